This is an optimization exercise on Yosys and OpenROAD, whose aim is a short achievable clock period, not a production implementation.
At most, simulation tests tie the RTL to the original design; equivalence was not proved.
Runs are listed by start time; runs that overlapped did not see each other's results, and the first one shown may already differ from the original design.
The series may have gaps, and a smaller design here may also do less where the tests do not look.
No functional check of the RTL was part of run 3.
In runs 5 to 14 the design's own scripts or RTL, not TritonCTS, make the clock network.
The clock input has no modelled driver; a real chip could not lean on it and would need a root buffer or a full tree.

## design/flow/design.v

```verilog
package pulse_pkg;
   typedef struct packed {
      logic [31:0] period;
      logic [31:0] sync_up;
      logic [31:0] p1width;
      logic [31:0] p2start;
      logic [31:0] att_down;
      logic [31:0] delay;
      logic [31:0] offres_delay;
      logic [6:0]  pp_pump;
      logic [6:0]  pp_probe;
      logic [6:0]  post_att;
      logic        double_pulse;
      logic        pump_on;
   } pulse_timing_t;
   typedef struct packed {
      logic [3:0]  addr;
      logic [31:0] data;
   } host_wr_t;
   typedef struct packed {
      logic        sync_on;
      logic        pulse_on;
      logic [6:0]  att1;
      logic [6:0]  att3;
      logic        record_start;
      logic        frame_start;
   } pulse_out_t;
endpackage
`timescale 1ns/1ps
module timing_loader
(
   input  logic          clk_pll,
   input  logic          resetn,
   input  logic          host_valid,
   input  pulse_pkg::host_wr_t      host_wr,
   output logic          host_ready,
   output logic          push,
   output pulse_pkg::pulse_timing_t push_data,
   input  logic          credit_return
);
   localparam int CRED_W = $clog2(4 + 1);
   logic              wr_acc;
   logic              commit_acc;
   logic [CRED_W-1:0] credits;
   pulse_pkg::pulse_timing_t     shadow;
   assign host_ready = (credits != '0);
   assign wr_acc     = host_valid && host_ready;
   assign commit_acc = wr_acc && (host_wr.addr == 4'd8);
   always_ff @(posedge clk_pll) begin
      if (resetn) begin
         shadow <= '0;
      end else if (wr_acc) begin
         case (host_wr.addr)
            4'd0:   shadow.period       <= host_wr.data;
            4'd1:  shadow.sync_up      <= host_wr.data;
            4'd2:  shadow.p1width      <= host_wr.data;
            4'd3:  shadow.p2start      <= host_wr.data;
            4'd4: shadow.att_down     <= host_wr.data;
            4'd5:    shadow.delay        <= host_wr.data;
            4'd6:   shadow.offres_delay <= host_wr.data;
            4'd7: begin
               shadow.pp_pump      <=
                  host_wr.data[0 +: $bits(shadow.pp_pump)];
               shadow.pp_probe     <=
                  host_wr.data[7 +: $bits(shadow.pp_probe)];
               shadow.post_att     <=
                  host_wr.data[14 +: $bits(shadow.post_att)];
               shadow.double_pulse <= host_wr.data[21];
               shadow.pump_on      <= host_wr.data[22];
            end
            default: ;
         endcase
      end
   end
   always_ff @(posedge clk_pll) begin
      if (resetn) begin
         push <= 1'b0;
      end else begin
         push <= commit_acc;
      end
   end
   always_ff @(posedge clk_pll) begin
      if (commit_acc) begin
         push_data <= shadow;
      end
   end
   always_ff @(posedge clk_pll) begin
      if (resetn) begin
         credits <= CRED_W'(4);
      end else begin
         credits <= credits - CRED_W'(commit_acc) + CRED_W'(credit_return);
      end
   end
endmodule
`timescale 1ns/1ps
module timing_fifo #(
   parameter int  DEPTH     = 4,
   parameter int  WIDTH     = 1
) (
   input  logic     clk_pll,
   input  logic     resetn,
   input  logic     push,
   input  logic [WIDTH-1:0] push_data,
   output logic     avail,
   output logic [WIDTH-1:0] head,
   input  logic     pop,
   output logic     credit_return
);
   localparam int PTR_W = (DEPTH > 1) ? $clog2(DEPTH) : 1;
   localparam int CNT_W = $clog2(DEPTH + 1);
   logic [WIDTH-1:0] mem [DEPTH];
   logic [PTR_W-1:0] wr_ptr;
   logic [PTR_W-1:0] rd_ptr;
   logic [CNT_W-1:0] count;
   logic             full;
   function automatic logic [PTR_W-1:0] ptr_inc(input logic [PTR_W-1:0] p);
      ptr_inc = (p == PTR_W'(DEPTH - 1)) ? '0 : p + 1'b1;
   endfunction
   assign avail = (count != '0);
   assign full  = (count == CNT_W'(DEPTH));
   assign head  = mem[rd_ptr];
   always_ff @(posedge clk_pll) begin
      if (push) begin
         mem[wr_ptr] <= push_data;
      end
   end
   always_ff @(posedge clk_pll) begin
      if (resetn) begin
         wr_ptr        <= '0;
         rd_ptr        <= '0;
         count         <= '0;
         credit_return <= 1'b0;
      end else begin
         if (push) begin
            wr_ptr <= ptr_inc(wr_ptr);
         end
         if (pop) begin
            rd_ptr <= ptr_inc(rd_ptr);
         end
         count         <= count + CNT_W'(push) - CNT_W'(pop);
         credit_return <= pop;
      end
   end
endmodule
`timescale 1ns/1ps
module pulse_sequencer
(
   input  logic          clk_pll,
   input  logic          resetn,
   input  logic          avail,
   input  pulse_pkg::pulse_timing_t head,
   output logic          pop,
   input  logic          pump,
   output pulse_pkg::pulse_out_t    pulse
);
   pulse_pkg::pulse_timing_t cur;
   logic          armed;
   logic [31:0]   counter;
   logic          frame_end;
   logic [31:0]   att1_end;
   logic [31:0]   att3_end;
   logic [31:0]   offres_end;
   logic [31:0]   rec_begin;
   logic          offres_win;
   pulse_pkg::pulse_out_t    pulse_nxt;
   assign frame_end = armed && (counter == cur.period);
   assign pop       = avail && (!armed || frame_end);
   assign att1_end   = cur.p1width + 32'd1;
   assign att3_end   = cur.sync_up - 32'(30);
   assign offres_end = cur.offres_delay + cur.p1width;
   assign rec_begin  = cur.sync_up + cur.delay;
   assign offres_win = cur.double_pulse &&
                       (counter > cur.offres_delay) &&
                       (counter < offres_end);
   always_comb begin
      pulse_nxt = '0;
      if (armed) begin
         pulse_nxt.sync_on = (counter < cur.sync_up);
         if (counter < cur.p1width) begin
            pulse_nxt.pulse_on = pump;
         end else if (counter < cur.p2start) begin
            pulse_nxt.pulse_on = 1'b0;
         end else if (counter < cur.sync_up) begin
            pulse_nxt.pulse_on = 1'b1;
         end else begin
            pulse_nxt.pulse_on = offres_win && !cur.pump_on;
         end
         if ((counter < att1_end) || (counter > cur.att_down)) begin
            pulse_nxt.att1 = cur.pp_pump;
         end else begin
            pulse_nxt.att1 = cur.pp_probe;
         end
         if ((counter < att3_end) || (counter > cur.att_down)) begin
            pulse_nxt.att3 = cur.post_att;
         end else begin
            pulse_nxt.att3 = '0;
         end
         pulse_nxt.record_start = (counter >= rec_begin) && (counter < cur.att_down);
         pulse_nxt.frame_start  = (counter == 32'd0);
      end
   end
   always_ff @(posedge clk_pll) begin
      if (resetn) begin
         armed   <= 1'b0;
         counter <= '0;
         pulse   <= '0;
      end else begin
         pulse <= pulse_nxt;
         if (pop) begin
            armed <= 1'b1;
         end
         if (!armed || frame_end) begin
            counter <= '0;
         end else begin
            counter <= counter + 32'd1;
         end
      end
   end
   always_ff @(posedge clk_pll) begin
      if (pop) begin
         cur <= head;
      end
   end
endmodule
`timescale 1ns/1ps
module pulse_timing_top
(
   input  logic       clk_pll,
   input  logic       resetn,
   input  logic       host_valid,
   input  logic [35:0] host_wr,
   output logic       host_ready,
   input  logic       pump,
   output logic [17:0] pulse
);
   logic          push;
   pulse_pkg::pulse_timing_t push_data;
   logic          credit_return;
   logic          avail;
   pulse_pkg::pulse_timing_t head;
   logic          pop;
   timing_loader i_loader (
      .clk_pll       (clk_pll),
      .resetn        (resetn),
      .host_valid    (host_valid),
      .host_wr       (host_wr),
      .host_ready    (host_ready),
      .push          (push),
      .push_data     (push_data),
      .credit_return (credit_return)
   );
   timing_fifo #(
      .DEPTH     (4),
      .WIDTH     ($bits(push_data))
   ) i_fifo (
      .clk_pll       (clk_pll),
      .resetn        (resetn),
      .push          (push),
      .push_data     (push_data),
      .avail         (avail),
      .head          (head),
      .pop           (pop),
      .credit_return (credit_return)
   );
   pulse_sequencer i_seq (
      .clk_pll (clk_pll),
      .resetn  (resetn),
      .avail   (avail),
      .head    (head),
      .pop     (pop),
      .pump    (pump),
      .pulse   (pulse)
   );
endmodule
```

## design/flow/run.sh

```bash
#!/bin/bash
# synth_recipe.tcl (not shown) runs the flow's synth.tcl, then flattens the netlist and writes it again
# the make line also repeats each setting of config.mk as NAME=value (left out here)
make -C /OpenROAD-flow-scripts/flow DESIGN_CONFIG=/design/flow/config.mk WORK_HOME=/design/flow/orfs CLKGATE_MAP_FILE= SYNTH_SCRIPT=/design/flow/synth_recipe.tcl finish
```

## design/flow/config.mk

```make
export PLATFORM = sky130hd
export DESIGN_NAME = pulse_timing_top
export DESIGN_NICKNAME = pulse_timing_top
export VERILOG_FILES = /design/flow/design.v
export SDC_FILE = /design/flow/constraint.sdc
export NUM_CORES = 4
export LEC_CHECK = 0
export CAP_MARGIN = 20
export CORE_MARGIN = 2
export CORE_UTILIZATION = 40
export SLEW_MARGIN = 20
```

## design/flow/constraint.sdc

```tcl
create_clock -name core_clock -period 4.6 [get_ports {clk_pll}]
set_input_delay 0.9200 -clock core_clock [delete_from_list [all_inputs] [get_ports {clk_pll}]]
set_output_delay 0.9200 -clock core_clock [all_outputs]
set_load 0.01 [all_outputs]
```

==> results of run 1 <==
cell usage in the layout, fill, tap and decap left out, types with 27 or more instances in the layout:
cell type	n
edfxtp_1	1482
nand2_1	584
a21oi_1	372
ha_1	356
dfxtp_1	279
mux4_2	247
inv_1	195
clkbuf_16	181
xnor2_1	127
nor2_1	117
a21o_1	101
buf_4	92
o21ai_0	89
nand4_1	81
nand3_1	62
clkdlybuf4s50_1	57
xor2_1	43
nor3_1	42
clkbuf_1	41
clkinv_2	29
nor2b_1	27
buf_12	27
repair_timing:
item / in CTS / in global routing
gates cloned: 0 / 0
pin swaps: 0 / 9
setup buffers: 0 / 6
resized for setup: 1 / 14
setup endpoints to repair: 5 / 9
Yosys cell counts, types with 21 or more instances:
master    instances  share of area [%]
nand2_1         586                3.0
nand3_1          63               0.44
nand4_1          81               0.70
clkbuf_1        124               0.64
dfxtp_1         310                8.6
ha_1            357                6.2
a21o_1          101                1.0
buf_1            34               0.18
nor4_1           23               0.20
edfxtp_1       1482                 61
nor2_1          122               0.63
a21oi_1         372                2.6
nand2b_1         21               0.18
xnor2_1         128                1.5
xor2_1           43               0.52
mux4_2          247                7.7
nor2b_1          28               0.24
inv_1           197                1.0
nor3_1           44               0.30
o21ai_0          93               0.64
worst max-delay path by stage:
| stage | from | endpoint | slack (ps) | cells past startpoint |
|---|---|---|---|---|
| 6_report | i_seq.cur[184]$_DFFE_PP_ | i_seq.pulse[4]$_SDFF_PP0_ | 200 | 20 |
| 5_1_grt | i_seq.cur[151]$_DFFE_PP_ | i_seq.pulse[16]$_SDFF_PP0_ | -30 | 22 |
| 4_1_cts | i_seq.cur[185]$_DFFE_PP_ | i_seq.pulse[4]$_SDFF_PP0_ | 8 | 20 |
| 3_5_place_dp | i_seq.cur[185]$_DFFE_PP_ | i_seq.pulse[7]$_SDFF_PP0_ | 30 | 20 |
| 3_3_place_gp | i_seq.cur[185]$_DFFE_PP_ | i_seq.pulse[8]$_SDFF_PP0_ | 10 | 20 |
| 2_1_floorplan | host_wr[33] | i_loader.credits[2]$_SDFF_PP1_ | -4140 | 11 |
logic make-up after synthesis:
kind of cell	after synthesis	synth area share (%)
multiplexers	250	7.72
flip-flops	1792	70.0
AO/OA/AOI/OAI	680	5.51
adder cells (fa/ha/maj)	361	6.28
AND/OR/NAND/NOR	1033	6.42
XOR/XNOR	171	2.07
buffers and inverters	379	2.00
routing by layer:
layer  share of wire, %  vias up
met4                2.7        0
met2                 49      983
li1                   -    18017
met5                  0        -
met1                 43    19916
met3                5.6      249
cell type report:
cell class                 count  area, µm²
clock buffer                 242       4960
clock inverter                90       1000
timing repair buffer         179       1860
multi-input combinational   2495      20400
inverter                     198        747
tap                         2370       2970
fill                       15631      97600
sequential                  1792      50800
antenna                        1       2.50
flip-flops by register name, summed over array words and instances (netlist names):
| register | flops |
|---|---|
| i_fifo.count | 3 |
| i_fifo.credit_return | 1 |
| i_fifo.mem | 988 |
| i_fifo.rd_ptr | 2 |
| i_fifo.wr_ptr | 2 |
| i_loader.credits | 3 |
| i_loader.push | 1 |
| i_loader.push_data | 247 |
| i_loader.shadow | 247 |
| i_seq.armed | 1 |
| i_seq.counter | 32 |
| i_seq.cur | 247 |
| i_seq.pulse | 18 |
through the flow:
step,TNS (ps),std cells,instance area [µm²],hold slack [ps],utilization [%]
final,0,7367,82700,415,45.9
after global routing,-44.4,7366,82700,432,45.9
after floorplan,-871060,4666,72600,408,-
after global placement,0,7027,76600,409,42.5
after detailed placement,0,7027,76600,413,42.5
after CTS,0,7359,82600,420,45.8
worst max-delay path, stage by stage, from the launching register on:
cell and delay [ps]:
edfxtp_1 380, buf_4 170, and4_1 240, or4_4 540, inv_2 90, nand2_4 70, nor3b_4 260, nand2_2 100
or4_4 540, nor2_2 110, xnor2_1 80, ha_1 310, nand4_1 90, nor2_2 150, nand4_1 110, or2_2 310
a31oi_1 180, a311oi_1 70, a22oi_1 210, buf_6 210, nor2_1 60
==> impl_summary.log, run 1 <==
INFO  metric gr-total-overflow = 0
INFO  metric fmax = 227 MHz
INFO  metric r2r_slack = around 200 ps
INFO  metric grt_pass1_vias = around 40000
INFO  metric detailroute.via_count = a little under 40000
INFO  metric globalRouteMet1Util = between 20% and 30%
INFO  metric synth_seq_cells = roughly 1800
INFO  metric critPathMaxFanout = 7
INFO  metric drt_pass1_iterations = 5
INFO  metric die_width = 430 µm
INFO  metric min-delay-start = i_loader.shadow[143]$_SDFFE_PP0P_
INFO  metric postSynthAreaPerCell = roughly 16 µm²
INFO  metric postRouteWirelength = between 150 and 200 mm
INFO  metric final_critical_path_setup_slack = 203 ps
INFO  metric synth_edf_count = ~1500
INFO  metric drt_iter0_drc = between 2000 and 3000
INFO  metric count_of_endpoints_failing_hold_in_the_final_timing_report = 0
INFO  metric tritoncts_clock_tree = built
INFO  metric cts_htree_levels = 4
INFO  metric die_height = around 430 µm
INFO  metric layer_with_the_highest_usage_after_global_routing = met2
INFO  metric placement.io_buffers = 58
INFO  metric critical_path.reg2reg.startpoint = i_seq.cur[184]$_DFFE_PP_
INFO  metric gr-usage-met2 = roughly 31%
INFO  metric worst_slew_pin_slew = 1100 ps
INFO  metric synth-async-reset-ratio = 0%
INFO  metric worst_r2r_endpoint = i_seq.pulse[4]$_SDFF_PP0_
INFO  metric ys_types = 72
INFO  metric finish.net_count = 5243
INFO  metric wire_length_of_the_first_global_routing_pass = 253 mm
INFO  metric timing.max_cap.violations = 0
INFO  metric drt-vias-per-instance = between 5 and 6
INFO  metric syn2layout_area_growth = 14.2%
INFO  metric gate_count_of_the_mapped_netlist = 4666
INFO  metric setup_repair_after_global_routing_missed_its_margin = true
INFO  metric antenna_found_initial = 7
INFO  metric cp_data_required_time = 5290 ps
INFO  metric floorplan.io_pins = 59
INFO  metric post_synth_instance_area = slightly above 70000 µm²
INFO  metric clkLatencyLatePin = around 820 ps
INFO  metric slew_violations = 0
INFO  metric finalWeightedCongestion = ~0.86
INFO  metric synth_seq_area_share = between 60% and 70%
INFO  metric criticalPathCategory = reg2reg
INFO  metric dpl.hpwl = between 100 and 150 mm
INFO  metric buffer_cell_driving_the_clock_tree_root = clkbuf_16
INFO  metric ys.warnings.count = 3
INFO  metric start_kind = flip-flop
INFO  metric setup_viol = 0
INFO  metric outcome = complete, no violations
INFO  metric clockBufferDepth = 3
INFO  metric ant_nets_after_route = 0
INFO  metric clock-sinks = 1792
INFO  metric grt_usage = 18.4%
INFO  metric post-route-min-period = 4400 ps
INFO  metric synth_fp_nets = ~5100
INFO  metric grt_start_max_net_pins = ~140
INFO  metric clk_pin_slew_worst_paths = roughly 60 ps
INFO  metric hold_path_depth = 0
INFO  metric floorplan.die_area = between 150000 and 200000 µm²
INFO  metric ctsHoldBuffers = 0
INFO  metric worstSetupEndpointType = flip-flop
INFO  metric core = 180000 µm²
INFO  metric clock_skew = 43.6 ps
INFO  metric whs_endpoint = i_loader.push_data[143]$_DFFE_PP_
INFO  metric worst_ep_arrival_time = roughly 5100 ps
INFO  metric wl_per_cell = around 23 µm
INFO  metric drc_errors = 0
INFO  metric worst_r2r_path_depth = 20
INFO  metric cts_made_buffers = 176
INFO  metric initial_core_util = approximately two fifths
INFO  metric pre_cts_ws = roughly 27 ps
INFO  metric timing.final.crit_share = between 90% and 100%
INFO  metric timing.max_slew.rel_slack = a little over a quarter
INFO  metric std_cell_rows = roughly 160
INFO  metric hp-class = reg2reg
INFO  metric final_layout_size_suffix_gt1_share = 14.4%
INFO  metric global_route.usage.met3 = 3.04%
INFO  metric dominantRegCellSynth = edfxtp_1
Power of run 1 is not shown: the default activity estimate is doubtful for this run.
==> run 2: changes to the inputs <==
--- a/design/flow/design.v
+++ b/design/flow/design.v
@@ -15,4 +15,28 @@
    } pulse_timing_t;
    typedef struct packed {
+      logic [31:0] t_sync;    
+      logic [31:0] t_p1w;     
+      logic [31:0] t_p2s;     
+      logic [31:0] t_offs;    
+      logic [31:0] t_offe;    
+      logic [31:0] t_att3;    
+      logic [31:0] t_rec;     
+      logic [31:0] t_attd;    
+      logic [31:0] t_per;     
+      logic [6:0]  pp_pump;
+      logic [6:0]  pp_probe;
+      logic [6:0]  post_att;
+      logic        offres_en;  
+      logic        z_sync;    
+      logic        z_p1w;     
+      logic        z_p2s;     
+      logic        z_offe;    
+      logic        z_att1;    
+      logic        z_att3;    
+      logic        z_rec;     
+      logic        z_attd;    
+      logic        z_per;     
+   } seq_set_t;
+   typedef struct packed {
       logic [3:0]  addr;
       logic [31:0] data;
@@ -36,5 +60,5 @@
    output logic          host_ready,
    output logic          push,
-   output pulse_pkg::pulse_timing_t push_data,
+   output pulse_pkg::pulse_timing_t shadow,
    input  logic          credit_return
 );
@@ -43,7 +67,7 @@
    logic              commit_acc;
    logic [CRED_W-1:0] credits;
-   pulse_pkg::pulse_timing_t     shadow;
-   assign host_ready = (credits != '0);
-   assign wr_acc     = host_valid && host_ready;
+   logic              ready_q;
+   assign host_ready = ready_q;
+   assign wr_acc     = host_valid && ready_q;
    assign commit_acc = wr_acc && (host_wr.addr == 4'd8);
    always_ff @(posedge clk_pll) begin
@@ -81,17 +105,56 @@
    end
    always_ff @(posedge clk_pll) begin
-      if (commit_acc) begin
-         push_data <= shadow;
-      end
-   end
-   always_ff @(posedge clk_pll) begin
       if (resetn) begin
          credits <= CRED_W'(4);
+         ready_q <= 1'b1;
       end else begin
          credits <= credits - CRED_W'(commit_acc) + CRED_W'(credit_return);
+         if (commit_acc) begin
+            ready_q <= credit_return || (credits != CRED_W'(1));
+         end else begin
+            ready_q <= ready_q || credit_return;
+         end
       end
    end
 endmodule
 `timescale 1ns/1ps
+module set_prep
+(
+   input  logic                     clk_pll,
+   input  pulse_pkg::pulse_timing_t shadow,
+   output pulse_pkg::seq_set_t      entry
+);
+   logic [31:0] s_offs, s_offe, s_att3, s_rec;
+   always_ff @(posedge clk_pll) begin
+      s_offs <= shadow.offres_delay + 32'd1;
+      s_offe <= shadow.offres_delay + shadow.p1width;
+      s_att3 <= shadow.sync_up - 32'(30);
+      s_rec  <= shadow.sync_up + shadow.delay;
+   end
+   always_comb begin
+      entry.t_sync    = shadow.sync_up;
+      entry.t_p1w     = shadow.p1width;
+      entry.t_p2s     = shadow.p2start;
+      entry.t_offs    = s_offs;
+      entry.t_offe    = s_offe;
+      entry.t_att3    = s_att3;
+      entry.t_rec     = s_rec;
+      entry.t_attd    = shadow.att_down;
+      entry.t_per     = shadow.period;
+      entry.pp_pump   = shadow.pp_pump;
+      entry.pp_probe  = shadow.pp_probe;
+      entry.post_att  = shadow.post_att;
+      entry.offres_en = shadow.double_pulse && !shadow.pump_on;
+      entry.z_sync    = (shadow.sync_up != '0);
+      entry.z_p1w     = (shadow.p1width != '0);
+      entry.z_p2s     = (shadow.p2start != '0);
+      entry.z_offe    = (s_offe != '0);
+      entry.z_att1    = (shadow.p1width != '1);
+      entry.z_att3    = (shadow.sync_up != 32'(30));
+      entry.z_rec     = (s_rec == '0);
+      entry.z_attd    = (shadow.att_down != '0);
+      entry.z_per     = (shadow.period == '0);
+   end
+endmodule
 module timing_fifo #(
    parameter int  DEPTH     = 4,
@@ -113,11 +176,8 @@
    logic [PTR_W-1:0] rd_ptr;
    logic [CNT_W-1:0] count;
-   logic             full;
    function automatic logic [PTR_W-1:0] ptr_inc(input logic [PTR_W-1:0] p);
       ptr_inc = (p == PTR_W'(DEPTH - 1)) ? '0 : p + 1'b1;
    endfunction
-   assign avail = (count != '0);
-   assign full  = (count == CNT_W'(DEPTH));
-   assign head  = mem[rd_ptr];
+   assign head = mem[rd_ptr];
    always_ff @(posedge clk_pll) begin
       if (push) begin
@@ -130,4 +190,5 @@
          rd_ptr        <= '0;
          count         <= '0;
+         avail         <= 1'b0;
          credit_return <= 1'b0;
       end else begin
@@ -139,4 +200,5 @@
          end
          count         <= count + CNT_W'(push) - CNT_W'(pop);
+         avail         <= push || (pop ? (count != CNT_W'(1)) : avail);
          credit_return <= pop;
       end
@@ -149,60 +211,53 @@
    input  logic          resetn,
    input  logic          avail,
-   input  pulse_pkg::pulse_timing_t head,
+   input  pulse_pkg::seq_set_t head,
    output logic          pop,
    input  logic          pump,
    output pulse_pkg::pulse_out_t    pulse
 );
-   pulse_pkg::pulse_timing_t cur;
+   pulse_pkg::seq_set_t cur;
+   pulse_pkg::seq_set_t nxt;
    logic          armed;
-   logic [31:0]   counter;
-   logic          frame_end;
-   logic [31:0]   att1_end;
-   logic [31:0]   att3_end;
-   logic [31:0]   offres_end;
-   logic [31:0]   rec_begin;
-   logic          offres_win;
+   logic [31:0]   cp;         
+   logic          start;      
+   logic          f_sync;     
+   logic          f_p1w;      
+   logic          f_p2s;      
+   logic          f_offs;     
+   logic          f_offe;     
+   logic          f_att1;     
+   logic          f_gtad;     
+   logic          f_att3;     
+   logic          f_rec;      
+   logic          f_attd;     
+   logic          f_zero;     
+   logic          f_end;      
    pulse_pkg::pulse_out_t    pulse_nxt;
-   assign frame_end = armed && (counter == cur.period);
-   assign pop       = avail && (!armed || frame_end);
-   assign att1_end   = cur.p1width + 32'd1;
-   assign att3_end   = cur.sync_up - 32'(30);
-   assign offres_end = cur.offres_delay + cur.p1width;
-   assign rec_begin  = cur.sync_up + cur.delay;
-   assign offres_win = cur.double_pulse &&
-                       (counter > cur.offres_delay) &&
-                       (counter < offres_end);
+   assign pop   = avail && (!armed || f_end);
+   assign start = armed ? f_end : pop;
+   assign nxt   = pop ? head : cur;
    always_comb begin
       pulse_nxt = '0;
       if (armed) begin
-         pulse_nxt.sync_on = (counter < cur.sync_up);
-         if (counter < cur.p1width) begin
+         pulse_nxt.sync_on = f_sync;
+         if (f_p1w) begin
             pulse_nxt.pulse_on = pump;
-         end else if (counter < cur.p2start) begin
+         end else if (f_p2s) begin
             pulse_nxt.pulse_on = 1'b0;
-         end else if (counter < cur.sync_up) begin
+         end else if (f_sync) begin
             pulse_nxt.pulse_on = 1'b1;
          end else begin
-            pulse_nxt.pulse_on = offres_win && !cur.pump_on;
-         end
-         if ((counter < att1_end) || (counter > cur.att_down)) begin
-            pulse_nxt.att1 = cur.pp_pump;
-         end else begin
-            pulse_nxt.att1 = cur.pp_probe;
+            pulse_nxt.pulse_on = cur.offres_en && f_offs && f_offe;
          end
-         if ((counter < att3_end) || (counter > cur.att_down)) begin
-            pulse_nxt.att3 = cur.post_att;
-         end else begin
-            pulse_nxt.att3 = '0;
-         end
-         pulse_nxt.record_start = (counter >= rec_begin) && (counter < cur.att_down);
-         pulse_nxt.frame_start  = (counter == 32'd0);
+         pulse_nxt.att1 = (f_att1 || f_gtad) ? cur.pp_pump : cur.pp_probe;
+         pulse_nxt.att3 = (f_att3 || f_gtad) ? cur.post_att : '0;
+         pulse_nxt.record_start = f_rec && f_attd;
+         pulse_nxt.frame_start  = f_zero;
       end
    end
    always_ff @(posedge clk_pll) begin
       if (resetn) begin
-         armed   <= 1'b0;
-         counter <= '0;
-         pulse   <= '0;
+         armed <= 1'b0;
+         pulse <= '0;
       end else begin
          pulse <= pulse_nxt;
@@ -210,9 +265,4 @@
             armed <= 1'b1;
          end
-         if (!armed || frame_end) begin
-            counter <= '0;
-         end else begin
-            counter <= counter + 32'd1;
-         end
       end
    end
@@ -222,4 +272,35 @@
       end
    end
+   always_ff @(posedge clk_pll) begin
+      if (start) begin
+         cp     <= 32'd1;
+         f_sync <= nxt.z_sync;
+         f_p1w  <= nxt.z_p1w;
+         f_p2s  <= nxt.z_p2s;
+         f_offs <= 1'b0;
+         f_offe <= nxt.z_offe;
+         f_att1 <= nxt.z_att1;
+         f_gtad <= 1'b0;
+         f_att3 <= nxt.z_att3;
+         f_rec  <= nxt.z_rec;
+         f_attd <= nxt.z_attd;
+         f_zero <= 1'b1;
+         f_end  <= nxt.z_per;
+      end else begin
+         cp     <= cp + 32'd1;
+         f_sync <= f_sync && (cp != cur.t_sync);
+         f_p1w  <= f_p1w  && (cp != cur.t_p1w);
+         f_p2s  <= f_p2s  && (cp != cur.t_p2s);
+         f_offs <= f_offs || (cp == cur.t_offs);
+         f_offe <= f_offe && (cp != cur.t_offe);
+         f_att1 <= f_att1 && f_p1w;
+         f_gtad <= !f_attd;
+         f_att3 <= f_att3 && (cp != cur.t_att3);
+         f_rec  <= f_rec  || (cp == cur.t_rec);
+         f_attd <= f_attd && (cp != cur.t_attd);
+         f_zero <= 1'b0;
+         f_end  <= (cp == cur.t_per);
+      end
+   end
 endmodule
 `timescale 1ns/1ps
@@ -235,8 +316,9 @@
 );
    logic          push;
-   pulse_pkg::pulse_timing_t push_data;
+   pulse_pkg::pulse_timing_t shadow;
+   pulse_pkg::seq_set_t      entry;
    logic          credit_return;
    logic          avail;
-   pulse_pkg::pulse_timing_t head;
+   pulse_pkg::seq_set_t      head;
    logic          pop;
    timing_loader i_loader (
@@ -247,15 +329,20 @@
       .host_ready    (host_ready),
       .push          (push),
-      .push_data     (push_data),
+      .shadow        (shadow),
       .credit_return (credit_return)
    );
+   set_prep i_prep (
+      .clk_pll (clk_pll),
+      .shadow  (shadow),
+      .entry   (entry)
+   );
    timing_fifo #(
       .DEPTH     (4),
-      .WIDTH     ($bits(push_data))
+      .WIDTH     ($bits(entry))
    ) i_fifo (
       .clk_pll       (clk_pll),
       .resetn        (resetn),
       .push          (push),
-      .push_data     (push_data),
+      .push_data     (entry),
       .avail         (avail),
       .head          (head),
==> impl_summary.log, run 2 <==
INFO  metric ant_nets_after_route = 0 (unchanged)
INFO  metric finalWeightedCongestion = 0.822 (was 0.863)
INFO  metric placement.io_buffers = 58 (unchanged)
INFO  metric drt_iter0_drc = 4663 (was 2906)
INFO  metric initial_core_util = 40.3% (was 40.2%)
INFO  metric clock-sinks = 2049 (was 1792)
INFO  metric post-route-min-period = 3180 ps (was 4400 ps)
INFO  metric std_cell_rows = 161 (was 156)
INFO  metric drc_errors = 0 (unchanged)
INFO  metric synthMostInstantiatedCell = edfxtp_1 (unchanged)
INFO  metric seqCellArea = 56900 µm² (was 50800 µm²)
INFO  metric yosys.area.top_type = edfxtp_1 (unchanged)
INFO  metric gr-total-overflow = 0 (unchanged)
INFO  metric die_width = 444 µm (was 430 µm)
INFO  metric finish.net_count = 4935 (was 5243)
INFO  metric worstSetupEndpointType = flip-flop (unchanged)
INFO  metric floorplan.die_area = 197000 µm² (was 185000 µm²)
INFO  metric count_of_endpoints_failing_hold_in_the_final_timing_report = 0 (unchanged)
INFO  metric cpPeakStageDelay = 540 ps (about the same)
INFO  metric synth_edf_count = 1586 (was 1482)
INFO  metric synth_common_cells = edfxtp_1 (1586), nand2_1 (591), dfxtp_1 (463) (was edfxtp_1 (1482), nand2_1 (586), a21oi_1 (372))
INFO  metric timing.final.crit_share = 69.1% (was 95.6%)
INFO  metric start_kind = flip-flop (unchanged)
INFO  metric ys.warnings.count = 4 (was 3)
INFO  metric clkLatencyLatePin = 840 ps (was 820 ps)
INFO  metric worst_ep_arrival_time = 3940 ps (was 5090 ps)
INFO  metric final_layout_size_suffix_gt1_share = 16.4% (was 14.4%)
INFO  metric syn2layout_area_growth = 14.0% (was 14.2%)
INFO  metric criticalPathCategory = reg2reg (unchanged)
INFO  metric hold_path_depth = 2 (was 0)
INFO  metric synth_seq_cells = 2049 (was 1792)
INFO  metric detailroute.via_count = 41784 (was 39165)
INFO  metric ys_types = 75 (was 72)
INFO  metric dpl.hpwl = 129 mm (was 109 mm)
INFO  metric clockBufferDepth = 3 (unchanged)
INFO  metric timing.max_slew.rel_slack = 19.2% (was 26.2%)
INFO  metric synth-async-reset-ratio = 0% (unchanged)
INFO  metric multi_input_area = 19600 µm² (was 20400 µm²)
INFO  metric fmax = 315 MHz (was 227 MHz)
INFO  metric timing.critical_path.slowest_stage_cell = dfxtp_1 (was or4_4)
INFO  metric synth_top_area_share = 61.5% (was 61.4%)
INFO  metric nFillCells = 16357 (was 15631)
INFO  metric cts_htree_levels = 4 (unchanged)
INFO  metric post_cts_resize_count = 0 (was 1)
INFO  metric cpMostUsedCell = a21oi_1
INFO  metric core = 192000 µm² (was 180000 µm²)
INFO  metric whs_endpoint = i_seq.pulse[0]$_SDFF_PP0_ (was i_loader.push_data[143]$_DFFE_PP_)
INFO  metric cts_made_buffers = 196 (was 176)
INFO  metric antenna_found_initial = 13 (was 7)
INFO  metric ctsHoldBuffers = 0 (unchanged)
INFO  metric reg.largest.list = i_fifo.mem: 1276 flops, i_seq.cur: 319 flops, i_loader.shadow: 247 flops
INFO  metric critical_path.reg2reg.startpoint = i_loader.shadow[151]$_SDFFE_PP0P_ (was i_seq.cur[184]$_DFFE_PP_)
INFO  metric r2r_slack = 1420 ps (was 200 ps)
INFO  metric grt_pass1_vias = 40850 (was 40062)
INFO  metric floorplan.io_pins = 59 (unchanged)
INFO  metric min-delay-start = i_seq.f_zero$_DFF_P_ (was i_loader.shadow[143]$_SDFFE_PP0P_)
INFO  metric clk_pin_slew_worst_paths = 60 ps (about the same)
INFO  metric critPathMaxFanout = 8 (was 7)
INFO  metric post_cts.repair.setup_buffers = 0 (unchanged)
INFO  metric cpLargestDelayFamily = compound AO/OA/AOI/OAI gates (was simple AND/OR/NAND/NOR gates)
INFO  metric drt-vias-per-instance = 5.56 (was 5.32)
INFO  metric synth_seq_area_share = 73.5% (was 70.0%)
INFO  metric clock_skew = 28.3 ps (was 43.6 ps)
INFO  metric wire_length_of_the_first_global_routing_pass = 298 mm (was 253 mm)
INFO  metric worst_slew_pin_slew = 1210 ps (was 1100 ps)
INFO  metric worst_r2r_path_depth = 10 (was 20)
INFO  metric final_common_cell = edfxtp_1 (unchanged)
INFO  metric postRouteWirelength = 209 mm (was 171 mm)
INFO  metric slew_violations = 0 (unchanged)
INFO  metric hp-class = reg2reg (unchanged)
INFO  metric outcome = complete, no violations (unchanged)
INFO  metric drt_pass1_iterations = 7 (was 5)
INFO  metric setup_viol = 0 (unchanged)
INFO  metric grt_usage = 21.1% (was 18.4%)
INFO  metric postSynthAreaPerCell = 16.6 µm² (was 15.5 µm²)
INFO  metric grt_start_max_net_pins = 137 (unchanged)
INFO  metric largest_register_ff_count = 1276 (was 988)
INFO  metric buffer_cell_driving_the_clock_tree_root = clkbuf_16 (unchanged)
INFO  metric setup_repair_after_global_routing_missed_its_margin = false (was true)
INFO  metric post_synth_instance_area = 77400 µm² (was 72400 µm²)
INFO  metric critPathLaunch = i_loader.shadow[151]$_SDFFE_PP0P_ (was i_seq.cur[184]$_DFFE_PP_)
INFO  metric critical_path.cell_chain = ha_1, fa_1, a211o_1, a21oi_1, o41ai_2, a21oi_1, a2bb2oi_1, or4b_1, a21oi_1, xor2_1 (was buf_4, and4_1, or4_4, inv_2, nand2_4, nor3b_4, nand2_2, or4_4, nor2_2, xnor2_1, ha_1, nand4_1, nor2_2, nand4_1, or2_2, a31oi_1, a311oi_1, a22oi_1, buf_6, nor2_1)
INFO  metric synth_fp_nets = 4769 (was 5067)
INFO  metric timing.max_cap.violations = 0 (unchanged)
INFO  metric post_synth_main_area_contributors = edfxtp_1 (62%), dfxtp_1 (12%), mux4_2 (9.3%) (was edfxtp_1 (61%), dfxtp_1 (8.6%), mux4_2 (7.7%))
INFO  metric cp_data_required_time = 5360 ps (was 5290 ps)
INFO  metric die_height = 444 µm (was 430 µm)
INFO  metric wl_per_cell = 27.9 µm (was 23.2 µm)
INFO  metric tritoncts_clock_tree = built (unchanged)
INFO  metric registers.top_by_ff_count = i_fifo.mem (unchanged)
INFO  metric gate_count_of_the_mapped_netlist = 4651 (was 4666)
INFO  metric worst_r2r_endpoint = i_prep.s_offe[30]$_DFF_P_ (was i_seq.pulse[4]$_SDFF_PP0_)
INFO  metric number_of_buffer_and_inverter_instances_along_the_worst_setup_path = 0 (was 3)
INFO  metric final_core_util = 45.9% (about the same)
INFO  metric final_cell_mix = edfxtp_1 (1586), nand2_1 (590), dfxtp_1 (445) (was edfxtp_1 (1482), nand2_1 (584), a21oi_1 (372))
INFO  metric dominantRegCellSynth = edfxtp_1 (unchanged)
## run 2: final cells by class
class	instances	area share, %
Antenna cell	4	0.0113
Timing Repair Buffer	189	2.12
Clock inverter	90	1.15
Tap cell	2526	3.58
Sequential cell	2049	64.5
Clock buffer	279	6.34
Inverter	31	0.136
Multi-Input combinational cell	2350	22.2
## run 2: cells by family after synthesis
| family | after synthesis | share of synthesized area (%) |
|---|---|---|
| multiplexers | 331 | 9.45 |
| AO/OA/AOI/OAI | 464 | 3.36 |
| AND/OR/NAND/NOR | 1047 | 6.24 |
| XOR/XNOR | 430 | 4.86 |
| adder cells (fa/ha/maj) | 78 | 1.30 |
| buffers and inverters | 252 | 1.31 |
| flip-flops | 2049 | 73.5 |
## run 2: per-stage QoR
step	hold WS, ps	cell area, µm²	cells	setup slack, ps	setup TNS [ps]
after floorplan	394	77500	4651	-2100	-347540
after global placement	424	81700	7145	1330	0
after detailed placement	427	81700	7145	1290	0
after CTS	433	88300	7514	1510	0
after global routing	464	88300	7515	1270	0
final	425	88300	7518	1420	0
## run 2: worst reg2reg max path: cells and delay by family, from the launching register on
family	cells	cell delay, ps
compound gates	6	1350
xor+xnor	1	150
fa+ha+maj	2	550
flops	1	540
simple gates	1	540
## run 2: worst max path at each step
stage,slack (ps),end,cells past startpoint
after floorplan,-2100,i_fifo.count[1]$_SDFF_PP0_,9
after global placement,1330,i_loader.credits[1]$_SDFF_PP0_,8
after detailed placement,1290,i_loader.credits[1]$_SDFF_PP0_,8
after CTS,1510,i_prep.s_offe[28]$_DFF_P_,10
after global routing,1270,i_prep.s_offe[30]$_DFF_P_,10
final,1420,i_prep.s_offe[30]$_DFF_P_,10
## run 2: layer usage
metal | vias up | global-route usage, % | routed length, µm
met5 | - | 0 | 0
met4 | 0 | 6.97 | 6530
met3 | 263 | 3.37 | 15700
met2 | 1533 | 33.3 | 98500
met1 | 21929 | 29.8 | 88700
li1 | 18059 | - | -
Power of run 2 is not shown: the default activity estimate is doubtful for this run.
==> run 3: changes to the inputs <==
--- a/design/flow/design.v
+++ b/design/flow/design.v
@@ -125,11 +125,26 @@
    output pulse_pkg::seq_set_t      entry
 );
+   logic [16:0] lo_offs, lo_offe, lo_att3, lo_rec;
+   logic [15:0] hi_offs, hi_offe, hi_att3, hi_rec;
    logic [31:0] s_offs, s_offe, s_att3, s_rec;
+   logic [31:0] k_att3;
+   assign k_att3 = 32'd0 - 32'(30);
    always_ff @(posedge clk_pll) begin
-      s_offs <= shadow.offres_delay + 32'd1;
-      s_offe <= shadow.offres_delay + shadow.p1width;
-      s_att3 <= shadow.sync_up - 32'(30);
-      s_rec  <= shadow.sync_up + shadow.delay;
-   end
+      lo_offs <= {1'b0, shadow.offres_delay[15:0]} + 17'd1;
+      hi_offs <= shadow.offres_delay[31:16];
+      lo_offe <= {1'b0, shadow.offres_delay[15:0]} + {1'b0, shadow.p1width[15:0]};
+      hi_offe <= shadow.offres_delay[31:16] + shadow.p1width[31:16];
+      lo_att3 <= {1'b0, shadow.sync_up[15:0]} + {1'b0, k_att3[15:0]};
+      hi_att3 <= shadow.sync_up[31:16] + k_att3[31:16];
+      lo_rec  <= {1'b0, shadow.sync_up[15:0]} + {1'b0, shadow.delay[15:0]};
+      hi_rec  <= shadow.sync_up[31:16] + shadow.delay[31:16];
+   end
+   assign s_offs = {hi_offs + 16'(lo_offs[16]), lo_offs[15:0]};
+   assign s_offe = {hi_offe + 16'(lo_offe[16]), lo_offe[15:0]};
+   assign s_att3 = {hi_att3 + 16'(lo_att3[16]), lo_att3[15:0]};
+   assign s_rec  = {hi_rec  + 16'(lo_rec[16]),  lo_rec[15:0]};
+   function automatic logic sum_zero(input logic [16:0] lo, input logic [15:0] hi);
+      sum_zero = (lo[15:0] == '0) && (lo[16] ? (hi == '1) : (hi == '0));
+   endfunction
    always_comb begin
       entry.t_sync    = shadow.sync_up;
@@ -149,8 +164,8 @@
       entry.z_p1w     = (shadow.p1width != '0);
       entry.z_p2s     = (shadow.p2start != '0);
-      entry.z_offe    = (s_offe != '0);
+      entry.z_offe    = !sum_zero(lo_offe, hi_offe);
       entry.z_att1    = (shadow.p1width != '1);
       entry.z_att3    = (shadow.sync_up != 32'(30));
-      entry.z_rec     = (s_rec == '0);
+      entry.z_rec     = sum_zero(lo_rec, hi_rec);
       entry.z_attd    = (shadow.att_down != '0);
       entry.z_per     = (shadow.period == '0);
@@ -220,4 +235,6 @@
    logic          armed;
    logic [31:0]   cp;         
+   logic [23:0]   cp_hi_inc;  
+   logic          cp_lo_ff;   
    logic          start;      
    logic          f_sync;     
@@ -274,5 +291,7 @@
    always_ff @(posedge clk_pll) begin
       if (start) begin
-         cp     <= 32'd1;
+         cp        <= 32'd1;
+         cp_lo_ff  <= 1'b0;
+         cp_hi_inc <= 24'd1;
          f_sync <= nxt.z_sync;
          f_p1w  <= nxt.z_p1w;
@@ -288,5 +307,10 @@
          f_end  <= nxt.z_per;
       end else begin
-         cp     <= cp + 32'd1;
+         cp[7:0]   <= cp[7:0] + 8'd1;
+         cp_lo_ff  <= (cp[7:0] == 8'hfe);
+         cp_hi_inc <= cp[31:8] + 24'd1;
+         if (cp_lo_ff) begin
+            cp[31:8] <= cp_hi_inc;
+         end
          f_sync <= f_sync && (cp != cur.t_sync);
          f_p1w  <= f_p1w  && (cp != cur.t_p1w);
--- a/design/flow/config.mk
+++ b/design/flow/config.mk
@@ -6,6 +6,9 @@
 export NUM_CORES = 4
 export LEC_CHECK = 0
+export ABC_CLOCK_PERIOD_IN_PS = 2000
 export CAP_MARGIN = 20
 export CORE_MARGIN = 2
-export CORE_UTILIZATION = 40
+export CORE_UTILIZATION = 70
+export PLACE_DENSITY = 0.8
+export SETUP_SLACK_MARGIN = 2.6
 export SLEW_MARGIN = 20
==> impl_summary.log, run 3 <==
INFO  metric clkLatencyLatePin = 810 ps (was 840 ps)
INFO  metric finalWeightedCongestion = 0.904 (was 0.822)
INFO  metric wire_length_of_the_first_global_routing_pass = 308 mm (was 298 mm)
INFO  metric clockBufferDepth = 3 (unchanged)
INFO  metric die_width = 340 µm (was 444 µm)
INFO  metric placedInstanceArea = 81600 µm² (was 81700 µm²)
INFO  metric criticalPathCategory = reg2reg (unchanged)
INFO  metric cts_htree_levels = 4 (unchanged)
INFO  metric timing.max_slew.rel_slack = 11.3% (was 19.2%)
INFO  metric buffer_cell_driving_the_clock_tree_root = clkbuf_16 (unchanged)
INFO  metric gate_count_of_the_mapped_netlist = 4796 (was 4651)
INFO  metric cp_data_required_time = 5270 ps (was 5360 ps)
INFO  metric worstSetupEndpointType = flip-flop (unchanged)
INFO  metric placement.io_buffers = 58 (unchanged)
INFO  metric dpl.hpwl = 121 mm (was 129 mm)
INFO  metric start_kind = flip-flop (unchanged)
INFO  metric registers.top_by_ff_count = i_fifo.mem (unchanged)
INFO  metric drc_errors = 0 (unchanged)
INFO  metric gr-total-overflow = 0 (unchanged)
INFO  metric outcome = complete, no violations (unchanged)
INFO  metric setup_viol = 0 (unchanged)
INFO  metric cts_made_buffers = 193 (was 196)
INFO  metric clock-sinks = 2078 (was 2049)
INFO  metric die_height = 340 µm (was 444 µm)
INFO  metric multi_input_area = 21400 µm² (was 19600 µm²)
INFO  metric wl_per_cell = 32.8 µm (was 27.9 µm)
INFO  metric synth_seq_cells = 2078 (was 2049)
INFO  metric post_synth_main_area_contributors = edfxtp_1 (60%), dfxtp_1 (12%), mux4_2 (9.1%) (was edfxtp_1 (62%), dfxtp_1 (12%), mux4_2 (9.3%))
INFO  metric synth-async-reset-ratio = 0% (unchanged)
INFO  metric fmax = 424 MHz (was 315 MHz)
INFO  metric setup_repair_after_global_routing_missed_its_margin = true (was false)
INFO  metric std_cell_rows = 123 (was 161)
INFO  metric postLayoutCellArea = 90900 µm² (was 88300 µm²)
INFO  metric ys.warnings.count = 4 (unchanged)
INFO  metric largest_register_ff_count = 1276 (unchanged)
INFO  metric postRouteWirelength = 221 mm (was 209 mm)
INFO  metric tritoncts_clock_tree = built (unchanged)
INFO  metric final_common_cell = edfxtp_1 (unchanged)
INFO  metric seqCellArea = 57700 µm² (was 56900 µm²)
INFO  metric grt_start_max_net_pins = 110 (was 137)
INFO  metric timing.final.crit_share = 51.3% (was 69.1%)
INFO  metric dominantRegCellSynth = edfxtp_1 (unchanged)
INFO  metric count_of_endpoints_failing_hold_in_the_final_timing_report = 0 (unchanged)
INFO  metric yosys.area.top_type = edfxtp_1 (unchanged)
INFO  metric syn2layout_area_growth = 15.4% (was 14.0%)
INFO  metric floorplan.io_pins = 59 (unchanged)
INFO  metric clock_skew = 44.3 ps (was 28.3 ps)
INFO  metric detailroute.via_count = 46321 (was 41784)
INFO  metric synth_top_area_share = 60.4% (was 61.5%)
INFO  metric worst_slew_pin_slew = 1330 ps (was 1210 ps)
INFO  metric ys_types = 57 (was 75)
INFO  metric synth_edf_count = 1586 (unchanged)
INFO  metric slew_violations = 0 (unchanged)
INFO  metric final_layout_size_suffix_gt1_share = 22.0% (was 16.4%)
INFO  metric initial_core_util = 70.4% (was 40.3%)
INFO  metric timing.max_cap.violations = 0 (unchanged)
INFO  metric synth_common_cells = edfxtp_1 (1586), nand2_1 (579), dfxtp_1 (492) (was edfxtp_1 (1586), nand2_1 (591), dfxtp_1 (463))
INFO  metric reg.largest.list = i_fifo.mem: 1276 flops, i_seq.cur: 319 flops, i_loader.shadow: 247 flops (unchanged)
INFO  metric synth_fp_nets = 4926 (was 4769)
INFO  metric floorplan.die_area = 115000 µm² (was 197000 µm²)
INFO  metric synthMostInstantiatedCell = edfxtp_1 (unchanged)
INFO  metric clk_pin_slew_worst_paths = 70 ps (was 60 ps)
INFO  metric ant_nets_after_route = 0 (unchanged)
INFO  metric final_cell_mix = edfxtp_1 (1586), nand2_1 (576), dfxtp_1 (403) (was edfxtp_1 (1586), nand2_1 (590), dfxtp_1 (445))
INFO  metric worst_ep_arrival_time = 3030 ps (was 3940 ps)
INFO  metric drt-vias-per-instance = 6.87 (was 5.56)
INFO  metric drt_iter0_drc = 6506 (was 4663)
INFO  metric drt_pass1_iterations = 6 (was 7)
INFO  metric core = 112000 µm² (was 192000 µm²)
INFO  metric critPathMaxFanout = 9 (was 8)
INFO  metric antenna_found_initial = 10 (was 13)
INFO  metric hp-class = reg2reg (unchanged)
INFO  metric finish.net_count = 5195 (was 4935)
INFO  metric post-route-min-period = 2360 ps (was 3180 ps)
INFO  metric nFillCells = 5203 (was 16357)
INFO  metric post_synth_instance_area = 78800 µm² (was 77400 µm²)
INFO  metric postSynthAreaPerCell = 16.4 µm² (was 16.6 µm²)
INFO  metric grt_pass1_vias = 45323 (was 40850)
INFO  metric synth_seq_area_share = 72.9% (was 73.5%)
INFO  metric grt_usage = 37.4% (was 21.1%)
[run 3: final cells by class]
type / count / area share [%]
sequential: 2078 / 63.5
multi-input combinational: 2457 / 23.5
clock buffer: 277 / 6.19
timing repair buffer: 302 / 3.61
tap: 1500 / 2.06
clock inverter: 90 / 1.00
inverter: 33 / 0.146
antenna: 6 / 0.0165
[run 3: kinds of logic (layout without fill, tap and decap cells)]
kind of cell	Yosys count	count (layout)	share of synthesized area [%]
DFF	2078	2078	72.9
and+or+nand+nor	1104	1108	6.39
xor gates and xnor gates	458	458	5.09
AOI/OAI and AO/OA	445	445	3.16
muxes	356	356	9.60
buffers and inverters	265	702	1.37
adders and majority gates	90	90	1.49
other	0	6	0
[run 3: repair_timing]
| item | in CTS | in global routing |
|---|---|---|
| endpoints found under the setup margin | 1625 | 680 |
| hold buffers | 0 | 0 |
| setup buffers | 87 | 38 |
| gates resized for setup | 328 | 144 |
| cloned | 4 | 7 |
| pin swaps | 57 | 42 |
[run 3: worst max-delay path: stages (launching register included)]
cell	delay, ps
dfxtp_2	410
ha_1	480
and3_1	290
o21ai_0	150
o21bai_2	190
o31ai_2	90
buf_4	150
buf_6	120
a311o_1	350
[run 3: routing by layer]
metal | wire length [µm] | share of wire [%] | up-vias | GRT usage [%]
met1 | 73300 | 33 | 23006 | 49.5
li1 | - | - | 18730 | -
met4 | 15400 | 6.9 | 14 | 20.9
met3 | 30000 | 14 | 844 | 10.0
met2 | 103000 | 46 | 3727 | 57.4
met5 | 97 | 0.044 | - | 0
[run 3: path summary, 6_finish.rpt]
path | startpoint | end | slack (ps) | depth (start not counted)
min | i_loader.shadow[45]$_SDFFE_PP0P_ | i_prep.hi_offs[6]$_DFF_P_ | 410 | 0
max | i_loader.shadow[206]$_SDFFE_PP0P_ | i_prep.hi_rec[14]$_DFF_P_ | 2240 | 8
min reg2reg | i_loader.shadow[45]$_SDFFE_PP0P_ | i_prep.hi_offs[6]$_DFF_P_ | 410 | 0
max reg2reg | i_loader.shadow[206]$_SDFFE_PP0P_ | i_prep.hi_rec[14]$_DFF_P_ | 2240 | 8
[run 3: metrics by stage]
step                      hold slack (ps)  setup TNS [ps]  std cells  setup WS (ps)  utilization (%)
after floorplan                       355         -347570       4796          -2130                -
after global placement                369               0       6234           1270             72.9
after detailed placement              370               0       6234           1250             72.9
after CTS                             389               0       6692           2380             80.1
after global routing                  406               0       6737           2200             81.1
final                                 406               0       6743           2240             81.2
Power of run 3 is not shown: the default activity estimate is doubtful for this run.
==> run 4: changes to the inputs <==
--- a/design/flow/design.v
+++ b/design/flow/design.v
@@ -125,26 +125,30 @@
    output pulse_pkg::seq_set_t      entry
 );
-   logic [16:0] lo_offs, lo_offe, lo_att3, lo_rec;
-   logic [15:0] hi_offs, hi_offe, hi_att3, hi_rec;
    logic [31:0] s_offs, s_offe, s_att3, s_rec;
-   logic [31:0] k_att3;
-   assign k_att3 = 32'd0 - 32'(30);
+   function automatic logic [31:0] pp_add(input logic [31:0] a,
+                                          input logic [31:0] b);
+      logic [31:0] g, p, gn, pn;
+      g = a & b;
+      p = a ^ b;
+      for (int l = 0; l < 5; l++) begin
+         gn = g;
+         pn = p;
+         for (int i = 0; i < 32; i++) begin
+            if (i >= (1 << l)) begin
+               gn[i] = g[i] | (p[i] & g[i - (1 << l)]);
+               pn[i] = p[i] & p[i - (1 << l)];
+            end
+         end
+         g = gn;
+         p = pn;
+      end
+      pp_add = a ^ b ^ {g[30:0], 1'b0};
+   endfunction
    always_ff @(posedge clk_pll) begin
-      lo_offs <= {1'b0, shadow.offres_delay[15:0]} + 17'd1;
-      hi_offs <= shadow.offres_delay[31:16];
-      lo_offe <= {1'b0, shadow.offres_delay[15:0]} + {1'b0, shadow.p1width[15:0]};
-      hi_offe <= shadow.offres_delay[31:16] + shadow.p1width[31:16];
-      lo_att3 <= {1'b0, shadow.sync_up[15:0]} + {1'b0, k_att3[15:0]};
-      hi_att3 <= shadow.sync_up[31:16] + k_att3[31:16];
-      lo_rec  <= {1'b0, shadow.sync_up[15:0]} + {1'b0, shadow.delay[15:0]};
-      hi_rec  <= shadow.sync_up[31:16] + shadow.delay[31:16];
+      s_offs <= pp_add(shadow.offres_delay, 32'd1);
+      s_offe <= pp_add(shadow.offres_delay, shadow.p1width);
+      s_att3 <= pp_add(shadow.sync_up, 32'd0 - 32'(30));
+      s_rec  <= pp_add(shadow.sync_up, shadow.delay);
    end
-   assign s_offs = {hi_offs + 16'(lo_offs[16]), lo_offs[15:0]};
-   assign s_offe = {hi_offe + 16'(lo_offe[16]), lo_offe[15:0]};
-   assign s_att3 = {hi_att3 + 16'(lo_att3[16]), lo_att3[15:0]};
-   assign s_rec  = {hi_rec  + 16'(lo_rec[16]),  lo_rec[15:0]};
-   function automatic logic sum_zero(input logic [16:0] lo, input logic [15:0] hi);
-      sum_zero = (lo[15:0] == '0) && (lo[16] ? (hi == '1) : (hi == '0));
-   endfunction
    always_comb begin
       entry.t_sync    = shadow.sync_up;
@@ -164,8 +168,8 @@
       entry.z_p1w     = (shadow.p1width != '0);
       entry.z_p2s     = (shadow.p2start != '0);
-      entry.z_offe    = !sum_zero(lo_offe, hi_offe);
+      entry.z_offe    = (s_offe != '0);
       entry.z_att1    = (shadow.p1width != '1);
       entry.z_att3    = (shadow.sync_up != 32'(30));
-      entry.z_rec     = sum_zero(lo_rec, hi_rec);
+      entry.z_rec     = (s_rec == '0);
       entry.z_attd    = (shadow.att_down != '0);
       entry.z_per     = (shadow.period == '0);
--- a/design/flow/config.mk
+++ b/design/flow/config.mk
@@ -9,6 +9,5 @@
 export CAP_MARGIN = 20
 export CORE_MARGIN = 2
-export CORE_UTILIZATION = 70
-export PLACE_DENSITY = 0.8
+export CORE_UTILIZATION = 55
 export SETUP_SLACK_MARGIN = 2.6
 export SLEW_MARGIN = 20
==> impl_summary.log, run 4 <==
INFO  metric outcome = complete, no violations (unchanged)
INFO  metric count_of_endpoints_failing_hold_in_the_final_timing_report = 0 (unchanged)
INFO  metric synthMostInstantiatedCell = edfxtp_1 (unchanged)
INFO  metric die_width = 381 µm (was 340 µm)
INFO  metric std_cell_rows = 138 (was 123)
INFO  metric synth_common_cells = edfxtp_1 (1586), nand2_1 (570), dfxtp_1 (488) (was edfxtp_1 (1586), nand2_1 (579), dfxtp_1 (492))
INFO  metric clock-sinks = 2074 (was 2078)
INFO  metric clk_pin_slew_worst_paths = 60 ps (was 70 ps)
INFO  metric min-delay-start = i_seq.f_zero$_DFF_P_ (was i_loader.shadow[45]$_SDFFE_PP0P_)
INFO  metric clock_skew = 25.6 ps (was 44.3 ps)
INFO  metric largest_register_ff_count = 1276 (unchanged)
INFO  metric buffer_cell_driving_the_clock_tree_root = clkbuf_16 (unchanged)
INFO  metric dpl.hpwl = 130 mm (was 121 mm)
INFO  metric postRouteWirelength = 220 mm (was 221 mm)
INFO  metric final_critical_path_setup_slack = 1670 ps (was 2240 ps)
INFO  metric reg.largest.list = i_fifo.mem: 1276 flops, i_seq.cur: 319 flops, i_loader.shadow: 247 flops (unchanged)
INFO  metric worst_ep_arrival_time = 3680 ps (was 3030 ps)
INFO  metric wire_length_of_the_first_global_routing_pass = 308 mm (about the same)
INFO  metric gr-total-overflow = 0 (unchanged)
INFO  metric finish.net_count = 5218 (was 5195)
INFO  metric placedInstanceArea = 82000 µm² (was 81600 µm²)
INFO  metric drt-vias-per-instance = 6.09 (was 6.87)
INFO  metric post_synth_main_area_contributors = edfxtp_1 (61%), dfxtp_1 (12%), mux4_2 (9.2%) (was edfxtp_1 (60%), dfxtp_1 (12%), mux4_2 (9.1%))
INFO  metric synth_edf_count = 1586 (unchanged)
INFO  metric critical_path.reg2reg.startpoint = i_loader.shadow[151]$_SDFFE_PP0P_ (was i_loader.shadow[206]$_SDFFE_PP0P_)
INFO  metric floorplan.die_area = 145000 µm² (was 115000 µm²)
INFO  metric postLayoutCellArea = 92900 µm² (was 90900 µm²)
INFO  metric critPathMaxFanout = 3 (was 9)
INFO  metric timing.final.crit_share = 63.8% (was 51.3%)
INFO  metric grt_start_max_net_pins = 142 (was 110)
INFO  metric criticalPathCategory = reg2reg (unchanged)
INFO  metric timing.max_cap.violations = 0 (unchanged)
INFO  metric post-route-min-period = 2930 ps (was 2360 ps)
INFO  metric final_cell_mix = edfxtp_1 (1586), nand2_1 (538), dfxtp_1 (382) (was edfxtp_1 (1586), nand2_1 (576), dfxtp_1 (403))
INFO  metric die_height = 381 µm (was 340 µm)
INFO  metric slew_violations = 0 (unchanged)
INFO  metric setup_viol = 0 (unchanged)
INFO  metric gate_count_of_the_mapped_netlist = 4718 (was 4796)
INFO  metric post_synth_instance_area = 78200 µm² (was 78800 µm²)
INFO  metric start_kind = flip-flop (unchanged)
INFO  metric ctsHoldBuffers = 0 (unchanged)
INFO  metric clockBufferDepth = 3 (unchanged)
INFO  metric ant_nets_after_route = 0 (unchanged)
INFO  metric drt_iter0_drc = 4788 (was 6506)
INFO  metric synth_top_area_share = 60.9% (was 60.4%)
INFO  metric setup_repair_after_global_routing_missed_its_margin = true (unchanged)
INFO  metric drt_pass1_iterations = 6 (unchanged)
INFO  metric placement.io_buffers = 58 (unchanged)
INFO  metric pre_cts_ws = 1340 ps (was 1250 ps)
INFO  metric antenna_found_initial = 8 (was 10)
INFO  metric whs_endpoint = i_seq.pulse[0]$_SDFF_PP0_ (was i_prep.hi_offs[6]$_DFF_P_)
INFO  metric hold_path_depth = 2 (was 0)
INFO  metric fmax = 341 MHz (was 424 MHz)
INFO  metric synth_seq_area_share = 73.4% (was 72.9%)
INFO  metric dominantRegCellSynth = edfxtp_1 (unchanged)
INFO  metric final_core_util = 65.8% (was 81.2%)
INFO  metric cts_htree_levels = 4 (unchanged)
INFO  metric grt_usage = 30.1% (was 37.4%)
INFO  metric synth-async-reset-ratio = 0% (unchanged)
INFO  metric grt_pass1_vias = 41918 (was 45323)
INFO  metric tritoncts_clock_tree = built (unchanged)
INFO  metric hp-class = reg2reg (unchanged)
INFO  metric final_layout_size_suffix_gt1_share = 25.9% (was 22.0%)
INFO  metric cp_data_required_time = 5340 ps (was 5270 ps)
INFO  metric nFillCells = 10002 (was 5203)
INFO  metric synth_fp_nets = 4838 (was 4926)
INFO  metric worstSetupEndpointType = flip-flop (unchanged)
INFO  metric worst_slew_pin_slew = 1240 ps (was 1330 ps)
INFO  metric initial_core_util = 55.4% (was 70.4%)
INFO  metric finalWeightedCongestion = 0.862 (was 0.904)
INFO  metric r2r_slack = 1670 ps (was 2240 ps)
INFO  metric drc_errors = 0 (unchanged)
INFO  metric ys_types = 59 (was 57)
INFO  metric wl_per_cell = 30.7 µm (was 32.8 µm)
INFO  metric cts_made_buffers = 204 (was 193)
INFO  metric worst_r2r_path_depth = 11 (was 8)
INFO  metric final_common_cell = edfxtp_1 (unchanged)
INFO  metric core = 141000 µm² (was 112000 µm²)
INFO  metric synth_seq_cells = 2074 (was 2078)
INFO  metric syn2layout_area_growth = 18.8% (was 15.4%)
INFO  metric registers.top_by_ff_count = i_fifo.mem (unchanged)
INFO  metric ys.warnings.count = 4 (unchanged)
INFO  metric postSynthAreaPerCell = 16.6 µm² (was 16.4 µm²)
INFO  metric yosys.area.top_type = edfxtp_1 (unchanged)
INFO  metric floorplan.io_pins = 59 (unchanged)
INFO  metric timing.max_slew.rel_slack = 16.9% (was 11.3%)
INFO  metric detailroute.via_count = 43654 (was 46321)
INFO  metric worst_r2r_endpoint = i_prep.s_offe[30]$_DFF_P_ (was i_prep.hi_rec[14]$_DFF_P_)
INFO  metric clkLatencyLatePin = 830 ps (was 810 ps)
[run 4: cell types whose count changed after synthesis, moves of 15 or more]
| cell | before | now |
|---|---|---|
| buf_2 | 67 | 35 |
| xnor2_1 | 188 | 158 |
| nor2_1 | 148 | 121 |
| clkbuf_2 | 0 | 18 |
| a21oi_1 | 309 | 326 |
| nand3_1 | 53 | 38 |
| nand4_1 | 82 | 67 |
[run 4: worst max path at each step]
stage / start / endpoint / slack (ps) / cells past startpoint
floorplan: i_seq.f_end$_DFF_P_ / i_fifo.count[1]$_SDFF_PP0_ / -2110 / 9
global placement: host_wr[33] / i_loader.credits[1]$_SDFF_PP0_ / 1410 / 10
detailed placement: host_wr[33] / i_loader.credits[1]$_SDFF_PP0_ / 1340 / 10
CTS: i_loader.shadow[151]$_SDFFE_PP0P_ / i_prep.s_offe[30]$_DFF_P_ / 1710 / 11
global route: i_loader.shadow[151]$_SDFFE_PP0P_ / i_prep.s_offe[30]$_DFF_P_ / 1510 / 11
finish: i_loader.shadow[151]$_SDFFE_PP0P_ / i_prep.s_offe[30]$_DFF_P_ / 1670 / 11
[run 4: kinds of logic after synthesis]
group           after synthesis  synth area share [%]
flops                      2074                  73.4
simple gates               1043                  6.09
compound gates              470                  3.34
xor+xnor                    430                  4.82
mux                         355                  9.66
buf+inv                     266                  1.36
fa+ha+maj                    80                  1.32
[run 4: metrics by stage]
step	std cells	hold slack [ps]	setup TNS, ps
floorplan	4718	394	-347580
global placement	6595	430	0
detailed placement	6595	443	0
CTS	7090	422	0
global route	7165	441	0
finish	7167	429	0
[run 4: layout make-up]
type	count	area, µm²	area share, %
Antenna cell	2	5.00	0.00539
Clock buffer	290	5740	6.18
Clock inverter	93	1040	1.12
Inverter	34	134	0.144
Multi-Input combinational cell	2382	21500	23.2
Sequential cell	2074	57700	62.1
Tap cell	1890	2360	2.55
Timing Repair Buffer	402	4420	4.75
[run 4: per-layer routing]
layer	global-route usage, %	part of all wire [%]	up-vias
met1	44.2	42	22768
li1	-	-	18721
met5	0	0	-
met2	46.3	47	1816
met4	10.2	3.5	0
met3	4.72	8.0	349
[run 4: timing repair]
action	CTS	global route
gates resized for setup	422	231
pin swaps	74	92
setup buffers	102	67
endpoints found under the setup margin	2121	419
cloned	10	8
[run 4: critical path: stages, from the launching register on]
cell,delay [ps]
dfxtp_4,350
ha_4,160
fa_2,360
a21oi_2,180
o21bai_2,90
a211oi_2,260
o31ai_2,120
or4_4,450
a311o_1,280
a21o_1,200
a221oi_2,260
xnor2_1,150
Power of run 4 is not shown: the default activity estimate is doubtful for this run.
==> run 5: changes to the inputs <==
==> design/flow/flow/run.sh (new file) <==
#!/bin/bash
# The standard layout, with the clock tree built by flow/cts_hook.tcl: the
# clock port drives four root buffers, each drives the leaf buffers of one
# quarter of the flip-flops. Every tool's output is logged in this folder.
set -euo pipefail
export PRE_CTS_TCL="$PWD/flow/cts_hook.tcl"
bash standard.sh > flow_orfs.log 2>&1
==> design/flow/flow/cts_hook.tcl (new file) <==
# Sourced by ORFS's CTS step (PRE_CTS_TCL) in place of TritonCTS: builds the
# two-level clock tree of mytree.tcl, then ORFS goes on with its own detailed
# placement and timing repair.
source [file join [file dirname [info script]] mytree.tcl]

proc clock_tree_synthesis { args } {
  set block [ord::get_db_block]
  set n [llength [[$block findNet clk_pll] getITerms]]
  # about 26 clock pins per leaf buffer
  set nleaf [expr { max(4, int(round($n / 26.0))) }]
  build_clock_tree 4 $nleaf sky130_fd_sc_hd__clkbuf_16
}
==> design/flow/flow/mytree.tcl (new file) <==
# A two-level clock tree: the clock port drives NROOT clkbuf_16 roots, each
# root drives the leaf clkbuf_16 buffers of its region, and each leaf drives
# about the same number of flip-flop clock pins. Regions come from recursive
# bisection of the flip-flop locations, so the tree is balanced by design.
proc bisect_groups {items n} {
  if {$n <= 1} { return [list $items] }
  set xs {}; set ys {}
  foreach it $items { lappend xs [lindex $it 1]; lappend ys [lindex $it 2] }
  set xs [lsort -integer $xs]; set ys [lsort -integer $ys]
  set k [expr {([lindex $xs end]-[lindex $xs 0]) >= ([lindex $ys end]-[lindex $ys 0]) ? 1 : 2}]
  set s [lsort -integer -index $k $items]
  set n1 [expr {$n / 2}]
  set h [expr {([llength $s] * $n1) / $n}]
  return [concat [bisect_groups [lrange $s 0 [expr {$h-1}]] $n1] \
                 [bisect_groups [lrange $s $h end] [expr {$n - $n1}]]]
}

proc centroid {g} {
  set sx 0; set sy 0
  foreach it $g { set sx [expr {$sx + [lindex $it 1]}]; set sy [expr {$sy + [lindex $it 2]}] }
  return [list [expr {$sx / [llength $g]}] [expr {$sy / [llength $g]}]]
}

proc build_clock_tree {nroot nleaf bufname} {
  set block [ord::get_db_block]
  set clknet [$block findNet clk_pll]
  set master [[ord::get_db] findMaster $bufname]
  set items {}
  foreach it [$clknet getITerms] {
    set inst [$it getInst]
    set b [$inst getBBox]
    lappend items [list $it [expr {([$b xMin]+[$b xMax])/2}] [expr {([$b yMin]+[$b yMax])/2}]]
  }
  puts "mytree: [llength $items] clock sinks"
  set rgroups [bisect_groups $items $nroot]
  set li 0
  set ri 0
  foreach rg $rgroups {
    set lgroups [bisect_groups $rg [expr {$nleaf / $nroot}]]
    set rnet [odb::dbNet_create $block "clknet_root_$ri"]
    $rnet setSigType CLOCK
    set rbuf [odb::dbInst_create $block $master "clkbuf_root_$ri"]
    set lpos {}
    foreach lg $lgroups {
      lassign [centroid $lg] cx cy
      set lnet [odb::dbNet_create $block "clknet_leaf_$li"]
      $lnet setSigType CLOCK
      set lbuf [odb::dbInst_create $block $master "clkbuf_leaf_$li"]
      $lbuf setLocation [expr {$cx - 2000}] [expr {$cy - 1360}]
      $lbuf setPlacementStatus PLACED
      [$lbuf findITerm X] connect $lnet
      [$lbuf findITerm A] connect $rnet
      foreach it $lg {
        set t [lindex $it 0]
        $t disconnect
        $t connect $lnet
      }
      lappend lpos [list $lbuf $cx $cy]
      incr li
    }
    lassign [centroid $lpos] cx cy
    $rbuf setLocation [expr {$cx - 2000}] [expr {$cy - 1360}]
    $rbuf setPlacementStatus PLACED
    [$rbuf findITerm A] connect $clknet
    [$rbuf findITerm X] connect $rnet
    puts "mytree: root $ri at $cx $cy, [llength $lgroups] leaves, [llength $rg] sinks"
    incr ri
  }
}
==> design/flow/standard.sh (new file) <==
#!/bin/bash
# synth_recipe.tcl (not shown) runs the flow's synth.tcl, then flattens the netlist and writes it again
# the make line also repeats each setting of config.mk as NAME=value (left out here)
make -C /OpenROAD-flow-scripts/flow DESIGN_CONFIG=/design/flow/config.mk WORK_HOME=/design/flow/orfs CLKGATE_MAP_FILE= SYNTH_SCRIPT=/design/flow/synth_recipe.tcl "${@:-finish}"
removed: design/flow/run.sh
==> impl_summary.log, run 5 <==
INFO  metric outcome = complete, no violations (unchanged)
INFO  metric post_synth_instance_area = 78200 µm² (unchanged)
INFO  metric synthesized_area_fraction_occupied_by_and_or_nand_nor_cells = 6.09% (unchanged)
INFO  metric placement.io_buffers = 58 (unchanged)
INFO  metric clk_pin_slew_worst_paths = 100 ps (was 60 ps)
INFO  metric worst_r2r_endpoint = i_prep.s_offe[30]$_DFF_P_ (unchanged)
INFO  metric worst_r2r_path_depth = 11 (unchanged)
INFO  metric die_height = 381 µm (unchanged)
INFO  metric grt_usage = 29.7% (was 30.1%)
INFO  metric critical_path.cell_chain = ha_4, fa_2, a21oi_2, o21bai_2, a211oi_2, o31ai_2, or4_4, a311o_1, a21o_1, a221oi_2, xnor2_1 (unchanged)
INFO  metric worst_slew_pin_slew = 1010 ps (was 1240 ps)
INFO  metric drt_pass1_iterations = 7 (was 6)
INFO  metric postRouteWirelength = 221 mm (was 220 mm)
INFO  metric finalWeightedCongestion = 0.862 (unchanged)
INFO  metric synth_fp_nets = 4838 (unchanged)
INFO  metric ant_nets_after_route = 0 (unchanged)
INFO  metric timing.max_slew.rel_slack = 32.9% (was 16.9%)
INFO  metric final_cell_mix = edfxtp_1 (1586), nand2_1 (480), dfxtp_1 (393) (was edfxtp_1 (1586), nand2_1 (538), dfxtp_1 (382))
INFO  metric postSynthAreaPerCell = 16.6 µm² (unchanged)
INFO  metric clkLatencyLatePin = 580 ps (was 830 ps)
INFO  metric cpPeakStageDelay = 440 ps (was 450 ps)
INFO  metric synth_seq_cells = 2074 (unchanged)
INFO  metric floorplan.die_area = 145000 µm² (unchanged)
INFO  metric placedInstanceArea = 82000 µm² (unchanged)
INFO  metric final_core_util = 63.7% (was 65.8%)
INFO  metric synth-adder-area-share = 1.32% (unchanged)
INFO  metric synth_edf_count = 1586 (unchanged)
INFO  metric synth_seq_area_share = 73.4% (unchanged)
INFO  metric yosys.area.top_type = edfxtp_1 (unchanged)
INFO  metric cp_data_required_time = 5110 ps (was 5340 ps)
INFO  metric clock_skew = 23.5 ps (was 25.6 ps)
INFO  metric fmax = 339 MHz (was 341 MHz)
INFO  metric critPathMaxFanout = 3 (unchanged)
INFO  metric core = 141000 µm² (unchanged)
INFO  metric final_common_cell = edfxtp_1 (unchanged)
INFO  metric ys_types = 59 (unchanged)
INFO  metric reg.largest.list = i_fifo.mem: 1276 flops, i_seq.cur: 319 flops, i_loader.shadow: 247 flops (unchanged)
INFO  metric criticalPathCategory = reg2reg (unchanged)
INFO  metric gr-total-overflow = 0 (unchanged)
INFO  metric worst_ep_arrival_time = 3460 ps (was 3680 ps)
INFO  metric wire_length_of_the_first_global_routing_pass = 308 mm (about the same)
INFO  metric setup_viol = 0 (unchanged)
INFO  metric hp-class = reg2reg (unchanged)
INFO  metric count_of_endpoints_failing_hold_in_the_final_timing_report = 0 (unchanged)
INFO  metric std_cell_rows = 138 (unchanged)
INFO  metric start_kind = flip-flop (unchanged)
INFO  metric finish.net_count = 5165 (was 5218)
INFO  metric min-delay-start = i_loader.shadow[59]$_SDFFE_PP0P_ (was i_seq.f_zero$_DFF_P_)
INFO  metric yosys.area_share.xor_xnor = 4.82% (unchanged)
INFO  metric hold-worst-slack = 463 ps (was 429 ps)
INFO  metric slew_violations = 0 (unchanged)
INFO  metric grt_start_max_net_pins = 142 (unchanged)
INFO  metric final_layout_size_suffix_gt1_share = 26.0% (was 25.9%)
INFO  metric whs_endpoint = i_loader.shadow[59]$_SDFFE_PP0P_ (was i_seq.pulse[0]$_SDFF_PP0_)
INFO  metric registers.top_by_ff_count = i_fifo.mem (unchanged)
INFO  metric ctsHoldBuffers = 0 (unchanged)
INFO  metric grt_pass1_vias = 41058 (was 41918)
INFO  metric gate_count_of_the_mapped_netlist = 4718 (unchanged)
INFO  metric ys.warnings.count = 4 (unchanged)
INFO  metric setup_repair_after_global_routing_missed_its_margin = true (unchanged)
INFO  metric dominantRegCellSynth = edfxtp_1 (unchanged)
INFO  metric totalNegativeSetupSlack = 0 ps (unchanged)
INFO  metric postLayoutCellArea = 89900 µm² (was 92900 µm²)
INFO  metric hold_path_depth = 2 (unchanged)
INFO  metric post_synth_main_area_contributors = edfxtp_1 (61%), dfxtp_1 (12%), mux4_2 (9.2%) (unchanged)
INFO  metric worstSetupEndpointType = flip-flop (unchanged)
INFO  metric syn2layout_area_growth = 15.0% (was 18.8%)
INFO  metric timing.final.crit_share = 64.1% (was 63.8%)
INFO  metric synthMostInstantiatedCell = edfxtp_1 (unchanged)
INFO  metric die_width = 381 µm (unchanged)
INFO  metric detailroute.via_count = 42960 (was 43654)
INFO  metric synth_common_cells = edfxtp_1 (1586), nand2_1 (570), dfxtp_1 (488) (unchanged)
INFO  metric largest_register_ff_count = 1276 (unchanged)
INFO  metric drt-vias-per-instance = 6.19 (was 6.09)
INFO  metric r2r_slack = 1650 ps (was 1670 ps)
INFO  metric drc_errors = 0 (unchanged)
INFO  metric critical_path.reg2reg.startpoint = i_loader.shadow[151]$_SDFFE_PP0P_ (unchanged)
INFO  metric dpl.hpwl = 130 mm (unchanged)
INFO  metric synth_compound_gate_area_share = 3.34% (unchanged)
INFO  metric synth_comb_area_leader = multiplexers (unchanged)
INFO  metric timing.critical_path.slowest_stage_cell = or4_4 (unchanged)
INFO  metric synth-async-reset-ratio = 0% (unchanged)
INFO  metric yosys-mux-area-fraction = 9.66% (unchanged)
INFO  metric wl_per_cell = 31.8 µm (was 30.7 µm)
INFO  metric nFillCells = 10185 (was 10002)
INFO  metric timing.max_cap.violations = 0 (unchanged)
INFO  metric synth_top_area_share = 60.9% (unchanged)
INFO  metric antenna_found_initial = 8 (unchanged)
INFO  metric drt_iter0_drc = 5227 (was 4788)
INFO  metric post-route-min-period = 2950 ps (was 2930 ps)
INFO  metric initial_core_util = 55.4% (unchanged)
INFO  metric floorplan.io_pins = 59 (unchanged)
run 5: changes by cell type in the layout (fill, tap and decap cells not counted), sizes merged:
cell | previous run | this run
buf | 354 | 413
dlygate4sd2 | 2 | 0
inv | 39 | 33
clkinv | 65 | 0
clkbuf | 298 | 103
bufinv | 19 | 0
clkdlybuf4s15 | 0 | 9
clkdlybuf4s50 | 30 | 21
clkinvlp | 4 | 1
bufbuf | 5 | 4
run 5: metrics by stage:
stage	cells	setup slack, ps
2_1_floorplan	4718	-2110
3_3_place_gp	6595	1410
3_5_place_dp	6595	1340
4_1_cts	6840	1710
5_1_grt	6933	1510
6_report	6935	1650
run 5: cells by family (layout without fill, tap and decap cells):
group	after synthesis	in the layout
DFF	2074	2074
and+or+nand+nor	1043	1047
AOI/OAI and AO/OA	470	470
xor gates and xnor gates	430	430
muxes	355	355
buffers and inverters	266	587
adders and majority gates	80	80
other	0	2
run 5: worst max-delay path, delay by kind of cell (launching register included):
kind	cells	cell delay, ps
xor+xnor	1	150
fa+ha+maj	2	520
compound gates	7	1390
simple gates	1	440
flops	1	370
run 5: worst max-delay path by stage:
stage / cells after the start / endpoint / start
2_1_floorplan: 9 / i_fifo.count[1]$_SDFF_PP0_ / i_seq.f_end$_DFF_P_
3_3_place_gp: 10 / i_loader.credits[1]$_SDFF_PP0_ / host_wr[33]
3_5_place_dp: 10 / i_loader.credits[1]$_SDFF_PP0_ / host_wr[33]
4_1_cts: 11 / i_prep.s_offe[30]$_DFF_P_ / i_loader.shadow[151]$_SDFFE_PP0P_
5_1_grt: 11 / i_prep.s_offe[30]$_DFF_P_ / i_loader.shadow[151]$_SDFFE_PP0P_
6_report: 11 / i_prep.s_offe[30]$_DFF_P_ / i_loader.shadow[151]$_SDFFE_PP0P_
run 5: final cells by class:
cell class / instances / area [µm²] / share of cell area, %
sequential: 2074 / 57700 / 64.1
multi-input combinational: 2382 / 21900 / 24.4
timing repair buffer: 469 / 5730 / 6.37
tap: 1890 / 2360 / 2.63
buffer: 84 / 2100 / 2.34
inverter: 34 / 136 / 0.152
antenna: 2 / 5.00 / 0.00556
run 5: repair_timing:
item / 4_1_cts / 5_1_grt
setup buffers: 126 / 89
endpoints found under the setup margin: 2172 / 350
resized for setup: 581 / 262
cloned: 35 / 4
pin swaps: 171 / 99
run 5: layer usage:
layer / up-vias / part of all wire [%] / track usage, %
met5: - / 0.010 / 0
met4: 4 / 3.6 / 7.99
met3: 285 / 7.3 / 3.23
met2: 1640 / 47 / 47.1
met1: 22634 / 42 / 44.5
li1: 18397 / - / -
Power of run 5 is not shown: the default activity estimate is doubtful for this run.
==> run 6: changes to the inputs <==
--- a/design/flow/design.v
+++ b/design/flow/design.v
@@ -68,4 +68,8 @@
    logic [CRED_W-1:0] credits;
    logic              ready_q;
+   logic [CRED_W-1:0] credits_inc;
+   logic [CRED_W-1:0] credits_dec;
+   assign credits_inc = credits + CRED_W'(1);
+   assign credits_dec = credits - CRED_W'(1);
    assign host_ready = ready_q;
    assign wr_acc     = host_valid && ready_q;
@@ -109,5 +113,9 @@
          ready_q <= 1'b1;
       end else begin
-         credits <= credits - CRED_W'(commit_acc) + CRED_W'(credit_return);
+         if (commit_acc && !credit_return) begin
+            credits <= credits_dec;
+         end else if (!commit_acc && credit_return) begin
+            credits <= credits_inc;
+         end
          if (commit_acc) begin
             ready_q <= credit_return || (credits != CRED_W'(1));
@@ -125,17 +133,32 @@
    output pulse_pkg::seq_set_t      entry
 );
-   logic [31:0] s_offs, s_offe, s_att3, s_rec;
-   function automatic logic [31:0] pp_add(input logic [31:0] a,
-                                          input logic [31:0] b);
-      logic [31:0] g, p, gn, pn;
-      g = a & b;
-      p = a ^ b;
-      for (int l = 0; l < 5; l++) begin
+   localparam int NCH = 8;
+   typedef struct packed {
+      logic [NCH-1:0]      co;    
+      logic [NCH-1:0][3:0] s;     
+   } psum_t;
+   function automatic psum_t chunk_add(input logic [31:0] a, input logic [31:0] b);
+      psum_t r;
+      logic [4:0] t;
+      for (int k = 0; k < NCH; k++) begin
+         t = {1'b0, a[4*k +: 4]} + {1'b0, b[4*k +: 4]};
+         r.s[k]  = t[3:0];
+         r.co[k] = t[4];
+      end
+      chunk_add = r;
+   endfunction
+   function automatic logic [NCH-1:0] chunk_cin(input psum_t x);
+      logic [NCH-1:0] g, p, gn, pn;
+      for (int k = 0; k < NCH; k++) begin
+         g[k] = x.co[k];
+         p[k] = (x.s[k] == 4'hf);
+      end
+      for (int l = 0; l < 3; l++) begin
          gn = g;
          pn = p;
-         for (int i = 0; i < 32; i++) begin
-            if (i >= (1 << l)) begin
-               gn[i] = g[i] | (p[i] & g[i - (1 << l)]);
-               pn[i] = p[i] & p[i - (1 << l)];
+         for (int k = 0; k < NCH; k++) begin
+            if (k >= (1 << l)) begin
+               gn[k] = g[k] | (p[k] & g[k - (1 << l)]);
+               pn[k] = p[k] & p[k - (1 << l)];
             end
          end
@@ -143,12 +166,48 @@
          p = pn;
       end
-      pp_add = a ^ b ^ {g[30:0], 1'b0};
+      chunk_cin = {g[NCH-2:0], 1'b0};
    endfunction
+   function automatic logic [31:0] chunk_sum(input psum_t x);
+      logic [NCH-1:0] c;
+      logic [31:0] r;
+      c = chunk_cin(x);
+      for (int k = 0; k < NCH; k++) begin
+         r[4*k +: 4] = x.s[k] + 4'(c[k]);
+      end
+      chunk_sum = r;
+   endfunction
+   function automatic logic chunk_zero(input psum_t x);
+      logic [NCH-1:0] c;
+      logic r;
+      c = chunk_cin(x);
+      r = 1'b1;
+      for (int k = 0; k < NCH; k++) begin
+         if (c[k] ? (x.s[k] != 4'hf) : (x.s[k] != 4'h0)) begin
+            r = 1'b0;
+         end
+      end
+      chunk_zero = r;
+   endfunction
+   psum_t p_offs, p_offe, p_att3, p_rec;
+   logic r_sync, r_p1w, r_p2s, r_att1, r_att3, r_attd, r_per, r_offen;
+   logic [31:0] s_offs, s_offe, s_att3, s_rec;
    always_ff @(posedge clk_pll) begin
-      s_offs <= pp_add(shadow.offres_delay, 32'd1);
-      s_offe <= pp_add(shadow.offres_delay, shadow.p1width);
-      s_att3 <= pp_add(shadow.sync_up, 32'd0 - 32'(30));
-      s_rec  <= pp_add(shadow.sync_up, shadow.delay);
+      p_offs <= chunk_add(shadow.offres_delay, 32'd1);
+      p_offe <= chunk_add(shadow.offres_delay, shadow.p1width);
+      p_att3 <= chunk_add(shadow.sync_up, 32'd0 - 32'(30));
+      p_rec  <= chunk_add(shadow.sync_up, shadow.delay);
+      r_sync  <= (shadow.sync_up != '0);
+      r_p1w   <= (shadow.p1width != '0);
+      r_p2s   <= (shadow.p2start != '0);
+      r_att1  <= (shadow.p1width != '1);
+      r_att3  <= (shadow.sync_up != 32'(30));
+      r_attd  <= (shadow.att_down != '0);
+      r_per   <= (shadow.period == '0);
+      r_offen <= shadow.double_pulse && !shadow.pump_on;
    end
+   assign s_offs = chunk_sum(p_offs);
+   assign s_offe = chunk_sum(p_offe);
+   assign s_att3 = chunk_sum(p_att3);
+   assign s_rec  = chunk_sum(p_rec);
    always_comb begin
       entry.t_sync    = shadow.sync_up;
@@ -164,14 +223,14 @@
       entry.pp_probe  = shadow.pp_probe;
       entry.post_att  = shadow.post_att;
-      entry.offres_en = shadow.double_pulse && !shadow.pump_on;
-      entry.z_sync    = (shadow.sync_up != '0);
-      entry.z_p1w     = (shadow.p1width != '0);
-      entry.z_p2s     = (shadow.p2start != '0);
-      entry.z_offe    = (s_offe != '0);
-      entry.z_att1    = (shadow.p1width != '1);
-      entry.z_att3    = (shadow.sync_up != 32'(30));
-      entry.z_rec     = (s_rec == '0);
-      entry.z_attd    = (shadow.att_down != '0);
-      entry.z_per     = (shadow.period == '0);
+      entry.offres_en = r_offen;
+      entry.z_sync    = r_sync;
+      entry.z_p1w     = r_p1w;
+      entry.z_p2s     = r_p2s;
+      entry.z_offe    = !chunk_zero(p_offe);
+      entry.z_att1    = r_att1;
+      entry.z_att3    = r_att3;
+      entry.z_rec     = chunk_zero(p_rec);
+      entry.z_attd    = r_attd;
+      entry.z_per     = r_per;
    end
 endmodule
--- a/design/flow/flow/cts_hook.tcl
+++ b/design/flow/flow/cts_hook.tcl
@@ -7,6 +7,6 @@
   set block [ord::get_db_block]
   set n [llength [[$block findNet clk_pll] getITerms]]
-  # about 26 clock pins per leaf buffer
-  set nleaf [expr { max(4, int(round($n / 26.0))) }]
+  # about 24 clock pins per leaf buffer
+  set nleaf [expr { max(4, int(round($n / 24.0))) }]
   build_clock_tree 4 $nleaf sky130_fd_sc_hd__clkbuf_16
 }
--- a/design/flow/config.mk
+++ b/design/flow/config.mk
@@ -10,4 +10,4 @@
 export CORE_MARGIN = 2
 export CORE_UTILIZATION = 55
-export SETUP_SLACK_MARGIN = 2.6
+export SETUP_SLACK_MARGIN = 2.9
 export SLEW_MARGIN = 20
==> impl_summary.log, run 6 <==
INFO  metric ys_types = 60 (was 59)
INFO  metric final_cell_mix = edfxtp_1 (1586), dfxtp_1 (402), nand2_1 (386) (was edfxtp_1 (1586), nand2_1 (480), dfxtp_1 (393))
INFO  metric worst_slew_pin_slew = 1120 ps (was 1010 ps)
INFO  metric outcome = complete, no violations (unchanged)
INFO  metric die_height = 384 µm (was 381 µm)
INFO  metric grt_usage = 32.6% (was 29.7%)
INFO  metric detailroute.via_count = 44896 (was 42960)
INFO  metric drt_pass1_iterations = 5 (was 7)
INFO  metric yosys-mux-area-fraction = 9.60% (was 9.66%)
INFO  metric worst_r2r_path_depth = 9 (was 11)
INFO  metric route.met3.wl = 21.1 mm (was 16.2 mm)
INFO  metric critPathMaxFanout = 4 (was 3)
INFO  metric worst_ep_arrival_time = 2620 ps (was 3460 ps)
INFO  metric wl_per_cell = 34.8 µm (was 31.8 µm)
INFO  metric synth_edf_count = 1586 (unchanged)
INFO  metric timing.final.crit_share = 49.8% (was 64.1%)
INFO  metric initial_core_util = 55.4% (about the same)
INFO  metric critical_path.reg2reg.startpoint = i_prep.p_att3[5]$_DFF_P_ (was i_loader.shadow[151]$_SDFFE_PP0P_)
INFO  metric wire_length_of_the_first_global_routing_pass = 333 mm (was 308 mm)
INFO  metric dpl.hpwl = 135 mm (was 130 mm)
INFO  metric postRouteWirelength = 248 mm (was 221 mm)
INFO  metric postSynthAreaPerCell = 16.8 µm² (was 16.6 µm²)
INFO  metric final_cell_count_no_fill = 7128 (was 6935)
INFO  metric std_cell_rows = 139 (was 138)
INFO  metric worstSetupEndpointType = flip-flop (unchanged)
INFO  metric grt_pass1_vias = 42138 (was 41058)
INFO  metric synth_seq_cells = 2104 (was 2074)
INFO  metric nFillCells = 9531 (was 10185)
INFO  metric registers.top_by_ff_count = i_fifo.mem (unchanged)
INFO  metric cpPeakStageDelay = 330 ps (was 440 ps)
INFO  metric count_of_endpoints_failing_hold_in_the_final_timing_report = 0 (unchanged)
INFO  metric post-route-min-period = 2290 ps (was 2950 ps)
INFO  metric clk_pin_slew_worst_paths = 100 ps (about the same)
INFO  metric numPlacedInstances = 6605 (was 6595)
INFO  metric post_synth_instance_area = 79500 µm² (was 78200 µm²)
INFO  metric post_synth_main_area_contributors = edfxtp_1 (60%), dfxtp_1 (13%), mux4_2 (9.0%) (was edfxtp_1 (61%), dfxtp_1 (12%), mux4_2 (9.2%))
INFO  metric placement.io_buffers = 58 (unchanged)
INFO  metric floorplan.io_pins = 59 (unchanged)
INFO  metric number_of_buffer_and_inverter_instances_along_the_worst_setup_path = 0 (unchanged)
INFO  metric synthMostInstantiatedCell = edfxtp_1 (unchanged)
INFO  metric finish.net_count = 5426 (was 5165)
INFO  metric yosys.area.top_type = edfxtp_1 (unchanged)
INFO  metric cpMostUsedCell = ha_4
INFO  metric setup_repair_after_global_routing_missed_its_margin = true (unchanged)
INFO  metric reg.largest.list = i_fifo.mem: 1276 flops, i_seq.cur: 319 flops, i_loader.shadow: 247 flops (unchanged)
INFO  metric antenna_found_initial = 10 (was 8)
INFO  metric synth_seq_area_share = 73.0% (was 73.4%)
INFO  metric final_layout_size_suffix_gt1_share = 32.8% (was 26.0%)
INFO  metric synth_fp_nets = 4937 (was 4838)
INFO  metric clock_skew = 33.3 ps (was 23.5 ps)
INFO  metric ys.warnings.count = 4 (unchanged)
INFO  metric synth_top_area_share = 59.9% (was 60.9%)
INFO  metric synthesized_area_fraction_occupied_by_and_or_nand_nor_cells = 5.75% (was 6.09%)
INFO  metric syn2layout_area_growth = 22.1% (was 15.0%)
INFO  metric synth-adder-area-share = 2.70% (was 1.32%)
INFO  metric cpLargestDelayFamily = compound AO/OA/AOI/OAI gates (unchanged)
INFO  metric ant_nets_after_route = 0 (unchanged)
INFO  metric hold-worst-slack = 382 ps (was 463 ps)
INFO  metric drc_errors = 0 (unchanged)
INFO  metric critical_path.cell_chain = and2_4, a41o_4, a21o_4, a21oi_4, o31ai_4, a21o_1, ha_4, ha_4, xor2_4 (was ha_4, fa_2, a21oi_2, o21bai_2, a211oi_2, o31ai_2, or4_4, a311o_1, a21o_1, a221oi_2, xnor2_1)
INFO  metric core = 143000 µm² (was 141000 µm²)
INFO  metric drt-vias-per-instance = 6.30 (was 6.19)
INFO  metric slew_violations = 0 (unchanged)
INFO  metric whs_endpoint = i_prep.p_offs[18]$_DFF_P_ (was i_loader.shadow[59]$_SDFFE_PP0P_)
INFO  metric synth_compound_gate_area_share = 2.54% (was 3.34%)
INFO  metric gr-total-overflow = 0 (unchanged)
INFO  metric timing.critical_path.slowest_stage_cell = dfxtp_2 (was or4_4)
INFO  metric largest_register_ff_count = 1276 (unchanged)
INFO  metric setup_viol = 0 (unchanged)
INFO  metric fmax = 436 MHz (was 339 MHz)
INFO  metric synth_common_cells = edfxtp_1 (1586), nand2_1 (534), dfxtp_1 (518) (was edfxtp_1 (1586), nand2_1 (570), dfxtp_1 (488))
INFO  metric gate_count_of_the_mapped_netlist = 4736 (was 4718)
INFO  metric dominantRegCellSynth = edfxtp_1 (unchanged)
INFO  metric drt_iter0_drc = 5497 (was 5227)
INFO  metric synth-async-reset-ratio = 0% (unchanged)
INFO  metric yosys.area_share.xor_xnor = 4.66% (was 4.82%)
INFO  metric timing.max_cap.violations = 0 (unchanged)
INFO  metric finalWeightedCongestion = 0.839 (was 0.862)
INFO  metric detailroute.wirelength.met2 = 117 mm (was 104 mm)
INFO  metric clkLatencyLatePin = 600 ps (was 580 ps)
INFO  metric final_common_cell = edfxtp_1 (unchanged)
INFO  metric hold_path_depth = 0 (was 2)
INFO  metric hp-class = reg2reg (unchanged)
INFO  metric wl_met1 = 97.4 mm (was 92.7 mm)
INFO  metric timing.max_slew.rel_slack = 25.6% (was 32.9%)
INFO  metric route.top_layer_used = met5 (unchanged)
INFO  metric worst_r2r_endpoint = i_fifo.mem[0][157]$_DFFE_PP_ (was i_prep.s_offe[30]$_DFF_P_)
INFO  metric floorplan.die_area = 148000 µm² (was 145000 µm²)
INFO  metric ctsHoldBuffers = 0 (unchanged)
INFO  metric min-delay-start = i_loader.shadow[41]$_SDFFE_PP0P_ (was i_loader.shadow[59]$_SDFFE_PP0P_)
INFO  metric synth_comb_area_leader = multiplexers (unchanged)
INFO  metric criticalPathCategory = reg2reg (unchanged)
INFO  metric seqCellArea = 58300 µm² (was 57700 µm²)
INFO  metric start_kind = flip-flop (unchanged)
INFO  metric grt_start_max_net_pins = 73 (was 142)
INFO  metric r2r_slack = 2310 ps (was 1650 ps)
INFO  metric die_width = 384 µm (was 381 µm)
INFO  metric multi_input_area = 24000 µm² (was 21900 µm²)
INFO  metric cp_data_required_time = 4920 ps (was 5110 ps)
## run 6: logic make-up (layout without fill, tap and decap cells)
| logic type | Yosys count | count (layout) |
|---|---|---|
| AOI/OAI and AO/OA | 370 | 370 |
| xor gates and xnor gates | 423 | 423 |
| adders and majority gates | 161 | 161 |
| buffers and inverters | 337 | 817 |
| DFF | 2104 | 2104 |
| muxes | 362 | 362 |
| other | 0 | 2 |
| and+or+nand+nor | 979 | 986 |
## run 6: area by class of cell
type / count / area share, %
sequential: 2104 / 60.1
multi-input combinational: 2302 / 24.8
timing repair buffer: 618 / 9.87
tap: 1903 / 2.45
buffer: 92 / 2.37
inverter: 107 / 0.431
antenna: 2 / 0.00516
## run 6: timing repair
| action | 4_1_cts | 5_1_grt |
|---|---|---|
| setup buffers | 234 | 83 |
| gates resized for setup | 1031 | 444 |
| gates cloned | 84 | 28 |
| endpoints found under the setup margin | 2514 | 1379 |
| pin swaps | 289 | 168 |
## run 6: how the worst max path moves through the flow
| stage | cells after the start | slack (ps) | endpoint | from |
|---|---|---|---|---|
| global placement | 8 | 1280 | i_loader.credits[2]$_SDFFE_PP1P_ | host_wr[33] |
| finish | 9 | 2310 | i_fifo.mem[0][157]$_DFFE_PP_ | i_prep.p_att3[5]$_DFF_P_ |
| floorplan | 9 | -2100 | i_fifo.count[1]$_SDFF_PP0_ | i_seq.f_end$_DFF_P_ |
| global route | 7 | 2210 | i_fifo.mem[0][5]$_DFFE_PP_ | i_prep.p_offe[14]$_DFF_P_ |
| detailed placement | 8 | 1090 | i_loader.credits[2]$_SDFFE_PP1P_ | host_wr[32] |
| CTS | 8 | 2170 | i_loader.shadow[173]$_SDFFE_PP0P_ | host_valid |
## run 6: worst reg2reg max path, cell delays in order (launching register included)
cell	delay, ps
dfxtp_2	330
and2_4	150
a41o_4	240
a21o_4	240
a21oi_4	210
o31ai_4	80
a21o_1	230
ha_4	200
ha_4	170
xor2_4	200
## run 6: through the flow
step / utilization (%) / area, µm² / setup TNS (ps) / setup WS [ps]
floorplan: - / 79600 / -347480 / -2100
global placement: 57.8 / 82900 / 0 / 1280
detailed placement: 57.8 / 82900 / 0 / 1090
CTS: 65.5 / 94000 / 0 / 2170
global route: 67.6 / 97000 / 0 / 2210
finish: 67.6 / 97000 / 0 / 2310
## run 6: routing by layer
metal,GRT usage (%),up-vias
li1,-,18714
met2,52.1,2099
met1,46.8,23694
met5,0,-
met4,11.1,2
met3,3.97,387
Power of run 6 is not shown: the default activity estimate is doubtful for this run.
==> run 7: changes to the inputs <==
--- a/design/flow/design.v
+++ b/design/flow/design.v
@@ -135,6 +135,7 @@
    localparam int NCH = 8;
    typedef struct packed {
-      logic [NCH-1:0]      co;    
-      logic [NCH-1:0][3:0] s;     
+      logic [NCH-1:0]      g;
+      logic [NCH-1:0]      p;
+      logic [NCH-1:0][3:0] s;
    } psum_t;
    function automatic psum_t chunk_add(input logic [31:0] a, input logic [31:0] b);
@@ -143,15 +144,15 @@
       for (int k = 0; k < NCH; k++) begin
          t = {1'b0, a[4*k +: 4]} + {1'b0, b[4*k +: 4]};
-         r.s[k]  = t[3:0];
-         r.co[k] = t[4];
+         r.s[k] = t[3:0];
+         r.g[k] = t[4];
+         r.p[k] = t[4] || (t[3:0] == 4'hf);
       end
       chunk_add = r;
    endfunction
-   function automatic logic [NCH-1:0] chunk_cin(input psum_t x);
-      logic [NCH-1:0] g, p, gn, pn;
-      for (int k = 0; k < NCH; k++) begin
-         g[k] = x.co[k];
-         p[k] = (x.s[k] == 4'hf);
-      end
+   function automatic logic [31:0] chunk_sum(input psum_t x);
+      logic [NCH-1:0] g, p, gn, pn, c;
+      logic [31:0] r;
+      g = x.g;
+      p = x.p;
       for (int l = 0; l < 3; l++) begin
          gn = g;
@@ -166,30 +167,17 @@
          p = pn;
       end
-      chunk_cin = {g[NCH-2:0], 1'b0};
-   endfunction
-   function automatic logic [31:0] chunk_sum(input psum_t x);
-      logic [NCH-1:0] c;
-      logic [31:0] r;
-      c = chunk_cin(x);
+      c = {g[NCH-2:0], 1'b0};
       for (int k = 0; k < NCH; k++) begin
-         r[4*k +: 4] = x.s[k] + 4'(c[k]);
+         r[4*k +: 4] = c[k] ? (x.s[k] + 4'd1) : x.s[k];
       end
       chunk_sum = r;
    endfunction
-   function automatic logic chunk_zero(input psum_t x);
-      logic [NCH-1:0] c;
-      logic r;
-      c = chunk_cin(x);
-      r = 1'b1;
-      for (int k = 0; k < NCH; k++) begin
-         if (c[k] ? (x.s[k] != 4'hf) : (x.s[k] != 4'h0)) begin
-            r = 1'b0;
-         end
-      end
-      chunk_zero = r;
+   function automatic logic sum_is_zero(input logic [31:0] a, input logic [31:0] b);
+      sum_is_zero = (((a ^ b) ^ {(a[30:0] | b[30:0]), 1'b0}) == '0);
    endfunction
    psum_t p_offs, p_offe, p_att3, p_rec;
-   logic r_sync, r_p1w, r_p2s, r_att1, r_att3, r_attd, r_per, r_offen;
    logic [31:0] s_offs, s_offe, s_att3, s_rec;
+   logic r_sync, r_p1w, r_p2s, r_att1, r_att3, r_attd, r_per, r_offen;
+   logic r_offe, r_rec;
    always_ff @(posedge clk_pll) begin
       p_offs <= chunk_add(shadow.offres_delay, 32'd1);
@@ -205,4 +193,6 @@
       r_per   <= (shadow.period == '0);
       r_offen <= shadow.double_pulse && !shadow.pump_on;
+      r_offe  <= !sum_is_zero(shadow.offres_delay, shadow.p1width);
+      r_rec   <= sum_is_zero(shadow.sync_up, shadow.delay);
    end
    assign s_offs = chunk_sum(p_offs);
@@ -227,8 +217,8 @@
       entry.z_p1w     = r_p1w;
       entry.z_p2s     = r_p2s;
-      entry.z_offe    = !chunk_zero(p_offe);
+      entry.z_offe    = r_offe;
       entry.z_att1    = r_att1;
       entry.z_att3    = r_att3;
-      entry.z_rec     = chunk_zero(p_rec);
+      entry.z_rec     = r_rec;
       entry.z_attd    = r_attd;
       entry.z_per     = r_per;
==> impl_summary.log, run 7 <==
INFO  metric outcome = complete, no violations (unchanged)
INFO  metric gr-total-overflow = 0 (unchanged)
INFO  metric yosys.area.top_type = edfxtp_1 (unchanged)
INFO  metric route.met3.wl = 17.0 mm (was 21.1 mm)
INFO  metric synth_common_cells = edfxtp_1 (1586), dfxtp_1 (544), nand2_1 (516) (was edfxtp_1 (1586), nand2_1 (534), dfxtp_1 (518))
INFO  metric wl_met1 = 92.9 mm (was 97.4 mm)
INFO  metric timing.max_cap.violations = 0 (unchanged)
INFO  metric cpLargestDelayFamily = flip-flops (was compound AO/OA/AOI/OAI gates)
INFO  metric synth-async-reset-ratio = 0% (unchanged)
INFO  metric final_core_util = 67.0% (was 67.6%)
INFO  metric fmax = 499 MHz (was 436 MHz)
INFO  metric timing.max_slew.rel_slack = 38.9% (was 25.6%)
INFO  metric criticalPathCategory = reg2out (was reg2reg)
INFO  metric grt_start_max_net_pins = 74 (was 73)
INFO  metric die_height = 390 µm (was 384 µm)
INFO  metric antenna_found_initial = 6 (was 10)
INFO  metric drt-vias-per-instance = 6.12 (was 6.30)
INFO  metric std_cell_rows = 141 (was 139)
INFO  metric dominantRegCellSynth = edfxtp_1 (unchanged)
INFO  metric ant_nets_after_route = 0 (unchanged)
INFO  metric synth_fp_nets = 5222 (was 4937)
INFO  metric start_kind = flip-flop (unchanged)
INFO  metric clk_pin_slew_worst_paths = 100 ps (about the same)
INFO  metric timing.critical_path.slowest_stage_cell = dfxtp_4 (was dfxtp_2)
INFO  metric floorplan.die_area = 152000 µm² (was 148000 µm²)
INFO  metric detailroute.via_count = 45332 (was 44896)
INFO  metric hp-class = reg2reg (unchanged)
INFO  metric largest_register_ff_count = 1276 (unchanged)
INFO  metric synth_top_area_share = 58.1% (was 59.9%)
INFO  metric drt_pass1_iterations = 5 (unchanged)
INFO  metric grt_usage = 30.6% (was 32.6%)
INFO  metric placement.io_buffers = 58 (unchanged)
INFO  metric post_synth_main_area_contributors = edfxtp_1 (58%), dfxtp_1 (13%), mux4_2 (8.8%) (was edfxtp_1 (60%), dfxtp_1 (13%), mux4_2 (9.0%))
INFO  metric number_of_buffer_and_inverter_instances_along_the_worst_setup_path = 1 (was 0)
INFO  metric clkLatencyLatePin = 600 ps (about the same)
INFO  metric critPathLaunch = i_loader.ready_q$_SDFF_PP1_ (was i_prep.p_att3[5]$_DFF_P_)
INFO  metric drc_errors = 0 (unchanged)
INFO  metric synth_edf_count = 1586 (unchanged)
INFO  metric dpl.hpwl = 137 mm (was 135 mm)
INFO  metric synth_seq_cells = 2130 (was 2104)
INFO  metric count_of_endpoints_failing_hold_in_the_final_timing_report = 0 (unchanged)
INFO  metric setup_repair_after_global_routing_missed_its_margin = true (unchanged)
INFO  metric post-route-min-period = 2000 ps (was 2290 ps)
INFO  metric clock_skew = 29.0 ps (was 33.3 ps)
INFO  metric registers.top_by_ff_count = i_fifo.mem (unchanged)
INFO  metric critical_path.cell_chain = buf_6 (was and2_4, a41o_4, a21o_4, a21oi_4, o31ai_4, a21o_1, ha_4, ha_4, xor2_4)
INFO  metric postSynthAreaPerCell = 16.4 µm² (was 16.8 µm²)
INFO  metric min-delay-start = i_loader.shadow[45]$_SDFFE_PP0P_ (was i_loader.shadow[41]$_SDFFE_PP0P_)
INFO  metric cpPeakStageDelay = 400 ps (was 330 ps)
INFO  metric grt_pass1_vias = 43373 (was 42138)
INFO  metric hold-worst-slack = 404 ps (was 382 ps)
INFO  metric postRouteWirelength = 242 mm (was 248 mm)
INFO  metric synthMostInstantiatedCell = edfxtp_1 (unchanged)
INFO  metric syn2layout_area_growth = 20.9% (was 22.1%)
INFO  metric slew_violations = 0 (unchanged)
INFO  metric reg.largest.list = i_fifo.mem: 1276 flops, i_seq.cur: 319 flops, i_loader.shadow: 247 flops (unchanged)
INFO  metric wire_length_of_the_first_global_routing_pass = 328 mm (was 333 mm)
INFO  metric synth_seq_area_share = 71.4% (was 73.0%)
INFO  metric setup_viol = 0 (unchanged)
INFO  metric ctsHoldBuffers = 0 (unchanged)
INFO  metric finish.net_count = 5720 (was 5426)
INFO  metric worst_ep_arrival_time = 1080 ps (was 2620 ps)
INFO  metric final_layout_size_suffix_gt1_share = 33.8% (was 32.8%)
INFO  metric final_common_cell = edfxtp_1 (unchanged)
INFO  metric wl_per_cell = 32.7 µm (was 34.8 µm)
INFO  metric detailroute.wirelength.met2 = 121 mm (was 117 mm)
INFO  metric initial_core_util = 55.4% (about the same)
INFO  metric route.top_layer_used = met5 (unchanged)
INFO  metric finalWeightedCongestion = 0.852 (was 0.839)
INFO  metric cp_data_required_time = 3680 ps (was 4920 ps)
INFO  metric drt_iter0_drc = 4787 (was 5497)
INFO  metric floorplan.io_pins = 59 (unchanged)
INFO  metric gate_count_of_the_mapped_netlist = 4985 (was 4736)
INFO  metric core = 148000 µm² (was 143000 µm²)
INFO  metric die_width = 390 µm (was 384 µm)
INFO  metric critical_path.reg2reg.startpoint = i_loader.shadow[84]$_SDFFE_PP0P_ (was i_prep.p_att3[5]$_DFF_P_)
INFO  metric final_cell_mix = edfxtp_1 (1586), dfxtp_1 (393), mux4_2 (319), nand2_1 (319), xor2_1 (288) (was edfxtp_1 (1586), dfxtp_1 (402), nand2_1 (386))
INFO  metric critPathMaxFanout = 4 (unchanged)
INFO  metric worstSetupEndpointType = primary output (was flip-flop)
INFO  metric worst_slew_pin_slew = 916 ps (was 1120 ps)
INFO  metric ys_types = 50 (was 60)
INFO  metric ys.warnings.count = 4 (unchanged)
INFO  metric post_synth_instance_area = 81900 µm² (was 79500 µm²)
INFO  metric timing.final.crit_share = 43.5% (was 49.8%)
==> run 7: routing by layer <==
metal	up-vias	global-route usage, %
met4	2	10.9
met3	394	3.50
met1	23804	41.1
li1	19403	-
met5	-	0
met2	1729	51.9
==> run 7: final cells by class <==
type                    instances  area (µm²)
fillers                     10069       48800
repair buffers                628        8840
flip-flops and latches       2130       59000
well taps                    1930        2410
diodes                          1        2.50
plain buffers                  92        2300
inverters                     167         654
multi-input cells            2464       25900
==> run 7: kinds of logic after synthesis <==
| kind of cell | share of synthesized area (%) |
|---|---|
| flops | 71.4 |
| simple gates | 5.52 |
| xor+xnor | 5.51 |
| mux | 9.91 |
| buf+inv | 2.10 |
| compound gates | 2.38 |
| fa+ha+maj | 3.16 |
==> run 7: worst register-to-register path, cell delays in order, from the launching register on <==
cell and delay [ps]:
dfxtp_1 410, inv_1 100, ha_1 310, xnor2_1 180, nor4_2 340, nand4_1 160, nor3_2 330
==> run 7: final timing paths <==
path,end,slack [ps],cells after the start
worst max-delay path,host_ready,2600,1
worst min-delay path,i_prep.p_offs[22]$_DFF_P_,400,0
worst max register to register,i_prep.r_rec$_DFF_P_,2640,6
worst min register to register,i_prep.p_offs[22]$_DFF_P_,400,0
==> run 7: through the flow <==
step                cells  TNS (ps)  setup WS (ps)  instance area [µm²]
finish               7412         0           2600                99000
detailed placement   6907         0            982                85600
floorplan            4985   -351080          -1130                82000
global route         7411         0           2550                99000
CTS                  7291         0           2100                94500
global placement     6907         0           1040                85600
==> run 7: repair_timing <==
item                        CTS  global route
pin swaps                   124           352
cloned                       57            37
setup buffers               235            83
setup endpoints to repair  2441          1168
gates resized for setup     761           869
Power of run 7 is not shown: the default activity estimate is doubtful for this run.
==> run 8: changes to the inputs <==
--- a/design/flow/design.v
+++ b/design/flow/design.v
@@ -73,5 +73,5 @@
    assign credits_dec = credits - CRED_W'(1);
    assign host_ready = ready_q;
-   assign wr_acc     = host_valid && ready_q;
+   assign wr_acc     = host_valid && (credits != '0);
    assign commit_acc = wr_acc && (host_wr.addr == 4'd8);
    always_ff @(posedge clk_pll) begin
@@ -247,5 +247,15 @@
       ptr_inc = (p == PTR_W'(DEPTH - 1)) ? '0 : p + 1'b1;
    endfunction
-   assign head = mem[rd_ptr];
+   logic [DEPTH-1:0] rd_sel;
+   logic [CNT_W-1:0] count_inc;
+   logic [CNT_W-1:0] count_dec;
+   always_comb begin
+      head = '0;
+      for (int i = 0; i < DEPTH; i++) begin
+         head = head | (mem[i] & {WIDTH{rd_sel[i]}});
+      end
+   end
+   assign count_inc = count + CNT_W'(1);
+   assign count_dec = count - CNT_W'(1);
    always_ff @(posedge clk_pll) begin
       if (push) begin
@@ -257,4 +267,5 @@
          wr_ptr        <= '0;
          rd_ptr        <= '0;
+         rd_sel        <= DEPTH'(1);
          count         <= '0;
          avail         <= 1'b0;
@@ -266,6 +277,11 @@
          if (pop) begin
             rd_ptr <= ptr_inc(rd_ptr);
+            rd_sel <= {rd_sel[DEPTH-2:0], rd_sel[DEPTH-1]};
+         end
+         if (push && !pop) begin
+            count <= count_inc;
+         end else if (!push && pop) begin
+            count <= count_dec;
          end
-         count         <= count + CNT_W'(push) - CNT_W'(pop);
          avail         <= push || (pop ? (count != CNT_W'(1)) : avail);
          credit_return <= pop;
==> impl_summary.log, run 8 <==
INFO  metric grt_start_max_net_pins = 79 (was 74)
INFO  metric postRouteWirelength = 257 mm (was 242 mm)
INFO  metric post-route-min-period = 2220 ps (was 2000 ps)
INFO  metric timing.final.crit_share = 48.3% (was 43.5%)
INFO  metric hold-worst-slack = 391 ps (was 404 ps)
INFO  metric finish.net_count = 6394 (was 5720)
INFO  metric registers.top_by_ff_count = i_fifo.mem (unchanged)
INFO  metric dominantRegCellSynth = edfxtp_1 (unchanged)
INFO  metric totalNegativeSetupSlack = 0 ps (unchanged)
INFO  metric yosys-mux-area-fraction = 0.667% (was 9.91%)
INFO  metric wl_per_cell = 31.9 µm (was 32.7 µm)
INFO  metric critical_path.reg2reg.startpoint = i_loader.credits[0]$_SDFFE_PP0P_ (was i_loader.shadow[84]$_SDFFE_PP0P_)
INFO  metric ys.warnings.count = 4 (unchanged)
INFO  metric criticalPathCategory = reg2reg (was reg2out)
INFO  metric synth_common_cells = edfxtp_1 (1586), nand2_1 (899), a22oi_1 (638) (was edfxtp_1 (1586), dfxtp_1 (544), nand2_1 (516))
INFO  metric synth-async-reset-ratio = 0% (unchanged)
INFO  metric std_cell_rows = 140 (was 141)
INFO  metric yosys.area_share.xor_xnor = 5.53% (was 5.51%)
INFO  metric synthMostInstantiatedCell = edfxtp_1 (unchanged)
INFO  metric final_layout_size_suffix_gt1_share = 26.7% (was 33.8%)
INFO  metric nFillCells = 10121 (was 10069)
INFO  metric reg.largest.list = i_fifo.mem: 1276 flops, i_seq.cur: 319 flops, i_loader.shadow: 247 flops (unchanged)
INFO  metric die_width = 388 µm (was 390 µm)
INFO  metric clkLatencyLatePin = 610 ps (was 600 ps)
INFO  metric slew_violations = 0 (unchanged)
INFO  metric timing.max_slew.rel_slack = 3.17% (was 38.9%)
INFO  metric multi_input_area = 25300 µm² (was 25900 µm²)
INFO  metric initial_core_util = 55.5% (was 55.4%)
INFO  metric detailroute.via_count = 50751 (was 45332)
INFO  metric route.top_layer_used = met5 (unchanged)
INFO  metric antennaDiodeCount = 0 (was 1)
INFO  metric critPathLaunch = i_loader.credits[0]$_SDFFE_PP0P_ (was i_loader.ready_q$_SDFF_PP1_)
INFO  metric post_synth_instance_area = 81000 µm² (was 81900 µm²)
INFO  metric grt_usage = 32.8% (was 30.6%)
INFO  metric wire_length_of_the_first_global_routing_pass = 353 mm (was 328 mm)
INFO  metric ys_types = 52 (was 50)
INFO  metric drt_pass1_iterations = 5 (unchanged)
INFO  metric critPathMaxFanout = 8 (was 4)
INFO  metric drt-vias-per-instance = 6.29 (was 6.12)
INFO  metric ctsHoldBuffers = 0 (unchanged)
INFO  metric dpl.hpwl = 141 mm (was 137 mm)
INFO  metric count_of_endpoints_failing_hold_in_the_final_timing_report = 0 (unchanged)
INFO  metric hp-class = reg2reg (unchanged)
INFO  metric core = 146000 µm² (was 148000 µm²)
INFO  metric die_height = 388 µm (was 390 µm)
INFO  metric finalWeightedCongestion = 0.865 (was 0.852)
INFO  metric timing.max_cap.violations = 0 (unchanged)
INFO  metric start_kind = flip-flop (unchanged)
INFO  metric worstSetupEndpointType = flip-flop (was primary output)
INFO  metric synthesized_area_fraction_occupied_by_and_or_nand_nor_cells = 7.10% (was 5.52%)
INFO  metric synth_seq_cells = 2130 (unchanged)
INFO  metric seqCellArea = 59000 µm² (about the same)
INFO  metric post_synth_main_area_contributors = edfxtp_1 (59%), dfxtp_1 (13%), a22oi_1 (5.9%) (was edfxtp_1 (58%), dfxtp_1 (13%), mux4_2 (8.8%))
INFO  metric gate_count_of_the_mapped_netlist = 5743 (was 4985)
INFO  metric fmax = 450 MHz (was 499 MHz)
INFO  metric gr-total-overflow = 0 (unchanged)
INFO  metric drc_errors = 0 (unchanged)
INFO  metric syn2layout_area_growth = 21.2% (was 20.9%)
INFO  metric largest_register_ff_count = 1276 (unchanged)
INFO  metric floorplan.die_area = 150000 µm² (was 152000 µm²)
INFO  metric detailroute.wirelength.met2 = 116 mm (was 121 mm)
INFO  metric route.met3.wl = 25.7 mm (was 17.0 mm)
INFO  metric placement.io_buffers = 58 (unchanged)
INFO  metric clk_pin_slew_worst_paths = 110 ps (was 100 ps)
INFO  metric synth-adder-area-share = 3.22% (was 3.16%)
INFO  metric setup_repair_after_global_routing_missed_its_margin = true (unchanged)
INFO  metric worst_slew_pin_slew = 1450 ps (was 916 ps)
INFO  metric worst_ep_arrival_time = 2720 ps (was 1080 ps)
INFO  metric wl_met1 = 104 mm (was 92.9 mm)
INFO  metric postSynthAreaPerCell = 14.1 µm² (was 16.4 µm²)
INFO  metric min-delay-start = i_loader.shadow[29]$_SDFFE_PP0P_ (was i_loader.shadow[45]$_SDFFE_PP0P_)
INFO  metric floorplan.io_pins = 59 (unchanged)
INFO  metric outcome = complete, no violations (unchanged)
INFO  metric synth_comb_area_leader = compound AO/OA/AOI/OAI gates (was multiplexers)
INFO  metric synth_compound_gate_area_share = 8.79% (was 2.38%)
INFO  metric synth_top_area_share = 58.8% (was 58.1%)
INFO  metric final_common_cell = edfxtp_1 (unchanged)
INFO  metric yosys.area.top_type = edfxtp_1 (unchanged)
INFO  metric cp_data_required_time = 5090 ps (was 3680 ps)
INFO  metric final_cell_mix = edfxtp_1 (1586), nand2_1 (680), a22oi_1 (638) (was edfxtp_1 (1586), dfxtp_1 (393), mux4_2 (319), nand2_1 (319), xor2_1 (288))
INFO  metric antenna_found_initial = 6 (unchanged)
INFO  metric synth_seq_area_share = 72.2% (was 71.4%)
INFO  metric clock_skew = 43.4 ps (was 29.0 ps)
INFO  metric synth_edf_count = 1586 (unchanged)
INFO  metric grt_pass1_vias = 47306 (was 43373)
INFO  metric setup_viol = 0 (unchanged)
INFO  metric ant_nets_after_route = 0 (unchanged)
INFO  metric drt_iter0_drc = 6291 (was 4787)
INFO  metric synth_fp_nets = 5982 (was 5222)
run 8: cell type report:
cell class	instances	area share [%]
inverter	165	0.695
multi-input combinational	3143	25.8
timing repair inverter	1	0.00764
timing repair buffer	622	8.67
tap	1917	2.44
buffer	92	2.34
sequential	2130	60.1
run 8: cell families (layout without fill, tap and decap cells):
group,Yosys count,after routing
AOI/OAI and AO/OA,1055,1055
xor gates and xnor gates,512,512
adders and majority gates,199,199
buffers and inverters,476,880
DFF,2130,2130
muxes,50,50
and+or+nand+nor,1321,1327
run 8: repair_timing:
action | 4_1_cts | 5_1_grt
gates resized for setup | 954 | 746
setup endpoints to repair | 2444 | 1131
cloned | 57 | 26
setup buffers | 225 | 117
pin swaps | 190 | 346
run 8: worst paths after layout:
path / to / slack (ps) / cells after the start
min reg2reg: i_prep.p_offs[6]$_DFF_P_ / 390 / 0
max reg2reg: i_loader.shadow[190]$_SDFFE_PP0P_ / 2380 / 12
min: i_prep.p_offs[6]$_DFF_P_ / 390 / 0
max: i_loader.shadow[190]$_SDFFE_PP0P_ / 2380 / 12
run 8: through the flow:
step	area [µm²]	instances	util, %	setup WS (ps)
2_1_floorplan	81100	5743	-	-1010
3_5_place_dp	84300	7553	57.8	1340
3_3_place_gp	84300	7553	57.8	1400
5_1_grt	98300	8070	67.3	2320
4_1_cts	93900	7927	64.3	2250
6_report	98300	8070	67.3	2380
run 8: per-layer routing:
metal	GRT usage, %	up-vias
met3	5.15	418
met1	48.3	26011
met4	11.5	2
met2	49.8	2509
met5	0	-
li1	-	21811
run 8: worst max-delay path: stages, from the launching register on:
cell and delay (ps):
dfxtp_4 370, inv_2 40, ha_4 150, ha_4 150, nand2b_4 160, nor3_4 210, buf_6 140, buf_12 130
and2_4 260, buf_12 140, buf_16 140, nand2_1 70, a21oi_1 150
Power of run 8 is not shown: the default activity estimate is doubtful for this run.
==> run 9: changes to the inputs <==
--- a/design/flow/design.v
+++ b/design/flow/design.v
@@ -37,4 +37,5 @@
       logic        z_attd;    
       logic        z_per;     
+      logic [8:0]  h0;
    } seq_set_t;
    typedef struct packed {
@@ -70,8 +71,19 @@
    logic [CRED_W-1:0] credits_inc;
    logic [CRED_W-1:0] credits_dec;
+   logic [CRED_W-1:0] credits_nxt;
+   logic              rdy_int;    
    assign credits_inc = credits + CRED_W'(1);
    assign credits_dec = credits - CRED_W'(1);
+   always_comb begin
+      if (commit_acc && !credit_return) begin
+         credits_nxt = credits_dec;
+      end else if (!commit_acc && credit_return) begin
+         credits_nxt = credits_inc;
+      end else begin
+         credits_nxt = credits;
+      end
+   end
    assign host_ready = ready_q;
-   assign wr_acc     = host_valid && (credits != '0);
+   assign wr_acc     = host_valid && rdy_int;
    assign commit_acc = wr_acc && (host_wr.addr == 4'd8);
    always_ff @(posedge clk_pll) begin
@@ -111,11 +123,9 @@
       if (resetn) begin
          credits <= CRED_W'(4);
+         rdy_int <= 1'b1;
          ready_q <= 1'b1;
       end else begin
-         if (commit_acc && !credit_return) begin
-            credits <= credits_dec;
-         end else if (!commit_acc && credit_return) begin
-            credits <= credits_inc;
-         end
+         credits <= credits_nxt;
+         rdy_int <= (credits_nxt != '0);
          if (commit_acc) begin
             ready_q <= credit_return || (credits != CRED_W'(1));
@@ -173,11 +183,36 @@
       chunk_sum = r;
    endfunction
-   function automatic logic sum_is_zero(input logic [31:0] a, input logic [31:0] b);
-      sum_is_zero = (((a ^ b) ^ {(a[30:0] | b[30:0]), 1'b0}) == '0);
+   function automatic logic [3:0] zero_parts(input logic [31:0] x);
+      logic [3:0] r;
+      for (int j = 0; j < 4; j++) begin
+         r[j] = (x[8*j +: 8] == 8'h00);
+      end
+      zero_parts = r;
+   endfunction
+   function automatic logic [3:0] sum_zero_parts(input logic [31:0] a, input logic [31:0] b);
+      sum_zero_parts = zero_parts((a ^ b) ^ {(a[30:0] | b[30:0]), 1'b0});
+   endfunction
+   function automatic logic [6:0] sum_hi_parts(input logic [31:0] a, input logic [31:0] b);
+      logic [23:0] x, y, v0, v1;
+      logic [8:0] lo;
+      logic [3:0] z0, z1;
+      x  = a[31:8];
+      y  = b[31:8];
+      lo = {1'b0, a[7:0]} + {1'b0, b[7:0]};
+      v0 = (x ^ y) ^ {(x[22:0] | y[22:0]), 1'b0};
+      v1 = ~(x ^ y) ^ {(x[22:0] & y[22:0]), 1'b0};
+      z0 = zero_parts({8'h00, v0});
+      z1 = zero_parts({8'h00, v1});
+      sum_hi_parts = {lo[8], z1[2:0], z0[2:0]};
+   endfunction
+   function automatic logic hi_zero(input logic [6:0] h);
+      hi_zero = h[6] ? (&h[5:3]) : (&h[2:0]);
    endfunction
    psum_t p_offs, p_offe, p_att3, p_rec;
    logic [31:0] s_offs, s_offe, s_att3, s_rec;
-   logic r_sync, r_p1w, r_p2s, r_att1, r_att3, r_attd, r_per, r_offen;
-   logic r_offe, r_rec;
+   logic [3:0] q_sync, q_p1w, q_p2s, q_p1max, q_att3, q_attd, q_per;
+   logic [3:0] q_offe, q_rec;
+   logic [6:0] h_offs, h_offe, h_att3, h_rec;
+   logic       r_offen;
    always_ff @(posedge clk_pll) begin
       p_offs <= chunk_add(shadow.offres_delay, 32'd1);
@@ -185,14 +220,18 @@
       p_att3 <= chunk_add(shadow.sync_up, 32'd0 - 32'(30));
       p_rec  <= chunk_add(shadow.sync_up, shadow.delay);
-      r_sync  <= (shadow.sync_up != '0);
-      r_p1w   <= (shadow.p1width != '0);
-      r_p2s   <= (shadow.p2start != '0);
-      r_att1  <= (shadow.p1width != '1);
-      r_att3  <= (shadow.sync_up != 32'(30));
-      r_attd  <= (shadow.att_down != '0);
-      r_per   <= (shadow.period == '0);
+      q_sync  <= zero_parts(shadow.sync_up);
+      q_p1w   <= zero_parts(shadow.p1width);
+      q_p2s   <= zero_parts(shadow.p2start);
+      q_p1max <= zero_parts(~shadow.p1width);
+      q_att3  <= zero_parts(shadow.sync_up ^ 32'(30));
+      q_attd  <= zero_parts(shadow.att_down);
+      q_per   <= zero_parts(shadow.period);
+      q_offe  <= sum_zero_parts(shadow.offres_delay, shadow.p1width);
+      q_rec   <= sum_zero_parts(shadow.sync_up, shadow.delay);
+      h_offs  <= sum_hi_parts(shadow.offres_delay, 32'd1);
+      h_offe  <= sum_hi_parts(shadow.offres_delay, shadow.p1width);
+      h_att3  <= sum_hi_parts(shadow.sync_up, 32'd0 - 32'(30));
+      h_rec   <= sum_hi_parts(shadow.sync_up, shadow.delay);
       r_offen <= shadow.double_pulse && !shadow.pump_on;
-      r_offe  <= !sum_is_zero(shadow.offres_delay, shadow.p1width);
-      r_rec   <= sum_is_zero(shadow.sync_up, shadow.delay);
    end
    assign s_offs = chunk_sum(p_offs);
@@ -214,13 +253,16 @@
       entry.post_att  = shadow.post_att;
       entry.offres_en = r_offen;
-      entry.z_sync    = r_sync;
-      entry.z_p1w     = r_p1w;
-      entry.z_p2s     = r_p2s;
-      entry.z_offe    = r_offe;
-      entry.z_att1    = r_att1;
-      entry.z_att3    = r_att3;
-      entry.z_rec     = r_rec;
-      entry.z_attd    = r_attd;
-      entry.z_per     = r_per;
+      entry.z_sync    = !(&q_sync);
+      entry.z_p1w     = !(&q_p1w);
+      entry.z_p2s     = !(&q_p2s);
+      entry.z_offe    = !(&q_offe);
+      entry.z_att1    = !(&q_p1max);
+      entry.z_att3    = !(&q_att3);
+      entry.z_rec     = &q_rec;
+      entry.z_attd    = !(&q_attd);
+      entry.z_per     = &q_per;
+      entry.h0        = {&q_sync[3:1], &q_p1w[3:1], &q_p2s[3:1], hi_zero(h_offs),
+                         hi_zero(h_offe), hi_zero(h_att3), hi_zero(h_rec),
+                         &q_attd[3:1], &q_per[3:1]};
    end
 endmodule
@@ -320,4 +362,15 @@
    logic          f_end;      
    pulse_pkg::pulse_out_t    pulse_nxt;
+   logic [8:0][31:0] thr;
+   logic [8:0]       eqh;       
+   logic [8:0]       eqh_inc;   
+   logic [8:0]       eq;        
+   assign thr = {cur.t_sync, cur.t_p1w, cur.t_p2s, cur.t_offs, cur.t_offe,
+                 cur.t_att3, cur.t_rec, cur.t_attd, cur.t_per};
+   always_comb begin
+      for (int i = 0; i < 9; i++) begin
+         eq[i] = eqh[i] && (cp[7:0] == thr[i][7:0]);
+      end
+   end
    assign pop   = avail && (!armed || f_end);
    assign start = armed ? f_end : pop;
@@ -359,8 +412,14 @@
    end
    always_ff @(posedge clk_pll) begin
+      for (int i = 0; i < 9; i++) begin
+         eqh_inc[i] <= (cp_hi_inc == thr[i][31:8]);
+      end
+   end
+   always_ff @(posedge clk_pll) begin
       if (start) begin
          cp        <= 32'd1;
          cp_lo_ff  <= 1'b0;
          cp_hi_inc <= 24'd1;
+         eqh       <= nxt.h0;
          f_sync <= nxt.z_sync;
          f_p1w  <= nxt.z_p1w;
@@ -381,17 +440,18 @@
          if (cp_lo_ff) begin
             cp[31:8] <= cp_hi_inc;
+            eqh      <= eqh_inc;
          end
-         f_sync <= f_sync && (cp != cur.t_sync);
-         f_p1w  <= f_p1w  && (cp != cur.t_p1w);
-         f_p2s  <= f_p2s  && (cp != cur.t_p2s);
-         f_offs <= f_offs || (cp == cur.t_offs);
-         f_offe <= f_offe && (cp != cur.t_offe);
+         f_sync <= f_sync && !eq[8];
+         f_p1w  <= f_p1w  && !eq[7];
+         f_p2s  <= f_p2s  && !eq[6];
+         f_offs <= f_offs || eq[5];
+         f_offe <= f_offe && !eq[4];
          f_att1 <= f_att1 && f_p1w;
          f_gtad <= !f_attd;
-         f_att3 <= f_att3 && (cp != cur.t_att3);
-         f_rec  <= f_rec  || (cp == cur.t_rec);
-         f_attd <= f_attd && (cp != cur.t_attd);
+         f_att3 <= f_att3 && !eq[3];
+         f_rec  <= f_rec  || eq[2];
+         f_attd <= f_attd && !eq[1];
          f_zero <= 1'b0;
-         f_end  <= (cp == cur.t_per);
+         f_end  <= eq[0];
       end
    end
==> impl_summary.log, run 9 <==
INFO  metric start_kind = input port (was flip-flop)
INFO  metric wire_length_of_the_first_global_routing_pass = 352 mm (was 353 mm)
INFO  metric initial_core_util = 55.5% (about the same)
INFO  metric antenna_found_initial = 12 (was 6)
INFO  metric clkLatencyLatePin = 610 ps (about the same)
INFO  metric timing.final.crit_share = 44.2% (was 48.3%)
INFO  metric outcome = complete, no violations (unchanged)
INFO  metric yosys.area.top_type = edfxtp_1 (unchanged)
INFO  metric post_synth_instance_area = 85700 µm² (was 81000 µm²)
INFO  metric drt_pass1_iterations = 8 (was 5)
INFO  metric cp_data_required_time = 5120 ps (was 5090 ps)
INFO  metric detailroute.via_count = 52920 (was 50751)
INFO  metric ys.warnings.count = 4 (unchanged)
INFO  metric criticalPathCategory = in2reg (was reg2reg)
INFO  metric die_height = 399 µm (was 388 µm)
INFO  metric drc_errors = 0 (unchanged)
INFO  metric dpl.hpwl = 142 mm (was 141 mm)
INFO  metric worst_slew_pin_slew = 1410 ps (was 1450 ps)
INFO  metric final_common_cell = edfxtp_1 (unchanged)
INFO  metric totalNegativeSetupSlack = 0 ps (unchanged)
INFO  metric clock_skew = 25.4 ps (was 43.4 ps)
INFO  metric drt-vias-per-instance = 6.23 (was 6.29)
INFO  metric min-delay-start = i_loader.shadow[27]$_SDFFE_PP0P_ (was i_loader.shadow[29]$_SDFFE_PP0P_)
INFO  metric fmax = 491 MHz (was 450 MHz)
INFO  metric core = 154000 µm² (was 146000 µm²)
INFO  metric postRouteWirelength = 258 mm (was 257 mm)
INFO  metric slew_violations = 0 (unchanged)
INFO  metric nFillCells = 11075 (was 10121)
INFO  metric synthMostInstantiatedCell = edfxtp_1 (unchanged)
INFO  metric synth_common_cells = edfxtp_1 (1631), nand2_1 (953), a22oi_1 (656) (was edfxtp_1 (1586), nand2_1 (899), a22oi_1 (638))
INFO  metric syn2layout_area_growth = 17.5% (was 21.2%)
INFO  metric final_cell_mix = edfxtp_1 (1631), nand2_1 (706), a22oi_1 (654) (was edfxtp_1 (1586), nand2_1 (680), a22oi_1 (638))
INFO  metric reg.largest.list = i_fifo.mem: 1312 flops, i_seq.cur: 328 flops, i_loader.shadow: 247 flops (was i_fifo.mem: 1276 flops, i_seq.cur: 319 flops, i_loader.shadow: 247 flops)
INFO  metric grt_pass1_vias = 48734 (was 47306)
INFO  metric clk_pin_slew_worst_paths = 100 ps (was 110 ps)
INFO  metric critPathMaxFanout = 8 (unchanged)
INFO  metric setup_repair_after_global_routing_missed_its_margin = true (unchanged)
INFO  metric timing.max_slew.rel_slack = 5.74% (was 3.17%)
INFO  metric final_layout_size_suffix_gt1_share = 22.0% (was 26.7%)
INFO  metric setup_viol = 0 (unchanged)
INFO  metric die_width = 399 µm (was 388 µm)
INFO  metric synth_top_area_share = 57.2% (was 58.8%)
INFO  metric floorplan.io_pins = 59 (unchanged)
INFO  metric floorplan.die_area = 159000 µm² (was 150000 µm²)
INFO  metric count_of_endpoints_failing_hold_in_the_final_timing_report = 0 (unchanged)
INFO  metric worstSetupEndpointType = flip-flop (unchanged)
INFO  metric whs_endpoint = i_prep.p_offs[4]$_DFF_P_ (was i_prep.p_offs[6]$_DFF_P_)
INFO  metric synth_seq_cells = 2240 (was 2130)
INFO  metric placement.io_buffers = 58 (unchanged)
INFO  metric gr-total-overflow = 0 (unchanged)
INFO  metric ant_nets_after_route = 0 (unchanged)
INFO  metric post_synth_main_area_contributors = edfxtp_1 (57%), dfxtp_1 (14%), a22oi_1 (5.7%) (was edfxtp_1 (59%), dfxtp_1 (13%), a22oi_1 (5.9%))
INFO  metric synth-async-reset-ratio = 0% (unchanged)
INFO  metric std_cell_rows = 144 (was 140)
INFO  metric drt_iter0_drc = 6167 (was 6291)
INFO  metric hold_path_depth = 0 (unchanged)
INFO  metric worst_ep_arrival_time = 2560 ps (was 2720 ps)
INFO  metric synth_edf_count = 1631 (was 1586)
INFO  metric post-route-min-period = 2030 ps (was 2220 ps)
INFO  metric worst_r2r_endpoint = i_prep.h_offe[4]$_DFF_P_ (was i_loader.shadow[190]$_SDFFE_PP0P_)
INFO  metric synth_fp_nets = 6426 (was 5982)
INFO  metric timing.max_cap.violations = 0 (unchanged)
INFO  metric finalWeightedCongestion = 0.848 (was 0.865)
INFO  metric largest_register_ff_count = 1312 (was 1276)
INFO  metric critical_path.reg2reg.startpoint = i_loader.shadow[169]$_SDFFE_PP0P_ (was i_loader.credits[0]$_SDFFE_PP0P_)
INFO  metric r2r_slack = 2720 ps (was 2380 ps)
INFO  metric gate_count_of_the_mapped_netlist = 6138 (was 5743)
INFO  metric grt_start_max_net_pins = 83 (was 79)
INFO  metric worst_r2r_path_depth = 5 (was 12)
INFO  metric ys_types = 59 (was 52)
INFO  metric hp-class = reg2reg (unchanged)
INFO  metric registers.top_by_ff_count = i_fifo.mem (unchanged)
INFO  metric ctsHoldBuffers = 0 (unchanged)
INFO  metric wl_per_cell = 30.4 µm (was 31.9 µm)
INFO  metric grt_usage = 30.7% (was 32.8%)
INFO  metric synth_seq_area_share = 71.4% (was 72.2%)
INFO  metric dominantRegCellSynth = edfxtp_1 (unchanged)
INFO  metric finish.net_count = 6735 (was 6394)
INFO  metric postSynthAreaPerCell = 14.0 µm² (was 14.1 µm²)
-- run 9: area by class of cell --
| cell class | count | area [µm²] | area share (%) |
|---|---|---|---|
| repair buffers | 500 | 7040 | 6.99 |
| well taps | 2044 | 2560 | 2.54 |
| plain buffers | 96 | 2400 | 2.39 |
| multi-input cells | 3408 | 26100 | 25.9 |
| inverters | 197 | 810 | 0.804 |
| diodes | 3 | 7.51 | 0.00746 |
| repair inverters | 4 | 48.8 | 0.0485 |
| flip-flops and latches | 2240 | 61700 | 61.3 |
-- run 9: kinds of logic (layout without fill, tap and decap cells) --
family                   after synthesis  in the layout  synth area share, %
flip-flops                          2240           2240                 71.4
AO/OA/AOI/OAI                       1109           1109                 8.77
AND/OR/NAND/NOR                     1446           1463                 7.48
XOR/XNOR                             532            532                 5.44
adder cells (fa/ha/maj)              249            249                 3.97
buffers and inverters                507            797                 2.26
other                                  0              3                    0
multiplexers                          55             55                0.684
-- run 9: worst max-delay path by stage --
| stage | from | cells past startpoint | slack (ps) | end |
|---|---|---|---|---|
| 2_1_floorplan | i_fifo.wr_ptr[0]$_SDFFE_PP0P_ | 3 | 1350 | i_fifo.mem[2][0]$_DFFE_PP_ |
| 3_3_place_gp | host_wr[32] | 5 | 1450 | i_loader.shadow[54]$_SDFFE_PP0P_ |
| 3_5_place_dp | host_wr[32] | 5 | 1460 | i_loader.shadow[31]$_SDFFE_PP0P_ |
| 4_1_cts | host_wr[35] | 7 | 2190 | i_loader.shadow[48]$_SDFFE_PP0P_ |
| 5_1_grt | host_wr[35] | 8 | 2560 | i_loader.shadow[124]$_SDFFE_PP0P_ |
| 6_report | host_wr[35] | 8 | 2570 | i_loader.shadow[124]$_SDFFE_PP0P_ |
-- run 9: layer usage --
layer  up-vias  share of wire (%)  global-route usage, %
met5         -                  0                      0
met2      2466                 45                   47.8
li1      23020                  -                      -
met4         0                3.2                   7.55
met3       328                9.6                   3.75
met1     27106                 42                   46.2
-- run 9: what timing repair did --
| action | CTS | global route |
|---|---|---|
| resized for setup | 686 | 800 |
| pin swaps | 170 | 383 |
| cloned | 63 | 28 |
| setup buffers | 126 | 113 |
| endpoints found under the setup margin | 2546 | 1325 |
-- run 9: stage by stage --
step / worst slack, ps / utilization [%] / hold WS [ps] / std cells / instance area [µm²]
3_3_place_gp: 1450 / 57.8 / 409 / 8063 / 89300
3_5_place_dp: 1460 / 57.8 / 410 / 8063 / 89300
5_1_grt: 2560 / 65.2 / 414 / 8489 / 101000
4_1_cts: 2190 / 62.4 / 408 / 8348 / 96300
6_report: 2570 / 65.2 / 405 / 8492 / 101000
2_1_floorplan: 1350 / - / 368 / 6138 / 85800
-- run 9: critical path, cell delays in order --
cell,delay (ps)
buf_8,100
buf_6,100
and4bb_4,440
buf_6,130
and3_4,310
clkbuf_16,260
nand2_1,80
a21oi_1,200
Power of run 9 is not shown: the default activity estimate is doubtful for this run.
==> run 10: changes to the inputs <==
--- a/design/flow/config.mk
+++ b/design/flow/config.mk
@@ -9,5 +9,5 @@
 export CAP_MARGIN = 20
 export CORE_MARGIN = 2
-export CORE_UTILIZATION = 55
+export CORE_UTILIZATION = 65
 export SETUP_SLACK_MARGIN = 2.9
 export SLEW_MARGIN = 20
==> impl_summary.log, run 10 <==
INFO  metric layer_with_the_highest_usage_after_global_routing = met2 (unchanged)
INFO  metric setup_repair_after_global_routing_missed_its_margin = true (unchanged)
INFO  metric grt_pass1_vias = 50635 (was 48734)
INFO  metric count_of_endpoints_failing_hold_in_the_final_timing_report = 0 (unchanged)
INFO  metric yosys.area.top_type = edfxtp_1 (unchanged)
INFO  metric wl_per_cell = 31.4 µm (was 30.4 µm)
INFO  metric ys.warnings.count = 4 (unchanged)
INFO  metric setup_viol = 0 (unchanged)
INFO  metric drt-vias-per-instance = 6.57 (was 6.23)
INFO  metric hp-class = reg2reg (unchanged)
INFO  metric clkLatencyLatePin = 610 ps (about the same)
INFO  metric grt_start_max_net_pins = 155 (was 83)
INFO  metric post_synth_instance_area = 85700 µm² (unchanged)
INFO  metric global_route.usage.met3 = 8.10% (was 3.75%)
INFO  metric cp_data_required_time = 5120 ps (about the same)
INFO  metric worst_slew_pin_slew = 1560 ps (was 1410 ps)
INFO  metric die_width = 367 µm (was 399 µm)
INFO  metric die_height = 367 µm (was 399 µm)
INFO  metric checkFailReasons = max-capacitance violations, max-slew violations
INFO  metric ys_types = 59 (unchanged)
INFO  metric reg.largest.list = i_fifo.mem: 1312 flops, i_seq.cur: 328 flops, i_loader.shadow: 247 flops (unchanged)
INFO  metric final_common_cell = edfxtp_1 (unchanged)
INFO  metric dominantRegCellSynth = edfxtp_1 (unchanged)
INFO  metric post_synth_main_area_contributors = edfxtp_1 (57%), dfxtp_1 (14%), a22oi_1 (5.7%) (unchanged)
INFO  metric clk_pin_slew_worst_paths = 100 ps (about the same)
INFO  metric detailroute.via_count = 54078 (was 52920)
INFO  metric totalNegativeSetupSlack = 0 ps (unchanged)
INFO  metric largest_register_ff_count = 1312 (unchanged)
INFO  metric gate_count_of_the_mapped_netlist = 6138 (unchanged)
INFO  metric synth_seq_cells = 2240 (unchanged)
INFO  metric clock_skew = 31.5 ps (was 25.4 ps)
INFO  metric synth-async-reset-ratio = 0% (unchanged)
INFO  metric synth_common_cells = edfxtp_1 (1631), nand2_1 (953), a22oi_1 (656) (unchanged)
INFO  metric antenna_found_initial = 6 (was 12)
INFO  metric start_kind = input port (unchanged)
INFO  metric fmax = 495 MHz (was 491 MHz)
INFO  metric initial_core_util = 65.3% (was 55.5%)
INFO  metric gr-total-overflow = 0 (unchanged)
INFO  metric drc_errors = 0 (unchanged)
INFO  metric drt_iter0_drc = 7038 (was 6167)
INFO  metric synth_top_area_share = 57.2% (unchanged)
INFO  metric pre_cts_ws = 1140 ps (was 1460 ps)
INFO  metric floorplan.io_pins = 59 (unchanged)
INFO  metric placement.io_buffers = 58 (unchanged)
INFO  metric slew_violations = 27 (was 0)
INFO  metric final_layout_size_suffix_gt1_share = 23.3% (was 22.0%)
INFO  metric critPathMaxFanout = 8 (unchanged)
INFO  metric drt_pass1_iterations = 6 (was 8)
INFO  metric timing.max_cap.violations = 3 (was 0)
INFO  metric hold-worst-slack = 415 ps (was 405 ps)
INFO  metric synthMostInstantiatedCell = edfxtp_1 (unchanged)
INFO  metric wire_length_of_the_first_global_routing_pass = 354 mm (was 352 mm)
INFO  metric finish.net_count = 6758 (was 6735)
INFO  metric ant_nets_after_route = 0 (unchanged)
INFO  metric synth_fp_nets = 6426 (unchanged)
INFO  metric final_cell_mix = edfxtp_1 (1631), nand2_1 (696), a22oi_1 (656) (was edfxtp_1 (1631), nand2_1 (706), a22oi_1 (654))
INFO  metric timing.final.crit_share = 43.9% (was 44.2%)
INFO  metric worst_ep_arrival_time = 2540 ps (was 2560 ps)
INFO  metric postRouteWirelength = 258 mm (about the same)
INFO  metric floorplan.die_area = 135000 µm² (was 159000 µm²)
INFO  metric core = 131000 µm² (was 154000 µm²)
INFO  metric globalRouteMet1Util = 50.0% (was 46.2%)
INFO  metric finalWeightedCongestion = 0.876 (was 0.848)
INFO  metric outcome = complete, but fails checks (was complete, no violations)
INFO  metric synth_edf_count = 1631 (unchanged)
INFO  metric timing.max_slew.rel_slack = -3.87% (was 5.74%)
INFO  metric grt_usage = 36.1% (was 30.7%)
INFO  metric syn2layout_area_growth = 17.8% (was 17.5%)
INFO  metric nFillCells = 7759 (was 11075)
INFO  metric synth_seq_area_share = 71.4% (unchanged)
INFO  metric gr-usage-met2 = 56.1% (was 47.8%)
INFO  metric criticalPathCategory = in2reg (unchanged)
INFO  metric worstSetupEndpointType = flip-flop (unchanged)
INFO  metric std_cell_rows = 133 (was 144)
INFO  metric final_core_util = 77.0% (was 65.2%)
INFO  metric final_critical_path_setup_slack = 2580 ps (was 2570 ps)
INFO  metric post-route-min-period = 2020 ps (was 2030 ps)
INFO  metric dpl.hpwl = 136 mm (was 142 mm)
INFO  metric postSynthAreaPerCell = 14.0 µm² (unchanged)
INFO  metric registers.top_by_ff_count = i_fifo.mem (unchanged)
[run 10: final cells by class]
class / instances / area (µm²) / area share [%]
sequential: 2240 / 61600 / 61.1
tap: 1755 / 2200 / 2.18
inverter: 197 / 821 / 0.813
timing repair buffer: 520 / 7150 / 7.08
buffer: 96 / 2400 / 2.38
antenna: 3 / 7.51 / 0.00744
timing repair inverter: 5 / 77.6 / 0.0769
multi-input combinational: 3410 / 26600 / 26.4
[run 10: metrics by stage]
| step | cells | instance area (µm²) |
|---|---|---|
| detailed placement | 7752 | 88600 |
| finish | 8226 | 101000 |
| CTS | 8063 | 95900 |
| global route | 8224 | 101000 |
| global placement | 7752 | 88600 |
| floorplan | 6138 | 85800 |
[run 10: layer usage]
| layer | part of all wire (%) | vias up | routed length, µm |
|---|---|---|---|
| li1 | - | 23082 | - |
| met1 | 37 | 27146 | 94500 |
| met2 | 46 | 3138 | 118000 |
| met3 | 12 | 704 | 30800 |
| met4 | 5.9 | 8 | 15200 |
| met5 | 0.022 | - | 57 |
[run 10: worst max-delay path, stage by stage]
cell and delay (ps):
clkdlybuf4s15_1 1200, nand2_1 180, a21oi_2 200
[run 10: cell families after synthesis]
family | after synthesis | share of synthesized area, %
adders and majority gates | 249 | 3.97
DFF | 2240 | 71.4
buffers and inverters | 507 | 2.26
AOI/OAI and AO/OA | 1109 | 8.77
muxes | 55 | 0.684
and+or+nand+nor | 1446 | 7.48
xor gates and xnor gates | 532 | 5.44
[run 10: what timing repair did]
action / in CTS / in global routing
gates cloned: 66 / 28
hold buffers: 0 / 0
resized for setup: 660 / 951
setup endpoints to repair: 2701 / 1279
hold endpoints to repair: 0 / 0
pin swaps: 190 / 449
setup buffers: 149 / 131
[run 10: path summary, 6_finish.rpt]
check / cells past startpoint / slack [ps] / from / to
max reg2reg: 7 / 2700 / i_loader.rdy_int$_SDFF_PP1_ / i_loader.shadow[26]$_SDFFE_PP0P_
min reg2reg: 0 / 420 / i_loader.shadow[28]$_SDFFE_PP0P_ / i_prep.p_offs[5]$_DFF_P_
min: 0 / 420 / i_loader.shadow[28]$_SDFFE_PP0P_ / i_prep.p_offs[5]$_DFF_P_
max: 3 / 2580 / host_wr[6] / i_loader.shadow[61]$_SDFFE_PP0P_
Power of run 10 is not shown: the default activity estimate is doubtful for this run.
==> run 11: changes to the inputs <==
--- a/design/flow/config.mk
+++ b/design/flow/config.mk
@@ -9,5 +9,6 @@
 export CAP_MARGIN = 20
 export CORE_MARGIN = 2
-export CORE_UTILIZATION = 65
-export SETUP_SLACK_MARGIN = 2.9
+export CORE_UTILIZATION = 55
+export PLACE_DENSITY = 0.65
+export SETUP_SLACK_MARGIN = 3.0
 export SLEW_MARGIN = 20
==> impl_summary.log, run 11 <==
INFO  metric outcome = complete, no violations (was complete, but fails checks)
INFO  metric cp_data_required_time = 3680 ps (was 5120 ps)
INFO  metric synth_edf_count = 1631 (unchanged)
INFO  metric initial_core_util = 55.5% (was 65.3%)
INFO  metric gate_count_of_the_mapped_netlist = 6138 (unchanged)
INFO  metric finalWeightedCongestion = 0.872 (was 0.876)
INFO  metric post_synth_main_area_contributors = edfxtp_1 (57%), dfxtp_1 (14%), a22oi_1 (5.7%) (unchanged)
INFO  metric drt_pass1_iterations = 6 (unchanged)
INFO  metric detailroute.via_count = 56642 (was 54078)
INFO  metric critPathMaxFanout = 2 (was 8)
INFO  metric fmax = 489 MHz (was 495 MHz)
INFO  metric synth_top_area_share = 57.2% (unchanged)
INFO  metric reg.largest.list = i_fifo.mem: 1312 flops, i_seq.cur: 328 flops, i_loader.shadow: 247 flops (unchanged)
INFO  metric wire_length_of_the_first_global_routing_pass = 366 mm (was 354 mm)
INFO  metric r2r_slack = 2710 ps (was 2700 ps)
INFO  metric synth_common_cells = edfxtp_1 (1631), nand2_1 (953), a22oi_1 (656) (unchanged)
INFO  metric seqCellArea = 61800 µm² (was 61600 µm²)
INFO  metric finish.net_count = 7041 (was 6758)
INFO  metric worst_r2r_path_depth = 8 (was 7)
INFO  metric number_of_buffer_and_inverter_instances_along_the_worst_setup_path = 1 (unchanged)
INFO  metric nFillCells = 9743 (was 7759)
INFO  metric largest_register_ff_count = 1312 (unchanged)
INFO  metric totalNegativeSetupSlack = 0 ps (unchanged)
INFO  metric synth_fp_nets = 6426 (unchanged)
INFO  metric die_height = 399 µm (was 367 µm)
INFO  metric count_of_endpoints_failing_hold_in_the_final_timing_report = 0 (unchanged)
INFO  metric synth-async-reset-ratio = 0% (unchanged)
INFO  metric hp-class = reg2reg (unchanged)
INFO  metric crit_path_end = host_ready (was i_loader.shadow[61]$_SDFFE_PP0P_)
INFO  metric timing.final.crit_share = 44.5% (was 43.9%)
INFO  metric pre_cts_ws = 1410 ps (was 1140 ps)
INFO  metric ant_nets_after_route = 0 (unchanged)
INFO  metric clkLatencyLatePin = 620 ps (was 610 ps)
INFO  metric dominantRegCellSynth = edfxtp_1 (unchanged)
INFO  metric criticalPathCategory = reg2out (was in2reg)
INFO  metric syn2layout_area_growth = 26.0% (was 17.8%)
INFO  metric critical_path.cell_chain = buf_6 (was clkdlybuf4s15_1, nand2_1, a21oi_2)
INFO  metric postSynthAreaPerCell = 14.0 µm² (unchanged)
INFO  metric gr-total-overflow = 0 (unchanged)
INFO  metric drt_iter0_drc = 7914 (was 7038)
INFO  metric drc_errors = 0 (unchanged)
INFO  metric grt_start_max_net_pins = 83 (was 155)
INFO  metric start_kind = flip-flop (was input port)
INFO  metric ys_types = 59 (unchanged)
INFO  metric grt_usage = 31.9% (was 36.1%)
INFO  metric clk_pin_slew_worst_paths = 100 ps (about the same)
INFO  metric floorplan.io_pins = 59 (unchanged)
INFO  metric cpPeakStageDelay = 400 ps (was 1200 ps)
INFO  metric worst_r2r_endpoint = i_loader.shadow[35]$_SDFFE_PP0P_ (was i_loader.shadow[26]$_SDFFE_PP0P_)
INFO  metric final_critical_path_setup_slack = 2550 ps (was 2580 ps)
INFO  metric final_cell_mix = edfxtp_1 (1631), nand2_1 (680), a22oi_1 (636) (was edfxtp_1 (1631), nand2_1 (696), a22oi_1 (656))
INFO  metric placement.io_buffers = 58 (unchanged)
INFO  metric antenna_found_initial = 10 (was 6)
INFO  metric clock_skew = 41.0 ps (was 31.5 ps)
INFO  metric synth_seq_area_share = 71.4% (unchanged)
INFO  metric critPathLaunch = i_loader.ready_q$_SDFF_PP1_ (was host_wr[6])
INFO  metric die_width = 399 µm (was 367 µm)
INFO  metric worst_ep_arrival_time = 1130 ps (was 2540 ps)
INFO  metric drt-vias-per-instance = 6.44 (was 6.57)
INFO  metric wl_per_cell = 32.5 µm (was 31.4 µm)
INFO  metric grt_pass1_vias = 50732 (was 50635)
INFO  metric ys.warnings.count = 4 (unchanged)
INFO  metric antennaDiodeCount = 0 (was 3)
INFO  metric critical_path.reg2reg.startpoint = i_loader.rdy_int$_SDFF_PP1_ (unchanged)
INFO  metric timing.critical_path.slowest_stage_cell = dfxtp_4 (was clkdlybuf4s15_1)
INFO  metric final_common_cell = edfxtp_1 (unchanged)
INFO  metric timing.max_cap.violations = 0 (was 3)
INFO  metric core = 154000 µm² (was 131000 µm²)
INFO  metric synth_seq_cells = 2240 (unchanged)
INFO  metric cpLargestDelayFamily = flip-flops (was buffers and inverters)
INFO  metric std_cell_rows = 144 (was 133)
INFO  metric post_synth_instance_area = 85700 µm² (unchanged)
INFO  metric worst_slew_pin_slew = 1360 ps (was 1560 ps)
INFO  metric slew_violations = 0 (was 27)
INFO  metric worstSetupEndpointType = primary output (was flip-flop)
INFO  metric floorplan.die_area = 159000 µm² (was 135000 µm²)
INFO  metric setup_repair_after_global_routing_missed_its_margin = true (unchanged)
INFO  metric setup_viol = 0 (unchanged)
INFO  metric synthMostInstantiatedCell = edfxtp_1 (unchanged)
INFO  metric yosys.area.top_type = edfxtp_1 (unchanged)
INFO  metric final_layout_size_suffix_gt1_share = 29.8% (was 23.3%)
INFO  metric dpl.hpwl = 135 mm (was 136 mm)
INFO  metric multi_input_area = 28000 µm² (was 26600 µm²)
INFO  metric levels_on_crit_path = 1 (was 3)
INFO  metric timing.max_slew.rel_slack = 9.27% (was -3.87%)
INFO  metric registers.top_by_ff_count = i_fifo.mem (unchanged)
INFO  metric post-route-min-period = 2050 ps (was 2020 ps)
INFO  metric postRouteWirelength = 286 mm (was 258 mm)
-- run 11: cell counts after synthesis --
Identical to the previous run, type by type.
-- run 11: worst min-delay path by stage --
stage,startpoint,end,slack [ps],depth (start not counted)
3_5_place_dp,i_loader.shadow[27]$_SDFFE_PP0P_,i_prep.p_offs[4]$_DFF_P_,400,0
2_1_floorplan,i_loader.shadow[27]$_SDFFE_PP0P_,i_prep.p_offs[4]$_DFF_P_,370,0
5_1_grt,i_loader.shadow[27]$_SDFFE_PP0P_,i_prep.p_offs[4]$_DFF_P_,410,0
3_3_place_gp,i_loader.shadow[28]$_SDFFE_PP0P_,i_prep.p_offs[5]$_DFF_P_,400,0
6_report,i_loader.shadow[27]$_SDFFE_PP0P_,i_prep.p_offs[4]$_DFF_P_,400,0
4_1_cts,i_loader.shadow[27]$_SDFFE_PP0P_,i_prep.p_offs[4]$_DFF_P_,400,0
-- run 11: worst reg2reg max path, stage by stage, from the launching register on --
cell and delay [ps]:
dfxtp_2 420, nand4b_1 140, buf_6 160, buf_12 150
nor3b_4 230, buf_12 190, clkbuf_16 240, nand2_1 120
a21oi_2 150
-- run 11: cell type report --
class                      count  share of cell area, %
multi-input combinational   3407                   25.9
buffer                        96                   2.23
sequential                  2240                   57.2
tap                         2044                   2.37
inverter                     197                  0.760
timing repair buffer         805                   11.3
timing repair inverter         6                  0.125
-- run 11: per-stage QoR --
stage	hold slack [ps]	cell area [µm²]	cells	utilization (%)
3_5_place_dp	396	89000	8041	57.7
4_1_cts	397	99600	8497	64.5
5_1_grt	406	108000	8795	69.9
6_report	402	108000	8795	69.9
3_3_place_gp	396	89000	8041	57.7
2_1_floorplan	368	85800	6138	-
-- run 11: timing repair --
item / 4_1_cts / 5_1_grt
gates resized for setup: 1018 / 1078
setup buffers: 266 / 174
gates cloned: 94 / 124
pin swaps: 273 / 483
hold buffers: 0 / 0
setup endpoints to repair: 2597 / 1784
-- run 11: cell families after synthesis --
group                    Yosys count  synth area share [%]
XOR/XNOR                         532                  5.44
flip-flops                      2240                  71.4
buffers and inverters            507                  2.26
multiplexers                      55                 0.684
AO/OA/AOI/OAI                   1109                  8.77
adder cells (fa/ha/maj)          249                  3.97
AND/OR/NAND/NOR                 1446                  7.48
-- run 11: metal layers --
layer | part of all wire (%) | vias up | global-route usage (%)
met2 | 44 | 3570 | 49.6
met3 | 12 | 796 | 4.32
met4 | 6.7 | 10 | 12.2
met1 | 37 | 28586 | 46.1
li1 | - | 23680 | -
met5 | 0.023 | - | 0
Power of run 11 is not shown: the default activity estimate is doubtful for this run.
==> run 12: changes to the inputs <==
--- a/design/flow/design.v
+++ b/design/flow/design.v
@@ -37,5 +37,4 @@
       logic        z_attd;    
       logic        z_per;     
-      logic [8:0]  h0;
    } seq_set_t;
    typedef struct packed {
@@ -183,36 +182,11 @@
       chunk_sum = r;
    endfunction
-   function automatic logic [3:0] zero_parts(input logic [31:0] x);
-      logic [3:0] r;
-      for (int j = 0; j < 4; j++) begin
-         r[j] = (x[8*j +: 8] == 8'h00);
-      end
-      zero_parts = r;
-   endfunction
-   function automatic logic [3:0] sum_zero_parts(input logic [31:0] a, input logic [31:0] b);
-      sum_zero_parts = zero_parts((a ^ b) ^ {(a[30:0] | b[30:0]), 1'b0});
-   endfunction
-   function automatic logic [6:0] sum_hi_parts(input logic [31:0] a, input logic [31:0] b);
-      logic [23:0] x, y, v0, v1;
-      logic [8:0] lo;
-      logic [3:0] z0, z1;
-      x  = a[31:8];
-      y  = b[31:8];
-      lo = {1'b0, a[7:0]} + {1'b0, b[7:0]};
-      v0 = (x ^ y) ^ {(x[22:0] | y[22:0]), 1'b0};
-      v1 = ~(x ^ y) ^ {(x[22:0] & y[22:0]), 1'b0};
-      z0 = zero_parts({8'h00, v0});
-      z1 = zero_parts({8'h00, v1});
-      sum_hi_parts = {lo[8], z1[2:0], z0[2:0]};
-   endfunction
-   function automatic logic hi_zero(input logic [6:0] h);
-      hi_zero = h[6] ? (&h[5:3]) : (&h[2:0]);
+   function automatic logic sum_is_zero(input logic [31:0] a, input logic [31:0] b);
+      sum_is_zero = (((a ^ b) ^ {(a[30:0] | b[30:0]), 1'b0}) == '0);
    endfunction
    psum_t p_offs, p_offe, p_att3, p_rec;
    logic [31:0] s_offs, s_offe, s_att3, s_rec;
-   logic [3:0] q_sync, q_p1w, q_p2s, q_p1max, q_att3, q_attd, q_per;
-   logic [3:0] q_offe, q_rec;
-   logic [6:0] h_offs, h_offe, h_att3, h_rec;
-   logic       r_offen;
+   logic r_sync, r_p1w, r_p2s, r_att1, r_att3, r_attd, r_per, r_offen;
+   logic r_offe, r_rec;
    always_ff @(posedge clk_pll) begin
       p_offs <= chunk_add(shadow.offres_delay, 32'd1);
@@ -220,18 +194,14 @@
       p_att3 <= chunk_add(shadow.sync_up, 32'd0 - 32'(30));
       p_rec  <= chunk_add(shadow.sync_up, shadow.delay);
-      q_sync  <= zero_parts(shadow.sync_up);
-      q_p1w   <= zero_parts(shadow.p1width);
-      q_p2s   <= zero_parts(shadow.p2start);
-      q_p1max <= zero_parts(~shadow.p1width);
-      q_att3  <= zero_parts(shadow.sync_up ^ 32'(30));
-      q_attd  <= zero_parts(shadow.att_down);
-      q_per   <= zero_parts(shadow.period);
-      q_offe  <= sum_zero_parts(shadow.offres_delay, shadow.p1width);
-      q_rec   <= sum_zero_parts(shadow.sync_up, shadow.delay);
-      h_offs  <= sum_hi_parts(shadow.offres_delay, 32'd1);
-      h_offe  <= sum_hi_parts(shadow.offres_delay, shadow.p1width);
-      h_att3  <= sum_hi_parts(shadow.sync_up, 32'd0 - 32'(30));
-      h_rec   <= sum_hi_parts(shadow.sync_up, shadow.delay);
+      r_sync  <= (shadow.sync_up != '0);
+      r_p1w   <= (shadow.p1width != '0);
+      r_p2s   <= (shadow.p2start != '0);
+      r_att1  <= (shadow.p1width != '1);
+      r_att3  <= (shadow.sync_up != 32'(30));
+      r_attd  <= (shadow.att_down != '0);
+      r_per   <= (shadow.period == '0);
       r_offen <= shadow.double_pulse && !shadow.pump_on;
+      r_offe  <= !sum_is_zero(shadow.offres_delay, shadow.p1width);
+      r_rec   <= sum_is_zero(shadow.sync_up, shadow.delay);
    end
    assign s_offs = chunk_sum(p_offs);
@@ -253,16 +223,13 @@
       entry.post_att  = shadow.post_att;
       entry.offres_en = r_offen;
-      entry.z_sync    = !(&q_sync);
-      entry.z_p1w     = !(&q_p1w);
-      entry.z_p2s     = !(&q_p2s);
-      entry.z_offe    = !(&q_offe);
-      entry.z_att1    = !(&q_p1max);
-      entry.z_att3    = !(&q_att3);
-      entry.z_rec     = &q_rec;
-      entry.z_attd    = !(&q_attd);
-      entry.z_per     = &q_per;
-      entry.h0        = {&q_sync[3:1], &q_p1w[3:1], &q_p2s[3:1], hi_zero(h_offs),
-                         hi_zero(h_offe), hi_zero(h_att3), hi_zero(h_rec),
-                         &q_attd[3:1], &q_per[3:1]};
+      entry.z_sync    = r_sync;
+      entry.z_p1w     = r_p1w;
+      entry.z_p2s     = r_p2s;
+      entry.z_offe    = r_offe;
+      entry.z_att1    = r_att1;
+      entry.z_att3    = r_att3;
+      entry.z_rec     = r_rec;
+      entry.z_attd    = r_attd;
+      entry.z_per     = r_per;
    end
 endmodule
@@ -362,15 +329,4 @@
    logic          f_end;      
    pulse_pkg::pulse_out_t    pulse_nxt;
-   logic [8:0][31:0] thr;
-   logic [8:0]       eqh;       
-   logic [8:0]       eqh_inc;   
-   logic [8:0]       eq;        
-   assign thr = {cur.t_sync, cur.t_p1w, cur.t_p2s, cur.t_offs, cur.t_offe,
-                 cur.t_att3, cur.t_rec, cur.t_attd, cur.t_per};
-   always_comb begin
-      for (int i = 0; i < 9; i++) begin
-         eq[i] = eqh[i] && (cp[7:0] == thr[i][7:0]);
-      end
-   end
    assign pop   = avail && (!armed || f_end);
    assign start = armed ? f_end : pop;
@@ -412,14 +368,8 @@
    end
    always_ff @(posedge clk_pll) begin
-      for (int i = 0; i < 9; i++) begin
-         eqh_inc[i] <= (cp_hi_inc == thr[i][31:8]);
-      end
-   end
-   always_ff @(posedge clk_pll) begin
       if (start) begin
          cp        <= 32'd1;
          cp_lo_ff  <= 1'b0;
          cp_hi_inc <= 24'd1;
-         eqh       <= nxt.h0;
          f_sync <= nxt.z_sync;
          f_p1w  <= nxt.z_p1w;
@@ -440,18 +390,17 @@
          if (cp_lo_ff) begin
             cp[31:8] <= cp_hi_inc;
-            eqh      <= eqh_inc;
          end
-         f_sync <= f_sync && !eq[8];
-         f_p1w  <= f_p1w  && !eq[7];
-         f_p2s  <= f_p2s  && !eq[6];
-         f_offs <= f_offs || eq[5];
-         f_offe <= f_offe && !eq[4];
+         f_sync <= f_sync && (cp != cur.t_sync);
+         f_p1w  <= f_p1w  && (cp != cur.t_p1w);
+         f_p2s  <= f_p2s  && (cp != cur.t_p2s);
+         f_offs <= f_offs || (cp == cur.t_offs);
+         f_offe <= f_offe && (cp != cur.t_offe);
          f_att1 <= f_att1 && f_p1w;
          f_gtad <= !f_attd;
-         f_att3 <= f_att3 && !eq[3];
-         f_rec  <= f_rec  || eq[2];
-         f_attd <= f_attd && !eq[1];
+         f_att3 <= f_att3 && (cp != cur.t_att3);
+         f_rec  <= f_rec  || (cp == cur.t_rec);
+         f_attd <= f_attd && (cp != cur.t_attd);
          f_zero <= 1'b0;
-         f_end  <= eq[0];
+         f_end  <= (cp == cur.t_per);
       end
    end
--- a/design/flow/config.mk
+++ b/design/flow/config.mk
@@ -10,5 +10,4 @@
 export CORE_MARGIN = 2
 export CORE_UTILIZATION = 55
-export PLACE_DENSITY = 0.65
-export SETUP_SLACK_MARGIN = 3.0
+export SETUP_SLACK_MARGIN = 2.9
 export SLEW_MARGIN = 20
==> impl_summary.log, run 12 <==
INFO  metric timing.critical_path.slowest_stage_cell = nand4_1 (was dfxtp_4)
INFO  metric slew_violations = 0 (unchanged)
INFO  metric ys_types = 52 (was 59)
INFO  metric seqCellArea = 59000 µm² (was 61800 µm²)
INFO  metric ant_nets_after_route = 0 (unchanged)
INFO  metric postSynthAreaPerCell = 14.1 µm² (was 14.0 µm²)
INFO  metric post_synth_instance_area = 81100 µm² (was 85700 µm²)
INFO  metric grt_usage = 32.7% (was 31.9%)
INFO  metric outcome = complete, no violations (unchanged)
INFO  metric die_height = 388 µm (was 399 µm)
INFO  metric final_layout_size_suffix_gt1_share = 27.8% (was 29.8%)
INFO  metric placedInstanceArea = 84300 µm² (was 89000 µm²)
INFO  metric detailroute.via_count = 51281 (was 56642)
INFO  metric synth_seq_cells = 2131 (was 2240)
INFO  metric count_of_endpoints_failing_hold_in_the_final_timing_report = 0 (unchanged)
INFO  metric worst_r2r_endpoint = i_seq.f_rec$_DFF_P_ (was i_loader.shadow[35]$_SDFFE_PP0P_)
INFO  metric registers.top_by_ff_count = i_fifo.mem (unchanged)
INFO  metric synth_top_area_share = 58.7% (was 57.2%)
INFO  metric criticalPathCategory = reg2reg (was reg2out)
INFO  metric timing.max_cap.violations = 0 (unchanged)
INFO  metric postLayoutCellArea = 98800 µm² (was 108000 µm²)
INFO  metric ys.warnings.count = 4 (unchanged)
INFO  metric die_width = 388 µm (was 399 µm)
INFO  metric critPathMaxFanout = 3 (was 2)
INFO  metric antenna_found_initial = 2 (was 10)
INFO  metric timing.max_slew.rel_slack = 12.4% (was 9.27%)
INFO  metric r2r_slack = 2560 ps (was 2710 ps)
INFO  metric hp-class = reg2reg (unchanged)
INFO  metric start_kind = flip-flop (unchanged)
INFO  metric number_of_buffer_and_inverter_instances_along_the_worst_setup_path = 2 (was 1)
INFO  metric syn2layout_area_growth = 21.8% (was 26.0%)
INFO  metric drt_iter0_drc = 6612 (was 7914)
INFO  metric core = 146000 µm² (was 154000 µm²)
INFO  metric std_cell_rows = 140 (was 144)
INFO  metric drt_pass1_iterations = 5 (was 6)
INFO  metric hold-worst-slack = 402 ps (about the same)
INFO  metric post-route-min-period = 2040 ps (was 2050 ps)
INFO  metric gate_count_of_the_mapped_netlist = 5752 (was 6138)
INFO  metric final_cell_mix = edfxtp_1 (1586), a22oi_1 (638), nand2_1 (627) (was edfxtp_1 (1631), nand2_1 (680), a22oi_1 (636))
INFO  metric clkLatencyLatePin = 620 ps (about the same)
INFO  metric setup_repair_after_global_routing_missed_its_margin = true (unchanged)
INFO  metric fmax = 490 MHz (was 489 MHz)
INFO  metric synth_common_cells = edfxtp_1 (1586), nand2_1 (895), a22oi_1 (638) (was edfxtp_1 (1631), nand2_1 (953), a22oi_1 (656))
INFO  metric setup_viol = 0 (unchanged)
INFO  metric finalWeightedCongestion = 0.908 (was 0.872)
INFO  metric cp_data_required_time = 5130 ps (was 3680 ps)
INFO  metric nFillCells = 10119 (was 9743)
INFO  metric multi_input_area = 25900 µm² (was 28000 µm²)
INFO  metric cpPeakStageDelay = 470 ps (was 400 ps)
INFO  metric floorplan.io_pins = 59 (unchanged)
INFO  metric post_synth_main_area_contributors = edfxtp_1 (59%), dfxtp_1 (13%), a22oi_1 (5.9%) (was edfxtp_1 (57%), dfxtp_1 (14%), a22oi_1 (5.7%))
INFO  metric synth-async-reset-ratio = 0% (unchanged)
INFO  metric antennaDiodeCount = 0 (unchanged)
INFO  metric placement.io_buffers = 58 (unchanged)
INFO  metric worst_r2r_path_depth = 7 (was 8)
INFO  metric drc_errors = 0 (unchanged)
INFO  metric timing.final.crit_share = 44.4% (was 44.5%)
INFO  metric hold_path_depth = 0 (unchanged)
INFO  metric whs_endpoint = i_prep.p_offs[10]$_DFF_P_ (was i_prep.p_offs[4]$_DFF_P_)
INFO  metric largest_register_ff_count = 1276 (was 1312)
INFO  metric wl_per_cell = 32.5 µm (about the same)
INFO  metric worst_ep_arrival_time = 2570 ps (was 1130 ps)
INFO  metric clock_skew = 41.1 ps (was 41.0 ps)
INFO  metric gr-total-overflow = 0 (unchanged)
INFO  metric worst_slew_pin_slew = 1310 ps (was 1360 ps)
INFO  metric yosys.area.top_type = edfxtp_1 (unchanged)
INFO  metric synth_fp_nets = 5989 (was 6426)
INFO  metric grt_pass1_vias = 46975 (was 50732)
INFO  metric min-delay-start = i_loader.shadow[33]$_SDFFE_PP0P_ (was i_loader.shadow[27]$_SDFFE_PP0P_)
INFO  metric synth_seq_area_share = 72.2% (was 71.4%)
INFO  metric wire_length_of_the_first_global_routing_pass = 352 mm (was 366 mm)
INFO  metric reg.largest.list = i_fifo.mem: 1276 flops, i_seq.cur: 319 flops, i_loader.shadow: 247 flops (was i_fifo.mem: 1312 flops, i_seq.cur: 328 flops, i_loader.shadow: 247 flops)
INFO  metric floorplan.die_area = 151000 µm² (was 159000 µm²)
INFO  metric final_common_cell = edfxtp_1 (unchanged)
INFO  metric grt_start_max_net_pins = 112 (was 83)
INFO  metric numPlacedInstances = 7566 (was 8041)
INFO  metric final_cell_count_no_fill = 8086 (was 8795)
INFO  metric critical_path.reg2reg.startpoint = i_seq.cp[17]$_SDFFE_PP0P_ (was i_loader.rdy_int$_SDFF_PP1_)
INFO  metric dominantRegCellSynth = edfxtp_1 (unchanged)
INFO  metric cpLargestDelayFamily = simple AND/OR/NAND/NOR gates (was flip-flops)
INFO  metric synth_edf_count = 1586 (was 1631)
INFO  metric finish.net_count = 6408 (was 7041)
INFO  metric worstSetupEndpointType = flip-flop (was primary output)
INFO  metric postRouteWirelength = 263 mm (was 286 mm)
INFO  metric dpl.hpwl = 140 mm (was 135 mm)
INFO  metric clk_pin_slew_worst_paths = 100 ps (about the same)
INFO  metric initial_core_util = 55.5% (about the same)
INFO  metric ctsHoldBuffers = 0 (unchanged)
INFO  metric drt-vias-per-instance = 6.34 (was 6.44)
INFO  metric synthMostInstantiatedCell = edfxtp_1 (unchanged)
INFO  metric critical_path.cell_chain = buf_12, xnor2_2, nand4_1, nor4_4, buf_4, a21oi_2, o21ai_1 (was buf_6)
run 12: cell count changes after synthesis, sizes merged, moves of 21 or more:
cell,previous run,this run
nor4,56,111
buf,36,124
or4,38,1
nand4,104,83
nand2,953,895
inv,197,167
dfxtp,609,545
edfxtp,1631,1586
xnor2,264,242
ha,210,181
nand3,63,38
fa,38,16
clkbuf,274,186
run 12: layout make-up:
cell class | instances | share of cell area (%)
well taps | 1917 | 2.43
multi-input cells | 3154 | 26.3
repair buffers | 625 | 8.54
flip-flops and latches | 2131 | 59.7
inverters | 167 | 0.688
plain buffers | 92 | 2.33
run 12: worst max-delay path by stage:
stage / slack, ps / to / startpoint / cells after the start
after global placement: 1390 / i_loader.rdy_int$_SDFF_PP1_ / host_wr[32] / 6
final: 2560 / i_seq.f_rec$_DFF_P_ / i_seq.cp[17]$_SDFFE_PP0P_ / 7
after CTS: 2100 / i_loader.shadow[171]$_SDFFE_PP0P_ / host_valid / 10
after global routing: 2510 / i_seq.f_rec$_DFF_P_ / i_seq.cp[17]$_SDFFE_PP0P_ / 7
after detailed placement: 1350 / i_loader.rdy_int$_SDFF_PP1_ / host_wr[32] / 6
after floorplan: -1220 / i_seq.cur[100]$_DFFE_PP_ / i_seq.armed$_SDFFE_PP0P_ / 3
run 12: kinds of logic after synthesis:
group,after synthesis,share of synthesized area (%)
AO/OA/AOI/OAI,1051,8.74
XOR/XNOR,513,5.54
adder cells (fa/ha/maj),197,3.19
buffers and inverters,477,2.45
flip-flops,2131,72.2
multiplexers,52,0.691
AND/OR/NAND/NOR,1331,7.23
run 12: worst register-to-register path, cell delays in order (launching register included):
cell and delay [ps]:
dfxtp_4 460, buf_12 150, xnor2_2 100, nand4_1 470
nor4_4 380, buf_4 220, a21oi_2 60, o21ai_1 120
run 12: layer usage:
metal	up-vias	track usage [%]	wire, µm
li1	21841	-	-
met4	0	8.67	10500
met3	399	4.39	28800
met1	26369	49.7	106000
met5	-	0	0
met2	2672	49.8	118000
run 12: per-stage QoR:
step	utilization, %	setup TNS [ps]	setup WS [ps]
6_report	67.6	0	2560
5_1_grt	67.6	0	2510
4_1_cts	63.9	0	2100
3_5_place_dp	57.7	0	1350
3_3_place_gp	57.7	0	1390
2_1_floorplan	-	-378950	-1220
run 12: repair_timing:
action / in CTS / in global routing
endpoints found under the setup margin: 2456 / 1182
setup buffers: 212 / 121
gates resized for setup: 861 / 956
cloned: 48 / 47
pin swaps: 181 / 440
Power of run 12 is not shown: the default activity estimate is doubtful for this run.
==> run 13: changes to the inputs <==
--- a/design/flow/design.v
+++ b/design/flow/design.v
@@ -37,4 +37,5 @@
       logic        z_attd;    
       logic        z_per;     
+      logic [8:0]  h0;
    } seq_set_t;
    typedef struct packed {
@@ -130,5 +131,5 @@
             ready_q <= credit_return || (credits != CRED_W'(1));
          end else begin
-            ready_q <= ready_q || credit_return;
+            ready_q <= rdy_int || credit_return;
          end
       end
@@ -182,11 +183,36 @@
       chunk_sum = r;
    endfunction
-   function automatic logic sum_is_zero(input logic [31:0] a, input logic [31:0] b);
-      sum_is_zero = (((a ^ b) ^ {(a[30:0] | b[30:0]), 1'b0}) == '0);
+   function automatic logic [3:0] zero_parts(input logic [31:0] x);
+      logic [3:0] r;
+      for (int j = 0; j < 4; j++) begin
+         r[j] = (x[8*j +: 8] == 8'h00);
+      end
+      zero_parts = r;
+   endfunction
+   function automatic logic [3:0] sum_zero_parts(input logic [31:0] a, input logic [31:0] b);
+      sum_zero_parts = zero_parts((a ^ b) ^ {(a[30:0] | b[30:0]), 1'b0});
+   endfunction
+   function automatic logic [6:0] sum_hi_parts(input logic [31:0] a, input logic [31:0] b);
+      logic [23:0] x, y, v0, v1;
+      logic [8:0] lo;
+      logic [3:0] z0, z1;
+      x  = a[31:8];
+      y  = b[31:8];
+      lo = {1'b0, a[7:0]} + {1'b0, b[7:0]};
+      v0 = (x ^ y) ^ {(x[22:0] | y[22:0]), 1'b0};
+      v1 = ~(x ^ y) ^ {(x[22:0] & y[22:0]), 1'b0};
+      z0 = zero_parts({8'h00, v0});
+      z1 = zero_parts({8'h00, v1});
+      sum_hi_parts = {lo[8], z1[2:0], z0[2:0]};
+   endfunction
+   function automatic logic hi_zero(input logic [6:0] h);
+      hi_zero = h[6] ? (&h[5:3]) : (&h[2:0]);
    endfunction
    psum_t p_offs, p_offe, p_att3, p_rec;
    logic [31:0] s_offs, s_offe, s_att3, s_rec;
-   logic r_sync, r_p1w, r_p2s, r_att1, r_att3, r_attd, r_per, r_offen;
-   logic r_offe, r_rec;
+   logic [3:0] q_sync, q_p1w, q_p2s, q_p1max, q_att3, q_attd, q_per;
+   logic [3:0] q_offe, q_rec;
+   logic [6:0] h_offs, h_offe, h_att3, h_rec;
+   logic       r_offen;
    always_ff @(posedge clk_pll) begin
       p_offs <= chunk_add(shadow.offres_delay, 32'd1);
@@ -194,14 +220,18 @@
       p_att3 <= chunk_add(shadow.sync_up, 32'd0 - 32'(30));
       p_rec  <= chunk_add(shadow.sync_up, shadow.delay);
-      r_sync  <= (shadow.sync_up != '0);
-      r_p1w   <= (shadow.p1width != '0);
-      r_p2s   <= (shadow.p2start != '0);
-      r_att1  <= (shadow.p1width != '1);
-      r_att3  <= (shadow.sync_up != 32'(30));
-      r_attd  <= (shadow.att_down != '0);
-      r_per   <= (shadow.period == '0);
+      q_sync  <= zero_parts(shadow.sync_up);
+      q_p1w   <= zero_parts(shadow.p1width);
+      q_p2s   <= zero_parts(shadow.p2start);
+      q_p1max <= zero_parts(~shadow.p1width);
+      q_att3  <= zero_parts(shadow.sync_up ^ 32'(30));
+      q_attd  <= zero_parts(shadow.att_down);
+      q_per   <= zero_parts(shadow.period);
+      q_offe  <= sum_zero_parts(shadow.offres_delay, shadow.p1width);
+      q_rec   <= sum_zero_parts(shadow.sync_up, shadow.delay);
+      h_offs  <= sum_hi_parts(shadow.offres_delay, 32'd1);
+      h_offe  <= sum_hi_parts(shadow.offres_delay, shadow.p1width);
+      h_att3  <= sum_hi_parts(shadow.sync_up, 32'd0 - 32'(30));
+      h_rec   <= sum_hi_parts(shadow.sync_up, shadow.delay);
       r_offen <= shadow.double_pulse && !shadow.pump_on;
-      r_offe  <= !sum_is_zero(shadow.offres_delay, shadow.p1width);
-      r_rec   <= sum_is_zero(shadow.sync_up, shadow.delay);
    end
    assign s_offs = chunk_sum(p_offs);
@@ -223,13 +253,16 @@
       entry.post_att  = shadow.post_att;
       entry.offres_en = r_offen;
-      entry.z_sync    = r_sync;
-      entry.z_p1w     = r_p1w;
-      entry.z_p2s     = r_p2s;
-      entry.z_offe    = r_offe;
-      entry.z_att1    = r_att1;
-      entry.z_att3    = r_att3;
-      entry.z_rec     = r_rec;
-      entry.z_attd    = r_attd;
-      entry.z_per     = r_per;
+      entry.z_sync    = !(&q_sync);
+      entry.z_p1w     = !(&q_p1w);
+      entry.z_p2s     = !(&q_p2s);
+      entry.z_offe    = !(&q_offe);
+      entry.z_att1    = !(&q_p1max);
+      entry.z_att3    = !(&q_att3);
+      entry.z_rec     = &q_rec;
+      entry.z_attd    = !(&q_attd);
+      entry.z_per     = &q_per;
+      entry.h0        = {&q_sync[3:1], &q_p1w[3:1], &q_p2s[3:1], hi_zero(h_offs),
+                         hi_zero(h_offe), hi_zero(h_att3), hi_zero(h_rec),
+                         &q_attd[3:1], &q_per[3:1]};
    end
 endmodule
@@ -329,4 +362,15 @@
    logic          f_end;      
    pulse_pkg::pulse_out_t    pulse_nxt;
+   logic [8:0][31:0] thr;
+   logic [8:0]       eqh;       
+   logic [8:0]       eqh_inc;   
+   logic [8:0]       eq;        
+   assign thr = {cur.t_sync, cur.t_p1w, cur.t_p2s, cur.t_offs, cur.t_offe,
+                 cur.t_att3, cur.t_rec, cur.t_attd, cur.t_per};
+   always_comb begin
+      for (int i = 0; i < 9; i++) begin
+         eq[i] = eqh[i] && (cp[7:0] == thr[i][7:0]);
+      end
+   end
    assign pop   = avail && (!armed || f_end);
    assign start = armed ? f_end : pop;
@@ -368,8 +412,14 @@
    end
    always_ff @(posedge clk_pll) begin
+      for (int i = 0; i < 9; i++) begin
+         eqh_inc[i] <= (cp_hi_inc == thr[i][31:8]);
+      end
+   end
+   always_ff @(posedge clk_pll) begin
       if (start) begin
          cp        <= 32'd1;
          cp_lo_ff  <= 1'b0;
          cp_hi_inc <= 24'd1;
+         eqh       <= nxt.h0;
          f_sync <= nxt.z_sync;
          f_p1w  <= nxt.z_p1w;
@@ -390,17 +440,18 @@
          if (cp_lo_ff) begin
             cp[31:8] <= cp_hi_inc;
+            eqh      <= eqh_inc;
          end
-         f_sync <= f_sync && (cp != cur.t_sync);
-         f_p1w  <= f_p1w  && (cp != cur.t_p1w);
-         f_p2s  <= f_p2s  && (cp != cur.t_p2s);
-         f_offs <= f_offs || (cp == cur.t_offs);
-         f_offe <= f_offe && (cp != cur.t_offe);
+         f_sync <= f_sync && !eq[8];
+         f_p1w  <= f_p1w  && !eq[7];
+         f_p2s  <= f_p2s  && !eq[6];
+         f_offs <= f_offs || eq[5];
+         f_offe <= f_offe && !eq[4];
          f_att1 <= f_att1 && f_p1w;
          f_gtad <= !f_attd;
-         f_att3 <= f_att3 && (cp != cur.t_att3);
-         f_rec  <= f_rec  || (cp == cur.t_rec);
-         f_attd <= f_attd && (cp != cur.t_attd);
+         f_att3 <= f_att3 && !eq[3];
+         f_rec  <= f_rec  || eq[2];
+         f_attd <= f_attd && !eq[1];
          f_zero <= 1'b0;
-         f_end  <= (cp == cur.t_per);
+         f_end  <= eq[0];
       end
    end
--- a/design/flow/config.mk
+++ b/design/flow/config.mk
@@ -10,4 +10,5 @@
 export CORE_MARGIN = 2
 export CORE_UTILIZATION = 55
-export SETUP_SLACK_MARGIN = 2.9
+export PLACE_DENSITY = 0.65
+export SETUP_SLACK_MARGIN = 3.0
 export SLEW_MARGIN = 20
==> impl_summary.log, run 13 <==
INFO  metric grt_usage = 31.1% (was 32.7%)
INFO  metric antenna_found_initial = 6 (was 2)
INFO  metric slew_violations = 17 (was 0)
INFO  metric drt_pass1_iterations = 5 (unchanged)
INFO  metric setup_viol = 0 (unchanged)
INFO  metric worst_ep_arrival_time = 2570 ps (about the same)
INFO  metric gr-total-overflow = 0 (unchanged)
INFO  metric core = 154000 µm² (was 146000 µm²)
INFO  metric largest_register_ff_count = 1312 (was 1276)
INFO  metric hp-class = reg2reg (unchanged)
INFO  metric synth_seq_cells = 2240 (was 2131)
INFO  metric count_of_endpoints_failing_hold_in_the_final_timing_report = 0 (unchanged)
INFO  metric drc_errors = 0 (unchanged)
INFO  metric synth_top_area_share = 57.1% (was 58.7%)
INFO  metric floorplan.die_area = 159000 µm² (was 151000 µm²)
INFO  metric floorplan.io_pins = 59 (unchanged)
INFO  metric start_kind = input port (was flip-flop)
INFO  metric finalWeightedCongestion = 0.864 (was 0.908)
INFO  metric clkLatencyLatePin = 620 ps (about the same)
INFO  metric yosys.area.top_type = edfxtp_1 (unchanged)
INFO  metric totalNegativeSetupSlack = 0 ps (unchanged)
INFO  metric ys.warnings.count = 4 (unchanged)
INFO  metric grt_pass1_vias = 50215 (was 46975)
INFO  metric dominantRegCellSynth = edfxtp_1 (unchanged)
INFO  metric drt-vias-per-instance = 6.43 (was 6.34)
INFO  metric drt_iter0_drc = 8114 (was 6612)
INFO  metric wire_length_of_the_first_global_routing_pass = 359 mm (was 352 mm)
INFO  metric placement.io_buffers = 58 (unchanged)
INFO  metric synth_common_cells = edfxtp_1 (1631), nand2_1 (957), a22oi_1 (656) (was edfxtp_1 (1586), nand2_1 (895), a22oi_1 (638))
INFO  metric reg.largest.list = i_fifo.mem: 1312 flops, i_seq.cur: 328 flops, i_loader.shadow: 247 flops (was i_fifo.mem: 1276 flops, i_seq.cur: 319 flops, i_loader.shadow: 247 flops)
INFO  metric std_cell_rows = 144 (was 140)
INFO  metric postLayoutCellArea = 108000 µm² (was 98800 µm²)
INFO  metric registers.top_by_ff_count = i_fifo.mem (unchanged)
INFO  metric die_height = 399 µm (was 388 µm)
INFO  metric synth_seq_area_share = 71.3% (was 72.2%)
INFO  metric placedInstanceArea = 89200 µm² (was 84300 µm²)
INFO  metric final_common_cell = edfxtp_1 (unchanged)
INFO  metric die_width = 399 µm (was 388 µm)
INFO  metric finish.net_count = 7048 (was 6408)
INFO  metric timing.max_slew.rel_slack = -4.66% (was 12.4%)
INFO  metric clk_pin_slew_worst_paths = 100 ps (about the same)
INFO  metric syn2layout_area_growth = 26.3% (was 21.8%)
INFO  metric critPathMaxFanout = 8 (was 3)
INFO  metric timing.max_cap.violations = 2 (was 0)
INFO  metric pre_cts_ws = 1180 ps (was 1350 ps)
INFO  metric detailroute.via_count = 56645 (was 51281)
INFO  metric ctsHoldBuffers = 0 (unchanged)
INFO  metric worst_slew_pin_slew = 1570 ps (was 1310 ps)
INFO  metric dpl.hpwl = 139 mm (was 140 mm)
INFO  metric criticalPathCategory = in2reg (was reg2reg)
INFO  metric synth-async-reset-ratio = 0% (unchanged)
INFO  metric initial_core_util = 55.6% (was 55.5%)
INFO  metric synth_edf_count = 1631 (was 1586)
INFO  metric final_cell_mix = edfxtp_1 (1631), nand2_1 (678), a22oi_1 (621) (was edfxtp_1 (1586), a22oi_1 (638), nand2_1 (627))
INFO  metric postRouteWirelength = 284 mm (was 263 mm)
INFO  metric synthMostInstantiatedCell = edfxtp_1 (unchanged)
INFO  metric ys_types = 67 (was 52)
INFO  metric setup_repair_after_global_routing_missed_its_margin = true (unchanged)
INFO  metric cp_data_required_time = 5130 ps (about the same)
INFO  metric checkFailReasons = max-capacitance violations, max-slew violations
INFO  metric gate_count_of_the_mapped_netlist = 6140 (was 5752)
INFO  metric clock_skew = 26.2 ps (was 41.1 ps)
INFO  metric post_synth_instance_area = 85800 µm² (was 81100 µm²)
INFO  metric ant_nets_after_route = 0 (unchanged)
INFO  metric final_critical_path_setup_slack = 2560 ps (about the same)
INFO  metric grt_start_max_net_pins = 89 (was 112)
INFO  metric post-route-min-period = 2040 ps (about the same)
INFO  metric outcome = complete, but fails checks (was complete, no violations)
INFO  metric postSynthAreaPerCell = 14.0 µm² (was 14.1 µm²)
INFO  metric worstSetupEndpointType = flip-flop (unchanged)
INFO  metric fmax = 490 MHz (about the same)
INFO  metric final_core_util = 70.2% (was 67.6%)
INFO  metric final_layout_size_suffix_gt1_share = 30.0% (was 27.8%)
INFO  metric post_synth_main_area_contributors = edfxtp_1 (57%), dfxtp_1 (14%), a22oi_1 (5.7%) (was edfxtp_1 (59%), dfxtp_1 (13%), a22oi_1 (5.9%))
INFO  metric wl_per_cell = 32.2 µm (was 32.5 µm)
INFO  metric timing.final.crit_share = 44.4% (about the same)
INFO  metric synth_fp_nets = 6428 (was 5989)
-- run 13: cell count changes in the layout (fill, tap and decap cells not counted), sizes merged, moves of 45 or more --
cell / previous run / this run
clkbuf: 125 / 210
dfxtp: 545 / 609
edfxtp: 1586 / 1631
buf: 553 / 666
nor4: 111 / 58
nand2: 895 / 957
-- run 13: area by class of cell --
class / instances / area (µm²)
Sequential cell: 2240 / 61800
Fill cell: 9576 / 46100
Multi-Input combinational cell: 3408 / 27900
Timing Repair Buffer: 812 / 12800
Tap cell: 2044 / 2560
Buffer: 96 / 2400
Inverter: 198 / 843
Timing Repair inverter: 4 / 66.3
Antenna cell: 1 / 2.50
-- run 13: path summary, 6_finish.rpt --
check	from	end	slack, ps	cells past startpoint
max	host_wr[35]	i_loader.shadow[84]$_SDFFE_PP0P_	2560	9
min	i_loader.shadow[27]$_SDFFE_PP0P_	i_prep.p_offs[4]$_DFF_P_	400	0
max reg2reg	i_loader.rdy_int$_SDFF_PP1_	i_loader.shadow[84]$_SDFFE_PP0P_	2600	8
min reg2reg	i_loader.shadow[27]$_SDFFE_PP0P_	i_prep.p_offs[4]$_DFF_P_	400	0
-- run 13: logic make-up after synthesis --
family,synth area share [%]
simple gates,7.45
compound gates,8.74
xor+xnor,5.43
mux,0.729
buf+inv,2.39
flops,71.3
fa+ha+maj,3.96
-- run 13: worst max-delay path: stages --
cell and delay [ps]:
buf_6 100, nand4b_1 200, buf_4 180, buf_12 150, nor3b_4 260, buf_6 200, clkbuf_16 200, nand2_1 90
a21oi_2 210
-- run 13: timing repair --
| item | CTS | global route |
|---|---|---|
| resized for setup | 877 | 1316 |
| setup buffers | 211 | 198 |
| cloned | 89 | 140 |
| setup endpoints to repair | 2668 | 2119 |
| pin swaps | 209 | 533 |
-- run 13: stage by stage --
stage / hold slack, ps / cells
finish: 395 / 8803
global route: 395 / 8802
detailed placement: 400 / 8068
floorplan: 368 / 6140
global placement: 400 / 8067
CTS: 388 / 8464
-- run 13: per-layer routing --
layer	GRT usage [%]	up-vias	share of wire [%]
met5	0	-	0.017
met4	8.67	6	5.1
met3	5.24	683	13
met2	47.8	3635	44
met1	46.1	28654	38
li1	-	23667	-
Power of run 13 is not shown: the default activity estimate is doubtful for this run.
==> run 14: changes to the inputs <==
--- a/design/flow/config.mk
+++ b/design/flow/config.mk
@@ -10,5 +10,4 @@
 export CORE_MARGIN = 2
 export CORE_UTILIZATION = 55
-export PLACE_DENSITY = 0.65
-export SETUP_SLACK_MARGIN = 3.0
+export SETUP_SLACK_MARGIN = 2.9
 export SLEW_MARGIN = 20
==> impl_summary.log, run 14 <==
INFO  metric outcome = complete, no violations (was complete, but fails checks)
INFO  metric timing.final.crit_share = 43.0% (was 44.4%)
INFO  metric drt_pass1_iterations = 5 (unchanged)
INFO  metric std_cell_rows = 144 (unchanged)
INFO  metric setup_viol = 0 (unchanged)
INFO  metric critical_path.cell_chain = buf_6 (was buf_6, nand4b_1, buf_4, buf_12, nor3b_4, buf_6, clkbuf_16, nand2_1, a21oi_2)
INFO  metric timing.critical_path.slowest_stage_cell = dfxtp_2 (was nor3b_4)
INFO  metric gr-total-overflow = 0 (unchanged)
INFO  metric final_critical_path_setup_slack = 2620 ps (was 2560 ps)
INFO  metric floorplan.die_area = 159000 µm² (unchanged)
INFO  metric worstSetupEndpointType = primary output (was flip-flop)
INFO  metric die_height = 399 µm (unchanged)
INFO  metric clk_pin_slew_worst_paths = 100 ps (about the same)
INFO  metric final_layout_size_suffix_gt1_share = 22.1% (was 30.0%)
INFO  metric ctsHoldBuffers = 0 (unchanged)
INFO  metric core = 154000 µm² (unchanged)
INFO  metric clkLatencyLatePin = 620 ps (about the same)
INFO  metric cpPeakStageDelay = 340 ps (was 260 ps)
INFO  metric timing.max_slew.rel_slack = 8.16% (was -4.66%)
INFO  metric die_width = 399 µm (unchanged)
INFO  metric yosys.area.top_type = edfxtp_1 (unchanged)
INFO  metric synth_seq_cells = 2240 (unchanged)
INFO  metric gate_count_of_the_mapped_netlist = 6140 (unchanged)
INFO  metric synthMostInstantiatedCell = edfxtp_1 (unchanged)
INFO  metric slew_violations = 0 (was 17)
INFO  metric dominantRegCellSynth = edfxtp_1 (unchanged)
INFO  metric antenna_found_initial = 8 (was 6)
INFO  metric final_cell_mix = edfxtp_1 (1631), nand2_1 (756), a22oi_1 (650) (was edfxtp_1 (1631), nand2_1 (678), a22oi_1 (621))
INFO  metric syn2layout_area_growth = 17.6% (was 26.3%)
INFO  metric placement.io_buffers = 58 (unchanged)
INFO  metric clock_skew = 39.4 ps (was 26.2 ps)
INFO  metric post_synth_instance_area = 85800 µm² (unchanged)
INFO  metric synth_edf_count = 1631 (unchanged)
INFO  metric criticalPathCategory = reg2out (was in2reg)
INFO  metric synth_top_area_share = 57.1% (unchanged)
INFO  metric hold-worst-slack = 405 ps (was 395 ps)
INFO  metric postRouteWirelength = 259 mm (was 284 mm)
INFO  metric setup_repair_after_global_routing_missed_its_margin = true (unchanged)
INFO  metric finalWeightedCongestion = 0.860 (was 0.864)
INFO  metric fmax = 506 MHz (was 490 MHz)
INFO  metric synth_common_cells = edfxtp_1 (1631), nand2_1 (957), a22oi_1 (656) (unchanged)
INFO  metric post_synth_main_area_contributors = edfxtp_1 (57%), dfxtp_1 (14%), a22oi_1 (5.7%) (unchanged)
INFO  metric dpl.hpwl = 140 mm (was 139 mm)
INFO  metric final_common_cell = edfxtp_1 (unchanged)
INFO  metric synth_seq_area_share = 71.3% (unchanged)
INFO  metric reg.largest.list = i_fifo.mem: 1312 flops, i_seq.cur: 328 flops, i_loader.shadow: 247 flops (unchanged)
INFO  metric detailroute.via_count = 52797 (was 56645)
INFO  metric drc_errors = 0 (unchanged)
INFO  metric pre_cts_ws = 1260 ps (was 1180 ps)
INFO  metric number_of_buffer_and_inverter_instances_along_the_worst_setup_path = 1 (was 5)
INFO  metric hp-class = reg2reg (unchanged)
INFO  metric worst_ep_arrival_time = 1060 ps (was 2570 ps)
INFO  metric synth-async-reset-ratio = 0% (unchanged)
INFO  metric post-route-min-period = 1980 ps (was 2040 ps)
INFO  metric floorplan.io_pins = 59 (unchanged)
INFO  metric critPathMaxFanout = 1 (was 8)
INFO  metric worst_slew_pin_slew = 1380 ps (was 1570 ps)
INFO  metric postSynthAreaPerCell = 14.0 µm² (unchanged)
INFO  metric timing.max_cap.violations = 0 (was 2)
INFO  metric ant_nets_after_route = 0 (unchanged)
INFO  metric cpLargestDelayFamily = flip-flops (was buffers and inverters)
INFO  metric wire_length_of_the_first_global_routing_pass = 350 mm (was 359 mm)
INFO  metric registers.top_by_ff_count = i_fifo.mem (unchanged)
INFO  metric wl_per_cell = 30.5 µm (was 32.2 µm)
INFO  metric finish.net_count = 6728 (was 7048)
INFO  metric largest_register_ff_count = 1312 (unchanged)
INFO  metric cp_data_required_time = 3680 ps (was 5130 ps)
INFO  metric nFillCells = 11025 (was 9576)
INFO  metric count_of_endpoints_failing_hold_in_the_final_timing_report = 0 (unchanged)
INFO  metric drt-vias-per-instance = 6.22 (was 6.43)
INFO  metric totalNegativeSetupSlack = 0 ps (unchanged)
INFO  metric grt_usage = 30.4% (was 31.1%)
INFO  metric grt_start_max_net_pins = 89 (unchanged)
INFO  metric ys.warnings.count = 4 (unchanged)
INFO  metric ys_types = 67 (unchanged)
INFO  metric initial_core_util = 55.6% (unchanged)
INFO  metric synth_fp_nets = 6428 (unchanged)
INFO  metric drt_iter0_drc = 5698 (was 8114)
INFO  metric grt_pass1_vias = 48305 (was 50215)
INFO  metric start_kind = flip-flop (was input port)
run 14: cell counts after synthesis:
No cell type changed its count.
run 14: metal layers:
metal / vias to the layer above / GRT usage (%) / wire length [µm]
met1: 27073 / 46.7 / 111000
met5: - / 0 / 0
met2: 2439 / 46.4 / 116000
met3: 314 / 4.69 / 25000
li1: 22971 / - / -
met4: 0 / 5.63 / 6800
run 14: worst paths after layout:
| path | to | slack (ps) | from | cells after the start |
|---|---|---|---|---|
| worst max-delay path | pulse[13] | 2620 | i_seq.pulse[13]$_SDFF_PP0_ | 1 |
| worst min register to register | i_prep.p_offs[5]$_DFF_P_ | 400 | i_loader.shadow[28]$_SDFFE_PP0P_ | 0 |
| worst max register to register | i_fifo.mem[2][165]$_DFFE_PP_ | 2740 | i_prep.p_att3[33]$_DFF_P_ | 5 |
| worst min-delay path | i_prep.p_offs[5]$_DFF_P_ | 400 | i_loader.shadow[28]$_SDFFE_PP0P_ | 0 |
run 14: kinds of logic after synthesis:
group                      after synthesis  share of synthesized area (%)
DFF                                   2240                           71.3
and+or+nand+nor                       1446                           7.45
AOI/OAI and AO/OA                     1103                           8.74
xor gates and xnor gates               532                           5.43
buffers and inverters                  511                           2.39
adders and majority gates              249                           3.96
muxes                                   59                          0.729
run 14: layout make-up:
type / instances / area (µm²) / area share [%]
Sequential cell: 2240 / 61700 / 61.1
Timing Repair Buffer: 496 / 7000 / 6.93
Tap cell: 2044 / 2560 / 2.53
Multi-Input combinational cell: 3403 / 26400 / 26.2
Antenna cell: 4 / 10.0 / 0.00992
Timing Repair inverter: 5 / 43.8 / 0.0434
Inverter: 198 / 811 / 0.803
Buffer: 96 / 2400 / 2.38
run 14: through the flow:
stage                     instances  utilization, %  cell area (µm²)
after floorplan                6140               -            85800
after global placement         8055            57.7            89100
after detailed placement       8055            57.7            89100
after CTS                      8337            62.2            96100
after global routing           8482            65.4           101000
final                          8486            65.4           101000
run 14: what timing repair did:
| action | in CTS | in global routing |
|---|---|---|
| cloned | 54 | 37 |
| setup buffers | 132 | 108 |
| endpoints found under the setup margin | 2513 | 1236 |
| pin swaps | 152 | 405 |
| resized for setup | 641 | 882 |
Power of run 14 is not shown: the default activity estimate is doubtful for this run.

afterwards: timing with drivers on the ports:
No port has a modelled driver above. Below, the same layouts with a new extraction and two added sets of constraints. Step 1: set_driving_cell puts a clkbuf_16 on clk_pll and a buf_2 on each other input, an assumption about the parent block. Step 2 adds t to the input delays and takes it off the output delays; t is the mean of the earliest and latest rising clock arrival at the registers after step 1. Input paths then give back, and output paths get back, about the clock's delay inside the block. Three values: no drivers, after step 1, after step 2; two values: the first two.
run | shift t [ns] | setup WS [ns] | hold slack, ns | latest minus earliest clock arrival (ns) | cell pins on the clock port's net
run 1 | 0.891 | 0.203 / 0.203 / 0.203 | 0.415 / 0.415 / 0.415 | 0.044 / 0.044 | 1
run 2 | 0.913 | 1.423 / 1.423 / 1.235 | 0.425 / 0.425 / 0.425 | 0.033 / 0.033 | 1
run 3 | 0.875 | 2.240 / 2.240 / 1.697 | 0.406 / 0.406 / 0.406 | 0.047 / 0.047 | 1
run 4 | 0.903 | 1.667 / 1.667 / 1.667 | 0.429 / 0.429 / 0.429 | 0.029 / 0.029 | 1
run 5 | 0.748 | 1.653 / 1.653 / 1.653 | 0.463 / 0.463 / 0.463 | 0.028 / 0.028 | 4
run 6 | 0.760 | 2.308 / 2.309 / 2.106 | 0.382 / 0.382 / 0.382 | 0.038 / 0.037 | 4
run 7 | 0.766 | 2.597 / 2.412 / 2.007 | 0.404 / 0.404 / 0.404 | 0.042 / 0.041 | 4
run 8 | 0.772 | 2.377 / 2.377 / 2.134 | 0.391 / 0.391 / 0.391 | 0.049 / 0.048 | 4
run 9 | 0.789 | 2.565 / 2.429 / 1.929 | 0.405 / 0.405 / 0.405 | 0.026 / 0.026 | 4
run 10 | 0.764 | 2.581 / 2.448 / 1.953 | 0.415 / 0.415 / 0.415 | 0.034 / 0.033 | 4
run 11 | 0.797 | 2.553 / 2.358 / 2.051 | 0.402 / 0.402 / 0.402 | 0.041 / 0.042 | 4
run 12 | 0.774 | 2.557 / 2.459 / 1.964 | 0.402 / 0.402 / 0.402 | 0.046 / 0.045 | 4
run 13 | 0.794 | 2.559 / 2.423 / 1.914 | 0.395 / 0.395 / 0.395 | 0.034 / 0.033 | 4
run 14 | 0.787 | 2.624 / 2.439 / 2.050 | 0.405 / 0.405 / 0.405 | 0.043 / 0.042 | 4
The setup slack of run 13, which loses most, moves by -0.136 ns with the drivers and by -0.645 ns with both steps.
